Background: an optimization exercise with open tools, aiming at small area and a short achievable clock period. Do not read the settings as production practice.
RTL that was checked went through simulation tests only; none was proved equivalent to the original.
Runs are listed by start time; runs that overlapped did not see each other's results, and the first one shown may already differ from the original design.
The series may have gaps, and a smaller design here may also do less where the tests do not look.
Function not checked in runs 5 to 7, 11, 12, 14, 15, 18, 21, 23, 25, 28 and 29: the RTL went through the layout flow alone.
Power and IR drop assume default switching activity. No driver is modelled on the clock port, so clocking that relies on it looks cheaper here than on a real chip.

File: design/flow/run.sh
#!/bin/bash
# synth_recipe.tcl (not shown) runs the flow's synth.tcl, then flattens the netlist and writes it again
# the make line also repeats each setting of config.mk as NAME=value (left out here)
make -C /OpenROAD-flow-scripts/flow DESIGN_CONFIG=/design/flow/config.mk WORK_HOME=/design/flow/orfs CLKGATE_MAP_FILE= SYNTH_SCRIPT=/design/flow/synth_recipe.tcl finish
File: design/flow/design.v
package core_cfg;
    localparam int REG_ADDR_WIDTH = 5;
    localparam int XLEN           = 64;
endpackage
module sram_bank #(
    parameter int ADDR_WIDTH = core_cfg::REG_ADDR_WIDTH,
    parameter int DATA_WIDTH = core_cfg::XLEN
) (
    input  logic                    clk,
    input  logic                    rst_n,
    input  logic                    req_valid,
    output logic                    req_ready,
    input  logic                    req_we,
    input  logic [ADDR_WIDTH-1:0]   req_addr,
    input  logic [DATA_WIDTH-1:0]   req_wdata,
    input  logic [DATA_WIDTH/8-1:0] req_be,
    output logic                    rsp_valid,
    input  logic                    rsp_ready,
    output logic [DATA_WIDTH-1:0]   rsp_rdata,
    output logic                    init_busy
);
    localparam int DEPTH = 2 ** ADDR_WIDTH;
    localparam int NB    = DATA_WIDTH / 8;
    generate
        if (DATA_WIDTH % 8 != 0) begin : g_width_check
            $error("sram_bank: DATA_WIDTH must be a multiple of 8");
        end
    endgenerate
    logic [DEPTH*DATA_WIDTH-1:0] mem_q;
    logic                  in_idle;
    logic                  init_we;
    logic [ADDR_WIDTH-1:0] init_cnt;
    logic                  accept;
    logic                  rd_accept;
    logic                  wr_accept;
    typedef enum logic {
        ST_INIT = 1'b0,
        ST_IDLE = 1'b1
    } state_t;
    state_t state;
    state_t state_nxt;
    always_ff @(posedge clk or negedge rst_n) begin
        if (!rst_n) begin
            state    <= ST_INIT;
            init_cnt <= '0;
        end else begin
            state <= state_nxt;
            if (state == ST_INIT) begin
                init_cnt <= init_cnt + 1'b1;
            end
        end
    end
    always_comb begin
        state_nxt = state;
        case (state)
            ST_INIT: begin
                if (init_cnt == {ADDR_WIDTH{1'b1}}) begin
                    state_nxt = ST_IDLE;
                end
            end
            ST_IDLE: state_nxt = ST_IDLE;
            default: state_nxt = ST_INIT;
        endcase
    end
    assign in_idle   = (state == ST_IDLE);
    assign init_we   = (state == ST_INIT);
    assign init_busy = rst_n && (state == ST_INIT);
    assign req_ready = in_idle && (!rsp_valid || rsp_ready);
    assign accept    = req_valid && req_ready;
    assign rd_accept = accept && !req_we;
    assign wr_accept = accept && req_we;
    logic [DEPTH-1:0]      wr_sel;
    logic [DEPTH-1:0]      clr_sel;
    logic [DATA_WIDTH-1:0] wr_data;
    always_comb begin
        for (int w = 0; w < DEPTH; w++) begin
            wr_sel[w]  = wr_accept && (req_addr == ADDR_WIDTH'(w));
            clr_sel[w] = init_we && (init_cnt == ADDR_WIDTH'(w));
        end
    end
    assign wr_data = init_we ? '0 : req_wdata;
    for (genvar w = 0; w < DEPTH; w++) begin : g_word
        for (genvar b = 0; b < NB; b++) begin : g_byte
            always_ff @(posedge clk) begin
                if (clr_sel[w] || (wr_sel[w] && req_be[b])) begin
                    mem_q[w*DATA_WIDTH + 8*b +: 8] <= wr_data[8*b +: 8];
                end
            end
        end
    end
    always_ff @(posedge clk or negedge rst_n) begin
        if (!rst_n) begin
            rsp_valid <= 1'b0;
            rsp_rdata <= '0;
        end else if (rd_accept) begin
            rsp_valid <= 1'b1;
            rsp_rdata <= mem_q[req_addr*DATA_WIDTH +: DATA_WIDTH];
        end else if (rsp_ready) begin
            rsp_valid <= 1'b0;
        end
    end
endmodule
File: design/flow/config.mk
export PLATFORM = sky130hd
export DESIGN_NAME = sram_bank
export DESIGN_NICKNAME = sram_bank
export VERILOG_FILES = /design/flow/design.v
export SDC_FILE = /design/flow/constraint.sdc
export NUM_CORES = 4
export LEC_CHECK = 0
export CAP_MARGIN = 20
export CORE_MARGIN = 2
export CORE_UTILIZATION = 40
export SLEW_MARGIN = 20
File: design/flow/constraint.sdc
create_clock -name core_clock -period 5.0 [get_ports {clk}]
set_input_delay 1.0000 -clock core_clock [delete_from_list [all_inputs] [get_ports {clk}]]
set_output_delay 1.0000 -clock core_clock [all_outputs]
set_load 0.01 [all_outputs]
==> impl_metrics.json, run 1 <==
{
  "synth_cells": 4252,
  "numCtsBuffers": 210,
  "initial_core_util": 0.4033,
  "final_nets": 4570,
  "clkTransAtPathRegs_ns": 0.06,
  "clock-root-buffer": "clkbuf_16",
  "dp_hpwl_um": 148900,
  "synthFlopType": "edfxtp_1",
  "wl_met3_um": 21110,
  "drc": 0,
  "synthArstFlopShare": 0.03351,
  "cp.depth": 4,
  "outcome": "complete, no violations",
  "clk_latency_ns": 0.86,
  "antenna_found_initial": 8,
  "dp_slack_ns": 0.8073,
  "grt_use_total": 0.2216,
  "criticalPathCategory": "in -> out",
  "p_leak_nw": 33.06,
  "met1_length_um": 99560,
  "hold_viol": 0,
  "crit_family": "buffers and inverters",
  "syn_area_per_cell_sq_um": 19.68,
  "max_slew_margin": 0.1605,
  "worstSetupStartpointType": "input port",
  "ctsResizeCount": 0,
  "portBuffers": 148,
  "drv_slew": 0,
  "ys_seq_area_frac": 0.7561,
  "slowest_delay_ns": 0.56,
  "max_freq_mhz": 281.8,
  "post_cts_buffers": 0,
  "syn_to_final_growth_pct": 14.54,
  "routed_via_density": 5.884,
  "slowest_stage": "clkdlybuf4s50_1",
  "worstPathArrival_ns": 2.55,
  "crit_fanout": 8,
  "reg2reg_slack_ns": 1.52,
  "maxCapViolCount": 0,
  "rows": 167,
  "synth_edf_count": 2048,
  "h-tree-depth": 4,
  "synth_common_cells": "edfxtp_1 (2048), mux2i_1 (512), a21o_1 (256), mux4_2 (256), o22ai_1 (192)",
  "die_y_um": 461.4,
  "setup_slack_ns": 1.451,
  "met2_length_um": 109200,
  "grt_pass1_wl_um": 333000,
  "synth_top_area_cell": "edfxtp_1",
  "end_kind": "output pin",
  "crit_path_end": "init_busy",
  "fin_setup_tns_ns": 0,
  "fin_skew_ns": 0.04265,
  "r2r_end": "mem_q[1257]$_DFFE_PP_",
  "routed_wl_um": 237900,
  "ir_worst_vdd_mv": 0.3509,
  "synth-seq-cells": 2119,
  "dieArea_sq_um": 212900,
  "yosysMostFrequentCell": "edfxtp_1",
  "synth_area_leaders": "edfxtp_1 (73%), mux4_2 (6.9%), mux2i_1 (6.1%)",
  "yosys.area.top_type_share": 0.7349,
  "first_iter_violations": 5689,
  "cts_hold_buf": 1,
  "setup_viol": 0,
  "path_cells": "dlygate4sd3_1 > buf_4 > nor2b_1 > clkdlybuf4s50_1",
  "grt_pass1_vias": 43140,
  "die_w_um": 461.4,
  "firstDrtPassIters": 5,
  "cp.required_ns": 4.00,
  "cp-startpoint": "rst_n",
  "place.gp.congestion": 0.8713,
  "grt_overflow_total": 0,
  "grt_max_degree": 82,
  "p_per_area_nw_per_um2": 392.5,
  "ys_warn_count": 1,
  "whs_ns": 0.5587,
  "tritoncts": "done",
  "drive_gt1_frac": 0.2053,
  "wl_per_cell_um": 31.90,
  "final.period_utilization": 0.7098,
  "syn_area_sq_um": 83690,
  "ff2ff_path_depth": 4,
  "pin_count": 149,
  "nFillCells": 17280,
  "core-area_sq_um": 207500,
  "antenna_left": 0,
  "rsz0062_at_grt": "no",
  "top_layer_used": "met5",
  "finalCriticalPeriod_ns": 3.549,
  "worst-path-buf-inv": 3,
  "timing.rr.start": "state$_DFF_PN0_",
  "hp-class": "reg -> reg",
  "worst_pin_slew_ns": 1.258,
  "vias": 43880,
  "ys_types": 35,
  "clock-sinks": 2119,
  "cts_buffer_depth": 3
}
## stage by stage
step	power [mW]	std cells	util	area (sq um)
final	37.62	7457	0.4620	95850
after global routing	38.62	7456	0.4619	95850
after CTS	37.80	7449	0.4617	95790
after detailed placement	22.29	7057	0.4284	88890
after global placement	22.26	7051	0.4278	88760
after floorplan	21.21	4252	-	83690
## metal layers
layer | track usage | up-vias
li1 | - | 18090
met1 | 0.3161 | 23170
met2 | 0.3399 | 2193
met3 | 0.04636 | 418
met4 | 0.07193 | 4
met5 | 0 | -
## report_power, final
part           leakage [nW]  switching (mW)  internal [mW]
clock network          3.35            6.83           8.89
logic                  10.5            1.28          0.809
registers              19.2           0.205           19.6
total                  33.1            8.32           29.3
## cells in the final DEF, fill, tap and decap left out, types with 7 or more instances in the layout
master,count
clkinv_16,7
clkbuf_16,212
dfrtp_1,70
clkbuf_8,24
and3_1,7
clkinv_2,31
diode_2,8
mux4_2,256
nor2_2,14
a22oi_1,64
nand2b_1,7
nor2_1,74
and2_2,54
clkinv_1,30
buf_12,19
clkbuf_1,62
o22ai_1,192
a211oi_1,128
edfxtp_1,2048
clkdlybuf4s50_1,137
o211ai_1,64
mux2i_1,512
and2_1,13
nor3_2,30
nand2_1,12
mux2_2,65
bufinv_16,13
buf_4,124
a2111oi_2,64
a21o_1,256
## final cells by class
class                      count  area [sq um]  area share
sequential                  2119         63280      0.6602
multi-input combinational   1850         19270      0.2011
clock buffer                 298          5868     0.06122
tap                         2788          3488     0.03639
timing repair buffer         296          2879     0.03004
clock inverter                93          1022     0.01066
inverter                       5         21.27   0.0002219
antenna                        8         20.02   0.0002089
## state kept, by name, summed over array words and instances (netlist names)
name       count
rsp_rdata     64
mem_q       2048
state          1
rsp_valid      1
init_cnt       5
## how the worst min path moves through the flow
stage / startpoint / end / slack [ns] / cells after the start
after global placement: init_cnt[4]$_DFFE_PN0N_ / init_cnt[4]$_DFFE_PN0N_ / 0.54 / 2
after global routing: rst_n / rsp_rdata[55]$_DFFE_PN0P_ / 0.54 / 2
after floorplan: init_cnt[3]$_DFFE_PN0N_ / init_cnt[3]$_DFFE_PN0N_ / 0.50 / 1
after CTS: rst_n / rsp_rdata[55]$_DFFE_PN0P_ / 0.52 / 2
final: init_cnt[3]$_DFFE_PN0N_ / init_cnt[3]$_DFFE_PN0N_ / 0.56 / 1
after detailed placement: init_cnt[3]$_DFFE_PN0N_ / init_cnt[3]$_DFFE_PN0N_ / 0.55 / 1
## logic make-up after synthesis
logic type                 share of synthesized area
DFF                                           0.7561
muxes                                         0.1389
AOI/OAI and AO/OA                            0.07182
buffers and inverters                        0.01555
and+or+nand+nor                              0.01643
adders and majority gates                  0.0008970
xor gates and xnor gates                   0.0003140
==> run 2: changes to the inputs <==
==> design/flow/design.v (replaced) <==
module sram_aoi222 (
    input  logic a1, a2, b1, b2, c1, c2,
    output logic y
);
    assign y = !((a1 && a2) || (b1 && b2) || (c1 && c2));
endmodule
module sram_aoi22 (
    input  logic a1, a2, b1, b2,
    output logic y
);
    assign y = !((a1 && a2) || (b1 && b2));
endmodule
module sram_nandn #(
    parameter int N = 11
) (
    input  logic [N-1:0] t,
    output logic         y
);
    assign y = !(&t);
endmodule
module sram_lane (
    input  logic word_n,
    input  logic byte_n,
    output logic en
);
    assign en = !(word_n || byte_n);
endmodule
module sram_rdbit #(
    parameter int N = 33
) (
    input  logic [N-1:0] sel,
    input  logic [N-1:0] d,
    output logic             y
);
    localparam int NG3 = N / 3;
    localparam int REM = N % 3;
    localparam int NT  = NG3 + (REM != 0 ? 1 : 0);
    logic [NT-1:0] t;
    for (genvar g = 0; g < NG3; g++) begin : g_aoi
        sram_aoi222 u_aoi (
            .a1(sel[3*g]),   .a2(d[3*g]),
            .b1(sel[3*g+1]), .b2(d[3*g+1]),
            .c1(sel[3*g+2]), .c2(d[3*g+2]),
            .y(t[g])
        );
    end
    if (REM == 2) begin : g_rem2
        sram_aoi22 u_aoi (
            .a1(sel[3*NG3]),   .a2(d[3*NG3]),
            .b1(sel[3*NG3+1]), .b2(d[3*NG3+1]),
            .y(t[NG3])
        );
    end else if (REM == 1) begin : g_rem1
        assign t[NG3] = !(sel[3*NG3] && d[3*NG3]);
    end
    sram_nandn #(.N(NT)) u_or (.t(t), .y(y));
endmodule
module sram_bank #(
    parameter int ADDR_WIDTH = 5,
    parameter int DATA_WIDTH = 64
) (
    input  logic                    clk,
    input  logic                    rst_n,
    input  logic                    req_valid,
    output logic                    req_ready,
    input  logic                    req_we,
    input  logic [ADDR_WIDTH-1:0]   req_addr,
    input  logic [DATA_WIDTH-1:0]   req_wdata,
    input  logic [DATA_WIDTH/8-1:0] req_be,
    output logic                    rsp_valid,
    input  logic                    rsp_ready,
    output logic [DATA_WIDTH-1:0]   rsp_rdata,
    output logic                    init_busy
);
    localparam int DEPTH = 2 ** ADDR_WIDTH;
    localparam int NB    = DATA_WIDTH / 8;
    logic [DATA_WIDTH-1:0] mem_q [DEPTH];
    logic                  init_q;
    logic [ADDR_WIDTH-1:0] init_cnt;
    always_ff @(posedge clk or negedge rst_n) begin
        if (!rst_n) begin
            init_q   <= 1'b1;
            init_cnt <= '0;
        end else if (init_q) begin
            init_cnt <= init_cnt + 1'b1;
            if (&init_cnt) init_q <= 1'b0;
        end
    end
    assign init_busy = rst_n && init_q;
    assign req_ready = !init_q && (!rsp_valid || rsp_ready);
    logic wr_accept;
    assign wr_accept = req_valid && req_ready && req_we;
    logic [ADDR_WIDTH-1:0] w_addr;
    logic [NB-1:0]         w_be_n;
    logic                  w_en;
    logic [DATA_WIDTH-1:0] w_data;
    logic [DEPTH-1:0]      w_word_n;
    assign w_addr = init_q ? init_cnt : req_addr;
    assign w_be_n = ~(req_be | {NB{init_q}});
    assign w_en   = init_q || wr_accept;
    assign w_data = init_q ? '0 : req_wdata;
    always_comb begin
        for (int w = 0; w < DEPTH; w++) begin
            w_word_n[w] = !(w_en && (w_addr == ADDR_WIDTH'(w)));
        end
    end
    for (genvar w = 0; w < DEPTH; w++) begin : g_word
        for (genvar b = 0; b < NB; b++) begin : g_byte
            logic lane_en;
            sram_lane u_lane (.word_n(w_word_n[w]), .byte_n(w_be_n[b]), .en(lane_en));
            always_ff @(posedge clk) begin
                if (lane_en) begin
                    mem_q[w][8*b +: 8] <= w_data[8*b +: 8];
                end
            end
        end
    end
    logic                  rd_accept;
    logic                  rsp_ld;
    logic [DEPTH:0]        rsel;
    logic [DATA_WIDTH-1:0] rword;
    assign rd_accept = req_valid && req_ready && !req_we;
    assign rsp_ld    = !rsp_valid || rsp_ready;
    always_comb begin
        for (int w = 0; w < DEPTH; w++) begin
            rsel[w] = rsp_ld && (req_addr == ADDR_WIDTH'(w));
        end
        rsel[DEPTH] = !rsp_ld;
    end
    for (genvar i = 0; i < DATA_WIDTH; i++) begin : g_rd
        logic [DEPTH:0] col;
        for (genvar w = 0; w < DEPTH; w++) begin : g_col
            assign col[w] = mem_q[w][i];
        end
        assign col[DEPTH] = rsp_rdata[i];
        sram_rdbit #(.N(DEPTH + 1)) u_rd (.sel(rsel), .d(col), .y(rword[i]));
    end
    always_ff @(posedge clk or negedge rst_n) begin
        if (!rst_n) begin
            rsp_valid <= 1'b0;
        end else if (rsp_ld) begin
            rsp_valid <= rd_accept;
        end
    end
    always_ff @(posedge clk) begin
        rsp_rdata <= rword;
    end
endmodule
--- a/design/flow/config.mk
+++ b/design/flow/config.mk
@@ -9,3 +9,5 @@
 export CORE_MARGIN = 2
 export CORE_UTILIZATION = 40
 export SLEW_MARGIN = 20
+export SYNTH_HIERARCHICAL = 1
+export SYNTH_MINIMUM_KEEP_SIZE = 0
==> impl_metrics.json, run 2 <==
{
  "outcome": "complete, no violations",
  "grt_overflow_total": 0,
  "clkTransAtPathRegs_ns": 0.06,
  "synthArstFlopShare": 0.003303,
  "final_area_sq_um": 88180,
  "synth_cells": 3613,
  "finalCriticalPeriod_ns": 3.968,
  "dp_hpwl_um": 138900,
  "routed_wl_um": 218100,
  "largest-register": "mem_q",
  "drive_gt1_frac": 0.1703,
  "ff2ff_path_depth": 6,
  "synth_edf_count": 2048,
  "layout_commonest_cell": "edfxtp_1",
  "fin_util": 0.4771,
  "firstDrtPassIters": 9,
  "final.period_utilization": 0.7936,
  "fin_setup_tns_ns": 0,
  "cts_hold_buf": 0,
  "ctsResizeCount": 0,
  "ys_warn_count": 8,
  "synth_top_area_cell": "edfxtp_1",
  "grt_pass1_wl_um": 306200,
  "die_w_um": 434.7,
  "synth-seq-cells": 2119,
  "maxCapViolCount": 0,
  "clkPwrFrac": 0.424,
  "grt_max_degree": 65,
  "p_leak_nw": 27.99,
  "synthFlopType": "edfxtp_1",
  "slowest_delay_ns": 0.53,
  "wl_per_cell_um": 31.73,
  "max_slew_margin": 0.2450,
  "yosysMostFrequentCell": "edfxtp_1",
  "hp-class": "in -> async",
  "antenna_found_initial": 2,
  "ys_seq_area_frac": 0.8484,
  "setup_slack_ns": 1.032,
  "portBuffers": 148,
  "routed_via_density": 6.175,
  "timing.rr.start": "init_q$_DFF_PN1_",
  "worstPathArrival_ns": 2.97,
  "final_nets": 4299,
  "dpl_cell_area_sq_um": 81350,
  "grt_pass1_vias": 40630,
  "first_iter_violations": 8730,
  "criticalPathCategory": "in -> out",
  "seq_power_share": 0.539,
  "clock-sinks": 2119,
  "dp_slack_ns": 0.5255,
  "die_y_um": 434.7,
  "layout_common_cells": "edfxtp_1 (2048), a222oi_1 (704), buf_4 (321)",
  "clk_latency_ns": 0.83,
  "rsz0062_at_grt": "no",
  "antenna_left": 0,
  "r2r_end": "mem_q[11][53]$_DFFE_PP_",
  "synth_area_leaders": "edfxtp_1 (83%), a222oi_1 (9.5%), dfxtp_1 (1.7%)",
  "pin_count": 149,
  "syn_area_per_cell_sq_um": 20.54,
  "end_kind": "output pin",
  "hold_viol": 0,
  "drv_slew": 0,
  "vias": 42440,
  "grt_use_total": 0.2245,
  "ir_worst_vdd_mv": 0.3492,
  "h-tree-depth": 4,
  "cts_buffer_depth": 3,
  "total_power_mw": 36.66,
  "p_sw_mw": 7.454,
  "largest_reg_flops": 2048,
  "synth_common_cells": "edfxtp_1 (2048), a222oi_1 (704), nor2_1 (298), nand4_1 (148), nand3_1 (81)",
  "p_sw_frac": 0.2033,
  "crit_fanout": 41,
  "whs_ns": 0.5213,
  "yosys.area.top_type_share": 0.8287,
  "fin_skew_ns": 0.02390,
  "syn_area_sq_um": 74210,
  "internal_power_mw": 29.21,
  "ys_types": 39,
  "clock-root-buffer": "clkbuf_16",
  "numCtsBuffers": 201,
  "layoutNonFillerInstCount": 6873,
  "dp.cells": 6491,
  "core-area_sq_um": 184800,
  "path_cells": "clkdlybuf4s50_1 > nand2b_2 > clkinv_2 > buf_4 > nor2_1 > clkdlybuf4s50_1",
  "rows": 158,
  "comb_power_share": 0.037,
  "nFillCells": 15140,
  "reg.largest.list": "mem_q x2048, rsp_rdata x64, init_cnt x5",
  "initial_core_util": 0.4015,
  "syn_to_final_growth_pct": 18.83,
  "slowest_stage": "buf_4",
  "worst_pin_slew_ns": 1.130,
  "cp.required_ns": 4.00,
  "drc": 0,
  "p_per_area_nw_per_um2": 415.8,
  "reg2reg_slack_ns": 1.23,
  "tritoncts": "done",
  "setup_viol": 0,
  "dieArea_sq_um": 189000,
  "max_freq_mhz": 252.0,
  "worstSetupStartpointType": "input port",
  "place.gp.congestion": 0.8466,
  "crit_top_cell": "clkdlybuf4s50_1",
  "post_cts_buffers": 0
}
==> run 2: layout make-up <==
type / count / area [sq um] / share of cell area
inverters: 1 / 5.005 / 0.00005676
well taps: 2480 / 3103 / 0.03519
clock buffers: 283 / 5657 / 0.06415
flip-flops and latches: 2119 / 62960 / 0.7140
multi-input cells: 1410 / 11170 / 0.1267
diodes: 2 / 5.005 / 0.00005676
repair buffers: 482 / 4138 / 0.04692
clock inverters: 96 / 1137 / 0.01290
==> run 2: Yosys stat by module (local to each module, per instance), excerpt <==
| module | copies in the design | cells inside | flip-flops and latches |
|---|---|---|---|
| sram_aoi222 | 704 | 1 | 0 |
| sram_bank | 1 | 2397 | 2119 |
| sram_lane | 256 | 1 | 0 |
==> run 2: worst max-delay path by stage <==
stage                start                 endpoint  cells after the start
2_1_floorplan    rsp_ready     rsp_rdata[0]$_DFF_P_                      7
3_3_place_gp   req_addr[2]  mem_q[11][53]$_DFFE_PP_                      7
3_5_place_dp   req_addr[2]  mem_q[11][53]$_DFFE_PP_                      7
4_1_cts          rsp_ready                req_ready                      6
5_1_grt          rsp_ready                req_ready                      6
6_report         rsp_ready                req_ready                      6
==> run 2: per-layer routing <==
| layer | up-vias | wire length (um) | share of wire | global-route usage |
|---|---|---|---|---|
| li1 | 17630 | - | - | - |
| met1 | 21840 | 82680 | 0.38 | 0.3064 |
| met2 | 2639 | 104900 | 0.48 | 0.3612 |
| met3 | 338 | 22000 | 0.10 | 0.03848 |
| met4 | 2 | 8454 | 0.039 | 0.08537 |
| met5 | - | 13 | 0.000060 | 0 |
==> run 2: kinds of logic (layout without fill, tap and decap cells) <==
group | Yosys count | after routing | share of synthesized area
AOI/OAI and AO/OA | 716 | 716 | 0.09628
and+or+nand+nor | 686 | 686 | 0.04650
other | 0 | 2 | 0
DFF | 2119 | 2119 | 0.8484
muxes | 3 | 3 | 0.0004384
buffers and inverters | 84 | 862 | 0.007705
xor gates and xnor gates | 3 | 3 | 0.0003541
adders and majority gates | 2 | 2 | 0.0003372
==> run 2: critical path: cells and delay by family <==
kind          cells  cell delay (ns)
buf+inv           4             1.57
simple gates      2             0.40
==> run 2: power by group through the flow <==
stage,Clock [mW],Sequential (mW),Combinational [mW]
after floorplan,0,20.0,0.692
after global placement,0,20.2,1.32
after detailed placement,0,20.1,1.34
after CTS,15.7,19.8,1.35
after global routing,16.4,19.8,1.42
final,15.6,19.8,1.35
==> run 3: changes to the inputs <==
--- a/design/flow/config.mk
+++ b/design/flow/config.mk
@@ -7,7 +7,10 @@
 export LEC_CHECK = 0
 export CAP_MARGIN = 20
 export CORE_MARGIN = 2
-export CORE_UTILIZATION = 40
+export CORE_UTILIZATION = 60
+export CTS_BUF_LIST = sky130_fd_sc_hd__clkbuf_8
+export CTS_CLUSTER_SIZE = 30
+export SETUP_SLACK_MARGIN = 2.6
 export SLEW_MARGIN = 20
 export SYNTH_HIERARCHICAL = 1
 export SYNTH_MINIMUM_KEEP_SIZE = 0
==> impl_metrics.json, run 3 <==
{
  "largest_reg_flops": 2048,
  "synth-seq-cells": 2119,
  "fin_setup_tns_ns": 0,
  "synthFlopType": "edfxtp_1",
  "max_freq_mhz": 326.8,
  "layout_commonest_cell": "edfxtp_1",
  "initial_core_util": 0.6026,
  "cp.required_ns": 5.86,
  "rows": 129,
  "total_power_mw": 35.20,
  "drc": 0,
  "yosys.area_share.simple": 0.04650,
  "ff2ff_path_depth": 10,
  "hp-class": "in -> async",
  "pin_count": 149,
  "routed_wl_um": 252300,
  "final.period_utilization": 0.6120,
  "clkTransAtPathRegs_ns": 0.06,
  "syn_area_sq_um": 74210,
  "grt_pass1_wl_um": 329300,
  "synth_cells": 3613,
  "p_leak_nw": 31.80,
  "vias": 47640,
  "layout_common_cells": "edfxtp_1 (2048), a222oi_1 (704), clkbuf_8 (362)",
  "portBuffers": 148,
  "ys_types": 39,
  "synth_fa_ha_area_frac": 0.0003372,
  "outcome": "complete, no violations",
  "reg.largest.list": "mem_q x2048, rsp_rdata x64, init_cnt x5",
  "tritoncts": "done",
  "synth_area_leaders": "edfxtp_1 (83%), a222oi_1 (9.5%), dfxtp_1 (1.7%)",
  "synth_common_cells": "edfxtp_1 (2048), a222oi_1 (704), nor2_1 (298), nand4_1 (148), nand3_1 (81)",
  "h-tree-depth": 5,
  "fin_skew_ns": 0.04464,
  "clock-root-buffer": "clkbuf_8",
  "grt_use_total": 0.3761,
  "worst_pin_slew_ns": 1.189,
  "ir_worst_vdd_mv": 0.3400,
  "worstPathArrival_ns": 3.92,
  "yosys.area.top_type_share": 0.8287,
  "path_cells": "nand2b_4 > clkinvlp_4 > buf_4 > buf_6 > or3_4 > nor2_4 > bufbuf_16 > a222oi_1 > nand4_1 > or3_1",
  "dp_slack_ns": 0.7109,
  "reg2reg_slack_ns": 1.94,
  "end_kind": "register",
  "synth_comb_area_leader": "compound AO/OA/AOI/OAI gates",
  "rsz0062_at_grt": "yes",
  "synth_compound_area_frac": 0.09628,
  "grt_pass1_vias": 45310,
  "die_w_um": 355.7,
  "drv_slew": 0,
  "wl_per_cell_um": 38.22,
  "clk_latency_ns": 1.02,
  "synthArstFlopShare": 0.003303,
  "p_per_area_nw_per_um2": 365.4,
  "ys_warn_count": 8,
  "routed_via_density": 7.217,
  "die_y_um": 355.7,
  "clock-sinks": 2119,
  "first_iter_violations": 10100,
  "place.gp.congestion": 0.8765,
  "hold_viol": 0,
  "grt_overflow_total": 0,
  "slowest_stage": "a222oi_1",
  "final_nets": 4795,
  "grt_max_degree": 65,
  "yosysMostFrequentCell": "edfxtp_1",
  "synth_edf_count": 2048,
  "largest-register": "mem_q",
  "nFillCells": 6351,
  "setup_viol": 0,
  "synth_mux_area_frac": 0.0004384,
  "dieArea_sq_um": 126500,
  "crit_fanout": 28,
  "max_slew_margin": 0.2067,
  "dp_hpwl_um": 130600,
  "cts_buffer_depth": 4,
  "core-area_sq_um": 123200,
  "dpl_cell_area_sq_um": 81110,
  "finalCriticalPeriod_ns": 3.060,
  "slowest_delay_ns": 0.57,
  "antenna_found_initial": 8,
  "maxCapViolCount": 0,
  "setup_slack_ns": 1.940,
  "worstSetupStartpointType": "register",
  "final_area_sq_um": 96320,
  "synth_xor_area_frac": 0.0003541,
  "criticalPathCategory": "reg -> reg",
  "firstDrtPassIters": 13,
  "syn_area_per_cell_sq_um": 20.54,
  "ys_seq_area_frac": 0.8484,
  "numCtsBuffers": 342,
  "antenna_left": 0,
  "syn_to_final_growth_pct": 29.80,
  "synth_top_area_cell": "edfxtp_1",
  "fin_util": 0.7821,
  "drive_gt1_frac": 0.3320
}
-- run 3: cell counts after synthesis --
Identical to the previous run, type by type.
-- run 3: modules after synthesis, one instance, submodules excluded, excerpt --
module,cell area (sq um),flip-flops and latches
sram_bank,64680,2119
sram_aoi222,10.01,0
sram_lane,3.754,0
-- run 3: final timing paths --
| kind | endpoint | from |
|---|---|---|
| min in group core_clock | rsp_rdata[56]$_DFF_P_ | mem_q[5][56]$_DFFE_PP_ |
| worst max-delay path | rsp_rdata[4]$_DFF_P_ | rsp_valid$_DFFE_PN0N_ |
| worst max register to register | rsp_rdata[4]$_DFF_P_ | rsp_valid$_DFFE_PN0N_ |
| max in group asynchronous | rsp_valid$_DFFE_PN0N_ | rst_n |
| worst min-delay path | init_q$_DFF_PN1_ | rst_n |
| worst min register to register | rsp_rdata[56]$_DFF_P_ | mem_q[5][56]$_DFFE_PP_ |
-- run 3: final cells by class --
class | instances | area [sq um] | share of cell area
Inverter | 1 | 7.507 | 0.00007794
Clock inverter | 229 | 1111 | 0.01153
Sequential cell | 2119 | 63100 | 0.6550
Tap cell | 1637 | 2048 | 0.02126
Timing Repair Buffer | 826 | 11310 | 0.1175
Multi-Input combinational cell | 1421 | 13750 | 0.1427
Antenna cell | 6 | 15.01 | 0.0001559
Clock buffer | 362 | 4982 | 0.05173
-- run 3: cells by family (layout without fill, tap and decap cells) --
family / after synthesis / count (layout)
flops: 2119 / 2119
fa+ha+maj: 2 / 2
xor+xnor: 3 / 3
simple gates: 686 / 697
buf+inv: 84 / 1418
compound gates: 716 / 716
mux: 3 / 3
other cells: 0 / 6
-- run 3: worst max-delay path, delay by kind of cell (launching register included) --
family / cells / cell delay (ns)
buffers and inverters: 4 / 0.73
AND/OR/NAND/NOR: 5 / 1.22
flip-flops: 1 / 0.39
AO/OA/AOI/OAI: 1 / 0.57
-- run 3: where the power goes --
part / leakage [nW] / internal (mW) / total (mW) / switching (mW)
combinational: 9.14 / 0.759 / 1.87 / 1.11
sequential: 19.1 / 19.6 / 19.8 / 0.145
clock: 3.61 / 7.01 / 13.6 / 6.55
-- run 3: timing repair --
item	4_1_cts	5_1_grt
endpoints found under the setup margin	2239	2608
resized for setup	738	184
endpoints found under the hold margin	0	6
hold buffers	0	1
setup buffers	336	114
cloned	27	39
pin swaps	381	259
-- run 3: metrics by stage --
stage | cells | hold slack, ns
2_1_floorplan | 3613 | 0.5033
3_3_place_gp | 5487 | 0.5380
3_5_place_dp | 5487 | 0.5483
4_1_cts | 6441 | 0.2448
5_1_grt | 6596 | 0.01486
6_report | 6601 | 0.03923
-- run 3: layer usage --
| metal | vias up | global-route usage | share of wire |
|---|---|---|---|
| li1 | 18740 | - | - |
| met4 | 2 | 0.1907 | 0.056 |
| met3 | 722 | 0.1043 | 0.15 |
| met1 | 24070 | 0.5013 | 0.34 |
| met5 | - | 0 | 0.000052 |
| met2 | 4107 | 0.5761 | 0.46 |
==> run 4: changes to the inputs <==
--- a/design/flow/config.mk
+++ b/design/flow/config.mk
@@ -7,9 +7,7 @@
 export LEC_CHECK = 0
 export CAP_MARGIN = 20
 export CORE_MARGIN = 2
-export CORE_UTILIZATION = 60
-export CTS_BUF_LIST = sky130_fd_sc_hd__clkbuf_8
-export CTS_CLUSTER_SIZE = 30
+export CORE_UTILIZATION = 40
 export SETUP_SLACK_MARGIN = 2.6
 export SLEW_MARGIN = 20
 export SYNTH_HIERARCHICAL = 1
==> impl_metrics.json, run 4 <==
{
  "outcome": "complete, no violations",
  "syn_area_per_cell_sq_um": 20.54,
  "grt_pass1_vias": 43510,
  "portBuffers": 148,
  "clkPwrFrac": 0.404,
  "worstSetupStartpointType": "input port",
  "clkTransAtPathRegs_ns": 0.06,
  "syn_to_final_growth_pct": 31.43,
  "rows": 158,
  "dieArea_sq_um": 189000,
  "worst_pin_slew_ns": 0.9108,
  "dp.cells": 6367,
  "layoutNonFillerInstCount": 7216,
  "p_sw_frac": 0.2155,
  "final.period_utilization": 0.6042,
  "reg.largest.list": "mem_q x2048, rsp_rdata x64, init_cnt x5",
  "max_freq_mhz": 331.0,
  "layout_common_cells": "edfxtp_1 (2048), a222oi_1 (704), nor2_4 (303)",
  "synth_common_cells": "edfxtp_1 (2048), a222oi_1 (704), nor2_1 (298), nand4_1 (148), nand3_1 (81)",
  "crit_fanout": 6,
  "ff2ff_path_depth": 14,
  "antenna_left": 0,
  "ir_worst_vdd_mv": 0.2939,
  "synth_top_area_cell": "edfxtp_1",
  "syn_area_sq_um": 74210,
  "wl_per_cell_um": 33.84,
  "initial_core_util": 0.4015,
  "grt_pass1_wl_um": 331700,
  "final_nets": 4651,
  "grt_use_total": 0.2458,
  "layout_commonest_cell": "edfxtp_1",
  "yosysMostFrequentCell": "edfxtp_1",
  "tritoncts": "done",
  "clk_latency_ns": 0.86,
  "synthArstFlopShare": 0.003303,
  "ys_warn_count": 8,
  "cp.required_ns": 5.72,
  "largest-register": "mem_q",
  "synth-seq-cells": 2119,
  "antenna_found_initial": 8,
  "drive_gt1_frac": 0.3167,
  "clock-sinks": 2119,
  "p_leak_nw": 31.08,
  "fin_setup_tns_ns": 0,
  "synth_cells": 3613,
  "drc": 0,
  "synth_edf_count": 2048,
  "fin_skew_ns": 0.04688,
  "routed_via_density": 6.324,
  "drv_slew": 0,
  "cts_buffer_depth": 3,
  "maxCapViolCount": 0,
  "place.gp.congestion": 0.8200,
  "hp-class": "in -> async",
  "cts_hold_buf": 0,
  "yosys.area.top_type_share": 0.8287,
  "p_per_area_nw_per_um2": 369.5,
  "synthFlopType": "edfxtp_1",
  "grt_max_degree": 65,
  "finalCriticalPeriod_ns": 3.021,
  "firstDrtPassIters": 10,
  "routed_wl_um": 244200,
  "internal_power_mw": 28.27,
  "worstPathArrival_ns": 3.74,
  "die_y_um": 434.7,
  "clock-root-buffer": "clkbuf_16",
  "p_sw_mw": 7.769,
  "pin_count": 149,
  "ys_types": 39,
  "core-area_sq_um": 184800,
  "largest_reg_flops": 2048,
  "hold_viol": 0,
  "max_slew_margin": 0.3915,
  "h-tree-depth": 4,
  "rsz0062_at_grt": "yes",
  "die_w_um": 434.7,
  "setup_viol": 0,
  "dp_hpwl_um": 136300,
  "seq_power_share": 0.549,
  "end_kind": "register",
  "synth_area_leaders": "edfxtp_1 (83%), a222oi_1 (9.5%), dfxtp_1 (1.7%)",
  "numCtsBuffers": 199,
  "comb_power_share": 0.047,
  "criticalPathCategory": "in -> reg",
  "first_iter_violations": 9065,
  "grt_overflow_total": 0,
  "ys_seq_area_frac": 0.8484,
  "vias": 45630
}
run 4: cell count changes in the layout (fill, tap and decap cells not counted), moves of 20 or more:
cell	before	now
buf_12	235	269
nor2b_4	32	12
buf_4	228	202
clkbuf_8	362	15
clkinv_1	57	37
inv_1	124	0
clkbuf_1	0	63
clkbuf_16	26	208
buf_2	1	23
run 4: kinds of logic after synthesis:
logic type / count (synthesis) / synth area share
compound gates: 716 / 0.09628
xor+xnor: 3 / 0.0003541
fa+ha+maj: 2 / 0.0003372
buf+inv: 84 / 0.007705
flops: 2119 / 0.8484
mux: 3 / 0.0004384
simple gates: 686 / 0.04650
run 4: layout make-up:
type / instances / area [sq um]
Multi-Input combinational cell: 1417 / 13620
Inverter: 1 / 7.507
Timing Repair Buffer: 829 / 11390
Clock buffer: 279 / 5473
Antenna cell: 6 / 15.01
Tap cell: 2480 / 3103
Sequential cell: 2119 / 63140
Fill cell: 13980 / 87310
Clock inverter: 85 / 780.7
run 4: worst paths after layout:
| path | slack, ns | endpoint | start |
|---|---|---|---|
| min in group core_clock | 0.55 | rsp_rdata[43]$_DFF_P_ | mem_q[25][43]$_DFFE_PP_ |
| max in group asynchronous | 4.53 | init_q$_DFF_PN1_ | rst_n |
| worst max-delay path | 1.98 | rsp_rdata[1]$_DFF_P_ | rsp_ready |
| worst min-delay path | 0.15 | init_cnt[3]$_DFFE_PN0P_ | rst_n |
| worst min register to register | 0.55 | rsp_rdata[43]$_DFF_P_ | mem_q[25][43]$_DFFE_PP_ |
| worst max register to register | 1.99 | rsp_rdata[1]$_DFF_P_ | rsp_valid$_DFFE_PN0N_ |
run 4: stage by stage:
stage | utilization | setup slack (ns) | hold slack, ns | cell area, sq um | total power, mW
2_1_floorplan | - | 1.349 | 0.5033 | 76400 | 20.80
3_3_place_gp | 0.4452 | 0.5887 | 0.5386 | 82280 | 21.53
3_5_place_dp | 0.4455 | 0.6197 | 0.5427 | 82350 | 21.55
4_1_cts | 0.5178 | 1.950 | 0.08299 | 95720 | 36.07
5_1_grt | 0.5276 | 1.926 | 0.1230 | 97520 | 36.92
6_report | 0.5276 | 1.979 | 0.1489 | 97530 | 36.04
run 4: timing repair:
item,CTS,global route
gates resized for setup,779,149
setup buffers,362,78
pin swaps,437,306
setup endpoints to repair,2713,2083
gates cloned,31,8
run 4: power by group through the flow:
stage | sequential, mW | combinational [mW] | clock, mW
after floorplan | 20.0 | 0.782 | 0
after global placement | 20.1 | 1.40 | 0
after detailed placement | 20.1 | 1.43 | 0
after CTS | 19.8 | 1.62 | 14.7
after global routing | 19.8 | 1.76 | 15.4
final | 19.8 | 1.70 | 14.6
run 4: per-module statistics from Yosys (local to each module, per instance), excerpt:
module,flops+latches,cell area (sq um),copies in the design,cells
sram_lane,0,3.754,256,1
sram_bank,2119,64680,1,2397
sram_aoi222,0,10.01,704,1
run 4: worst max-delay path: stages:
cell and delay, ns:
clkdlybuf4s15_1 0.16, nand2b_4 0.19, clkinvlp_4 0.14, buf_6 0.12, buf_12 0.13, buf_16 0.10, or3_4 0.14, buf_12 0.11
buf_6 0.09, nor2_4 0.06, buf_6 0.15, buf_12 0.13, a222oi_1 0.49, nand4_1 0.28, or3_1 0.42
run 4: routing by layer:
metal  up-vias  global-route usage  wire, um
met1     23630              0.3242     87400
met5         -                   0        19
li1      18390                   -         -
met3       535             0.04727     27410
met4         2              0.1216     12750
met2      3075              0.3913    116600
==> run 5: changes to the inputs <==
--- a/design/flow/design.v
+++ b/design/flow/design.v
@@ -75,19 +75,21 @@
     localparam int DEPTH = 2 ** ADDR_WIDTH;
     localparam int NB    = DATA_WIDTH / 8;
     logic [DATA_WIDTH-1:0] mem_q [DEPTH];
+    logic                  done_q;
     logic                  init_q;
     logic [ADDR_WIDTH-1:0] init_cnt;
     always_ff @(posedge clk or negedge rst_n) begin
         if (!rst_n) begin
-            init_q   <= 1'b1;
+            done_q   <= 1'b0;
             init_cnt <= '0;
-        end else if (init_q) begin
+        end else if (!done_q) begin
             init_cnt <= init_cnt + 1'b1;
-            if (&init_cnt) init_q <= 1'b0;
+            if (&init_cnt) done_q <= 1'b1;
         end
     end
-    assign init_busy = rst_n && init_q;
-    assign req_ready = !init_q && (!rsp_valid || rsp_ready);
+    assign init_q    = !done_q;
+    assign init_busy = rst_n && !done_q;
+    assign req_ready = done_q && (!rsp_valid || rsp_ready);
     logic wr_accept;
     assign wr_accept = req_valid && req_ready && req_we;
     logic [ADDR_WIDTH-1:0] w_addr;
--- a/design/flow/config.mk
+++ b/design/flow/config.mk
@@ -8,6 +8,8 @@
 export CAP_MARGIN = 20
 export CORE_MARGIN = 2
 export CORE_UTILIZATION = 40
+export CTS_CLUSTER_DIAMETER = 80
+export CTS_CLUSTER_SIZE = 25
 export SETUP_SLACK_MARGIN = 2.6
 export SLEW_MARGIN = 20
 export SYNTH_HIERARCHICAL = 1
==> impl_metrics.json, run 5 <==
{
  "setup_viol": 0,
  "seq_power_share": 0.644,
  "worstPathArrival_ns": 3.34,
  "syn_to_final_growth_pct": 27.22,
  "max_slew_margin": 0.2702,
  "grt_pass1_vias": 43240,
  "synth_fa_ha_area_frac": 0.0003369,
  "synth-seq-cells": 2119,
  "finalCriticalPeriod_ns": 2.897,
  "tritoncts": "done",
  "initial_core_util": 0.4014,
  "dieArea_sq_um": 189100,
  "reg.largest.list": "mem_q x2048, rsp_rdata x64, init_cnt x5",
  "h-tree-depth": 3,
  "final.period_utilization": 0.5794,
  "wl_per_cell_um": 34.81,
  "numCtsBuffers": 96,
  "synth_comb_area_leader": "compound AO/OA/AOI/OAI gates",
  "antenna_left": 0,
  "p_per_area_nw_per_um2": 324.4,
  "largest-register": "mem_q",
  "layout_commonest_cell": "edfxtp_1",
  "grt_use_total": 0.2496,
  "max_freq_mhz": 345.2,
  "die_y_um": 434.9,
  "routed_via_density": 6.376,
  "setup_slack_ns": 2.103,
  "whs_ns": 0.4008,
  "ys_types": 38,
  "drv_slew": 0,
  "crit_fanout": 10,
  "grtUsageMet3": 0.04680,
  "fin_skew_ns": 0.04185,
  "ys_warn_count": 8,
  "outcome": "complete, no violations",
  "criticalPathCategory": "reg -> reg",
  "p_sw_frac": 0.2148,
  "hp-class": "in -> async",
  "drive_gt1_frac": 0.2957,
  "synth_xor_area_frac": 0.0003538,
  "fin_setup_tns_ns": 0,
  "nFillCells": 14410,
  "comb_power_share": 0.056,
  "pin_count": 149,
  "rows": 158,
  "yosys.area.top_type_share": 0.8280,
  "dp_slack_ns": 0.5150,
  "firstDrtPassIters": 9,
  "syn_area_sq_um": 74270,
  "synth_common_cells": "edfxtp_1 (2048), a222oi_1 (704), nor2_1 (289), nand4_1 (147), nand3_1 (81)",
  "rsz0062_at_grt": "yes",
  "first_iter_violations": 9400,
  "core-area_sq_um": 185000,
  "cts_buffer_depth": 3,
  "portBuffers": 148,
  "largest_reg_flops": 2048,
  "die_w_um": 434.9,
  "dp_hpwl_um": 139700,
  "synth_mux_area_frac": 0.001179,
  "top_usage_layer": "met2",
  "clock-root-buffer": "clkbuf_16",
  "final_nets": 4607,
  "synth_cells": 3614,
  "synth_area_leaders": "edfxtp_1 (83%), a222oi_1 (9.5%), dfxtp_1 (1.7%)",
  "clkPwrFrac": 0.299,
  "ys_seq_area_frac": 0.8476,
  "cp.required_ns": 5.45,
  "synth_edf_count": 2048,
  "final_area_sq_um": 94490,
  "clk_latency_ns": 0.76,
  "ir_worst_vdd_mv": 0.2651,
  "grt_util_met1": 0.3239,
  "hold_viol": 0,
  "yosysMostFrequentCell": "edfxtp_1",
  "maxCapViolCount": 0,
  "layout_common_cells": "edfxtp_1 (2048), a222oi_1 (704), nor2_4 (304)",
  "clkTransAtPathRegs_ns": 0.10,
  "p_sw_mw": 6.586,
  "grt_pass1_wl_um": 335300,
  "synth_compound_area_frac": 0.09574,
  "end_kind": "register",
  "worst_pin_slew_ns": 1.095,
  "vias": 45180,
  "syn_area_per_cell_sq_um": 20.55,
  "worstSetupStartpointType": "register",
  "synth_top_area_cell": "edfxtp_1",
  "grt_overflow_total": 0,
  "dpl_cell_area_sq_um": 81390,
  "drc": 0,
  "synthArstFlopShare": 0.003303,
  "internal_power_mw": 24.07,
  "p_leak_nw": 29.54,
  "place.gp.congestion": 0.8771,
  "yosys.area_share.simple": 0.04709,
  "grt_max_degree": 41,
  "clock-sinks": 2119,
  "routed_wl_um": 246700,
  "grt_util_met2": 0.3920,
  "synthFlopType": "edfxtp_1",
  "antenna_found_initial": 8
}
[run 5: cell types whose count changed after synthesis, moves of 2 or more]
cell / change
buf_2: +3
and2_1: +64
nor2b_1: -56
nand2b_4: +2
nand3b_1: -3
or2_2: +2
mux2i_2: +4
nor2_1: -9
nand2_1: +2
o21ai_2: +2
nand2b_1: +2
o21ai_1: -3
clkbuf_1: -6
[run 5: Yosys stat by module (local to each module, per instance), excerpt]
module / flops+latches / times used / cells inside / area, sq um
sram_bank: 2119 / 1 / 2398 / 64740
sram_lane: 0 / 256 / 1 / 3.754
sram_aoi222: 0 / 704 / 1 / 10.01
[run 5: routing by layer]
layer  share of wire  vias to the layer above
met5        0.000093                        -
met4           0.067                        4
met3            0.12                      507
met2            0.47                     3145
met1            0.35                    23300
li1                -                    18230
[run 5: kinds of logic (layout without fill, tap and decap cells)]
family / count (synthesis) / after routing
flip-flops: 2119 / 2119
AO/OA/AOI/OAI: 712 / 712
AND/OR/NAND/NOR: 689 / 706
buffers and inverters: 82 / 1054
multiplexers: 7 / 7
XOR/XNOR: 3 / 3
adder cells (fa/ha/maj): 2 / 2
other: 0 / 3
[run 5: final timing paths]
path | end | slack, ns | cells after the start | from
min in group core_clock | rsp_rdata[34]$_DFF_P_ | 0.57 | 3 | mem_q[31][34]$_DFFE_PP_
min | init_cnt[1]$_DFFE_PN0N_ | 0.40 | 2 | rst_n
max reg2reg | mem_q[9][28]$_DFFE_PP_ | 2.10 | 6 | done_q$_DFF_PN0_
max | mem_q[9][28]$_DFFE_PP_ | 2.10 | 6 | done_q$_DFF_PN0_
min reg2reg | rsp_rdata[34]$_DFF_P_ | 0.57 | 3 | mem_q[31][34]$_DFFE_PP_
max in group asynchronous | done_q$_DFF_PN0_ | 4.40 | 2 | rst_n
[run 5: cell type report]
class,count,area (sq um),area share
clock inverter,6,88.84,0.0009402
multi-input combinational,1430,13490,0.1428
sequential,2119,63140,0.6682
antenna,3,7.507,0.00007945
tap,2480,3103,0.03284
timing repair buffer,875,11870,0.1256
inverter,1,7.507,0.00007945
clock buffer,172,2783,0.02945
[run 5: what timing repair did]
action,in CTS,in global routing
endpoints found under the setup margin,2819,2114
setup buffers,323,62
gates resized for setup,1269,139
hold buffers,0,0
pin swaps,384,290
gates cloned,54,3
[run 5: stage by stage]
stage            util  power [mW]  instances
6_report       0.5107       30.66       7086
5_1_grt        0.5106       31.33       7085
4_1_cts        0.5035       30.62       7018
3_5_place_dp   0.4399       21.51       6463
3_3_place_gp   0.4385       21.48       6453
2_1_floorplan       -       20.72       3614
[run 5: power by group through the flow]
stage                     combinational [mW]  sequential [mW]  clock [mW]
after global routing                    1.77             19.8        9.79
after global placement                  1.34             20.1           0
final                                   1.72             19.8        9.18
after detailed placement                1.36             20.1           0
after floorplan                        0.708             20.0           0
after CTS                               1.65             19.8        9.21
[run 5: critical path, cell delays in order (launching register included)]
cell and delay, ns:
dfrtp_4 0.50, buf_6 0.24, mux2i_2 0.73, nand4_1 0.43
buf_6 0.29, buf_12 0.14, nor2_4 0.24
==> run 6: changes to the inputs <==
==> design/flow/flow/run.sh (new file) <==
#!/bin/bash
# Standard ORFS layout (standard.sh) with three changes:
#  - port buffers are sky130_fd_sc_hd__buf_2 cells,
#  - the resizer may swap a cell for one of another footprint,
#  - CTS clusters up to 25 sinks within 80 um and inserts no dummy loads.
# make's full output goes to flow_make.log here; ORFS's per-step logs stay
# under orfs/logs/.
set -euo pipefail
bash standard.sh \
  MATCH_CELL_FOOTPRINT=0 \
  "BUFFER_PORTS_ARGS=-buffer_cell sky130_fd_sc_hd__buf_2" \
  "CTS_ARGS=-sink_clustering_enable -repair_clock_nets -dont_use_dummy_load -sink_clustering_size 25 -sink_clustering_max_diameter 80" \
  finish > flow_make.log 2>&1
==> design/flow/standard.sh (new file) <==
#!/bin/bash
# synth_recipe.tcl (not shown) runs the flow's synth.tcl, then flattens the netlist and writes it again
# the make line also repeats each setting of config.mk as NAME=value (left out here)
make -C /OpenROAD-flow-scripts/flow DESIGN_CONFIG=/design/flow/config.mk WORK_HOME=/design/flow/orfs CLKGATE_MAP_FILE= SYNTH_SCRIPT=/design/flow/synth_recipe.tcl "${@:-finish}"
--- a/design/flow/config.mk
+++ b/design/flow/config.mk
@@ -8,8 +8,6 @@
 export CAP_MARGIN = 20
 export CORE_MARGIN = 2
 export CORE_UTILIZATION = 40
-export CTS_CLUSTER_DIAMETER = 80
-export CTS_CLUSTER_SIZE = 25
 export SETUP_SLACK_MARGIN = 2.6
 export SLEW_MARGIN = 20
 export SYNTH_HIERARCHICAL = 1
removed: design/flow/run.sh
==> impl_metrics.json, run 6 <==
{
  "worst_pin_slew_ns": 1.096,
  "slowest_stage": "a222oi_1",
  "pin_count": 149,
  "outcome": "complete, no violations",
  "clkTransAtPathRegs_ns": 0.10,
  "hold_viol": 0,
  "p_sw_frac": 0.2120,
  "fin_setup_tns_ns": 0,
  "ff_latch_area_sq_um": 62990,
  "grt_pass1_vias": 41440,
  "dp_hpwl_um": 135900,
  "timing.rr.start": "rsp_valid$_DFFE_PN0N_",
  "routed_via_density": 6.497,
  "worstSetupStartpointType": "input port",
  "slowest_delay_ns": 0.44,
  "fin_skew_ns": 0.08527,
  "portBuffers": 148,
  "path_cells": "buf_6 > nand2b_4 > clkinvlp_4 > buf_6 > buf_12 > or3_4 > buf_6 > nor2_4 > buf_12 > buf_12 > clkbuf_16 > a222oi_1 > nand4_1 > or3_1",
  "comb_power_share": 0.052,
  "routed_wl_um": 241700,
  "p_per_area_nw_per_um2": 327.5,
  "synth-seq-cells": 2119,
  "die_y_um": 434.9,
  "wl_per_cell_um": 35.11,
  "synth_cells": 3614,
  "synthArstFlopShare": 0.003303,
  "ys_seq_area_frac": 0.8476,
  "layout_commonest_cell": "edfxtp_1",
  "largest_reg_flops": 2048,
  "dieArea_sq_um": 189100,
  "final_area_sq_um": 91110,
  "largest-register": "mem_q",
  "vias": 44720,
  "cts_buffer_depth": 3,
  "syn_area_sq_um": 74270,
  "drive_gt1_frac": 0.2874,
  "max_slew_margin": 0.2684,
  "synth_edf_count": 2048,
  "yosys.area.top_type_share": 0.8280,
  "ys_warn_count": 8,
  "internal_power_mw": 23.51,
  "layout_common_cells": "edfxtp_1 (2048), a222oi_1 (704), nor2_4 (298)",
  "first_iter_violations": 8923,
  "antenna_found_initial": 9,
  "rows": 158,
  "synthFlopType": "edfxtp_1",
  "crit_fanout": 6,
  "total_power_mw": 29.84,
  "grt_overflow_total": 0,
  "cp.required_ns": 5.64,
  "whs_ns": 0.1906,
  "clkPwrFrac": 0.287,
  "clock-root-buffer": "clkbuf_16",
  "h-tree-depth": 3,
  "initial_core_util": 0.4014,
  "syn_to_final_growth_pct": 22.68,
  "nFillCells": 14660,
  "tritoncts": "done",
  "p_leak_nw": 28.25,
  "die_w_um": 434.9,
  "seq_power_share": 0.660,
  "fin_util": 0.4924,
  "ir_worst_vdd_mv": 0.2548,
  "setup_slack_ns": 1.940,
  "worstPathArrival_ns": 3.70,
  "multiInputGateArea_sq_um": 13570,
  "grt_pass1_wl_um": 320200,
  "reg.largest.list": "mem_q x2048, rsp_rdata x64, init_cnt x5",
  "ys_types": 38,
  "setup_viol": 0,
  "cp-startpoint": "rsp_ready",
  "final_nets": 4481,
  "syn_area_per_cell_sq_um": 20.55,
  "dp_slack_ns": 0.8403,
  "synth_area_leaders": "edfxtp_1 (83%), a222oi_1 (9.5%), dfxtp_1 (1.7%)",
  "place.gp.congestion": 0.8669,
  "end_kind": "register",
  "layoutNonFillerInstCount": 6884,
  "max_freq_mhz": 326.7,
  "grt_use_total": 0.2375,
  "clk_latency_ns": 0.77,
  "maxCapViolCount": 0,
  "rsz0062_at_grt": "yes",
  "yosysMostFrequentCell": "edfxtp_1",
  "p_sw_mw": 6.327,
  "drc": 0,
  "criticalPathCategory": "in -> reg",
  "dp.cells": 6314,
  "core-area_sq_um": 185000,
  "dpl_cell_area_sq_um": 79180,
  "hp-class": "in -> async",
  "firstDrtPassIters": 13,
  "final.period_utilization": 0.6121,
  "synth_top_area_cell": "edfxtp_1",
  "grt_max_degree": 41,
  "numCtsBuffers": 96,
  "drv_slew": 0,
  "synth_common_cells": "edfxtp_1 (2048), a222oi_1 (704), nor2_1 (289), nand4_1 (147), nand3_1 (81)",
  "finalCriticalPeriod_ns": 3.060,
  "antenna_left": 0,
  "clock-sinks": 2119
}
run 6: routing by layer:
metal  share of wire  track usage  vias up
met1            0.35       0.3127    23020
li1                -            -    17880
met4           0.072       0.1420        2
met5        0.000054     0.002016        -
met2            0.46       0.3745     3224
met3            0.11      0.03601      597
run 6: Yosys stat by module (local to each module, per instance), excerpt:
module / times used / flops+latches / cells inside
sram_bank: 1 / 2119 / 2398
sram_lane: 256 / 0 / 1
sram_aoi222: 704 / 0 / 1
run 6: power by group through the flow:
stage	sequential (mW)	combinational [mW]	clock [mW]
global route	19.7	1.61	9.16
finish	19.7	1.56	8.57
global placement	20.1	1.16	0
floorplan	20.0	0.708	0
CTS	19.7	1.42	8.61
detailed placement	20.1	1.19	0
run 6: logic make-up (layout without fill, tap and decap cells):
logic type                 count (synthesis)  after routing  share of synthesized area
muxes                                      7              7                   0.001179
AOI/OAI and AO/OA                        712            712                    0.09574
adders and majority gates                  2              2                  0.0003369
xor gates and xnor gates                   3              3                  0.0003538
buffers and inverters                     82            843                   0.007665
other                                      0              9                          0
and+or+nand+nor                          689            709                    0.04709
DFF                                     2119           2119                     0.8476
run 6: worst paths after layout:
kind                                    endpoint  slack [ns]  depth (start not counted)
max in group asynchronous  rsp_valid$_DFFE_PN0N_        4.42                          1
min in group core_clock    rsp_valid$_DFFE_PN0N_        0.49                          2
hold reg to reg            rsp_rdata[27]$_DFF_P_        0.54                          3
setup / recovery           rsp_rdata[13]$_DFF_P_        1.94                         14
setup reg to reg           rsp_rdata[13]$_DFF_P_        1.98                         13
hold / removal                  done_q$_DFF_PN0_        0.19                          1
run 6: final cells by class:
class                   instances  share of cell area
flip-flops and latches       2119              0.6913
inverters                       1          0.00008239
diodes                          9           0.0002472
well taps                    2480             0.03406
multi-input cells            1433              0.1490
repair buffers                746             0.09892
clock buffers                  96             0.02637
run 6: timing repair:
item	4_1_cts	5_1_grt
pin swaps	319	280
gates resized for setup	684	269
cloned	45	8
setup buffers	230	182
setup endpoints to repair	2600	1848
hold buffers	0	0
run 6: worst max-delay path: cells and delay by family:
family | cells | cell delay (ns)
simple gates | 5 | 1.17
compound gates | 1 | 0.44
buf+inv | 8 | 1.08
==> run 7: changes to the inputs <==
--- a/design/flow/design.v
+++ b/design/flow/design.v
@@ -74,42 +74,54 @@
 );
     localparam int DEPTH = 2 ** ADDR_WIDTH;
     localparam int NB    = DATA_WIDTH / 8;
+    localparam int LO    = ADDR_WIDTH / 2;          
+    localparam int HI    = ADDR_WIDTH - LO;
     logic [DATA_WIDTH-1:0] mem_q [DEPTH];
     logic                  done_q;
-    logic                  init_q;
+    logic                  done_o_q;
+    logic                  done_r_q;
     logic [ADDR_WIDTH-1:0] init_cnt;
+    logic                  last_cnt;
+    assign last_cnt = &init_cnt;
     always_ff @(posedge clk or negedge rst_n) begin
         if (!rst_n) begin
             done_q   <= 1'b0;
+            done_o_q <= 1'b0;
+            done_r_q <= 1'b0;
             init_cnt <= '0;
-        end else if (!done_q) begin
-            init_cnt <= init_cnt + 1'b1;
-            if (&init_cnt) done_q <= 1'b1;
+        end else begin
+            done_q   <= done_q   || last_cnt;
+            done_o_q <= done_o_q || last_cnt;
+            done_r_q <= done_r_q || last_cnt;
+            if (!done_q) init_cnt <= init_cnt + 1'b1;
         end
     end
-    assign init_q    = !done_q;
-    assign init_busy = rst_n && !done_q;
-    assign req_ready = done_q && (!rsp_valid || rsp_ready);
-    logic wr_accept;
-    assign wr_accept = req_valid && req_ready && req_we;
+    logic rv_q;
+    logic rv_r_q;
+    assign init_busy = rst_n && !done_o_q;
+    assign req_ready = done_r_q && (!rv_r_q || rsp_ready);
+    logic rsp_ld;        
+    logic acc;           
+    assign rsp_ld = !rv_q || rsp_ready;
+    assign acc    = req_valid && rsp_ld;
     logic [ADDR_WIDTH-1:0] w_addr;
-    logic [NB-1:0]         w_be_n;
-    logic                  w_en;
+    logic [NB-1:0]         w_byte_n;
     logic [DATA_WIDTH-1:0] w_data;
+    logic [2**LO-1:0]      w_lo;
+    logic [2**HI-1:0]      w_hi;
     logic [DEPTH-1:0]      w_word_n;
-    assign w_addr = init_q ? init_cnt : req_addr;
-    assign w_be_n = ~(req_be | {NB{init_q}});
-    assign w_en   = init_q || wr_accept;
-    assign w_data = init_q ? '0 : req_wdata;
+    assign w_addr   = done_q ? req_addr : init_cnt;
+    assign w_byte_n = done_q ? ~(req_be & {NB{acc && req_we}}) : '0;
+    assign w_data   = done_q ? req_wdata : '0;
     always_comb begin
-        for (int w = 0; w < DEPTH; w++) begin
-            w_word_n[w] = !(w_en && (w_addr == ADDR_WIDTH'(w)));
-        end
+        for (int j = 0; j < 2**LO; j++) w_lo[j] = (w_addr[LO-1:0] == LO'(j));
+        for (int k = 0; k < 2**HI; k++) w_hi[k] = (w_addr[ADDR_WIDTH-1:LO] == HI'(k));
+        for (int w = 0; w < DEPTH; w++) w_word_n[w] = !(w_lo[w % 2**LO] && w_hi[w / 2**LO]);
     end
     for (genvar w = 0; w < DEPTH; w++) begin : g_word
         for (genvar b = 0; b < NB; b++) begin : g_byte
             logic lane_en;
-            sram_lane u_lane (.word_n(w_word_n[w]), .byte_n(w_be_n[b]), .en(lane_en));
+            sram_lane u_lane (.word_n(w_word_n[w]), .byte_n(w_byte_n[b]), .en(lane_en));
             always_ff @(posedge clk) begin
                 if (lane_en) begin
                     mem_q[w][8*b +: 8] <= w_data[8*b +: 8];
@@ -118,15 +130,15 @@
         end
     end
     logic                  rd_accept;
-    logic                  rsp_ld;
+    logic [2**LO-1:0]      r_lo;
+    logic [2**HI-1:0]      r_hi;
     logic [DEPTH:0]        rsel;
     logic [DATA_WIDTH-1:0] rword;
-    assign rd_accept = req_valid && req_ready && !req_we;
-    assign rsp_ld    = !rsp_valid || rsp_ready;
+    assign rd_accept = done_q && acc && !req_we;
     always_comb begin
-        for (int w = 0; w < DEPTH; w++) begin
-            rsel[w] = rsp_ld && (req_addr == ADDR_WIDTH'(w));
-        end
+        for (int j = 0; j < 2**LO; j++) r_lo[j] = (req_addr[LO-1:0] == LO'(j));
+        for (int k = 0; k < 2**HI; k++) r_hi[k] = rsp_ld && (req_addr[ADDR_WIDTH-1:LO] == HI'(k));
+        for (int w = 0; w < DEPTH; w++) rsel[w] = r_lo[w % 2**LO] && r_hi[w / 2**LO];
         rsel[DEPTH] = !rsp_ld;
     end
     for (genvar i = 0; i < DATA_WIDTH; i++) begin : g_rd
@@ -140,8 +152,12 @@
     always_ff @(posedge clk or negedge rst_n) begin
         if (!rst_n) begin
             rsp_valid <= 1'b0;
-        end else if (rsp_ld) begin
-            rsp_valid <= rd_accept;
+            rv_q      <= 1'b0;
+            rv_r_q    <= 1'b0;
+        end else begin
+            if (!rsp_valid || rsp_ready) rsp_valid <= rd_accept;
+            if (!rv_q      || rsp_ready) rv_q      <= rd_accept;
+            if (!rv_r_q    || rsp_ready) rv_r_q    <= rd_accept;
         end
     end
     always_ff @(posedge clk) begin
==> design/flow/run.sh (new file) <==
#!/bin/bash
# synth_recipe.tcl (not shown) runs the flow's synth.tcl, then flattens the netlist and writes it again
# the make line also repeats each setting of config.mk as NAME=value (left out here)
make -C /OpenROAD-flow-scripts/flow DESIGN_CONFIG=/design/flow/config.mk WORK_HOME=/design/flow/orfs CLKGATE_MAP_FILE= SYNTH_SCRIPT=/design/flow/synth_recipe.tcl finish
--- a/design/flow/config.mk
+++ b/design/flow/config.mk
@@ -8,6 +8,8 @@
 export CAP_MARGIN = 20
 export CORE_MARGIN = 2
 export CORE_UTILIZATION = 40
+export CTS_CLUSTER_DIAMETER = 80
+export CTS_CLUSTER_SIZE = 25
 export SETUP_SLACK_MARGIN = 2.6
 export SLEW_MARGIN = 20
 export SYNTH_HIERARCHICAL = 1
removed: design/flow/flow/run.sh
removed: design/flow/standard.sh
==> impl_metrics.json, run 7 <==
{
  "outcome": "complete, no violations",
  "grt_pass1_wl_um": 326100,
  "drv_slew": 0,
  "internal_power_mw": 24.32,
  "grt_use_total": 0.2411,
  "synth_area_leaders": "edfxtp_1 (82%), a222oi_1 (9.4%), dfxtp_1 (1.7%)",
  "synth-seq-cells": 2123,
  "antenna_found_initial": 12,
  "drive_gt1_frac": 0.2569,
  "portBuffers": 148,
  "die_w_um": 437.0,
  "yosys.area.top_type_share": 0.8201,
  "comb_power_share": 0.052,
  "routed_via_density": 6.478,
  "numCtsBuffers": 100,
  "p_sw_mw": 6.772,
  "fin_setup_tns_ns": 0,
  "syn_area_per_cell_sq_um": 20.60,
  "ys_warn_count": 8,
  "rsz0062_at_grt": "yes",
  "synthFlopType": "edfxtp_1",
  "final.period_utilization": 0.5586,
  "synth_common_cells": "edfxtp_1 (2048), a222oi_1 (704), nor2_1 (256), nand4_1 (128), and2_1 (66)",
  "clock-root-buffer": "clkbuf_16",
  "initial_core_util": 0.4036,
  "p_per_area_nw_per_um2": 344.0,
  "final_nets": 4319,
  "synth_cells": 3641,
  "layout_commonest_cell": "edfxtp_1",
  "dp_hpwl_um": 135500,
  "max_freq_mhz": 358.0,
  "clk_latency_ns": 0.81,
  "max_slew_margin": 0.3437,
  "cts_hold_buf": 0,
  "clock-sinks": 2123,
  "synthArstFlopShare": 0.005181,
  "rows": 158,
  "vias": 44120,
  "routed_wl_um": 239100,
  "grt_pass1_vias": 41420,
  "cts_buffer_depth": 3,
  "dieArea_sq_um": 191000,
  "core-area_sq_um": 185800,
  "yosysMostFrequentCell": "edfxtp_1",
  "hold_viol": 0,
  "ys_types": 43,
  "p_leak_nw": 27.41,
  "ir_worst_vdd_mv": 0.2859,
  "wl_per_cell_um": 35.10,
  "worstSetupStartpointType": "input port",
  "worstPathArrival_ns": 3.49,
  "h-tree-depth": 3,
  "p_sw_frac": 0.2178,
  "syn_to_final_growth_pct": 20.52,
  "ys_seq_area_frac": 0.8408,
  "largest-register": "mem_q",
  "pin_count": 149,
  "tritoncts": "done",
  "grt_overflow_total": 0,
  "firstDrtPassIters": 12,
  "cp.required_ns": 5.69,
  "fin_skew_ns": 0.08791,
  "place.gp.congestion": 0.8330,
  "worst_pin_slew_ns": 0.9845,
  "crit_fanout": 32,
  "clkTransAtPathRegs_ns": 0.11,
  "first_iter_violations": 8715,
  "setup_viol": 0,
  "total_power_mw": 31.09,
  "syn_area_sq_um": 74990,
  "drc": 0,
  "maxCapViolCount": 0,
  "clkPwrFrac": 0.311,
  "antenna_left": 0,
  "end_kind": "register",
  "criticalPathCategory": "in -> reg",
  "synth_edf_count": 2048,
  "grt_max_degree": 41,
  "die_y_um": 437.0,
  "layout_common_cells": "edfxtp_1 (2048), a222oi_1 (704), buf_4 (239)",
  "largest_reg_flops": 2048,
  "finalCriticalPeriod_ns": 2.793,
  "synth_top_area_cell": "edfxtp_1",
  "seq_power_share": 0.637,
  "hp-class": "in -> async",
  "reg.largest.list": "mem_q x2048, rsp_rdata x64, init_cnt x5"
}
run 7: area by class of cell:
cell class | count | area [sq um]
fillers | 14970 | 95450
flip-flops and latches | 2123 | 63270
multi-input cells | 1418 | 13950
repair buffers | 586 | 6769
well taps | 2480 | 3103
clock buffers | 163 | 2843
clock inverters | 25 | 332.8
repair inverters | 3 | 52.55
inverters | 3 | 31.28
diodes | 10 | 25.02
run 7: per-layer routing:
layer	global-route usage	up-vias	part of all wire
met4	0.1143	2	0.052
met5	0	-	0.000033
met3	0.04374	436	0.11
met1	0.3238	23010	0.36
li1	-	17750	-
met2	0.3813	2918	0.47
run 7: worst paths after layout:
kind	slack [ns]	to	from	cells after the start
max	2.21	rsp_rdata[39]$_DFF_P_	rsp_ready	10
min	0.29	init_cnt[2]$_DFFE_PN0N_	rst_n	4
max reg2reg	2.24	rsp_rdata[39]$_DFF_P_	rv_q$_DFFE_PN0P_	9
min reg2reg	0.49	done_r_q$_DFF_PN0_	done_r_q$_DFF_PN0_	1
max in group asynchronous	4.45	init_cnt[3]$_DFFE_PN0N_	rst_n	4
min in group core_clock	0.43	rsp_valid$_DFFE_PN0P_	rsp_ready	2
run 7: cells by family (layout without fill, tap and decap cells):
kind of cell	Yosys count	count (layout)	synth area share
AO/OA/AOI/OAI	746	749	0.09745
XOR/XNOR	3	3	0.0003504
adder cells (fa/ha/maj)	2	2	0.0003336
buffers and inverters	103	780	0.009594
flip-flops	2123	2123	0.8408
multiplexers	2	2	0.0003003
other	0	10	0
AND/OR/NAND/NOR	662	662	0.05114
run 7: repair_timing:
action | 4_1_cts | 5_1_grt
setup buffers | 185 | 45
endpoints found under the setup margin | 3004 | 985
gates resized for setup | 1063 | 63
cloned | 42 | 2
pin swaps | 320 | 131
run 7: power by group through the flow:
stage	clock (mW)	combinational [mW]	sequential [mW]
after floorplan	0	0.751	20.0
after global placement	0	1.37	20.2
after detailed placement	0	1.40	20.2
after CTS	9.74	1.57	19.8
after global routing	10.3	1.69	19.8
final	9.66	1.63	19.8
run 7: modules after synthesis (local to each module, per instance), excerpt:
module | times used | cells inside | flip-flops and latches
sram_bank | 1 | 2425 | 2123
sram_aoi222 | 704 | 1 | 0
sram_lane | 256 | 1 | 0
run 7: stage by stage:
stage | hold WS, ns | cells | cell area (sq um) | setup WS (ns) | utilization
floorplan | 0.4301 | 3641 | 75340 | 1.383 | -
global placement | 0.4465 | 6334 | 80860 | 0.5513 | 0.4351
finish | 0.2902 | 6811 | 90380 | 2.207 | 0.4863
CTS | 0.1830 | 6754 | 89560 | 2.254 | 0.4819
detailed placement | 0.4598 | 6339 | 80990 | 0.5223 | 0.4358
global route | 0.2994 | 6807 | 90370 | 2.258 | 0.4863
run 7: worst max-delay path: stages:
cell and delay, ns:
buf_6 0.10, nand2b_4 0.19, inv_16 0.10, buf_12 0.11, buf_4 0.11, nor4b_4 0.05
buf_4 0.29, a222oi_1 0.68, nand4_1 0.40, or3_1 0.42
==> run 8: changes to the inputs <==
--- a/design/flow/design.v
+++ b/design/flow/design.v
@@ -132,22 +132,20 @@
     logic                  rd_accept;
     logic [2**LO-1:0]      r_lo;
     logic [2**HI-1:0]      r_hi;
-    logic [DEPTH:0]        rsel;
+    logic [DEPTH-1:0]      rsel;
     logic [DATA_WIDTH-1:0] rword;
     assign rd_accept = done_q && acc && !req_we;
     always_comb begin
         for (int j = 0; j < 2**LO; j++) r_lo[j] = (req_addr[LO-1:0] == LO'(j));
-        for (int k = 0; k < 2**HI; k++) r_hi[k] = rsp_ld && (req_addr[ADDR_WIDTH-1:LO] == HI'(k));
+        for (int k = 0; k < 2**HI; k++) r_hi[k] = (req_addr[ADDR_WIDTH-1:LO] == HI'(k));
         for (int w = 0; w < DEPTH; w++) rsel[w] = r_lo[w % 2**LO] && r_hi[w / 2**LO];
-        rsel[DEPTH] = !rsp_ld;
     end
     for (genvar i = 0; i < DATA_WIDTH; i++) begin : g_rd
-        logic [DEPTH:0] col;
+        logic [DEPTH-1:0] col;
         for (genvar w = 0; w < DEPTH; w++) begin : g_col
             assign col[w] = mem_q[w][i];
         end
-        assign col[DEPTH] = rsp_rdata[i];
-        sram_rdbit #(.N(DEPTH + 1)) u_rd (.sel(rsel), .d(col), .y(rword[i]));
+        sram_rdbit #(.N(DEPTH)) u_rd (.sel(rsel), .d(col), .y(rword[i]));
     end
     always_ff @(posedge clk or negedge rst_n) begin
         if (!rst_n) begin
@@ -161,6 +159,6 @@
         end
     end
     always_ff @(posedge clk) begin
-        rsp_rdata <= rword;
+        if (rsp_ld) rsp_rdata <= rword;
     end
 endmodule
--- a/design/flow/config.mk
+++ b/design/flow/config.mk
@@ -7,7 +7,7 @@
 export LEC_CHECK = 0
 export CAP_MARGIN = 20
 export CORE_MARGIN = 2
-export CORE_UTILIZATION = 40
+export CORE_UTILIZATION = 60
 export CTS_CLUSTER_DIAMETER = 80
 export CTS_CLUSTER_SIZE = 25
 export SETUP_SLACK_MARGIN = 2.6
==> impl_metrics.json, run 8 <==
{
  "outcome": "complete, no violations",
  "dieArea_sq_um": 127600,
  "cts_buffer_depth": 3,
  "hp-class": "in -> async",
  "routed_via_density": 7.429,
  "layoutNonFillerInstCount": 5994,
  "syn_area_per_cell_sq_um": 21.03,
  "synthFlopType": "edfxtp_1",
  "syn_to_final_growth_pct": 21.49,
  "reg2reg_slack_ns": 2.55,
  "reg.largest.list": "mem_q x2048, rsp_rdata x64, init_cnt x5",
  "synth_edf_count": 2112,
  "clk_latency_ns": 0.74,
  "grt_overflow_total": 0,
  "final.period_utilization": 0.5288,
  "yosysMostFrequentCell": "edfxtp_1",
  "fin_skew_ns": 0.03991,
  "rsz0062_at_grt": "yes",
  "layout_common_cells": "edfxtp_1 (2112), a222oi_1 (640), nor2_4 (277)",
  "finalCriticalPeriod_ns": 2.644,
  "grt_use_total": 0.3687,
  "clock-sinks": 2123,
  "core-area_sq_um": 123800,
  "timing.rr.start": "done_q$_DFF_PN0_",
  "clkTransAtPathRegs_ns": 0.09,
  "grt_pass1_wl_um": 322700,
  "clock-root-buffer": "clkbuf_16",
  "worst_pin_slew_ns": 1.040,
  "ys_warn_count": 8,
  "routed_wl_um": 237600,
  "syn_area_sq_um": 74850,
  "synthArstFlopShare": 0.005181,
  "cp.required_ns": 5.47,
  "yosys.area.top_type_share": 0.8474,
  "wl_per_cell_um": 39.64,
  "largest-register": "mem_q",
  "antenna_found_initial": 6,
  "crit_fanout": 16,
  "final_nets": 4422,
  "synth-seq-cells": 2123,
  "tritoncts": "done",
  "antenna_left": 0,
  "criticalPathCategory": "in -> reg",
  "final_area_sq_um": 90930,
  "synth_cells": 3559,
  "r2r_end": "mem_q[0][30]$_DFFE_PP_",
  "dp.cells": 5465,
  "drc": 0,
  "nFillCells": 7019,
  "ff2ff_path_depth": 7,
  "place.gp.congestion": 0.8516,
  "h-tree-depth": 3,
  "die_w_um": 357.2,
  "end_kind": "register",
  "ys_seq_area_frac": 0.8510,
  "worstPathArrival_ns": 3.11,
  "largest_reg_flops": 2048,
  "portBuffers": 148,
  "grt_max_degree": 66,
  "synth_top_area_cell": "edfxtp_1",
  "dpl_cell_area_sq_um": 80990,
  "vias": 44530,
  "worstSetupStartpointType": "input port",
  "grt_pass1_vias": 42680,
  "setup_viol": 0,
  "die_y_um": 357.2,
  "hold_viol": 0,
  "numCtsBuffers": 96,
  "synth_area_leaders": "edfxtp_1 (85%), a222oi_1 (8.6%), nor2_1 (1.4%)",
  "drive_gt1_frac": 0.2734,
  "fin_setup_tns_ns": 0,
  "drv_slew": 0,
  "p_leak_nw": 27.91,
  "first_iter_violations": 9433,
  "initial_core_util": 0.6046,
  "layout_commonest_cell": "edfxtp_1",
  "max_slew_margin": 0.3059,
  "firstDrtPassIters": 25,
  "ys_types": 41,
  "pin_count": 149,
  "fin_util": 0.7345,
  "synth_common_cells": "edfxtp_1 (2112), a222oi_1 (640), nor2_1 (288), nand4_1 (128), and2_1 (66)",
  "max_freq_mhz": 378.2,
  "rows": 129,
  "dp_hpwl_um": 131300,
  "ir_worst_vdd_mv": 0.2919,
  "maxCapViolCount": 0,
  "p_per_area_nw_per_um2": 330.4
}
==> run 8: per-layer routing <==
metal,global-route usage,up-vias,part of all wire
met5,0,-,0
met3,0.08704,515,0.14
met1,0.5018,22680,0.34
met2,0.5683,3518,0.46
met4,0.1834,0,0.060
li1,-,17820,-
==> run 8: worst max path at each step <==
stage	start	to	slack [ns]
2_1_floorplan	req_addr[4]	rsp_rdata[10]$_DFFE_PP_	1.94
3_3_place_gp	req_addr[4]	rsp_rdata[38]$_DFFE_PP_	0.44
3_5_place_dp	req_addr[4]	rsp_rdata[2]$_DFFE_PP_	0.48
4_1_cts	req_addr[2]	rsp_rdata[19]$_DFFE_PP_	2.49
5_1_grt	req_addr[2]	rsp_rdata[4]$_DFFE_PP_	2.32
6_report	req_addr[2]	rsp_rdata[23]$_DFFE_PP_	2.36
==> run 8: kinds of logic after synthesis <==
| family | after synthesis | share of synthesized area |
|---|---|---|
| AO/OA/AOI/OAI | 746 | 0.09978 |
| XOR/XNOR | 3 | 0.0003511 |
| adder cells (fa/ha/maj) | 2 | 0.0003343 |
| buffers and inverters | 26 | 0.001855 |
| flip-flops | 2123 | 0.8510 |
| multiplexers | 2 | 0.0003009 |
| AND/OR/NAND/NOR | 657 | 0.04634 |
==> run 8: modules after synthesis, one instance, submodules excluded, a selection <==
module | cells inside | copies in the design
sram_bank | 2343 | 1
sram_aoi222 | 1 | 640
sram_aoi22 | 1 | 64
sram_lane | 1 | 256
==> run 8: repair_timing <==
action,4_1_cts,5_1_grt
resized for setup,788,84
hold buffers,0,0
pin swaps,312,197
setup endpoints to repair,3067,1413
setup buffers,303,43
gates cloned,57,9
==> run 8: through the flow <==
step	power [mW]	hold WS, ns	setup WS, ns
after floorplan	20.70	0.4301	1.935
after global placement	21.46	0.4475	0.4392
after detailed placement	21.50	0.4695	0.4837
after CTS	29.98	0.2560	2.487
after global routing	30.73	0.3837	2.321
final	30.04	0.3727	2.356
==> run 8: power breakdown <==
part           leakage (nW)  total, mW  internal (mW)  switching, mW
registers              19.2       19.8           19.7         0.0860
logic                  7.46       1.64          0.580           1.06
clock network          1.24       8.62           3.53           5.09
total                  27.9       30.0           23.8           6.24
==> run 8: cell type report <==
class | instances | area, sq um | share of cell area
multi-input cells | 1436 | 14040 | 0.1545
clock buffers | 107 | 2465 | 0.02711
clock inverters | 9 | 73.82 | 0.0008118
flip-flops and latches | 2123 | 63700 | 0.7006
diodes | 1 | 2.502 | 0.00002752
inverters | 3 | 31.28 | 0.0003440
well taps | 1637 | 2048 | 0.02252
repair buffers | 678 | 8564 | 0.09418
==> run 8: worst max-delay path: stages <==
cell and delay, ns:
buf_12 0.08, buf_6 0.09, nand3b_1 0.19, buf_6 0.15
buf_12 0.10, buf_12 0.10, nor2_4 0.11, buf_6 0.20
a222oi_1 0.40, nand3_1 0.25, or3_1 0.40
==> run 9: changes to the inputs <==
--- a/design/flow/config.mk
+++ b/design/flow/config.mk
@@ -10,7 +10,7 @@
 export CORE_UTILIZATION = 60
 export CTS_CLUSTER_DIAMETER = 80
 export CTS_CLUSTER_SIZE = 25
-export SETUP_SLACK_MARGIN = 2.6
+export SETUP_SLACK_MARGIN = 2.45
 export SLEW_MARGIN = 20
 export SYNTH_HIERARCHICAL = 1
 export SYNTH_MINIMUM_KEEP_SIZE = 0
==> impl_metrics.json, run 9 <==
{
  "reg.largest.list": "mem_q x2048, rsp_rdata x64, init_cnt x5",
  "dpl_cell_area_sq_um": 80630,
  "antenna_left": 0,
  "synthFlopType": "edfxtp_1",
  "synth_cells": 3559,
  "synth_common_cells": "edfxtp_1 (2112), a222oi_1 (640), nor2_1 (288), nand4_1 (128), and2_1 (66)",
  "synth-seq-cells": 2123,
  "wl_per_cell_um": 40.94,
  "synth_top_area_cell": "edfxtp_1",
  "p_leak_nw": 27.09,
  "die_w_um": 357.2,
  "h-tree-depth": 3,
  "nFillCells": 7304,
  "path_cells": "buf_12 > or2_4 > buf_4 > nor2_4 > buf_12 > a222oi_1 > nand4_1 > or3_1",
  "rsz0062_at_grt": "yes",
  "final_nets": 4306,
  "fin_skew_ns": 0.01604,
  "slowest_delay_ns": 0.56,
  "ys_seq_area_frac": 0.8510,
  "largest_reg_flops": 2048,
  "p_per_area_nw_per_um2": 342.9,
  "rows": 129,
  "dp_hpwl_um": 134600,
  "ys_types": 41,
  "ir_worst_vdd_mv": 0.2966,
  "yosysMostFrequentCell": "edfxtp_1",
  "layout_common_cells": "edfxtp_1 (2112), a222oi_1 (640), buf_4 (249)",
  "hold_viol": 0,
  "grt_pass1_vias": 42030,
  "synth_area_leaders": "edfxtp_1 (85%), a222oi_1 (8.6%), nor2_1 (1.4%)",
  "syn_area_sq_um": 74850,
  "drc": 0,
  "place.gp.congestion": 0.8767,
  "finalCriticalPeriod_ns": 2.740,
  "largest-register": "mem_q",
  "syn_to_final_growth_pct": 18.83,
  "ff_latch_area_sq_um": 63700,
  "slowest_stage": "or3_1",
  "worstSetupStartpointType": "input port",
  "final_area_sq_um": 88940,
  "syn_area_per_cell_sq_um": 21.03,
  "max_freq_mhz": 364.9,
  "numCtsBuffers": 97,
  "clock-root-buffer": "clkbuf_16",
  "worst_pin_slew_ns": 1.165,
  "crit_fanout": 12,
  "firstDrtPassIters": 24,
  "routed_via_density": 7.557,
  "grt_max_degree": 65,
  "setup_viol": 0,
  "max_slew_margin": 0.2236,
  "grt_use_total": 0.3654,
  "worstPathArrival_ns": 3.18,
  "antenna_found_initial": 14,
  "cts_buffer_depth": 3,
  "outcome": "complete, no violations",
  "cts_hold_buf": 0,
  "drive_gt1_frac": 0.2451,
  "clk_latency_ns": 0.73,
  "synthArstFlopShare": 0.005181,
  "clkTransAtPathRegs_ns": 0.10,
  "synth_edf_count": 2112,
  "cp.required_ns": 5.44,
  "final.period_utilization": 0.5480,
  "drv_slew": 0,
  "routed_wl_um": 241800,
  "initial_core_util": 0.6046,
  "maxCapViolCount": 0,
  "criticalPathCategory": "in -> reg",
  "fin_setup_tns_ns": 0,
  "dieArea_sq_um": 127600,
  "end_kind": "register",
  "multiInputGateArea_sq_um": 13880,
  "first_iter_violations": 10170,
  "tritoncts": "done",
  "yosys.area.top_type_share": 0.8474,
  "clock-sinks": 2123,
  "layout_commonest_cell": "edfxtp_1",
  "vias": 44630,
  "grt_pass1_wl_um": 320900,
  "pin_count": 149,
  "crit_top_cell": "buf_12",
  "ys_warn_count": 8,
  "core-area_sq_um": 123800,
  "die_y_um": 357.2,
  "hp-class": "in -> async",
  "portBuffers": 148,
  "grt_overflow_total": 0
}
-- run 9: layout make-up --
cell class                      instances  area share
Inverter                                3   0.0004643
Clock inverter                         16    0.002096
Clock buffer                          128     0.02967
Multi-Input combinational cell       1442      0.1560
Timing Repair Buffer                  555     0.07237
Antenna cell                            2  0.00005627
Tap cell                             1637     0.02303
Sequential cell                      2123      0.7163
-- run 9: cells by family (layout without fill, tap and decap cells) --
group | Yosys count | in the layout | synth area share
other | 0 | 2 | 0
muxes | 2 | 2 | 0.0003009
and+or+nand+nor | 657 | 683 | 0.04634
AOI/OAI and AO/OA | 746 | 752 | 0.09978
xor gates and xnor gates | 3 | 3 | 0.0003511
adders and majority gates | 2 | 2 | 0.0003343
buffers and inverters | 26 | 702 | 0.001855
DFF | 2123 | 2123 | 0.8510
-- run 9: worst paths after layout --
| check | start | slack, ns | cells after the start | endpoint |
|---|---|---|---|---|
| min reg2reg | rv_r_q$_DFFE_PN0P_ | 0.57 | 2 | rv_r_q$_DFFE_PN0P_ |
| min in group core_clock | rsp_ready | 0.52 | 2 | rsp_valid$_DFFE_PN0P_ |
| min | rst_n | 0.38 | 3 | done_o_q$_DFF_PN0_ |
| max in group asynchronous | rst_n | 4.34 | 3 | rsp_valid$_DFFE_PN0P_ |
| max | req_addr[1] | 2.26 | 8 | rsp_rdata[23]$_DFFE_PP_ |
| max reg2reg | done_q$_DFF_PN0_ | 2.29 | 7 | mem_q[29][46]$_DFFE_PP_ |
-- run 9: per-stage QoR --
step	std cells	hold slack, ns	total power [mW]	setup slack [ns]	util
after floorplan	3559	0.4301	20.70	1.935	-
after global placement	5459	0.4675	21.48	0.5231	0.6510
after detailed placement	5460	0.5186	21.52	0.4697	0.6513
after CTS	5809	0.3256	30.43	2.266	0.7055
after global routing	5904	0.3510	31.17	2.295	0.7184
final	5906	0.3765	30.49	2.260	0.7184
-- run 9: per-module statistics from Yosys, one instance, submodules excluded, a selection --
module       copies in the design  flops+latches
sram_bank                       1           2123
sram_aoi222                   640              0
sram_lane                     256              0
sram_aoi22                     64              0
-- run 9: timing repair --
action                     in CTS  in global routing
setup endpoints to repair    3014               1203
pin swaps                     126                149
gates cloned                   41                 23
gates resized for setup       543                 96
setup buffers                 164                 72
-- run 9: power breakdown --
part | total (mW) | switching [mW] | internal, mW
sequential | 19.8 | 0.0871 | 19.7
combinational | 1.62 | 1.08 | 0.540
clock | 9.09 | 5.20 | 3.89
-- run 9: routing by layer --
layer | vias to the layer above | part of all wire | track usage
li1 | 17570 | - | -
met1 | 22870 | 0.34 | 0.5041
met2 | 3598 | 0.47 | 0.5775
met3 | 582 | 0.13 | 0.06765
met4 | 14 | 0.057 | 0.1663
met5 | - | 0.00042 | 0
-- run 9: critical path, delay by kind of cell --
family	cells	cell delay [ns]
and+or+nand+nor	4	1.23
buffers and inverters	3	0.47
AOI/OAI and AO/OA	1	0.46
==> run 10: changes to the inputs <==
==> design/flow/flow/run.sh (new file) <==
#!/bin/bash
# Standard ORFS layout (standard.sh) with three changes:
#  - port buffers are sky130_fd_sc_hd__buf_2 cells,
#  - the resizer may swap a cell for one of another footprint,
#  - CTS clusters up to 25 sinks within 80 um and inserts no dummy loads.
# make's full output goes to flow_make.log here; ORFS's per-step logs stay
# under orfs/logs/.
set -euo pipefail
bash standard.sh \
  MATCH_CELL_FOOTPRINT=0 \
  "BUFFER_PORTS_ARGS=-buffer_cell sky130_fd_sc_hd__buf_2" \
  "CTS_ARGS=-sink_clustering_enable -repair_clock_nets -dont_use_dummy_load -sink_clustering_size 25 -sink_clustering_max_diameter 80" \
  finish > flow_make.log 2>&1
==> design/flow/standard.sh (new file) <==
#!/bin/bash
# synth_recipe.tcl (not shown) runs the flow's synth.tcl, then flattens the netlist and writes it again
# the make line also repeats each setting of config.mk as NAME=value (left out here)
make -C /OpenROAD-flow-scripts/flow DESIGN_CONFIG=/design/flow/config.mk WORK_HOME=/design/flow/orfs CLKGATE_MAP_FILE= SYNTH_SCRIPT=/design/flow/synth_recipe.tcl "${@:-finish}"
--- a/design/flow/config.mk
+++ b/design/flow/config.mk
@@ -8,9 +8,7 @@
 export CAP_MARGIN = 20
 export CORE_MARGIN = 2
 export CORE_UTILIZATION = 60
-export CTS_CLUSTER_DIAMETER = 80
-export CTS_CLUSTER_SIZE = 25
-export SETUP_SLACK_MARGIN = 2.45
+export SETUP_SLACK_MARGIN = 2.6
 export SLEW_MARGIN = 20
 export SYNTH_HIERARCHICAL = 1
 export SYNTH_MINIMUM_KEEP_SIZE = 0
removed: design/flow/run.sh
==> impl_metrics.json, run 10 <==
{
  "outcome": "complete, no violations",
  "hp-class": "in -> async",
  "drv_slew": 0,
  "final.period_utilization": 0.5299,
  "r2r_end": "mem_q[26][31]$_DFFE_PP_",
  "dpl_cell_area_sq_um": 80020,
  "p_per_area_nw_per_um2": 334.7,
  "ys_warn_count": 8,
  "first_iter_violations": 10750,
  "synth_xor_area_frac": 0.0003511,
  "reg.largest.list": "mem_q x2048, rsp_rdata x64, init_cnt x5",
  "final_nets": 4407,
  "largest_reg_flops": 2048,
  "synth_common_cells": "edfxtp_1 (2112), a222oi_1 (640), nor2_1 (288), nand4_1 (128), and2_1 (66)",
  "grt_pass1_vias": 42510,
  "vias": 45250,
  "end_kind": "register",
  "initial_core_util": 0.6046,
  "synth_area_leaders": "edfxtp_1 (85%), a222oi_1 (8.6%), nor2_1 (1.4%)",
  "worst_pin_slew_ns": 1.182,
  "grt_overflow_total": 0,
  "synth-seq-cells": 2123,
  "synth_fa_ha_area_frac": 0.0003343,
  "drc": 0,
  "syn_to_final_growth_pct": 19.51,
  "fin_setup_tns_ns": 0,
  "synthFlopType": "edfxtp_1",
  "cp-startpoint": "req_addr[4]",
  "slowest_stage": "a222oi_1",
  "synth_top_area_cell": "edfxtp_1",
  "fin_skew_ns": 0.07233,
  "crit_path_end": "rsp_rdata[29]$_DFFE_PP_",
  "ys_types": 41,
  "synthArstFlopShare": 0.005181,
  "maxCapViolCount": 0,
  "yosys.area.top_type_share": 0.8474,
  "synth_compound_area_frac": 0.09978,
  "rsz0062_at_grt": "yes",
  "syn_area_sq_um": 74850,
  "whs_ns": 0.2483,
  "criticalPathCategory": "in -> reg",
  "layoutNonFillerInstCount": 5972,
  "max_freq_mhz": 377.4,
  "ir_worst_vdd_mv": 0.3015,
  "setup_viol": 0,
  "synth_comb_area_leader": "compound AO/OA/AOI/OAI gates",
  "reg2reg_slack_ns": 2.53,
  "antenna_left": 0,
  "grt_max_degree": 65,
  "antenna_found_initial": 8,
  "die_w_um": 357.2,
  "cp.required_ns": 5.45,
  "worstSetupStartpointType": "input port",
  "h-tree-depth": 3,
  "max_slew_margin": 0.2121,
  "rows": 129,
  "clock-root-buffer": "clkbuf_16",
  "place.gp.congestion": 0.8518,
  "layout_common_cells": "edfxtp_1 (2112), a222oi_1 (640), buf_4 (275)",
  "largest-register": "mem_q",
  "dp_hpwl_um": 131700,
  "synth_cells": 3559,
  "layout_commonest_cell": "edfxtp_1",
  "crit_fanout": 7,
  "ff2ff_path_depth": 6,
  "finalCriticalPeriod_ns": 2.649,
  "clock-sinks": 2123,
  "wl_per_cell_um": 41.23,
  "drive_gt1_frac": 0.2923,
  "worstPathArrival_ns": 3.10,
  "routed_via_density": 7.578,
  "grt_use_total": 0.3739,
  "path_cells": "clkbuf_16 > or3b_4 > buf_6 > nor2_4 > buf_6 > a222oi_1 > nand4_1 > or3_1",
  "timing.rr.start": "done_q$_DFF_PN0_",
  "synth_edf_count": 2112,
  "die_y_um": 357.2,
  "ys_seq_area_frac": 0.8510,
  "yosys.area_share.simple": 0.04634,
  "tritoncts": "done",
  "routed_wl_um": 246200,
  "firstDrtPassIters": 29,
  "clk_latency_ns": 0.74,
  "clkTransAtPathRegs_ns": 0.10,
  "p_leak_nw": 27.42,
  "hold_viol": 0,
  "numCtsBuffers": 99,
  "dp.cells": 5453,
  "crit_top_cell": "buf_6",
  "slowest_delay_ns": 0.64,
  "final_area_sq_um": 89450,
  "grt_pass1_wl_um": 327000,
  "cts_buffer_depth": 3,
  "dieArea_sq_um": 127600,
  "core-area_sq_um": 123800,
  "syn_area_per_cell_sq_um": 21.03,
  "yosysMostFrequentCell": "edfxtp_1",
  "synth_mux_area_frac": 0.0003009,
  "pin_count": 149,
  "portBuffers": 148
}
## run 10: cell counts after synthesis
No cell type changed its count.
## run 10: per-layer routing
| layer | up-vias | GRT usage | part of all wire |
|---|---|---|---|
| met5 | - | 0 | 0 |
| met4 | 0 | 0.1530 | 0.054 |
| met3 | 591 | 0.09541 | 0.15 |
| met2 | 3818 | 0.5698 | 0.45 |
| met1 | 23130 | 0.5247 | 0.34 |
| li1 | 17710 | - | - |
## run 10: worst max-delay path, delay by kind of cell
kind	cells	cell delay [ns]
compound gates	1	0.64
buf+inv	3	0.37
simple gates	4	1.08
## run 10: worst min path at each step
stage / from / cells after the start / endpoint / slack (ns)
floorplan: done_r_q$_DFF_PN0_ / 1 / done_r_q$_DFF_PN0_ / 0.43
global placement: done_r_q$_DFF_PN0_ / 1 / done_r_q$_DFF_PN0_ / 0.45
detailed placement: done_r_q$_DFF_PN0_ / 1 / done_r_q$_DFF_PN0_ / 0.45
CTS: rst_n / 2 / init_cnt[4]$_DFFE_PN0N_ / 0.22
global route: rst_n / 2 / done_o_q$_DFF_PN0_ / 0.22
finish: rst_n / 2 / init_cnt[4]$_DFFE_PN0N_ / 0.25
## run 10: timing repair
action | in CTS | in global routing
hold buffers | 0 | 0
resized for setup | 497 | 111
cloned | 58 | 17
endpoints found under the setup margin | 2572 | 1199
setup buffers | 261 | 70
pin swaps | 294 | 260
## run 10: kinds of logic after synthesis
family / after synthesis
muxes: 2
buffers and inverters: 26
DFF: 2123
and+or+nand+nor: 657
xor gates and xnor gates: 3
adders and majority gates: 2
AOI/OAI and AO/OA: 746
## run 10: modules after synthesis, one instance, submodules excluded, excerpt
module,copies in the design,cell area [sq um]
sram_bank,1,65160
sram_aoi222,640,10.01
sram_lane,256,3.754
sram_aoi22,64,12.51
## run 10: metrics by stage
step	util	worst slack (ns)	power, mW
4_1_cts	0.7103	2.408	29.85
3_3_place_gp	0.6451	0.9554	21.33
3_5_place_dp	0.6464	0.9278	21.37
2_1_floorplan	-	1.959	20.70
5_1_grt	0.7222	2.424	30.61
6_report	0.7225	2.351	29.94
## run 10: final cells by class
cell class,instances,area [sq um]
well taps,1637,2048
fillers,7189,34350
flip-flops and latches,2123,63700
clock buffers,99,2477
repair buffers,664,7169
multi-input cells,1432,13970
diodes,14,35.03
inverters,3,41.29
## run 10: where the power goes
group | switching, mW | total (mW) | internal [mW]
Combinational | 1.07 | 1.57 | 0.503
Clock | 5.07 | 8.60 | 3.53
Sequential | 0.0740 | 19.8 | 19.7
==> run 11: changes to the inputs <==
--- a/design/flow/design.v
+++ b/design/flow/design.v
@@ -10,13 +10,13 @@
 );
     assign y = !((a1 && a2) || (b1 && b2));
 endmodule
-module sram_nandn #(
+module sram_andn #(
     parameter int N = 11
 ) (
     input  logic [N-1:0] t,
-    output logic         y
+    output logic         y_n
 );
-    assign y = !(&t);
+    assign y_n = &t;
 endmodule
 module sram_lane (
     input  logic word_n,
@@ -30,7 +30,7 @@
 ) (
     input  logic [N-1:0] sel,
     input  logic [N-1:0] d,
-    output logic             y
+    output logic             y_n
 );
     localparam int NG3 = N / 3;
     localparam int REM = N % 3;
@@ -53,7 +53,7 @@
     end else if (REM == 1) begin : g_rem1
         assign t[NG3] = !(sel[3*NG3] && d[3*NG3]);
     end
-    sram_nandn #(.N(NT)) u_or (.t(t), .y(y));
+    sram_andn #(.N(NT)) u_or (.t(t), .y_n(y_n));
 endmodule
 module sram_bank #(
     parameter int ADDR_WIDTH = 5,
@@ -133,7 +133,8 @@
     logic [2**LO-1:0]      r_lo;
     logic [2**HI-1:0]      r_hi;
     logic [DEPTH-1:0]      rsel;
-    logic [DATA_WIDTH-1:0] rword;
+    logic [DATA_WIDTH-1:0] rword_n;
+    logic [DATA_WIDTH-1:0] rdata_n_q;    
     assign rd_accept = done_q && acc && !req_we;
     always_comb begin
         for (int j = 0; j < 2**LO; j++) r_lo[j] = (req_addr[LO-1:0] == LO'(j));
@@ -145,7 +146,7 @@
         for (genvar w = 0; w < DEPTH; w++) begin : g_col
             assign col[w] = mem_q[w][i];
         end
-        sram_rdbit #(.N(DEPTH)) u_rd (.sel(rsel), .d(col), .y(rword[i]));
+        sram_rdbit #(.N(DEPTH)) u_rd (.sel(rsel), .d(col), .y_n(rword_n[i]));
     end
     always_ff @(posedge clk or negedge rst_n) begin
         if (!rst_n) begin
@@ -159,6 +160,7 @@
         end
     end
     always_ff @(posedge clk) begin
-        if (rsp_ld) rsp_rdata <= rword;
+        if (rsp_ld) rdata_n_q <= rword_n;
     end
+    assign rsp_rdata = ~rdata_n_q;
 endmodule
==> impl_metrics.json, run 11 <==
{
  "synth_top_area_cell": "edfxtp_1",
  "clk_latency_ns": 0.76,
  "end_kind": "output pin",
  "grt_pass1_wl_um": 313300,
  "grt_overflow_total": 0,
  "maxCapViolCount": 0,
  "grt_use_total": 0.3524,
  "max_slew_margin": 0.3826,
  "max_freq_mhz": 386.0,
  "p_leak_nw": 26.54,
  "core-area_sq_um": 125200,
  "yosys.area.top_type_share": 0.8406,
  "p_sw_mw": 6.190,
  "fin_skew_ns": 0.07258,
  "rsz0062_at_grt": "yes",
  "internal_power_mw": 23.61,
  "total_power_mw": 29.80,
  "layout_commonest_cell": "edfxtp_1",
  "tritoncts": "done",
  "ys_types": 45,
  "synth_cells": 3637,
  "synth_area_leaders": "edfxtp_1 (84%), a222oi_1 (8.5%), nor2_1 (1.4%)",
  "ys_seq_area_frac": 0.8442,
  "clock-root-buffer": "clkbuf_16",
  "ir_worst_vdd_mv": 0.2702,
  "clock-sinks": 2123,
  "ff2ff_path_depth": 6,
  "clkTransAtPathRegs_ns": 0.10,
  "final.period_utilization": 0.5182,
  "die_y_um": 358.6,
  "finalCriticalPeriod_ns": 2.591,
  "grt_max_degree": 65,
  "synthArstFlopShare": 0.005181,
  "worst_pin_slew_ns": 0.9261,
  "layout_common_cells": "edfxtp_1 (2112), a222oi_1 (640), nor2_4 (266)",
  "dp_hpwl_um": 132700,
  "routed_wl_um": 231200,
  "vias": 43910,
  "final_area_sq_um": 87700,
  "rows": 130,
  "drive_gt1_frac": 0.2776,
  "first_iter_violations": 9518,
  "drv_slew": 0,
  "dpl_cell_area_sq_um": 80580,
  "portBuffers": 148,
  "worstPathArrival_ns": 1.59,
  "drc": 0,
  "dieArea_sq_um": 128600,
  "die_w_um": 358.6,
  "h-tree-depth": 3,
  "final_nets": 4311,
  "reg.largest.list": "mem_q x2048, rdata_n_q x64, init_cnt x5",
  "clkPwrFrac": 0.286,
  "grt_pass1_vias": 41380,
  "seq_power_share": 0.663,
  "whs_ns": 0.1005,
  "timing.rr.start": "done_q$_DFF_PN0_",
  "p_sw_frac": 0.2077,
  "worstSetupStartpointType": "input port",
  "comb_power_share": 0.051,
  "setup_viol": 0,
  "r2r_end": "mem_q[30][0]$_DFFE_PP_",
  "yosysMostFrequentCell": "edfxtp_1",
  "wl_per_cell_um": 39.34,
  "largest_reg_flops": 2048,
  "reg2reg_slack_ns": 2.54,
  "syn_area_per_cell_sq_um": 20.75,
  "antenna_found_initial": 4,
  "pin_count": 149,
  "place.gp.congestion": 0.8584,
  "firstDrtPassIters": 10,
  "routed_via_density": 7.471,
  "synthFlopType": "edfxtp_1",
  "criticalPathCategory": "in -> out",
  "crit_fanout": 3,
  "numCtsBuffers": 97,
  "outcome": "complete, no violations",
  "largest-register": "mem_q",
  "synth_common_cells": "edfxtp_1 (2112), a222oi_1 (640), nor2_1 (288), nand4_1 (128)",
  "syn_area_sq_um": 75450,
  "fin_setup_tns_ns": 0,
  "ys_warn_count": 8,
  "synth-seq-cells": 2123,
  "hold_viol": 0,
  "cts_buffer_depth": 3,
  "cp-startpoint": "rsp_ready",
  "synth_edf_count": 2112,
  "cp.required_ns": 4.00,
  "syn_to_final_growth_pct": 16.24,
  "initial_core_util": 0.6024,
  "crit_path_end": "req_ready",
  "p_per_area_nw_per_um2": 339.8,
  "antenna_left": 0,
  "hp-class": "in -> async"
}
[run 11: cell types whose count changed in the layout (fill, tap and decap cells not counted), moves of 29 or more]
cell	before	now
clkbuf_16	135	106
buf_4	275	226
inv_1	1	62
or3_1	62	0
nor3_2	1	65
buf_6	86	35
[run 11: logic make-up after synthesis]
logic type / share of synthesized area
buffers and inverters: 0.005406
adder cells (fa/ha/maj): 0.0003316
multiplexers: 0.0002985
flip-flops: 0.8442
AO/OA/AOI/OAI: 0.09899
AND/OR/NAND/NOR: 0.05041
XOR/XNOR: 0.0003483
[run 11: timing repair]
item / in CTS / in global routing
pin swaps: 99 / 55
hold endpoints to repair: 0 / 0
gates resized for setup: 442 / 89
setup buffers: 183 / 35
setup endpoints to repair: 3086 / 1270
hold buffers: 0 / 0
cloned: 23 / 6
[run 11: worst min path at each step]
stage	endpoint	slack [ns]	cells after the start
2_1_floorplan	done_r_q$_DFF_PN0_	0.43	1
3_3_place_gp	done_r_q$_DFF_PN0_	0.46	1
3_5_place_dp	done_r_q$_DFF_PN0_	0.45	1
4_1_cts	rv_q$_DFFE_PN0P_	0.06	1
5_1_grt	rv_q$_DFFE_PN0P_	0.08	1
6_report	done_r_q$_DFF_PN0_	0.10	1
[run 11: modules after synthesis (local to each module, per instance), a selection]
module / cells inside / flops+latches
sram_lane: 1 / 0
sram_aoi22: 1 / 0
sram_bank: 2421 / 2123
sram_aoi222: 1 / 0
[run 11: power by group through the flow]
stage | Sequential, mW | Clock [mW] | Combinational [mW]
2_1_floorplan | 20.1 | 0 | 0.645
3_3_place_gp | 20.2 | 0 | 1.23
3_5_place_dp | 20.2 | 0 | 1.27
4_1_cts | 19.8 | 8.56 | 1.46
5_1_grt | 19.8 | 9.13 | 1.58
6_report | 19.8 | 8.52 | 1.53
[run 11: metal layers]
metal | track usage | vias up | part of all wire | wire (um)
met2 | 0.5435 | 3238 | 0.47 | 107900
met5 | 0 | - | 0.00092 | 212
met3 | 0.07193 | 392 | 0.13 | 30300
met4 | 0.1293 | 9 | 0.040 | 9172
li1 | - | 17530 | - | -
met1 | 0.5070 | 22740 | 0.36 | 83630
[run 11: critical path: stages]
cell      delay (ns)
buf_6           0.10
nand2b_4        0.17
and2_4          0.18
buf_6           0.12
[run 11: area by class of cell]
cell class | count | area, sq um
Sequential cell | 2123 | 63700
Fill cell | 7748 | 37540
Multi-Input combinational cell | 1436 | 14350
Timing Repair Buffer | 501 | 4860
Clock buffer | 97 | 2427
Tap cell | 1650 | 2064
Inverter | 67 | 281.5
Timing Repair inverter | 1 | 11.26
Antenna cell | 2 | 5.005
[run 11: per-stage QoR]
| stage | util | cells | setup WS [ns] |
|---|---|---|---|
| after floorplan | - | 3637 | 1.859 |
| after global placement | 0.6431 | 5529 | 0.9398 |
| after detailed placement | 0.6434 | 5531 | 1.021 |
| after CTS | 0.6935 | 5834 | 2.354 |
| after global routing | 0.7002 | 5875 | 2.386 |
| final | 0.7002 | 5877 | 2.409 |
==> run 12: changes to the inputs <==
--- a/design/flow/design.v
+++ b/design/flow/design.v
@@ -18,6 +18,12 @@
 );
     assign y_n = &t;
 endmodule
+module sram_o21a (
+    input  logic a1, a2, b1,
+    output logic y
+);
+    assign y = (a1 || a2) && b1;
+endmodule
 module sram_lane (
     input  logic word_n,
     input  logic byte_n,
@@ -26,34 +32,32 @@
     assign en = !(word_n || byte_n);
 endmodule
 module sram_rdbit #(
-    parameter int N = 33
+    parameter int N = 32
 ) (
     input  logic [N-1:0] sel,
     input  logic [N-1:0] d,
-    output logic             y_n
+    input  logic         ld_n,
+    input  logic         hold_n,
+    output logic         y_n
 );
-    localparam int NG3 = N / 3;
-    localparam int REM = N % 3;
-    localparam int NT  = NG3 + (REM != 0 ? 1 : 0);
-    logic [NT-1:0] t;
-    for (genvar g = 0; g < NG3; g++) begin : g_aoi
+    localparam int NG = (N + 1) / 3;
+    logic [N:0]    s_all;
+    logic [N:0]    d_all;
+    logic [NG-1:0] t;
+    assign s_all = {ld_n, sel};
+    assign d_all = {!hold_n, d};
+    if (3*NG != N + 1) begin : g_bad
+        $error("sram_rdbit: N + 1 must be a multiple of 3");
+    end
+    for (genvar g = 0; g < NG; g++) begin : g_aoi
         sram_aoi222 u_aoi (
-            .a1(sel[3*g]),   .a2(d[3*g]),
-            .b1(sel[3*g+1]), .b2(d[3*g+1]),
-            .c1(sel[3*g+2]), .c2(d[3*g+2]),
+            .a1(s_all[3*g]),   .a2(d_all[3*g]),
+            .b1(s_all[3*g+1]), .b2(d_all[3*g+1]),
+            .c1(s_all[3*g+2]), .c2(d_all[3*g+2]),
             .y(t[g])
         );
     end
-    if (REM == 2) begin : g_rem2
-        sram_aoi22 u_aoi (
-            .a1(sel[3*NG3]),   .a2(d[3*NG3]),
-            .b1(sel[3*NG3+1]), .b2(d[3*NG3+1]),
-            .y(t[NG3])
-        );
-    end else if (REM == 1) begin : g_rem1
-        assign t[NG3] = !(sel[3*NG3] && d[3*NG3]);
-    end
-    sram_andn #(.N(NT)) u_or (.t(t), .y_n(y_n));
+    sram_andn #(.N(NG)) u_or (.t(t), .y_n(y_n));
 endmodule
 module sram_bank #(
     parameter int ADDR_WIDTH = 5,
@@ -99,7 +103,9 @@
     logic rv_q;
     logic rv_r_q;
     assign init_busy = rst_n && !done_o_q;
-    assign req_ready = done_r_q && (!rv_r_q || rsp_ready);
+    logic rv_r_n;
+    assign rv_r_n = !rv_r_q;
+    sram_o21a u_ready (.a1(rv_r_n), .a2(rsp_ready), .b1(done_r_q), .y(req_ready));
     logic rsp_ld;        
     logic acc;           
     assign rsp_ld = !rv_q || rsp_ready;
@@ -133,20 +139,24 @@
     logic [2**LO-1:0]      r_lo;
     logic [2**HI-1:0]      r_hi;
     logic [DEPTH-1:0]      rsel;
+    logic                  rsp_ld_n;
     logic [DATA_WIDTH-1:0] rword_n;
-    logic [DATA_WIDTH-1:0] rdata_n_q;    
+    logic [DATA_WIDTH-1:0] rdata_n_q;
     assign rd_accept = done_q && acc && !req_we;
     always_comb begin
         for (int j = 0; j < 2**LO; j++) r_lo[j] = (req_addr[LO-1:0] == LO'(j));
-        for (int k = 0; k < 2**HI; k++) r_hi[k] = (req_addr[ADDR_WIDTH-1:LO] == HI'(k));
+        for (int k = 0; k < 2**HI; k++) r_hi[k] = rsp_ld && (req_addr[ADDR_WIDTH-1:LO] == HI'(k));
         for (int w = 0; w < DEPTH; w++) rsel[w] = r_lo[w % 2**LO] && r_hi[w / 2**LO];
     end
+    assign rsp_ld_n = !rsp_ld;
     for (genvar i = 0; i < DATA_WIDTH; i++) begin : g_rd
         logic [DEPTH-1:0] col;
         for (genvar w = 0; w < DEPTH; w++) begin : g_col
             assign col[w] = mem_q[w][i];
         end
-        sram_rdbit #(.N(DEPTH)) u_rd (.sel(rsel), .d(col), .y_n(rword_n[i]));
+        sram_rdbit #(.N(DEPTH)) u_rd (
+            .sel(rsel), .d(col), .ld_n(rsp_ld_n), .hold_n(rdata_n_q[i]), .y_n(rword_n[i])
+        );
     end
     always_ff @(posedge clk or negedge rst_n) begin
         if (!rst_n) begin
@@ -160,7 +170,7 @@
         end
     end
     always_ff @(posedge clk) begin
-        if (rsp_ld) rdata_n_q <= rword_n;
+        rdata_n_q <= rword_n;
     end
     assign rsp_rdata = ~rdata_n_q;
 endmodule
==> design/flow/flow/run.sh (replaced) <==
#!/bin/bash
# Standard ORFS layout (standard.sh) with these changes:
#  - port buffers are sky130_fd_sc_hd__buf_2 cells,
#  - the resizer may swap a cell for one of another footprint,
#  - no timing repair at floorplan (it has no wire parasitics yet); the
#    buffers synthesis inserted are removed there instead,
#  - CTS clusters up to 30 sinks within 100 um and inserts no dummy loads.
# make's full output goes to flow_make.log here; ORFS's per-step logs stay
# under orfs/logs/.
set -euo pipefail
bash standard.sh \
  MATCH_CELL_FOOTPRINT=0 \
  REMOVE_ABC_BUFFERS=1 \
  "BUFFER_PORTS_ARGS=-buffer_cell sky130_fd_sc_hd__buf_2" \
  "CTS_ARGS=-sink_clustering_enable -repair_clock_nets -dont_use_dummy_load -sink_clustering_size 30 -sink_clustering_max_diameter 100" \
  finish > flow_make.log 2>&1
--- a/design/flow/config.mk
+++ b/design/flow/config.mk
@@ -7,7 +7,7 @@
 export LEC_CHECK = 0
 export CAP_MARGIN = 20
 export CORE_MARGIN = 2
-export CORE_UTILIZATION = 60
+export CORE_UTILIZATION = 65
 export SETUP_SLACK_MARGIN = 2.6
 export SLEW_MARGIN = 20
 export SYNTH_HIERARCHICAL = 1
==> impl_metrics.json, run 12 <==
{
  "met1_length_um": 77560,
  "ys_types": 45,
  "rsz0062_at_grt": "yes",
  "p_per_area_nw_per_um2": 335.8,
  "dp_slack_ns": 0.4460,
  "cts_hold_buf": 0,
  "grt_pass1_vias": 41200,
  "grt_pass1_wl_um": 301400,
  "worstSetupStartpointType": "register",
  "wl_per_cell_um": 39.41,
  "pin_count": 149,
  "synthFlopType": "edfxtp_1",
  "wl_met3_um": 35310,
  "criticalPathCategory": "reg -> reg",
  "core-area_sq_um": 114700,
  "h-tree-depth": 3,
  "grt_overflow_total": 0,
  "initial_core_util": 0.6563,
  "ys_seq_area_frac": 0.8380,
  "top_layer_used": "met5",
  "layout_commonest_cell": "edfxtp_1",
  "routed_via_density": 7.755,
  "largest_reg_flops": 2048,
  "clk_latency_ns": 0.73,
  "portBuffers": 148,
  "worstPathArrival_ns": 3.26,
  "clock-root-buffer": "clkbuf_16",
  "hp-class": "in -> async",
  "yosysMostFrequentCell": "edfxtp_1",
  "grt_max_degree": 57,
  "yosys.area.top_type_share": 0.8173,
  "dpl_cell_area_sq_um": 79600,
  "max_freq_mhz": 375.7,
  "place.gp.congestion": 0.8853,
  "die_w_um": 344.3,
  "setup_slack_ns": 2.338,
  "synthArstFlopShare": 0.005181,
  "end_kind": "register",
  "ir_worst_vdd_mv": 0.3229,
  "layout_common_cells": "edfxtp_1 (2048), a222oi_1 (704), nor2_4 (244)",
  "cts_buffer_depth": 3,
  "ys_warn_count": 8,
  "crit_fanout": 32,
  "drive_gt1_frac": 0.2370,
  "clock-sinks": 2123,
  "final_area_sq_um": 86690,
  "antenna_left": 0,
  "firstDrtPassIters": 13,
  "p_leak_nw": 26.72,
  "routed_wl_um": 226200,
  "rows": 124,
  "antenna_found_initial": 8,
  "synth_cells": 3705,
  "syn_area_per_cell_sq_um": 20.31,
  "met2_length_um": 102300,
  "hold_viol": 0,
  "worst_pin_slew_ns": 1.072,
  "synth-seq-cells": 2123,
  "vias": 44510,
  "finalCriticalPeriod_ns": 2.662,
  "syn_area_sq_um": 75250,
  "tritoncts": "done",
  "cp.required_ns": 5.60,
  "synth_edf_count": 2048,
  "final.period_utilization": 0.5324,
  "synth_common_cells": "edfxtp_1 (2048), a222oi_1 (704), nor2_1 (256), inv_1 (131), nand4_1 (128)",
  "largest-register": "mem_q",
  "outcome": "complete, no violations",
  "drv_slew": 0,
  "dp_hpwl_um": 130200,
  "dieArea_sq_um": 118500,
  "synth_area_leaders": "edfxtp_1 (82%), a222oi_1 (9.4%), dfxtp_1 (1.7%)",
  "first_iter_violations": 10740,
  "syn_to_final_growth_pct": 15.20,
  "final_nets": 4306,
  "drc": 0,
  "synth_top_area_cell": "edfxtp_1",
  "fin_skew_ns": 0.05152,
  "numCtsBuffers": 80,
  "reg.largest.list": "mem_q x2048, rdata_n_q x64, init_cnt x5",
  "clkTransAtPathRegs_ns": 0.12,
  "max_slew_margin": 0.2850,
  "die_y_um": 344.3,
  "grt_use_total": 0.3643,
  "setup_viol": 0,
  "maxCapViolCount": 0
}
## run 12: timing repair
action | 4_1_cts | 5_1_grt
setup buffers | 75 | 50
setup endpoints to repair | 2386 | 1850
cloned | 14 | 18
pin swaps | 169 | 180
gates resized for setup | 558 | 237
## run 12: modules after synthesis, one instance, submodules excluded, a selection
module	area, sq um	cells	copies in the design
sram_aoi222	10.01	1	704
sram_lane	3.754	1	256
sram_o21a	7.507	1	1
sram_bank	65230	2424	1
## run 12: worst paths after layout
kind / cells after the start / end / slack, ns / start
min in group core_clock: 1 / done_r_q$_DFF_PN0_ / 0.48 / done_r_q$_DFF_PN0_
max: 9 / rdata_n_q[50]$_DFF_P_ / 2.34 / rv_q$_DFFE_PN0P_
max in group asynchronous: 2 / done_q$_DFF_PN0_ / 4.58 / rst_n
min: 2 / init_cnt[0]$_DFFE_PN0N_ / 0.20 / rst_n
max reg2reg: 9 / rdata_n_q[50]$_DFF_P_ / 2.34 / rv_q$_DFFE_PN0P_
min reg2reg: 1 / done_r_q$_DFF_PN0_ / 0.48 / done_r_q$_DFF_PN0_
## run 12: final cells by class
class / instances / area, sq um
sequential: 2123 / 63070
fill: 6238 / 27970
multi-input combinational: 1414 / 14230
timing repair buffer: 466 / 4852
clock buffer: 80 / 2002
tap: 1512 / 1892
inverter: 132 / 521.8
timing repair inverter: 5 / 98.84
antenna: 8 / 20.02
## run 12: metal layers
metal	vias up	global-route usage
met2	3918	0.5480
li1	17610	-
met3	507	0.08229
met4	2	0.1376
met1	22480	0.5318
met5	-	0.006410
## run 12: power breakdown
part           total [mW]  switching, mW  internal (mW)
registers            19.7          0.127           19.6
clock network        7.72           4.82           2.90
logic                1.66           1.15          0.512
total                29.1           6.10           23.0
## run 12: kinds of logic after synthesis
group           count (synthesis)  share of synthesized area
simple gates                  660                    0.05424
flops                        2123                     0.8380
xor+xnor                        3                  0.0003492
buf+inv                       168                   0.009594
mux                             2                  0.0002993
fa+ha+maj                       2                  0.0003325
compound gates                747                    0.09724
## run 12: critical path, cell delays in order (launching register included)
cell	delay [ns]
dfrtp_1	0.38
or2b_4	0.21
buf_12	0.17
buf_12	0.17
clkinv_16	0.08
nor4_4	0.72
buf_12	0.31
a222oi_1	0.17
nand4_1	0.20
nor3_2	0.06
## run 12: through the flow
step | cells | TNS [ns] | power [mW] | utilization | hold WS, ns
after floorplan | 3669 | -160.01 | 20.73 | - | 0.4374
after global placement | 5493 | 0 | 21.48 | 0.6940 | 0.4598
after detailed placement | 5495 | 0 | 21.51 | 0.6942 | 0.4507
after CTS | 5664 | 0 | 29.00 | 0.7388 | 0.1597
after global routing | 5732 | 0 | 29.78 | 0.7559 | 0.1852
final | 5740 | 0 | 29.11 | 0.7561 | 0.1965
==> run 13: changes to the inputs <==
--- a/design/flow/design.v
+++ b/design/flow/design.v
@@ -17,12 +17,6 @@
     output logic         y_n
 );
     assign y_n = &t;
-endmodule
-module sram_o21a (
-    input  logic a1, a2, b1,
-    output logic y
-);
-    assign y = (a1 || a2) && b1;
 endmodule
 module sram_lane (
     input  logic word_n,
@@ -103,9 +97,7 @@
     logic rv_q;
     logic rv_r_q;
     assign init_busy = rst_n && !done_o_q;
-    logic rv_r_n;
-    assign rv_r_n = !rv_r_q;
-    sram_o21a u_ready (.a1(rv_r_n), .a2(rsp_ready), .b1(done_r_q), .y(req_ready));
+    assign req_ready = done_r_q && (!rv_r_q || rsp_ready);
     logic rsp_ld;        
     logic acc;           
     assign rsp_ld = !rv_q || rsp_ready;
==> design/flow/flow/run.sh (replaced) <==
#!/bin/bash
# Standard ORFS layout (standard.sh) with three changes:
#  - port buffers are sky130_fd_sc_hd__buf_2 cells,
#  - the resizer may swap a cell for one of another footprint,
#  - CTS clusters up to 25 sinks within 80 um and inserts no dummy loads.
# make's full output goes to flow_make.log here; ORFS's per-step logs stay
# under orfs/logs/.
set -euo pipefail
bash standard.sh \
  MATCH_CELL_FOOTPRINT=0 \
  "BUFFER_PORTS_ARGS=-buffer_cell sky130_fd_sc_hd__buf_2" \
  "CTS_ARGS=-sink_clustering_enable -repair_clock_nets -dont_use_dummy_load -sink_clustering_size 25 -sink_clustering_max_diameter 80" \
  finish > flow_make.log 2>&1
--- a/design/flow/config.mk
+++ b/design/flow/config.mk
@@ -7,7 +7,7 @@
 export LEC_CHECK = 0
 export CAP_MARGIN = 20
 export CORE_MARGIN = 2
-export CORE_UTILIZATION = 65
+export CORE_UTILIZATION = 60
 export SETUP_SLACK_MARGIN = 2.6
 export SLEW_MARGIN = 20
 export SYNTH_HIERARCHICAL = 1
==> impl_metrics.json, run 13 <==
{
  "clock-root-buffer": "clkbuf_16",
  "fin_setup_tns_ns": 0,
  "layout_commonest_cell": "edfxtp_1",
  "slowest_delay_ns": 0.13,
  "ys_warn_count": 8,
  "vias": 42980,
  "synth_area_leaders": "edfxtp_1 (82%), a222oi_1 (9.4%), dfxtp_1 (1.7%)",
  "antenna_left": 0,
  "worstSetupStartpointType": "input port",
  "grt_use_total": 0.3363,
  "hp-class": "in -> async",
  "synth_cells": 3705,
  "worstPathArrival_ns": 1.47,
  "synth_edf_count": 2048,
  "setup_slack_ns": 2.528,
  "tritoncts": "done",
  "finalCriticalPeriod_ns": 2.472,
  "synth_common_cells": "edfxtp_1 (2048), a222oi_1 (704), nor2_1 (256), inv_1 (130), nand4_1 (128)",
  "reg.largest.list": "mem_q x2048, rdata_n_q x64, init_cnt x5",
  "core-area_sq_um": 124100,
  "p_leak_nw": 26.63,
  "criticalPathCategory": "in -> out",
  "wl_per_cell_um": 37.45,
  "die_y_um": 358.1,
  "ys_seq_area_frac": 0.8381,
  "grt_max_degree": 49,
  "routed_wl_um": 219000,
  "synthFlopType": "edfxtp_1",
  "dieArea_sq_um": 128200,
  "final_nets": 4290,
  "yosysMostFrequentCell": "edfxtp_1",
  "dp_hpwl_um": 130900,
  "hold_viol": 0,
  "timing.rr.start": "done_q$_DFF_PN0_",
  "outcome": "complete, no violations",
  "cts_buffer_depth": 3,
  "die_w_um": 358.1,
  "layoutNonFillerInstCount": 5848,
  "max_slew_margin": 0.2830,
  "slowest_stage": "nand2b_4",
  "path_cells": "buf_6 > nand2b_4 > and2_4 > buf_6",
  "max_freq_mhz": 404.5,
  "cp-startpoint": "rsp_ready",
  "drv_slew": 0,
  "firstDrtPassIters": 10,
  "yosys.area.top_type_share": 0.8174,
  "first_iter_violations": 8788,
  "largest-register": "mem_q",
  "whs_ns": 0.2076,
  "setup_viol": 0,
  "maxCapViolCount": 0,
  "syn_to_final_growth_pct": 14.58,
  "crit_family": "simple AND/OR/NAND/NOR gates",
  "rsz0062_at_grt": "yes",
  "final.period_utilization": 0.4945,
  "rows": 129,
  "dp_slack_ns": 1.001,
  "initial_core_util": 0.6061,
  "clk_latency_ns": 0.74,
  "worst-path-buf-inv": 2,
  "largest_reg_flops": 2048,
  "total_power_mw": 29.78,
  "ys_types": 42,
  "clock-sinks": 2123,
  "drc": 0,
  "grt_overflow_total": 0,
  "fin_skew_ns": 0.04169,
  "routed_via_density": 7.349,
  "clkTransAtPathRegs_ns": 0.08,
  "cts_hold_buf": 0,
  "pin_count": 149,
  "h-tree-depth": 3,
  "numCtsBuffers": 98,
  "end_kind": "output pin",
  "drive_gt1_frac": 0.2443,
  "crit_top_cell": "buf_6",
  "portBuffers": 148,
  "worst_pin_slew_ns": 1.075,
  "cp.required_ns": 4.00,
  "syn_area_per_cell_sq_um": 20.31,
  "grt_pass1_wl_um": 301200,
  "ir_worst_vdd_mv": 0.3047,
  "crit_fanout": 3,
  "synth_top_area_cell": "edfxtp_1",
  "synthArstFlopShare": 0.005181,
  "grt_pass1_vias": 41720,
  "place.gp.congestion": 0.8500,
  "dp.cells": 5591,
  "antenna_found_initial": 6,
  "layout_common_cells": "edfxtp_1 (2048), a222oi_1 (704), nor2_4 (175)",
  "synth-seq-cells": 2123,
  "p_per_area_nw_per_um2": 345.5,
  "syn_area_sq_um": 75230
}
## run 13: area by class of cell
type,instances,area (sq um)
Tap cell,1637,2048
Sequential cell,2123,63070
Clock buffer,98,2452
Timing Repair Buffer,432,4011
Antenna cell,7,17.52
Timing Repair inverter,5,98.84
Inverter,131,521.8
Multi-Input combinational cell,1415,13980
Fill cell,7670,37920
## run 13: per-module statistics from Yosys, one instance, submodules excluded, a selection
| module | flops+latches | area, sq um | times used |
|---|---|---|---|
| sram_aoi222 | 0 | 10.01 | 704 |
| sram_lane | 0 | 3.754 | 256 |
| sram_bank | 2123 | 65230 | 1 |
## run 13: stage by stage
step,utilization,instance area [sq um]
floorplan,-,75550
global placement,0.6411,79580
detailed placement,0.6412,79580
CTS,0.6856,85090
global route,0.6943,86180
finish,0.6945,86200
## run 13: power by group
| group | switching [mW] | internal, mW | total [mW] | leakage, nW |
|---|---|---|---|---|
| Sequential | 0.113 | 19.6 | 19.7 | 19.1 |
| Clock | 5.01 | 3.50 | 8.51 | 1.21 |
| Combinational | 1.09 | 0.472 | 1.56 | 6.35 |
## run 13: routing by layer
layer	vias up	GRT usage	routed length, um	share of wire
met2	2859	0.5255	102700	0.47
met5	-	0	16	0.000073
met4	2	0.1313	9882	0.045
met3	394	0.07267	27260	0.12
met1	22150	0.4704	79140	0.36
li1	17570	-	-	-
## run 13: repair_timing
item / 4_1_cts / 5_1_grt
endpoints found under the setup margin: 3653 / 1424
hold endpoints to repair: 0 / 0
gates cloned: 12 / 5
resized for setup: 546 / 106
pin swaps: 68 / 61
setup buffers: 89 / 46
## run 13: path summary, 6_finish.rpt
kind | to | slack [ns] | cells past startpoint
max | req_ready | 2.53 | 4
min reg2reg | done_o_q$_DFF_PN0_ | 0.49 | 1
min | done_o_q$_DFF_PN0_ | 0.21 | 2
max reg2reg | mem_q[9][3]$_DFFE_PP_ | 2.54 | 7
max in group asynchronous | done_q$_DFF_PN0_ | 4.58 | 2
min in group core_clock | done_o_q$_DFF_PN0_ | 0.49 | 1
## run 13: logic make-up after synthesis
| family | synth area share |
|---|---|
| compound gates | 0.09714 |
| xor+xnor | 0.0003493 |
| fa+ha+maj | 0.0003326 |
| buf+inv | 0.009596 |
| flops | 0.8381 |
| mux | 0.0002993 |
| simple gates | 0.05417 |
==> run 14: changes to the inputs <==
--- a/design/flow/design.v
+++ b/design/flow/design.v
@@ -17,6 +17,12 @@
     output logic         y_n
 );
     assign y_n = &t;
+endmodule
+module sram_o21a (
+    input  logic a1, a2, b1,
+    output logic y
+);
+    assign y = (a1 || a2) && b1;
 endmodule
 module sram_lane (
     input  logic word_n,
@@ -97,7 +103,9 @@
     logic rv_q;
     logic rv_r_q;
     assign init_busy = rst_n && !done_o_q;
-    assign req_ready = done_r_q && (!rv_r_q || rsp_ready);
+    logic rv_r_n;
+    assign rv_r_n = !rv_r_q;
+    sram_o21a u_ready (.a1(rv_r_n), .a2(rsp_ready), .b1(done_r_q), .y(req_ready));
     logic rsp_ld;        
     logic acc;           
     assign rsp_ld = !rv_q || rsp_ready;
--- a/design/flow/config.mk
+++ b/design/flow/config.mk
@@ -7,7 +7,7 @@
 export LEC_CHECK = 0
 export CAP_MARGIN = 20
 export CORE_MARGIN = 2
-export CORE_UTILIZATION = 60
+export CORE_UTILIZATION = 70
 export SETUP_SLACK_MARGIN = 2.6
 export SLEW_MARGIN = 20
 export SYNTH_HIERARCHICAL = 1
==> impl_metrics.json, run 14 <==
{
  "clock-root-buffer": "clkbuf_16",
  "dp_hpwl_um": 128700,
  "yosysMostFrequentCell": "edfxtp_1",
  "worstSetupStartpointType": "input port",
  "end_kind": "register",
  "p_sw_mw": 6.318,
  "p_sw_frac": 0.2121,
  "initial_core_util": 0.7039,
  "h-tree-depth": 3,
  "worst_pin_slew_ns": 0.8642,
  "dieArea_sq_um": 110100,
  "hp-class": "in -> async",
  "p_per_area_nw_per_um2": 341.7,
  "tritoncts": "done",
  "syn_area_sq_um": 75250,
  "grt_pass1_wl_um": 319100,
  "dp.cells": 5334,
  "internal_power_mw": 23.47,
  "outcome": "complete, no violations",
  "firstDrtPassIters": 10,
  "drc": 0,
  "final_nets": 4312,
  "finalCriticalPeriod_ns": 2.807,
  "criticalPathCategory": "in -> reg",
  "synth_common_cells": "edfxtp_1 (2048), a222oi_1 (704), nor2_1 (256), inv_1 (131), nand4_1 (128)",
  "clk_latency_ns": 0.73,
  "reg.largest.list": "mem_q x2048, rdata_n_q x64, init_cnt x5",
  "grt_use_total": 0.4177,
  "slowest_delay_ns": 0.70,
  "numCtsBuffers": 94,
  "die_w_um": 331.9,
  "ff_latch_area_sq_um": 63080,
  "grt_overflow_total": 0,
  "hold_viol": 0,
  "nFillCells": 5101,
  "grt_max_degree": 49,
  "synth_top_area_cell": "edfxtp_1",
  "ys_warn_count": 8,
  "cts_hold_buf": 0,
  "clock-sinks": 2123,
  "p_leak_nw": 27.01,
  "rsz0062_at_grt": "yes",
  "seq_power_share": 0.662,
  "synth-seq-cells": 2123,
  "synthFlopType": "edfxtp_1",
  "wl_per_cell_um": 42.66,
  "synth_area_leaders": "edfxtp_1 (82%), a222oi_1 (9.4%), dfxtp_1 (1.7%)",
  "final.period_utilization": 0.5614,
  "first_iter_violations": 11540,
  "pin_count": 149,
  "fin_util": 0.8155,
  "synth_edf_count": 2048,
  "cts_buffer_depth": 3,
  "routed_wl_um": 240900,
  "reg2reg_slack_ns": 2.21,
  "largest_reg_flops": 2048,
  "setup_viol": 0,
  "slowest_stage": "a222oi_1",
  "synth_cells": 3705,
  "path_cells": "buf_2 > nand2b_4 > buf_6 > nor4_4 > buf_6 > a222oi_1 > nand3_1 > nor3_2",
  "max_freq_mhz": 356.3,
  "drv_slew": 0,
  "maxCapViolCount": 0,
  "cp.required_ns": 5.66,
  "syn_to_final_growth_pct": 15.86,
  "yosys.area.top_type_share": 0.8173,
  "fin_skew_ns": 0.03144,
  "routed_via_density": 8.126,
  "grt_pass1_vias": 42760,
  "rows": 120,
  "cp-startpoint": "req_addr[4]",
  "layout_commonest_cell": "edfxtp_1",
  "vias": 45880,
  "antenna_left": 0,
  "multiInputGateArea_sq_um": 14250,
  "clkPwrFrac": 0.281,
  "layout_common_cells": "edfxtp_1 (2048), a222oi_1 (704), nor2_4 (236)",
  "total_power_mw": 29.79,
  "worstPathArrival_ns": 3.46,
  "place.gp.congestion": 0.9135,
  "clkTransAtPathRegs_ns": 0.11,
  "crit_path_end": "rdata_n_q[8]$_DFF_P_",
  "ys_types": 45,
  "syn_area_per_cell_sq_um": 20.31,
  "crit_top_cell": "buf_6",
  "timing.rr.start": "rv_q$_DFFE_PN0P_",
  "drive_gt1_frac": 0.2515,
  "ys_seq_area_frac": 0.8380,
  "ir_worst_vdd_mv": 0.2865,
  "die_y_um": 331.9,
  "largest-register": "mem_q",
  "synthArstFlopShare": 0.005181,
  "comb_power_share": 0.057,
  "r2r_end": "rdata_n_q[8]$_DFF_P_",
  "antenna_found_initial": 13,
  "layoutNonFillerInstCount": 5646,
  "fin_setup_tns_ns": 0,
  "max_slew_margin": 0.4195,
  "crit_fanout": 40,
  "core-area_sq_um": 106900,
  "portBuffers": 148,
  "ff2ff_path_depth": 10
}
## run 14: how the worst min path moves through the flow
stage | slack (ns) | endpoint | cells past startpoint | start
finish | 0.07 | init_cnt[3]$_DFFE_PN0N_ | 1 | rst_n
global route | 0.07 | init_cnt[3]$_DFFE_PN0N_ | 1 | rst_n
CTS | 0.06 | done_o_q$_DFF_PN0_ | 1 | rst_n
detailed placement | 0.47 | done_r_q$_DFF_PN0_ | 1 | done_r_q$_DFF_PN0_
global placement | 0.48 | done_r_q$_DFF_PN0_ | 1 | done_r_q$_DFF_PN0_
floorplan | 0.44 | done_r_q$_DFF_PN0_ | 1 | done_r_q$_DFF_PN0_
## run 14: kinds of logic after synthesis
group                      after synthesis  synth area share
muxes                                    2         0.0002993
xor gates and xnor gates                 3         0.0003492
DFF                                   2123            0.8380
adders and majority gates                2         0.0003325
and+or+nand+nor                        660           0.05424
AOI/OAI and AO/OA                      747           0.09724
buffers and inverters                  168          0.009594
## run 14: metrics by stage
step / worst slack (ns) / hold WS (ns) / instance area [sq um]
after floorplan: 1.338 / 0.4374 / 75550
after global placement: 0.8743 / 0.4757 / 78970
after detailed placement: 0.7654 / 0.4697 / 79020
after CTS: 2.275 / 0.05642 / 85300
after global routing: 2.270 / 0.07452 / 87150
final: 2.193 / 0.07489 / 87180
## run 14: worst max-delay path, delay by kind of cell
kind	cells	cell delay, ns
AND/OR/NAND/NOR	4	0.91
buffers and inverters	3	0.76
AO/OA/AOI/OAI	1	0.70
## run 14: per-layer routing
| layer | track usage | vias up | share of wire |
|---|---|---|---|
| li1 | - | 17660 | - |
| met1 | 0.5745 | 22710 | 0.31 |
| met2 | 0.6092 | 4654 | 0.44 |
| met3 | 0.1251 | 844 | 0.18 |
| met4 | 0.2357 | 8 | 0.076 |
| met5 | 0 | - | 0.00040 |
## run 14: cell type report
| type | count | area share |
|---|---|---|
| diodes | 17 | 0.0004880 |
| clock buffers | 94 | 0.02698 |
| inverters | 132 | 0.006028 |
| multi-input cells | 1414 | 0.1635 |
| flip-flops and latches | 2123 | 0.7235 |
| well taps | 1403 | 0.02014 |
| repair buffers | 458 | 0.05837 |
| repair inverters | 5 | 0.0009759 |
## run 14: what timing repair did
action	in CTS	in global routing
cloned	30	14
pin swaps	171	199
gates resized for setup	654	207
endpoints found under the setup margin	3372	1958
setup buffers	98	59
## run 14: per-module statistics from Yosys, one instance, submodules excluded, excerpt
| module | copies in the design | area (sq um) | flip-flops and latches | cells inside |
|---|---|---|---|---|
| sram_bank | 1 | 65230 | 2123 | 2424 |
| sram_lane | 256 | 3.754 | 0 | 1 |
| sram_aoi222 | 704 | 10.01 | 0 | 1 |
| sram_o21a | 1 | 7.507 | 0 | 1 |
## run 14: power groups by stage
stage | clock [mW] | combinational [mW] | sequential (mW)
2_1_floorplan | 0 | 0.720 | 20.0
6_report | 8.36 | 1.70 | 19.7
3_3_place_gp | 0 | 1.30 | 20.1
3_5_place_dp | 0 | 1.35 | 20.1
5_1_grt | 8.86 | 1.73 | 19.7
4_1_cts | 8.29 | 1.55 | 19.7
==> run 15: changes to the inputs <==
--- a/design/flow/design.v
+++ b/design/flow/design.v
@@ -23,6 +23,30 @@
     output logic y
 );
     assign y = (a1 || a2) && b1;
+endmodule
+module sram_rdec #(
+    parameter int AW = 5
+) (
+    input  logic            rv,
+    input  logic            rdy,
+    input  logic [AW-1:0]   addr,
+    output logic [2**AW-1:0] rsel,
+    output logic            ld_n
+);
+    localparam int LO = AW / 2;
+    localparam int HI = AW - LO;
+    logic             ld;
+    logic [2**LO-1:0] r_lo_n;
+    logic [2**HI-1:0] r_hi_n;
+    assign ld   = !rv || rdy;
+    assign ld_n = rv && !rdy;
+    always_comb begin
+        for (int j = 0; j < 2**LO; j++) r_lo_n[j] = !(addr[LO-1:0] == LO'(j));
+        for (int k = 0; k < 2**HI; k++) r_hi_n[k] = !(ld && (addr[AW-1:LO] == HI'(k)));
+    end
+    for (genvar w = 0; w < 2**AW; w++) begin : g_sel
+        sram_lane u_sel (.word_n(r_lo_n[w % 2**LO]), .byte_n(r_hi_n[w / 2**LO]), .en(rsel[w]));
+    end
 endmodule
 module sram_lane (
     input  logic word_n,
@@ -84,6 +108,8 @@
     logic                  done_q;
     logic                  done_o_q;
     logic                  done_r_q;
+    logic                  done_w_q;
+    logic                  done_d_q;
     logic [ADDR_WIDTH-1:0] init_cnt;
     logic                  last_cnt;
     assign last_cnt = &init_cnt;
@@ -92,11 +118,15 @@
             done_q   <= 1'b0;
             done_o_q <= 1'b0;
             done_r_q <= 1'b0;
+            done_w_q <= 1'b0;
+            done_d_q <= 1'b0;
             init_cnt <= '0;
         end else begin
             done_q   <= done_q   || last_cnt;
             done_o_q <= done_o_q || last_cnt;
             done_r_q <= done_r_q || last_cnt;
+            done_w_q <= done_w_q || last_cnt;
+            done_d_q <= done_d_q || last_cnt;
             if (!done_q) init_cnt <= init_cnt + 1'b1;
         end
     end
@@ -116,9 +146,9 @@
     logic [2**LO-1:0]      w_lo;
     logic [2**HI-1:0]      w_hi;
     logic [DEPTH-1:0]      w_word_n;
-    assign w_addr   = done_q ? req_addr : init_cnt;
-    assign w_byte_n = done_q ? ~(req_be & {NB{acc && req_we}}) : '0;
-    assign w_data   = done_q ? req_wdata : '0;
+    assign w_addr   = done_w_q ? req_addr : init_cnt;
+    assign w_byte_n = done_w_q ? ~(req_be & {NB{acc && req_we}}) : '0;
+    assign w_data   = done_d_q ? req_wdata : '0;
     always_comb begin
         for (int j = 0; j < 2**LO; j++) w_lo[j] = (w_addr[LO-1:0] == LO'(j));
         for (int k = 0; k < 2**HI; k++) w_hi[k] = (w_addr[ADDR_WIDTH-1:LO] == HI'(k));
@@ -135,27 +165,27 @@
             end
         end
     end
+    localparam int NH = 2;                   
+    localparam int BH = DATA_WIDTH / NH;     
     logic                  rd_accept;
-    logic [2**LO-1:0]      r_lo;
-    logic [2**HI-1:0]      r_hi;
-    logic [DEPTH-1:0]      rsel;
-    logic                  rsp_ld_n;
+    logic [DEPTH-1:0]      rsel [NH];
+    logic [NH-1:0]         rsp_ld_n;
     logic [DATA_WIDTH-1:0] rword_n;
     logic [DATA_WIDTH-1:0] rdata_n_q;
     assign rd_accept = done_q && acc && !req_we;
-    always_comb begin
-        for (int j = 0; j < 2**LO; j++) r_lo[j] = (req_addr[LO-1:0] == LO'(j));
-        for (int k = 0; k < 2**HI; k++) r_hi[k] = rsp_ld && (req_addr[ADDR_WIDTH-1:LO] == HI'(k));
-        for (int w = 0; w < DEPTH; w++) rsel[w] = r_lo[w % 2**LO] && r_hi[w / 2**LO];
-    end
-    assign rsp_ld_n = !rsp_ld;
+    for (genvar h = 0; h < NH; h++) begin : g_rdec
+        sram_rdec #(.AW(ADDR_WIDTH)) u_rdec (
+            .rv(rv_q), .rdy(rsp_ready), .addr(req_addr), .rsel(rsel[h]), .ld_n(rsp_ld_n[h])
+        );
+    end
     for (genvar i = 0; i < DATA_WIDTH; i++) begin : g_rd
         logic [DEPTH-1:0] col;
         for (genvar w = 0; w < DEPTH; w++) begin : g_col
             assign col[w] = mem_q[w][i];
         end
         sram_rdbit #(.N(DEPTH)) u_rd (
-            .sel(rsel), .d(col), .ld_n(rsp_ld_n), .hold_n(rdata_n_q[i]), .y_n(rword_n[i])
+            .sel(rsel[i / BH]), .d(col), .ld_n(rsp_ld_n[i / BH]), .hold_n(rdata_n_q[i]),
+            .y_n(rword_n[i])
         );
     end
     always_ff @(posedge clk or negedge rst_n) begin
--- a/design/flow/config.mk
+++ b/design/flow/config.mk
@@ -7,7 +7,7 @@
 export LEC_CHECK = 0
 export CAP_MARGIN = 20
 export CORE_MARGIN = 2
-export CORE_UTILIZATION = 70
+export CORE_UTILIZATION = 60
 export SETUP_SLACK_MARGIN = 2.6
 export SLEW_MARGIN = 20
 export SYNTH_HIERARCHICAL = 1
==> impl_metrics.json, run 15 <==
{
  "outcome": "complete, no violations",
  "dp_hpwl_um": 135200,
  "clkPwrFrac": 0.282,
  "final_area_sq_um": 86800,
  "pin_count": 149,
  "antenna_left": 0,
  "synthFlopType": "edfxtp_1",
  "internal_power_mw": 23.58,
  "p_per_area_nw_per_um2": 343.6,
  "p_sw_frac": 0.2093,
  "vias": 44670,
  "dp_slack_ns": 1.082,
  "max_freq_mhz": 307.2,
  "dieArea_sq_um": 128200,
  "fin_skew_ns": 0.05405,
  "clock-root-buffer": "clkbuf_16",
  "hp-class": "in -> async",
  "grt_pass1_wl_um": 300300,
  "h-tree-depth": 3,
  "syn_area_per_cell_sq_um": 20.01,
  "criticalPathCategory": "in -> reg",
  "ys_warn_count": 11,
  "fin_setup_tns_ns": 0,
  "ff_latch_area_sq_um": 63140,
  "antenna_found_initial": 10,
  "firstDrtPassIters": 13,
  "clk_latency_ns": 0.74,
  "grt_use_total": 0.3356,
  "grt_pass1_vias": 41790,
  "portBuffers": 148,
  "final.period_utilization": 0.6511,
  "hold_viol": 0,
  "drv_slew": 0,
  "maxCapViolCount": 0,
  "die_w_um": 358.0,
  "routed_via_density": 7.431,
  "tritoncts": "done",
  "whs_ns": 0.2063,
  "setup_slack_ns": 1.745,
  "largest_reg_flops": 2048,
  "p_sw_mw": 6.242,
  "dp.cells": 5629,
  "layoutNonFillerInstCount": 6011,
  "rows": 129,
  "reg2reg_slack_ns": 1.78,
  "ys_seq_area_frac": 0.8391,
  "finalCriticalPeriod_ns": 3.255,
  "worstPathArrival_ns": 3.85,
  "syn_area_sq_um": 75210,
  "p_leak_nw": 26.80,
  "synth_top_area_cell": "edfxtp_1",
  "drc": 0,
  "worst_pin_slew_ns": 1.187,
  "first_iter_violations": 9875,
  "nFillCells": 7591,
  "numCtsBuffers": 97,
  "drive_gt1_frac": 0.2551,
  "worstSetupStartpointType": "input port",
  "place.gp.congestion": 0.8830,
  "fin_util": 0.6993,
  "yosysMostFrequentCell": "edfxtp_1",
  "seq_power_share": 0.662,
  "synth_common_cells": "edfxtp_1 (2048), a222oi_1 (704), nor2_1 (322), inv_1 (132), nand4_1 (130)",
  "layout_common_cells": "edfxtp_1 (2048), a222oi_1 (704), buf_4 (259)",
  "routed_wl_um": 229100,
  "crit_fanout": 32,
  "ys_types": 41,
  "yosys.area.top_type_share": 0.8177,
  "setup_viol": 0,
  "layout_commonest_cell": "edfxtp_1",
  "grt_max_degree": 36,
  "synth-seq-cells": 2125,
  "grt_overflow_total": 0,
  "synth_cells": 3758,
  "die_y_um": 358.0,
  "reg.largest.list": "mem_q x2048, rdata_n_q x64, init_cnt x5",
  "ir_worst_vdd_mv": 0.2897,
  "max_slew_margin": 0.2067,
  "end_kind": "register",
  "total_power_mw": 29.82,
  "synthArstFlopShare": 0.006118,
  "cp.required_ns": 5.60,
  "core-area_sq_um": 124100,
  "cts_buffer_depth": 3,
  "initial_core_util": 0.6059,
  "multiInputGateArea_sq_um": 14240,
  "largest-register": "mem_q",
  "synth_edf_count": 2048,
  "rsz0062_at_grt": "yes",
  "comb_power_share": 0.056,
  "wl_per_cell_um": 38.11,
  "syn_to_final_growth_pct": 15.41,
  "dpl_cell_area_sq_um": 79910,
  "final_nets": 4453,
  "clock-sinks": 2125,
  "synth_area_leaders": "edfxtp_1 (82%), a222oi_1 (9.4%), dfxtp_1 (1.7%)",
  "cts_hold_buf": 0,
  "clkTransAtPathRegs_ns": 0.09
}
[run 15: cell count changes in the layout (fill, tap and decap cells not counted), sizes merged, moves of 4 or more]
cell and delta:
clkinv -4, clkbuf -21, buf +68, nor4b -16, diode -10, a31oi +4
nor2b +5, nand3 +6, nand3b +6, nor2 +98, nor4 -16
[run 15: layer usage]
| metal | global-route usage | vias up | share of wire | routed length [um] |
|---|---|---|---|---|
| met5 | 0 | - | 0.00012 | 27 |
| met4 | 0.1183 | 4 | 0.040 | 9052 |
| met3 | 0.08036 | 426 | 0.14 | 32520 |
| met2 | 0.5272 | 3250 | 0.47 | 106600 |
| met1 | 0.4673 | 23010 | 0.35 | 80930 |
| li1 | - | 17970 | - | - |
[run 15: area by class of cell]
class / count / share of cell area
antenna: 7 / 0.0002018
clock buffer: 97 / 0.02797
inverter: 133 / 0.005752
multi-input combinational: 1510 / 0.1641
sequential: 2125 / 0.7274
tap: 1637 / 0.02360
timing repair buffer: 502 / 0.05104
[run 15: cells by family after synthesis]
kind of cell | share of synthesized area
muxes | 0.0002994
xor gates and xnor gates | 0.0003494
DFF | 0.8391
and+or+nand+nor | 0.05420
AOI/OAI and AO/OA | 0.09729
adders and majority gates | 0.0003327
buffers and inverters | 0.008418
[run 15: modules after synthesis, one instance, submodules excluded, excerpt]
module	flip-flops and latches	cell area (sq um)	cells	copies in the design
sram_lane	0	3.754	1	320
sram_aoi222	0	10.01	1	704
sram_bank	2125	64740	2377	1
sram_o21a	0	7.507	1	1
[run 15: path summary, 6_finish.rpt]
kind                                          from                     to  cells past startpoint
worst min register to register  done_o_q$_DFF_PN0_     done_o_q$_DFF_PN0_                      1
max in group asynchronous                    rst_n     done_d_q$_DFF_PN0_                      2
worst min-delay path                         rst_n     done_w_q$_DFF_PN0_                      2
min in group core_clock         done_o_q$_DFF_PN0_     done_o_q$_DFF_PN0_                      1
worst max-delay path                     rsp_ready  rdata_n_q[45]$_DFF_P_                      7
worst max register to register    rv_q$_DFFE_PN0P_  rdata_n_q[45]$_DFF_P_                      6
[run 15: critical path, stage by stage]
cell and delay (ns):
clkbuf_4 0.20, nand2b_1 0.42, nand3b_1 0.41, nor2_4 1.01
a222oi_1 0.35, nand4_1 0.35, nor3_2 0.09
[run 15: power groups by stage]
stage | Combinational, mW | Clock, mW | Sequential, mW
final | 1.67 | 8.42 | 19.7
after global routing | 1.74 | 9.07 | 19.7
after CTS | 1.52 | 8.48 | 19.7
after detailed placement | 1.41 | 0 | 20.1
after global placement | 1.37 | 0 | 20.1
after floorplan | 0.729 | 0 | 20.1
[run 15: what timing repair did]
action,4_1_cts,5_1_grt
resized for setup,287,121
cloned,12,24
endpoints found under the setup margin,2395,2040
setup buffers,107,135
pin swaps,31,55
==> run 16: changes to the inputs <==
==> design/flow/design.v: back to that of run 13 <==
--- a/design/flow/config.mk
+++ b/design/flow/config.mk
@@ -7,7 +7,7 @@
 export LEC_CHECK = 0
 export CAP_MARGIN = 20
 export CORE_MARGIN = 2
-export CORE_UTILIZATION = 60
+export CORE_UTILIZATION = 50
 export SETUP_SLACK_MARGIN = 2.6
 export SLEW_MARGIN = 20
 export SYNTH_HIERARCHICAL = 1
==> impl_metrics.json, run 16 <==
{
  "routed_wl_um": 220800,
  "clock-root-buffer": "clkbuf_16",
  "p_per_area_nw_per_um2": 343.6,
  "criticalPathCategory": "in -> out",
  "antenna_found_initial": 8,
  "ys_warn_count": 8,
  "first_iter_violations": 8160,
  "layoutNonFillerInstCount": 6290,
  "synth_edf_count": 2048,
  "dp_slack_ns": 1.109,
  "worstPathArrival_ns": 1.57,
  "cts_buffer_depth": 3,
  "portBuffers": 148,
  "maxCapViolCount": 0,
  "synth_comb_area_leader": "compound AO/OA/AOI/OAI gates",
  "h-tree-depth": 3,
  "drc": 0,
  "ys_seq_area_frac": 0.8381,
  "fin_setup_tns_ns": 0,
  "drv_slew": 0,
  "clk_latency_ns": 0.74,
  "clkTransAtPathRegs_ns": 0.10,
  "firstDrtPassIters": 8,
  "grt_max_degree": 49,
  "synth_cells": 3705,
  "final.period_utilization": 0.5130,
  "synth_top_area_cell": "edfxtp_1",
  "reg.largest.list": "mem_q x2048, rdata_n_q x64, init_cnt x5",
  "layout_commonest_cell": "edfxtp_1",
  "synthFlopType": "edfxtp_1",
  "layout_common_cells": "edfxtp_1 (2048), a222oi_1 (704), buf_4 (228)",
  "outcome": "complete, no violations",
  "synth_fa_ha_area_frac": 0.0003326,
  "p_leak_nw": 27.00,
  "final_nets": 4358,
  "max_slew_margin": 0.2521,
  "finalCriticalPeriod_ns": 2.565,
  "die_w_um": 391.9,
  "syn_to_final_growth_pct": 16.01,
  "synth_xor_area_frac": 0.0003492,
  "tritoncts": "done",
  "antenna_left": 0,
  "pin_count": 149,
  "slowest_delay_ns": 0.28,
  "worst_pin_slew_ns": 1.122,
  "vias": 43060,
  "largest-register": "mem_q",
  "hp-class": "in -> async",
  "yosysMostFrequentCell": "edfxtp_1",
  "crit_family": "buffers and inverters",
  "dpl_cell_area_sq_um": 80340,
  "setup_viol": 0,
  "grt_overflow_total": 0,
  "syn_area_sq_um": 75230,
  "clock-sinks": 2123,
  "synth_area_leaders": "edfxtp_1 (82%), a222oi_1 (9.4%), dfxtp_1 (1.7%)",
  "synth_compound_area_frac": 0.09714,
  "grt_use_total": 0.2808,
  "hold_viol": 0,
  "initial_core_util": 0.5029,
  "grt_pass1_vias": 40640,
  "syn_area_per_cell_sq_um": 20.31,
  "yosys.area.top_type_share": 0.8174,
  "path_cells": "buf_12 > nor2b_4 > buf_6",
  "worst-path-buf-inv": 2,
  "numCtsBuffers": 100,
  "reg2reg_slack_ns": 2.49,
  "ir_worst_vdd_mv": 0.2627,
  "routed_via_density": 6.846,
  "wl_per_cell_um": 35.11,
  "ys_types": 42,
  "max_freq_mhz": 389.8,
  "dp_hpwl_um": 132000,
  "rsz0062_at_grt": "yes",
  "worstSetupStartpointType": "input port",
  "synthArstFlopShare": 0.005181,
  "grt_pass1_wl_um": 303700,
  "rows": 142,
  "dieArea_sq_um": 153600,
  "synth_common_cells": "edfxtp_1 (2048), a222oi_1 (704), nor2_1 (256), inv_1 (130), nand4_1 (128)",
  "fin_skew_ns": 0.06096,
  "crit_fanout": 12,
  "cp.required_ns": 4.00,
  "dp.cells": 6009,
  "place.gp.congestion": 0.8069,
  "slowest_stage": "nor2b_4",
  "core-area_sq_um": 149600,
  "die_y_um": 391.9,
  "setup_slack_ns": 2.435,
  "synth_mux_area_frac": 0.0002994,
  "fin_util": 0.5834,
  "yosys.area_share.simple": 0.05417,
  "largest_reg_flops": 2048,
  "final_area_sq_um": 87280,
  "end_kind": "output pin",
  "synth-seq-cells": 2123,
  "drive_gt1_frac": 0.2500
}
[run 16: cell types whose count changed in the layout (fill, tap and decap cells not counted), sizes merged, moves of 3 or more]
cell    delta
nor2b      -5
nand4b     -3
nand3      -6
inv        -3
nor4b     +16
nand3b     -6
nor4      +16
buf        -7
clkbuf     +5
diode      -5
nor2      -98
[run 16: per-layer routing]
metal	vias to the layer above	track usage	wire, um
li1	17720	-	-
met3	314	0.05745	25460
met1	22400	0.3975	83410
met2	2620	0.4364	104100
met5	-	0	41
met4	6	0.09874	7820
[run 16: kinds of logic after synthesis]
family,after synthesis
xor+xnor,3
compound gates,746
simple gates,662
mux,2
flops,2123
fa+ha+maj,2
buf+inv,167
[run 16: Yosys stat by module (local to each module, per instance), excerpt]
module,cells,flops+latches,copies in the design
sram_aoi222,1,0,704
sram_lane,1,0,256
sram_bank,2425,2123,1
[run 16: worst paths after layout]
path                                    start                       to  depth (start not counted)
hold / removal                          rst_n  init_cnt[2]$_DFFE_PN0N_                          1
hold reg to reg            done_r_q$_DFF_PN0_       done_r_q$_DFF_PN0_                          1
max in group asynchronous               rst_n  init_cnt[0]$_DFFE_PN0N_                          1
setup reg to reg             done_q$_DFF_PN0_  mem_q[21][26]$_DFFE_PP_                          7
setup / recovery                        rst_n                init_busy                          3
min in group core_clock             rsp_ready    rsp_valid$_DFFE_PN0P_                          2
[run 16: timing repair]
action | CTS | global route
hold buffers | 0 | 0
setup buffers | 119 | 48
gates cloned | 7 | 5
pin swaps | 58 | 86
gates resized for setup | 529 | 139
setup endpoints to repair | 2559 | 1054
[run 16: power by group]
| group | internal (mW) | switching (mW) |
|---|---|---|
| registers | 19.6 | 0.120 |
| logic | 0.496 | 1.09 |
| clock network | 3.57 | 5.11 |
| total | 23.7 | 6.32 |
[run 16: through the flow]
stage | hold slack [ns] | power (mW)
2_1_floorplan | 0.4301 | 20.77
3_3_place_gp | 0.4502 | 21.48
3_5_place_dp | 0.4655 | 21.50
4_1_cts | 0.01013 | 30.04
5_1_grt | 0.03133 | 30.78
6_report | 0.04026 | 29.99
[run 16: final cells by class]
class                   instances  area, sq um
flip-flops and latches       2123        63080
repair inverters                2        50.05
repair buffers                497         4531
fillers                     10900        62320
inverters                     131        521.8
well taps                    2016         2522
clock buffers                 100         2502
multi-input cells            1419        14060
diodes                          2        5.005
==> run 17: changes to the inputs <==
==> design/flow/flow/run.sh (replaced) <==
#!/bin/bash
# Standard ORFS layout (standard.sh) with these changes:
#  - port buffers are sky130_fd_sc_hd__buf_2 cells,
#  - the resizer may swap a cell for one of another footprint,
#  - CTS clusters up to 25 sinks within 80 um and inserts no dummy loads,
#  - no timing repair at floorplan (it has no wire parasitics yet); the
#    buffers synthesis inserted are removed there instead.
# make's full output goes to flow_make.log here; ORFS's per-step logs stay
# under orfs/logs/.
set -euo pipefail
bash standard.sh \
  MATCH_CELL_FOOTPRINT=0 \
  REMOVE_ABC_BUFFERS=1 \
  "BUFFER_PORTS_ARGS=-buffer_cell sky130_fd_sc_hd__buf_2" \
  "CTS_ARGS=-sink_clustering_enable -repair_clock_nets -dont_use_dummy_load -sink_clustering_size 25 -sink_clustering_max_diameter 80" \
  finish > flow_make.log 2>&1
--- a/design/flow/config.mk
+++ b/design/flow/config.mk
@@ -7,7 +7,7 @@
 export LEC_CHECK = 0
 export CAP_MARGIN = 20
 export CORE_MARGIN = 2
-export CORE_UTILIZATION = 50
+export CORE_UTILIZATION = 60
 export SETUP_SLACK_MARGIN = 2.6
 export SLEW_MARGIN = 20
 export SYNTH_HIERARCHICAL = 1
==> impl_metrics.json, run 17 <==
{
  "outcome": "complete, no violations",
  "synth_common_cells": "edfxtp_1 (2048), a222oi_1 (704), nor2_1 (256), inv_1 (130), nand4_1 (128)",
  "crit_fanout": 40,
  "grt_overflow_total": 0,
  "fin_skew_ns": 0.03534,
  "layout_commonest_cell": "edfxtp_1",
  "r2r_end": "mem_q[13][56]$_DFFE_PP_",
  "clock-root-buffer": "clkbuf_16",
  "whs_ns": 0.07552,
  "worst_pin_slew_ns": 1.127,
  "h-tree-depth": 3,
  "synth_xor_area_frac": 0.0003492,
  "dp_hpwl_um": 130600,
  "finalCriticalPeriod_ns": 2.549,
  "die_y_um": 358.1,
  "syn_area_sq_um": 75230,
  "yosysMostFrequentCell": "edfxtp_1",
  "comb_power_share": 0.054,
  "timing.rr.start": "done_q$_DFF_PN0_",
  "worstSetupStartpointType": "input port",
  "drive_gt1_frac": 0.2511,
  "multiInputGateArea_sq_um": 14270,
  "max_freq_mhz": 392.2,
  "end_kind": "register",
  "largest-register": "mem_q",
  "synthFlopType": "edfxtp_1",
  "ys_warn_count": 8,
  "ys_types": 42,
  "synth_cells": 3705,
  "drv_slew": 0,
  "dp.cells": 5594,
  "largest_reg_flops": 2048,
  "die_w_um": 358.1,
  "synth_mux_area_frac": 0.0002994,
  "fin_setup_tns_ns": 0,
  "p_per_area_nw_per_um2": 340.8,
  "dp_slack_ns": 0.9609,
  "final_nets": 4344,
  "place.gp.congestion": 0.8560,
  "syn_to_final_growth_pct": 16.06,
  "hp-class": "in -> async",
  "ys_seq_area_frac": 0.8381,
  "clk_latency_ns": 0.72,
  "ir_worst_vdd_mv": 0.3505,
  "rsz0062_at_grt": "yes",
  "reg.largest.list": "mem_q x2048, rdata_n_q x64, init_cnt x5",
  "nFillCells": 7543,
  "synth_fa_ha_area_frac": 0.0003326,
  "core-area_sq_um": 124100,
  "vias": 43890,
  "max_slew_margin": 0.2488,
  "firstDrtPassIters": 9,
  "grt_use_total": 0.3346,
  "syn_area_per_cell_sq_um": 20.31,
  "worstPathArrival_ns": 3.20,
  "p_leak_nw": 26.99,
  "yosys.area.top_type_share": 0.8174,
  "tritoncts": "done",
  "setup_slack_ns": 2.451,
  "layout_common_cells": "edfxtp_1 (2048), a222oi_1 (704), nor2_4 (227)",
  "internal_power_mw": 23.54,
  "synthArstFlopShare": 0.005181,
  "synth_edf_count": 2048,
  "seq_power_share": 0.663,
  "grt_pass1_wl_um": 300400,
  "clkPwrFrac": 0.283,
  "antenna_left": 0,
  "antenna_found_initial": 8,
  "p_sw_frac": 0.2090,
  "p_sw_mw": 6.218,
  "fin_util": 0.7035,
  "ff_latch_area_sq_um": 63070,
  "synth_area_leaders": "edfxtp_1 (82%), a222oi_1 (9.4%), dfxtp_1 (1.7%)",
  "synth-seq-cells": 2123,
  "ff2ff_path_depth": 6,
  "rows": 129,
  "total_power_mw": 29.76,
  "numCtsBuffers": 96,
  "cp.required_ns": 5.65,
  "layoutNonFillerInstCount": 5897,
  "portBuffers": 148,
  "clkTransAtPathRegs_ns": 0.10,
  "dieArea_sq_um": 128200,
  "clock-sinks": 2123,
  "criticalPathCategory": "in -> reg",
  "drc": 0,
  "maxCapViolCount": 0,
  "grt_max_degree": 52,
  "dpl_cell_area_sq_um": 79520,
  "wl_per_cell_um": 38.36,
  "routed_wl_um": 226200,
  "final.period_utilization": 0.5099,
  "synth_compound_area_frac": 0.09714,
  "synth_top_area_cell": "edfxtp_1",
  "grt_pass1_vias": 41420,
  "hold_viol": 0,
  "final_area_sq_um": 87320,
  "cts_buffer_depth": 3,
  "synth_comb_area_leader": "compound AO/OA/AOI/OAI gates",
  "yosys.area_share.simple": 0.05417,
  "first_iter_violations": 9753,
  "initial_core_util": 0.6061,
  "pin_count": 149,
  "reg2reg_slack_ns": 2.49,
  "setup_viol": 0,
  "routed_via_density": 7.443
}
[run 17: cell count changes in the layout (fill, tap and decap cells not counted), sizes merged]
| cell | before | now |
|---|---|---|
| a31oi | 12 | 10 |
| inv | 130 | 131 |
| clkbuf | 108 | 114 |
| buf | 489 | 471 |
| clkinv | 2 | 1 |
[run 17: timing repair]
action,in CTS,in global routing
gates cloned,6,18
resized for setup,569,168
setup endpoints to repair,3105,1275
setup buffers,112,67
hold buffers,0,0
pin swaps,63,144
hold endpoints to repair,0,0
[run 17: layout make-up]
cell class	instances	share of cell area
repair buffers	489	0.05686
well taps	1637	0.02346
flip-flops and latches	2123	0.7223
inverters	131	0.005975
diodes	2	0.00005732
repair inverters	2	0.0003582
clock buffers	96	0.02751
multi-input cells	1417	0.1635
[run 17: routing by layer]
layer  GRT usage  routed length, um  up-vias
met1      0.4644              80330    22590
met4      0.1290              10750        4
met5           0                 28        -
li1            -                  -    17680
met2      0.5264             105900     3158
met3     0.07415              29260      459
[run 17: cell families after synthesis]
logic type               count (synthesis)
flip-flops                            2123
buffers and inverters                  167
AND/OR/NAND/NOR                        662
XOR/XNOR                                 3
AO/OA/AOI/OAI                          746
adder cells (fa/ha/maj)                  2
multiplexers                             2
[run 17: worst max path at each step]
stage / end / startpoint / slack (ns) / depth (start not counted)
2_1_floorplan: rdata_n_q[0]$_DFF_P_ / rsp_ready / -2.54 / 6
3_3_place_gp: rdata_n_q[53]$_DFF_P_ / req_addr[0] / 0.95 / 7
3_5_place_dp: rdata_n_q[2]$_DFF_P_ / req_addr[2] / 0.96 / 7
4_1_cts: mem_q[24][36]$_DFFE_PP_ / req_valid / 2.32 / 6
5_1_grt: req_ready / rsp_ready / 2.47 / 4
6_report: rdata_n_q[2]$_DFF_P_ / rsp_ready / 2.45 / 11
[run 17: critical path, stage by stage]
cell	delay [ns]
buf_8	0.11
nand2b_4	0.14
buf_12	0.16
buf_12	0.13
inv_8	0.06
buf_4	0.12
nor4_4	0.06
buf_12	0.21
a222oi_1	0.62
nand4_1	0.36
nor3_2	0.19
[run 17: modules after synthesis (local to each module, per instance), a selection]
module / flip-flops and latches / times used / area, sq um
sram_bank: 2123 / 1 / 65230
sram_aoi222: 0 / 704 / 10.01
sram_lane: 0 / 256 / 3.754
[run 17: power groups by stage]
| stage | combinational [mW] | clock (mW) | sequential [mW] |
|---|---|---|---|
| after floorplan | 0.682 | 0 | 20.0 |
| after global placement | 1.31 | 0 | 20.1 |
| after detailed placement | 1.35 | 0 | 20.1 |
| after CTS | 1.50 | 8.48 | 19.7 |
| after global routing | 1.69 | 9.08 | 19.7 |
| final | 1.61 | 8.43 | 19.7 |
==> run 18: changes to the inputs <==
--- a/design/flow/design.v
+++ b/design/flow/design.v
@@ -17,6 +17,12 @@
     output logic         y_n
 );
     assign y_n = &t;
+endmodule
+module sram_o21a (
+    input  logic a1, a2, b1,
+    output logic y
+);
+    assign y = (a1 || a2) && b1;
 endmodule
 module sram_lane (
     input  logic word_n,
@@ -78,6 +84,8 @@
     logic                  done_q;
     logic                  done_o_q;
     logic                  done_r_q;
+    logic                  done_w_q;
+    logic                  done_d_q;
     logic [ADDR_WIDTH-1:0] init_cnt;
     logic                  last_cnt;
     assign last_cnt = &init_cnt;
@@ -86,18 +94,24 @@
             done_q   <= 1'b0;
             done_o_q <= 1'b0;
             done_r_q <= 1'b0;
+            done_w_q <= 1'b0;
+            done_d_q <= 1'b0;
             init_cnt <= '0;
         end else begin
             done_q   <= done_q   || last_cnt;
             done_o_q <= done_o_q || last_cnt;
             done_r_q <= done_r_q || last_cnt;
+            done_w_q <= done_w_q || last_cnt;
+            done_d_q <= done_d_q || last_cnt;
             if (!done_q) init_cnt <= init_cnt + 1'b1;
         end
     end
     logic rv_q;
     logic rv_r_q;
     assign init_busy = rst_n && !done_o_q;
-    assign req_ready = done_r_q && (!rv_r_q || rsp_ready);
+    logic rv_r_n;
+    assign rv_r_n = !rv_r_q;
+    sram_o21a u_ready (.a1(rv_r_n), .a2(rsp_ready), .b1(done_r_q), .y(req_ready));
     logic rsp_ld;        
     logic acc;           
     assign rsp_ld = !rv_q || rsp_ready;
@@ -108,9 +122,9 @@
     logic [2**LO-1:0]      w_lo;
     logic [2**HI-1:0]      w_hi;
     logic [DEPTH-1:0]      w_word_n;
-    assign w_addr   = done_q ? req_addr : init_cnt;
-    assign w_byte_n = done_q ? ~(req_be & {NB{acc && req_we}}) : '0;
-    assign w_data   = done_q ? req_wdata : '0;
+    assign w_addr   = done_w_q ? req_addr : init_cnt;
+    assign w_byte_n = done_w_q ? ~(req_be & {NB{acc && req_we}}) : '0;
+    assign w_data   = done_d_q ? req_wdata : '0;
     always_comb begin
         for (int j = 0; j < 2**LO; j++) w_lo[j] = (w_addr[LO-1:0] == LO'(j));
         for (int k = 0; k < 2**HI; k++) w_hi[k] = (w_addr[ADDR_WIDTH-1:LO] == HI'(k));
==> design/flow/flow/run.sh (replaced) <==
#!/bin/bash
# Standard ORFS layout (standard.sh) with three changes:
#  - port buffers are sky130_fd_sc_hd__buf_2 cells,
#  - the resizer may swap a cell for one of another footprint,
#  - CTS clusters up to 25 sinks within 80 um and inserts no dummy loads.
# make's full output goes to flow_make.log here; ORFS's per-step logs stay
# under orfs/logs/.
set -euo pipefail
bash standard.sh \
  MATCH_CELL_FOOTPRINT=0 \
  "BUFFER_PORTS_ARGS=-buffer_cell sky130_fd_sc_hd__buf_2" \
  "CTS_ARGS=-sink_clustering_enable -repair_clock_nets -dont_use_dummy_load -sink_clustering_size 25 -sink_clustering_max_diameter 80" \
  finish > flow_make.log 2>&1
==> impl_metrics.json, run 18 <==
{
  "vias": 44570,
  "whs_ns": 0.2073,
  "firstDrtPassIters": 10,
  "crit_family": "simple AND/OR/NAND/NOR gates",
  "synthFlopType": "edfxtp_1",
  "clock-root-buffer": "clkbuf_16",
  "slowest_stage": "a222oi_1",
  "worstPathArrival_ns": 3.34,
  "fin_setup_tns_ns": 0,
  "drive_gt1_frac": 0.2439,
  "worst-path-buf-inv": 5,
  "clk_latency_ns": 0.73,
  "slowest_delay_ns": 0.49,
  "syn_area_sq_um": 75070,
  "top_layer_used": "met5",
  "initial_core_util": 0.6056,
  "dp.cells": 5605,
  "synth_common_cells": "edfxtp_1 (2048), a222oi_1 (704), nor2_1 (256), inv_1 (131), nand4_1 (128)",
  "timing.rr.start": "rv_q$_DFFE_PN0P_",
  "clkTransAtPathRegs_ns": 0.10,
  "outcome": "complete, no violations",
  "grt_overflow_total": 0,
  "met1_length_um": 83010,
  "pin_count": 149,
  "layout_commonest_cell": "edfxtp_1",
  "crit_fanout": 64,
  "drv_slew": 0,
  "criticalPathCategory": "in -> reg",
  "h-tree-depth": 3,
  "antenna_found_initial": 13,
  "fin_skew_ns": 0.05731,
  "hold_viol": 0,
  "syn_to_final_growth_pct": 15.45,
  "grt_use_total": 0.3647,
  "final.period_utilization": 0.5405,
  "synth-seq-cells": 2125,
  "routed_wl_um": 235100,
  "die_y_um": 357.7,
  "setup_viol": 0,
  "wl_met3_um": 34510,
  "first_iter_violations": 9772,
  "max_freq_mhz": 370.1,
  "multiInputGateArea_sq_um": 13390,
  "synth_area_leaders": "edfxtp_1 (82%), a222oi_1 (9.4%), dfxtp_1 (1.7%)",
  "final_nets": 4333,
  "hp-class": "in -> async",
  "ys_warn_count": 8,
  "nFillCells": 7649,
  "grt_max_degree": 65,
  "portBuffers": 148,
  "routed_via_density": 7.566,
  "synth_edf_count": 2048,
  "layoutNonFillerInstCount": 5891,
  "worst_pin_slew_ns": 0.9083,
  "worstSetupStartpointType": "input port",
  "ir_worst_vdd_mv": 0.2966,
  "cts_hold_buf": 0,
  "synth_cells": 3697,
  "ff_latch_area_sq_um": 63140,
  "antenna_left": 0,
  "cp.required_ns": 5.64,
  "largest-register": "mem_q",
  "maxCapViolCount": 0,
  "layout_common_cells": "edfxtp_1 (2048), a222oi_1 (704), buf_4 (163)",
  "cp.depth": 10,
  "reg2reg_slack_ns": 2.32,
  "ys_types": 44,
  "wl_per_cell_um": 39.91,
  "path_cells": "buf_8 > or2b_4 > buf_12 > inv_16 > buf_16 > nor4_4 > buf_12 > a222oi_1 > nand4_1 > nor3_2",
  "core-area_sq_um": 124000,
  "numCtsBuffers": 97,
  "ys_seq_area_frac": 0.8406,
  "r2r_end": "rdata_n_q[39]$_DFF_P_",
  "clock-sinks": 2125,
  "grt_pass1_wl_um": 322500,
  "grt_pass1_vias": 42190,
  "dp_hpwl_um": 134100,
  "tritoncts": "done",
  "place.gp.congestion": 0.8725,
  "synthArstFlopShare": 0.006118,
  "end_kind": "register",
  "crit_path_end": "rdata_n_q[39]$_DFF_P_",
  "syn_area_per_cell_sq_um": 20.31,
  "rows": 129,
  "max_slew_margin": 0.3945,
  "synth_top_area_cell": "edfxtp_1",
  "ff2ff_path_depth": 9,
  "dieArea_sq_um": 128000,
  "largest_reg_flops": 2048,
  "yosysMostFrequentCell": "edfxtp_1",
  "die_w_um": 357.7,
  "cp-startpoint": "rsp_ready",
  "met2_length_um": 106900,
  "reg.largest.list": "mem_q x2048, rdata_n_q x64, init_cnt x5",
  "cts_buffer_depth": 3,
  "p_per_area_nw_per_um2": 344.2,
  "yosys.area.top_type_share": 0.8192,
  "crit_top_cell": "buf_12",
  "drc": 0,
  "total_power_mw": 29.84,
  "rsz0062_at_grt": "yes",
  "finalCriticalPeriod_ns": 2.702,
  "p_leak_nw": 26.98
}
run 18: per-layer routing:
metal / track usage / vias to the layer above
li1: - / 17640
met1: 0.5153 / 22890
met2: 0.5497 / 3558
met3: 0.09924 / 481
met4: 0.1423 / 6
met5: 0 / -
run 18: repair_timing:
action,CTS,global route
cloned,37,4
setup buffers,117,24
pin swaps,268,150
setup endpoints to repair,2160,1501
gates resized for setup,526,135
run 18: kinds of logic after synthesis:
| kind of cell | count (synthesis) | share of synthesized area |
|---|---|---|
| muxes | 2 | 0.0003000 |
| adders and majority gates | 2 | 0.0003333 |
| and+or+nand+nor | 653 | 0.05200 |
| DFF | 2125 | 0.8406 |
| buffers and inverters | 165 | 0.008966 |
| xor gates and xnor gates | 3 | 0.0003501 |
| AOI/OAI and AO/OA | 747 | 0.09747 |
run 18: power by group:
part | switching (mW) | internal, mW
sequential | 0.124 | 19.6
clock | 4.99 | 3.46
combinational | 1.14 | 0.504
total | 6.25 | 23.6
run 18: per-module statistics from Yosys (local to each module, per instance), excerpt:
module,cell area [sq um],cells inside
sram_aoi222,10.01,1
sram_bank,65060,2416
sram_lane,3.754,1
sram_o21a,7.507,1
run 18: final cells by class:
class                           count  share of cell area
Sequential cell                  2125              0.7285
Multi-Input combinational cell   1407              0.1545
Timing Repair Buffer              485             0.05906
Clock buffer                       97             0.02801
Tap cell                         1637             0.02363
Inverter                          132            0.005948
Antenna cell                        7           0.0002021
Timing Repair inverter              1           0.0001299
run 18: worst min path at each step:
stage | end | slack (ns)
6_report | init_cnt[3]$_DFFE_PN0N_ | 0.21
5_1_grt | done_q$_DFF_PN0_ | 0.19
4_1_cts | done_o_q$_DFF_PN0_ | 0.18
3_5_place_dp | done_r_q$_DFF_PN0_ | 0.46
3_3_place_gp | done_r_q$_DFF_PN0_ | 0.46
2_1_floorplan | done_r_q$_DFF_PN0_ | 0.44
run 18: per-stage QoR:
stage	instance area, sq um	util	setup slack (ns)
floorplan	75470	-	1.280
global placement	79630	0.6424	0.7004
detailed placement	79750	0.6434	0.7224
CTS	85820	0.6923	2.419
global route	86650	0.6990	2.355
finish	86670	0.6992	2.298
==> run 19: changes to the inputs <==
--- a/design/flow/design.v
+++ b/design/flow/design.v
@@ -17,12 +17,6 @@
     output logic         y_n
 );
     assign y_n = &t;
-endmodule
-module sram_o21a (
-    input  logic a1, a2, b1,
-    output logic y
-);
-    assign y = (a1 || a2) && b1;
 endmodule
 module sram_lane (
     input  logic word_n,
@@ -84,8 +78,6 @@
     logic                  done_q;
     logic                  done_o_q;
     logic                  done_r_q;
-    logic                  done_w_q;
-    logic                  done_d_q;
     logic [ADDR_WIDTH-1:0] init_cnt;
     logic                  last_cnt;
     assign last_cnt = &init_cnt;
@@ -94,24 +86,18 @@
             done_q   <= 1'b0;
             done_o_q <= 1'b0;
             done_r_q <= 1'b0;
-            done_w_q <= 1'b0;
-            done_d_q <= 1'b0;
             init_cnt <= '0;
         end else begin
             done_q   <= done_q   || last_cnt;
             done_o_q <= done_o_q || last_cnt;
             done_r_q <= done_r_q || last_cnt;
-            done_w_q <= done_w_q || last_cnt;
-            done_d_q <= done_d_q || last_cnt;
             if (!done_q) init_cnt <= init_cnt + 1'b1;
         end
     end
     logic rv_q;
     logic rv_r_q;
     assign init_busy = rst_n && !done_o_q;
-    logic rv_r_n;
-    assign rv_r_n = !rv_r_q;
-    sram_o21a u_ready (.a1(rv_r_n), .a2(rsp_ready), .b1(done_r_q), .y(req_ready));
+    assign req_ready = done_r_q && (!rv_r_q || rsp_ready);
     logic rsp_ld;        
     logic acc;           
     assign rsp_ld = !rv_q || rsp_ready;
@@ -122,9 +108,9 @@
     logic [2**LO-1:0]      w_lo;
     logic [2**HI-1:0]      w_hi;
     logic [DEPTH-1:0]      w_word_n;
-    assign w_addr   = done_w_q ? req_addr : init_cnt;
-    assign w_byte_n = done_w_q ? ~(req_be & {NB{acc && req_we}}) : '0;
-    assign w_data   = done_d_q ? req_wdata : '0;
+    assign w_addr   = done_q ? req_addr : init_cnt;
+    assign w_byte_n = done_q ? ~(req_be & {NB{acc && req_we}}) : '0;
+    assign w_data   = done_q ? req_wdata : '0;
     always_comb begin
         for (int j = 0; j < 2**LO; j++) w_lo[j] = (w_addr[LO-1:0] == LO'(j));
         for (int k = 0; k < 2**HI; k++) w_hi[k] = (w_addr[ADDR_WIDTH-1:LO] == HI'(k));
--- a/design/flow/config.mk
+++ b/design/flow/config.mk
@@ -8,6 +8,7 @@
 export CAP_MARGIN = 20
 export CORE_MARGIN = 2
 export CORE_UTILIZATION = 60
+export PLACE_DENSITY = 0.72
 export SETUP_SLACK_MARGIN = 2.6
 export SLEW_MARGIN = 20
 export SYNTH_HIERARCHICAL = 1
==> impl_metrics.json, run 19 <==
{
  "nFillCells": 7195,
  "clock-root-buffer": "clkbuf_16",
  "criticalPathCategory": "in -> reg",
  "synth_common_cells": "edfxtp_1 (2048), a222oi_1 (704), nor2_1 (256), inv_1 (130), nand4_1 (128)",
  "whs_ns": 0.1982,
  "reg.largest.list": "mem_q x2048, rdata_n_q x64, init_cnt x5",
  "synth_top_area_cell": "edfxtp_1",
  "ys_seq_area_frac": 0.8381,
  "end_kind": "register",
  "hp-class": "in -> async",
  "slowest_stage": "a222oi_1",
  "dp_hpwl_um": 126400,
  "worst_pin_slew_ns": 0.7672,
  "worst-path-buf-inv": 3,
  "p_per_area_nw_per_um2": 342.6,
  "final_nets": 4332,
  "slowest_delay_ns": 0.55,
  "maxCapViolCount": 0,
  "antenna_found_initial": 3,
  "die_w_um": 358.1,
  "vias": 44810,
  "ys_types": 42,
  "drv_slew": 0,
  "largest_reg_flops": 2048,
  "synth-seq-cells": 2123,
  "outcome": "complete, no violations",
  "cts_hold_buf": 0,
  "layout_commonest_cell": "edfxtp_1",
  "ir_worst_vdd_mv": 0.2725,
  "dieArea_sq_um": 128200,
  "routed_via_density": 7.608,
  "syn_area_per_cell_sq_um": 20.31,
  "multiInputGateArea_sq_um": 14240,
  "grt_overflow_total": 0,
  "synth_cells": 3705,
  "drc": 0,
  "routed_wl_um": 223200,
  "grt_use_total": 0.3316,
  "synthFlopType": "edfxtp_1",
  "setup_viol": 0,
  "path_cells": "clkbuf_4 > nand2b_4 > buf_4 > nor4b_4 > buf_6 > a222oi_1 > nand4_1 > nor3_2",
  "synth_edf_count": 2048,
  "fin_setup_tns_ns": 0,
  "yosysMostFrequentCell": "edfxtp_1",
  "rows": 129,
  "final.period_utilization": 0.5340,
  "worstPathArrival_ns": 3.30,
  "largest-register": "mem_q",
  "synthArstFlopShare": 0.005181,
  "max_freq_mhz": 374.5,
  "numCtsBuffers": 96,
  "grt_pass1_vias": 41750,
  "rsz0062_at_grt": "yes",
  "clkTransAtPathRegs_ns": 0.10,
  "hold_viol": 0,
  "dpl_cell_area_sq_um": 79500,
  "firstDrtPassIters": 15,
  "fin_skew_ns": 0.07517,
  "p_leak_nw": 26.93,
  "grt_pass1_wl_um": 299600,
  "final_area_sq_um": 87050,
  "ys_warn_count": 8,
  "die_y_um": 358.1,
  "worstSetupStartpointType": "input port",
  "place.gp.congestion": 0.8637,
  "synth_area_leaders": "edfxtp_1 (82%), a222oi_1 (9.4%), dfxtp_1 (1.7%)",
  "max_slew_margin": 0.4885,
  "portBuffers": 148,
  "syn_area_sq_um": 75230,
  "syn_to_final_growth_pct": 15.70,
  "layout_common_cells": "edfxtp_1 (2048), a222oi_1 (704), nor2_4 (209)",
  "crit_fanout": 32,
  "layoutNonFillerInstCount": 5890,
  "clock-sinks": 2123,
  "crit_family": "simple AND/OR/NAND/NOR gates",
  "yosys.area.top_type_share": 0.8174,
  "dp.cells": 5587,
  "antenna_left": 0,
  "pin_count": 149,
  "cp.required_ns": 5.63,
  "core-area_sq_um": 124100,
  "wl_per_cell_um": 37.89,
  "finalCriticalPeriod_ns": 2.670,
  "initial_core_util": 0.6061,
  "ff_latch_area_sq_um": 63080,
  "clk_latency_ns": 0.73,
  "h-tree-depth": 3,
  "first_iter_violations": 10340,
  "cts_buffer_depth": 3,
  "tritoncts": "done",
  "grt_max_degree": 65,
  "drive_gt1_frac": 0.2525
}
==> run 19: changes by cell type in the layout (fill, tap and decap cells not counted), moves of 6 or more <==
cell       previous run  this run
nor2_2              145        41
nor2_4              107       209
and2_1               59        16
and2_2                6        48
clkbuf_16           123       106
buf_4               163       174
dfxtp_2              17         7
dfxtp_1              47        56
a31oi_4               1         7
==> run 19: layer usage <==
layer  part of all wire  wire (um)  track usage
met1               0.33      74580       0.4565
met2               0.46     102800       0.5181
met3               0.15      32530      0.07313
met4              0.060      13310       0.1444
met5                  0          0            0
==> run 19: repair_timing <==
item | 4_1_cts | 5_1_grt
resized for setup | 568 | 175
endpoints found under the setup margin | 3240 | 1334
setup buffers | 121 | 60
cloned | 9 | 10
pin swaps | 68 | 104
==> run 19: kinds of logic (layout without fill, tap and decap cells) <==
| kind of cell | Yosys count | after routing | synth area share |
|---|---|---|---|
| mux | 2 | 2 | 0.0002993 |
| fa+ha+maj | 2 | 2 | 0.0003326 |
| compound gates | 746 | 750 | 0.09714 |
| simple gates | 662 | 662 | 0.05417 |
| flops | 2123 | 2123 | 0.8381 |
| buf+inv | 167 | 704 | 0.009596 |
| xor+xnor | 3 | 3 | 0.0003493 |
| other cells | 0 | 7 | 0 |
==> run 19: modules after synthesis, one instance, submodules excluded, excerpt <==
module | flip-flops and latches | cells inside
sram_bank | 2123 | 2425
sram_aoi222 | 0 | 1
sram_lane | 0 | 1
==> run 19: area by class of cell <==
type / instances / share of cell area
inverter: 131 / 0.005994
antenna: 7 / 0.0002012
multi-input combinational: 1419 / 0.1636
timing repair inverter: 3 / 0.0004312
sequential: 2123 / 0.7246
tap: 1637 / 0.02353
timing repair buffer: 474 / 0.05405
clock buffer: 96 / 0.02760
==> run 19: final timing paths <==
kind | endpoint | depth (start not counted) | start | slack, ns
min reg2reg | done_r_q$_DFF_PN0_ | 1 | done_r_q$_DFF_PN0_ | 0.53
max reg2reg | rdata_n_q[11]$_DFF_P_ | 9 | rv_q$_DFFE_PN0P_ | 2.41
max in group asynchronous | done_q$_DFF_PN0_ | 2 | rst_n | 4.59
max | rdata_n_q[11]$_DFF_P_ | 8 | req_addr[0] | 2.33
min in group core_clock | rsp_valid$_DFFE_PN0P_ | 2 | rsp_ready | 0.46
min | done_q$_DFF_PN0_ | 2 | rst_n | 0.20
==> run 19: per-stage QoR <==
step	setup slack (ns)	power [mW]	util
2_1_floorplan	1.311	20.77	-
3_3_place_gp	0.7424	21.46	0.6397
3_5_place_dp	0.6966	21.49	0.6405
4_1_cts	2.479	29.69	0.6889
5_1_grt	2.471	30.46	0.7012
6_report	2.330	29.82	0.7013
==> run 19: power breakdown <==
part / switching (mW) / internal, mW
registers: 0.136 / 19.6
clock network: 5.01 / 3.43
logic: 1.13 / 0.508
==> run 20: changes to the inputs <==
--- a/design/flow/config.mk
+++ b/design/flow/config.mk
@@ -8,8 +8,8 @@
 export CAP_MARGIN = 20
 export CORE_MARGIN = 2
 export CORE_UTILIZATION = 60
-export PLACE_DENSITY = 0.72
 export SETUP_SLACK_MARGIN = 2.6
 export SLEW_MARGIN = 20
 export SYNTH_HIERARCHICAL = 1
 export SYNTH_MINIMUM_KEEP_SIZE = 0
+export TNS_END_PERCENT = 30
==> impl_metrics.json, run 20 <==
{
  "vias": 43450,
  "crit_top_cell": "buf_4",
  "reg2reg_slack_ns": 2.43,
  "crit_fanout": 11,
  "worstPathArrival_ns": 3.00,
  "ff2ff_path_depth": 5,
  "largest_reg_flops": 2048,
  "cp.required_ns": 5.44,
  "rows": 129,
  "drc": 0,
  "clock-sinks": 2123,
  "clkPwrFrac": 0.286,
  "path_cells": "buf_4 > and4bb_2 > o22ai_4 > buf_4 > nor2_4",
  "routed_via_density": 7.430,
  "synthFlopType": "edfxtp_1",
  "setup_viol": 0,
  "syn_to_final_growth_pct": 14.52,
  "initial_core_util": 0.6061,
  "ir_worst_vdd_mv": 0.3050,
  "grt_pass1_vias": 41350,
  "synth-seq-cells": 2123,
  "largest-register": "mem_q",
  "numCtsBuffers": 98,
  "dp_hpwl_um": 130900,
  "clkTransAtPathRegs_ns": 0.09,
  "place.gp.congestion": 0.8500,
  "p_leak_nw": 26.73,
  "worstSetupStartpointType": "register",
  "h-tree-depth": 3,
  "yosys.area.top_type_share": 0.8174,
  "seq_power_share": 0.661,
  "tritoncts": "done",
  "wl_per_cell_um": 38.40,
  "hold_viol": 0,
  "r2r_end": "mem_q[26][28]$_DFFE_PP_",
  "first_iter_violations": 9089,
  "clk_latency_ns": 0.74,
  "dp.cells": 5591,
  "worst-path-buf-inv": 2,
  "final.period_utilization": 0.5136,
  "ys_types": 42,
  "fin_setup_tns_ns": 0,
  "antenna_left": 0,
  "dpl_cell_area_sq_um": 79580,
  "p_sw_mw": 6.232,
  "worst_pin_slew_ns": 1.041,
  "ys_seq_area_frac": 0.8381,
  "synthArstFlopShare": 0.005181,
  "internal_power_mw": 23.58,
  "grt_max_degree": 49,
  "layoutNonFillerInstCount": 5848,
  "finalCriticalPeriod_ns": 2.568,
  "reg.largest.list": "mem_q x2048, rdata_n_q x64, init_cnt x5",
  "end_kind": "register",
  "firstDrtPassIters": 10,
  "p_per_area_nw_per_um2": 346.1,
  "fin_skew_ns": 0.04361,
  "setup_slack_ns": 2.432,
  "die_y_um": 358.1,
  "yosysMostFrequentCell": "edfxtp_1",
  "clock-root-buffer": "clkbuf_16",
  "routed_wl_um": 224600,
  "p_sw_frac": 0.2090,
  "crit_family": "buffers and inverters",
  "cts_buffer_depth": 3,
  "grt_pass1_wl_um": 295600,
  "slowest_stage": "dfrtp_4",
  "grt_use_total": 0.3289,
  "synth_top_area_cell": "edfxtp_1",
  "rsz0062_at_grt": "yes",
  "slowest_delay_ns": 0.58,
  "synth_edf_count": 2048,
  "pin_count": 149,
  "drive_gt1_frac": 0.2400,
  "grt_overflow_total": 0,
  "comb_power_share": 0.053,
  "layout_common_cells": "edfxtp_1 (2048), a222oi_1 (704), buf_4 (162)",
  "antenna_found_initial": 5,
  "portBuffers": 148,
  "core-area_sq_um": 124100,
  "synth_common_cells": "edfxtp_1 (2048), a222oi_1 (704), nor2_1 (256), inv_1 (130), nand4_1 (128)",
  "max_slew_margin": 0.3058,
  "final_area_sq_um": 86160,
  "final_nets": 4294,
  "syn_area_per_cell_sq_um": 20.31,
  "drv_slew": 0,
  "synth_cells": 3705,
  "die_w_um": 358.1,
  "max_freq_mhz": 389.4,
  "ys_warn_count": 8,
  "syn_area_sq_um": 75230,
  "synth_area_leaders": "edfxtp_1 (82%), a222oi_1 (9.4%), dfxtp_1 (1.7%)",
  "outcome": "complete, no violations",
  "timing.rr.start": "done_q$_DFF_PN0_",
  "layout_commonest_cell": "edfxtp_1",
  "maxCapViolCount": 0,
  "criticalPathCategory": "reg -> reg",
  "hp-class": "in -> async",
  "dieArea_sq_um": 128200,
  "dp_slack_ns": 1.001
}
==> run 20: changes by cell type in the layout (fill, tap and decap cells not counted), sizes merged <==
cell,previous run,this run
buf,461,415
clkbuf,109,120
a31oi,12,8
diode,7,3
clkinv,1,4
inv,132,130
==> run 20: modules after synthesis, one instance, submodules excluded, excerpt <==
module | copies in the design | cells inside | flops+latches
sram_bank | 1 | 2425 | 2123
sram_lane | 256 | 1 | 0
sram_aoi222 | 704 | 1 | 0
==> run 20: final cells by class <==
class,count,area [sq um]
Antenna cell,3,7.507
Clock buffer,98,2452
Fill cell,7693,37960
Inverter,131,521.8
Multi-Input combinational cell,1415,13730
Sequential cell,2123,63060
Tap cell,1637,2048
Timing Repair Buffer,437,4248
Timing Repair inverter,4,87.58
==> run 20: metal layers <==
layer	routed length, um	vias up	GRT usage
li1	-	17560	-
met1	80450	22390	0.4630
met2	105600	3100	0.5215
met3	28500	396	0.06565
met4	9976	0	0.1142
met5	0	-	0
==> run 20: per-stage QoR <==
step	hold slack, ns	utilization	power [mW]
after floorplan	0.4301	-	20.77
after global placement	0.4483	0.6411	21.44
after detailed placement	0.4689	0.6412	21.49
after CTS	0.1567	0.6781	29.74
after global routing	0.04700	0.6941	30.54
final	0.07878	0.6941	29.81
==> run 20: power groups by stage <==
| stage | sequential (mW) | combinational (mW) | clock (mW) |
|---|---|---|---|
| floorplan | 20.0 | 0.719 | 0 |
| global placement | 20.1 | 1.32 | 0 |
| detailed placement | 20.1 | 1.36 | 0 |
| CTS | 19.7 | 1.44 | 8.58 |
| global route | 19.7 | 1.66 | 9.16 |
| finish | 19.7 | 1.58 | 8.52 |
==> run 20: logic make-up (layout without fill, tap and decap cells) <==
group                      Yosys count  in the layout  share of synthesized area
DFF                               2123           2123                     0.8381
AOI/OAI and AO/OA                  746            746                    0.09714
xor gates and xnor gates             3              3                  0.0003493
muxes                                2              2                  0.0002993
adders and majority gates            2              2                  0.0003326
and+or+nand+nor                    662            662                    0.05417
other                                0              3                          0
buffers and inverters              167            670                   0.009596
==> run 20: how the worst max path moves through the flow <==
stage	from	to	slack, ns	depth (start not counted)
after floorplan	rsp_ready	rdata_n_q[0]$_DFF_P_	1.31	8
after global placement	rsp_ready	rdata_n_q[15]$_DFF_P_	1.04	9
after detailed placement	rsp_ready	rdata_n_q[15]$_DFF_P_	1.00	8
after CTS	rst_n	init_busy	2.34	3
after global routing	done_q$_DFF_PN0_	mem_q[11][39]$_DFFE_PP_	2.42	5
final	done_q$_DFF_PN0_	mem_q[26][28]$_DFFE_PP_	2.43	5
==> run 20: worst reg2reg max path: stages (launching register included) <==
cell and delay [ns]:
dfrtp_4 0.58, buf_4 0.24, and4bb_2 0.31, o22ai_4 0.52, buf_4 0.49, nor2_4 0.16
==> run 20: repair_timing <==
| action | in CTS | in global routing |
|---|---|---|
| hold buffers | 0 | 0 |
| gates resized for setup | 370 | 233 |
| endpoints found under the hold margin | 0 | 0 |
| gates cloned | 2 | 23 |
| pin swaps | 31 | 85 |
| endpoints found under the setup margin | 3653 | 1928 |
| setup buffers | 62 | 69 |
==> run 21: changes to the inputs <==
--- a/design/flow/design.v
+++ b/design/flow/design.v
@@ -18,6 +18,12 @@
 );
     assign y_n = &t;
 endmodule
+module sram_o21a (
+    input  logic a1, a2, b1,
+    output logic y
+);
+    assign y = (a1 || a2) && b1;
+endmodule
 module sram_lane (
     input  logic word_n,
     input  logic byte_n,
@@ -26,32 +32,34 @@
     assign en = !(word_n || byte_n);
 endmodule
 module sram_rdbit #(
-    parameter int N = 32
+    parameter int N = 33
 ) (
     input  logic [N-1:0] sel,
     input  logic [N-1:0] d,
-    input  logic         ld_n,
-    input  logic         hold_n,
-    output logic         y_n
+    output logic             y_n
 );
-    localparam int NG = (N + 1) / 3;
-    logic [N:0]    s_all;
-    logic [N:0]    d_all;
-    logic [NG-1:0] t;
-    assign s_all = {ld_n, sel};
-    assign d_all = {!hold_n, d};
-    if (3*NG != N + 1) begin : g_bad
-        $error("sram_rdbit: N + 1 must be a multiple of 3");
-    end
-    for (genvar g = 0; g < NG; g++) begin : g_aoi
+    localparam int NG3 = N / 3;
+    localparam int REM = N % 3;
+    localparam int NT  = NG3 + (REM != 0 ? 1 : 0);
+    logic [NT-1:0] t;
+    for (genvar g = 0; g < NG3; g++) begin : g_aoi
         sram_aoi222 u_aoi (
-            .a1(s_all[3*g]),   .a2(d_all[3*g]),
-            .b1(s_all[3*g+1]), .b2(d_all[3*g+1]),
-            .c1(s_all[3*g+2]), .c2(d_all[3*g+2]),
+            .a1(sel[3*g]),   .a2(d[3*g]),
+            .b1(sel[3*g+1]), .b2(d[3*g+1]),
+            .c1(sel[3*g+2]), .c2(d[3*g+2]),
             .y(t[g])
         );
     end
-    sram_andn #(.N(NG)) u_or (.t(t), .y_n(y_n));
+    if (REM == 2) begin : g_rem2
+        sram_aoi22 u_aoi (
+            .a1(sel[3*NG3]),   .a2(d[3*NG3]),
+            .b1(sel[3*NG3+1]), .b2(d[3*NG3+1]),
+            .y(t[NG3])
+        );
+    end else if (REM == 1) begin : g_rem1
+        assign t[NG3] = !(sel[3*NG3] && d[3*NG3]);
+    end
+    sram_andn #(.N(NT)) u_or (.t(t), .y_n(y_n));
 endmodule
 module sram_bank #(
     parameter int ADDR_WIDTH = 5,
@@ -97,7 +105,9 @@
     logic rv_q;
     logic rv_r_q;
     assign init_busy = rst_n && !done_o_q;
-    assign req_ready = done_r_q && (!rv_r_q || rsp_ready);
+    logic rv_r_n;
+    assign rv_r_n = !rv_r_q;
+    sram_o21a u_ready (.a1(rv_r_n), .a2(rsp_ready), .b1(done_r_q), .y(req_ready));
     logic rsp_ld;        
     logic acc;           
     assign rsp_ld = !rv_q || rsp_ready;
@@ -131,24 +141,20 @@
     logic [2**LO-1:0]      r_lo;
     logic [2**HI-1:0]      r_hi;
     logic [DEPTH-1:0]      rsel;
-    logic                  rsp_ld_n;
     logic [DATA_WIDTH-1:0] rword_n;
-    logic [DATA_WIDTH-1:0] rdata_n_q;
+    logic [DATA_WIDTH-1:0] rdata_n_q;    
     assign rd_accept = done_q && acc && !req_we;
     always_comb begin
         for (int j = 0; j < 2**LO; j++) r_lo[j] = (req_addr[LO-1:0] == LO'(j));
-        for (int k = 0; k < 2**HI; k++) r_hi[k] = rsp_ld && (req_addr[ADDR_WIDTH-1:LO] == HI'(k));
+        for (int k = 0; k < 2**HI; k++) r_hi[k] = (req_addr[ADDR_WIDTH-1:LO] == HI'(k));
         for (int w = 0; w < DEPTH; w++) rsel[w] = r_lo[w % 2**LO] && r_hi[w / 2**LO];
     end
-    assign rsp_ld_n = !rsp_ld;
     for (genvar i = 0; i < DATA_WIDTH; i++) begin : g_rd
         logic [DEPTH-1:0] col;
         for (genvar w = 0; w < DEPTH; w++) begin : g_col
             assign col[w] = mem_q[w][i];
         end
-        sram_rdbit #(.N(DEPTH)) u_rd (
-            .sel(rsel), .d(col), .ld_n(rsp_ld_n), .hold_n(rdata_n_q[i]), .y_n(rword_n[i])
-        );
+        sram_rdbit #(.N(DEPTH)) u_rd (.sel(rsel), .d(col), .y_n(rword_n[i]));
     end
     always_ff @(posedge clk or negedge rst_n) begin
         if (!rst_n) begin
@@ -162,7 +168,7 @@
         end
     end
     always_ff @(posedge clk) begin
-        rdata_n_q <= rword_n;
+        if (rsp_ld) rdata_n_q <= rword_n;
     end
     assign rsp_rdata = ~rdata_n_q;
 endmodule
--- a/design/flow/config.mk
+++ b/design/flow/config.mk
@@ -12,4 +12,3 @@
 export SLEW_MARGIN = 20
 export SYNTH_HIERARCHICAL = 1
 export SYNTH_MINIMUM_KEEP_SIZE = 0
-export TNS_END_PERCENT = 30
==> impl_metrics.json, run 21 <==
{
  "outcome": "complete, no violations",
  "ir_worst_vdd_mv": 0.3296,
  "diodes": 0,
  "reg.largest.list": "mem_q x2048, rdata_n_q x64, init_cnt x5",
  "fin_setup_tns_ns": 0,
  "ff2ff_path_depth": 5,
  "cp.depth": 6,
  "syn_area_sq_um": 75450,
  "synth-seq-cells": 2123,
  "crit_fanout": 79,
  "first_iter_violations": 9408,
  "maxCapViolCount": 0,
  "end_kind": "register",
  "drive_gt1_frac": 0.2807,
  "slowest_delay_ns": 0.53,
  "p_leak_nw": 26.85,
  "reg2reg_slack_ns": 2.56,
  "grt_pass1_wl_um": 314200,
  "die_w_um": 358.6,
  "p_per_area_nw_per_um2": 338.7,
  "cp.required_ns": 5.41,
  "routed_wl_um": 229500,
  "worstPathArrival_ns": 2.87,
  "synthFlopType": "edfxtp_1",
  "nFillCells": 7676,
  "place.gp.congestion": 0.8433,
  "crit_top_cell": "buf_6",
  "core-area_sq_um": 125200,
  "synth_top_area_cell": "edfxtp_1",
  "clkTransAtPathRegs_ns": 0.10,
  "pin_count": 149,
  "antenna_left": 0,
  "cts_buffer_depth": 3,
  "synth_cells": 3637,
  "largest-register": "mem_q",
  "ys_seq_area_frac": 0.8442,
  "clock-sinks": 2123,
  "routed_via_density": 7.431,
  "portBuffers": 148,
  "slowest_stage": "buf_6",
  "tritoncts": "done",
  "cp-startpoint": "rsp_ready",
  "synth_area_leaders": "edfxtp_1 (84%), a222oi_1 (8.5%), nor2_1 (1.4%)",
  "clock-root-buffer": "clkbuf_16",
  "dieArea_sq_um": 128600,
  "hold_viol": 0,
  "timing.rr.start": "rv_q$_DFFE_PN0P_",
  "setup_slack_ns": 2.532,
  "h-tree-depth": 3,
  "grt_pass1_vias": 41620,
  "synthArstFlopShare": 0.005181,
  "dp_slack_ns": 0.9741,
  "rows": 130,
  "setup_viol": 0,
  "fin_skew_ns": 0.05076,
  "final_nets": 4339,
  "crit_path_end": "mem_q[31][33]$_DFFE_PP_",
  "drv_slew": 0,
  "crit_family": "buffers and inverters",
  "grt_use_total": 0.3539,
  "yosys.area.top_type_share": 0.8406,
  "grt_overflow_total": 0,
  "die_y_um": 358.6,
  "layout_commonest_cell": "edfxtp_1",
  "yosysMostFrequentCell": "edfxtp_1",
  "wl_per_cell_um": 38.87,
  "numCtsBuffers": 98,
  "r2r_end": "mem_q[31][33]$_DFFE_PP_",
  "worstSetupStartpointType": "input port",
  "ys_types": 46,
  "max_slew_margin": 0.3377,
  "initial_core_util": 0.6024,
  "synth_edf_count": 2112,
  "worst_pin_slew_ns": 0.9924,
  "grt_max_degree": 80,
  "dp_hpwl_um": 133400,
  "rsz0062_at_grt": "yes",
  "path_cells": "buf_6 > nor2b_4 > inv_16 > a31oi_4 > buf_6 > nor2_2",
  "hp-class": "in -> async",
  "final.period_utilization": 0.4936,
  "ys_warn_count": 8,
  "layout_common_cells": "edfxtp_1 (2112), a222oi_1 (640), nor2_4 (250)",
  "synth_common_cells": "edfxtp_1 (2112), a222oi_1 (640), nor2_1 (288), nand4_1 (128), inv_1 (66)",
  "clk_latency_ns": 0.73,
  "syn_to_final_growth_pct": 16.78,
  "largest_reg_flops": 2048,
  "worst-path-buf-inv": 3,
  "vias": 43860,
  "criticalPathCategory": "in -> reg",
  "cts_hold_buf": 0,
  "firstDrtPassIters": 10,
  "finalCriticalPeriod_ns": 2.468,
  "drc": 0,
  "max_freq_mhz": 405.2,
  "syn_area_per_cell_sq_um": 20.75,
  "antenna_found_initial": 5
}
## run 21: changes by cell type in the layout (fill, tap and decap cells not counted), moves of 54 or more
cell	before	now
a222oi_1	704	640
a22oi_2	0	64
buf_12	46	105
buf_4	162	241
dfxtp_1	64	0
edfxtp_1	2048	2112
inv_1	129	56
nor2_2	104	50
nor2_4	137	250
## run 21: stage by stage
step	util	power [mW]	cell area, sq um	hold slack, ns	cells
6_report	0.7035	29.84	88110	0.2524	5903
3_3_place_gp	0.6439	21.42	80640	0.4549	5539
5_1_grt	0.7035	30.55	88110	0.2258	5903
4_1_cts	0.6969	29.83	87280	0.2185	5863
2_1_floorplan	-	20.76	76570	0.4374	3637
3_5_place_dp	0.6444	21.45	80710	0.4728	5542
## run 21: timing repair
action                                 in CTS  in global routing
pin swaps                                 117                 40
gates cloned                               24                  3
resized for setup                         422                 87
endpoints found under the hold margin       0                  0
setup endpoints to repair                3374               2023
setup buffers                             199                 37
## run 21: area by class of cell
cell class	count	area (sq um)	share of cell area
multi-input combinational	1436	14250	0.1618
tap	1650	2064	0.02343
clock buffer	98	2452	0.02783
sequential	2123	63710	0.7230
inverter	68	276.5	0.003138
timing repair buffer	528	5359	0.06082
## run 21: routing by layer
layer	track usage	vias up	part of all wire	routed length, um
met4	0.1398	6	0.045	10300
met5	0	-	0.00018	41
met3	0.06863	417	0.12	28640
li1	-	17570	-	-
met1	0.5038	22650	0.36	83460
met2	0.5493	3226	0.47	107000
## run 21: kinds of logic after synthesis
logic type,share of synthesized area
compound gates,0.09910
flops,0.8442
fa+ha+maj,0.0003316
xor+xnor,0.0003483
buf+inv,0.005456
simple gates,0.05025
mux,0.0002985
## run 21: where the power goes
group / leakage, nW / switching [mW] / internal, mW
clock: 1.21 / 5.02 / 3.50
sequential: 19.2 / 0.0654 / 19.7
combinational: 6.48 / 1.08 / 0.491
total: 26.9 / 6.17 / 23.7
## run 21: worst min-delay path by stage
stage | end | slack, ns | cells past startpoint
3_3_place_gp | done_o_q$_DFF_PN0_ | 0.45 | 1
2_1_floorplan | done_r_q$_DFF_PN0_ | 0.44 | 1
6_report | rv_r_q$_DFFE_PN0P_ | 0.25 | 2
4_1_cts | rv_r_q$_DFFE_PN0P_ | 0.22 | 2
5_1_grt | rv_q$_DFFE_PN0P_ | 0.23 | 2
3_5_place_dp | done_o_q$_DFF_PN0_ | 0.47 | 1
## run 21: worst register-to-register path: cells and delay by family, from the launching register on
family                 cells  cell delay, ns
AO/OA/AOI/OAI              1            0.35
flip-flops                 1            0.38
buffers and inverters      2            0.64
AND/OR/NAND/NOR            2            0.73
## run 21: Yosys stat by module, one instance, submodules excluded, excerpt
module / cells / flip-flops and latches / times used
sram_aoi22: 1 / 0 / 64
sram_aoi222: 1 / 0 / 640
sram_bank: 2420 / 2123 / 1
sram_lane: 1 / 0 / 256
sram_o21a: 1 / 0 / 1
==> run 22: changes to the inputs <==
==> design/flow/design.v: back to that of run 13 <==
--- a/design/flow/config.mk
+++ b/design/flow/config.mk
@@ -8,7 +8,7 @@
 export CAP_MARGIN = 20
 export CORE_MARGIN = 2
 export CORE_UTILIZATION = 60
-export SETUP_SLACK_MARGIN = 2.6
+export SETUP_SLACK_MARGIN = 2.75
 export SLEW_MARGIN = 20
 export SYNTH_HIERARCHICAL = 1
 export SYNTH_MINIMUM_KEEP_SIZE = 0
==> impl_metrics.json, run 22 <==
{
  "worstSetupStartpointType": "input port",
  "largest_reg_flops": 2048,
  "wl_per_cell_um": 40.64,
  "max_freq_mhz": 376.9,
  "setup_slack_ns": 2.347,
  "synth_xor_area_frac": 0.0003492,
  "synth_edf_count": 2048,
  "die_y_um": 358.1,
  "dieArea_sq_um": 128200,
  "ys_seq_area_frac": 0.8381,
  "synth-seq-cells": 2123,
  "hp-class": "in -> async",
  "crit_fanout": 32,
  "routed_wl_um": 247000,
  "largest-register": "mem_q",
  "drv_slew": 0,
  "worstPathArrival_ns": 3.28,
  "final.period_utilization": 0.5306,
  "yosys.area.top_type_share": 0.8174,
  "clk_latency_ns": 0.72,
  "clock-root-buffer": "clkbuf_16",
  "dp.cells": 5597,
  "syn_area_per_cell_sq_um": 20.31,
  "layoutNonFillerInstCount": 6079,
  "whs_ns": 0.1198,
  "synthArstFlopShare": 0.005181,
  "rsz0062_at_grt": "yes",
  "grt_pass1_vias": 43360,
  "dp_slack_ns": 0.9808,
  "pin_count": 149,
  "yosysMostFrequentCell": "edfxtp_1",
  "final_nets": 4519,
  "max_slew_margin": 0.3550,
  "hold_viol": 0,
  "grt_pass1_wl_um": 330500,
  "syn_area_sq_um": 75230,
  "h-tree-depth": 3,
  "fin_skew_ns": 0.04135,
  "synth_compound_area_frac": 0.09714,
  "fin_setup_tns_ns": 0,
  "p_leak_nw": 28.37,
  "layout_commonest_cell": "edfxtp_1",
  "core-area_sq_um": 124100,
  "reg.largest.list": "mem_q x2048, rdata_n_q x64, init_cnt x5",
  "synth_top_area_cell": "edfxtp_1",
  "cp.required_ns": 5.62,
  "die_w_um": 358.1,
  "cts_buffer_depth": 3,
  "synth_common_cells": "edfxtp_1 (2048), a222oi_1 (704), nor2_1 (256), inv_1 (130), nand4_1 (128)",
  "clkTransAtPathRegs_ns": 0.10,
  "syn_to_final_growth_pct": 20.64,
  "grt_max_degree": 51,
  "drc": 0,
  "tritoncts": "done",
  "synth_area_leaders": "edfxtp_1 (82%), a222oi_1 (9.4%), dfxtp_1 (1.7%)",
  "finalCriticalPeriod_ns": 2.653,
  "total_power_mw": 30.17,
  "synthFlopType": "edfxtp_1",
  "criticalPathCategory": "in -> reg",
  "ys_warn_count": 8,
  "fin_util": 0.7312,
  "routed_via_density": 7.533,
  "place.gp.congestion": 0.8540,
  "drive_gt1_frac": 0.3054,
  "maxCapViolCount": 0,
  "antenna_left": 0,
  "grt_overflow_total": 0,
  "synth_mux_area_frac": 0.0002994,
  "firstDrtPassIters": 9,
  "synth_fa_ha_area_frac": 0.0003326,
  "yosys.area_share.simple": 0.05417,
  "end_kind": "register",
  "ir_worst_vdd_mv": 0.2806,
  "setup_viol": 0,
  "numCtsBuffers": 96,
  "layout_common_cells": "edfxtp_1 (2048), a222oi_1 (704), nor2_4 (256)",
  "vias": 45800,
  "dpl_cell_area_sq_um": 79580,
  "final_area_sq_um": 90760,
  "p_per_area_nw_per_um2": 332.4,
  "clock-sinks": 2123,
  "grt_use_total": 0.3753,
  "antenna_found_initial": 16,
  "first_iter_violations": 10480,
  "nFillCells": 7208,
  "rows": 129,
  "ys_types": 42,
  "synth_cells": 3705,
  "cts_hold_buf": 0,
  "synth_comb_area_leader": "compound AO/OA/AOI/OAI gates",
  "portBuffers": 148,
  "worst_pin_slew_ns": 0.9676,
  "dp_hpwl_um": 132300,
  "initial_core_util": 0.6061,
  "outcome": "complete, no violations"
}
## run 22: report_power, final
group	switching, mW	internal, mW	leakage [nW]	total [mW]
sequential	0.129	19.6	19.1	19.8
clock	5.04	3.43	1.18	8.48
combinational	1.23	0.708	8.11	1.94
total	6.40	23.8	28.4	30.2
## run 22: final cells by class
type                       count  area [sq um]  share of cell area
timing repair buffer         664          8066             0.08888
tap                         1637          2048             0.02257
sequential                  2123         63210              0.6965
clock buffer                  96          2402             0.02647
timing repair inverter         4         71.32           0.0007858
inverter                     131         516.7            0.005693
multi-input combinational   1415         14420              0.1589
antenna                        9         22.52           0.0002481
## run 22: worst paths after layout
check / start / end / slack, ns / depth (start not counted)
max in group asynchronous: rst_n / init_cnt[4]$_DFFE_PN0N_ / 4.65 / 1
min in group core_clock: rsp_ready / rsp_valid$_DFFE_PN0P_ / 0.48 / 2
setup / recovery: rsp_ready / rdata_n_q[32]$_DFF_P_ / 2.35 / 11
setup reg to reg: rv_q$_DFFE_PN0P_ / rdata_n_q[32]$_DFF_P_ / 2.42 / 11
hold reg to reg: rv_r_q$_DFFE_PN0P_ / rv_r_q$_DFFE_PN0P_ / 0.51 / 2
hold / removal: rst_n / done_q$_DFF_PN0_ / 0.12 / 1
## run 22: what timing repair did
item / CTS / global route
pin swaps: 314 / 178
resized for setup: 1025 / 176
setup buffers: 230 / 84
endpoints found under the setup margin: 3364 / 2116
gates cloned: 50 / 13
## run 22: modules after synthesis (local to each module, per instance), excerpt
module	cells inside	flops+latches	cell area [sq um]
sram_aoi222	1	0	10.01
sram_lane	1	0	3.754
sram_bank	2425	2123	65230
## run 22: critical path, cell delays in order
cell and delay (ns):
buf_8 0.10, nand2b_4 0.23, buf_12 0.18, clkinv_8 0.06, buf_4 0.11, buf_12 0.11, nor4_4 0.05, buf_6 0.20
a222oi_1 0.53, nand4_1 0.42, nor3_2 0.20
## run 22: cells by family (layout without fill, tap and decap cells)
logic type / Yosys count / after routing
flops: 2123 / 2123
compound gates: 746 / 746
simple gates: 662 / 662
buf+inv: 167 / 895
xor+xnor: 3 / 3
fa+ha+maj: 2 / 2
mux: 2 / 2
other cells: 0 / 9
## run 22: layer usage
layer / share of wire / global-route usage
met5: 0 / 0
met4: 0.063 / 0.2040
met3: 0.14 / 0.07812
met2: 0.45 / 0.5681
met1: 0.34 / 0.5194
==> run 23: changes to the inputs <==
--- a/design/flow/design.v
+++ b/design/flow/design.v
@@ -17,6 +17,26 @@
     output logic         y_n
 );
     assign y_n = &t;
+endmodule
+module sram_rdec #(
+    parameter int AW = 5
+) (
+    input  logic             rv,
+    input  logic             rdy,
+    input  logic [AW-1:0]    addr,
+    output logic [2**AW-1:0] rsel
+);
+    localparam int LO = AW / 2;
+    localparam int HI = AW - LO;
+    logic             ld;
+    logic [2**LO-1:0] r_lo;
+    logic [2**HI-1:0] r_hi;
+    assign ld = !rv || rdy;
+    always_comb begin
+        for (int j = 0; j < 2**LO; j++) r_lo[j] = (addr[LO-1:0] == LO'(j));
+        for (int k = 0; k < 2**HI; k++) r_hi[k] = ld && (addr[AW-1:LO] == HI'(k));
+        for (int w = 0; w < 2**AW; w++) rsel[w] = r_lo[w % 2**LO] && r_hi[w / 2**LO];
+    end
 endmodule
 module sram_lane (
     input  logic word_n,
@@ -127,27 +147,28 @@
             end
         end
     end
+    localparam int NH = 2;                   
+    localparam int BH = DATA_WIDTH / NH;     
     logic                  rd_accept;
-    logic [2**LO-1:0]      r_lo;
-    logic [2**HI-1:0]      r_hi;
-    logic [DEPTH-1:0]      rsel;
+    logic [DEPTH-1:0]      rsel [NH];
     logic                  rsp_ld_n;
     logic [DATA_WIDTH-1:0] rword_n;
     logic [DATA_WIDTH-1:0] rdata_n_q;
     assign rd_accept = done_q && acc && !req_we;
-    always_comb begin
-        for (int j = 0; j < 2**LO; j++) r_lo[j] = (req_addr[LO-1:0] == LO'(j));
-        for (int k = 0; k < 2**HI; k++) r_hi[k] = rsp_ld && (req_addr[ADDR_WIDTH-1:LO] == HI'(k));
-        for (int w = 0; w < DEPTH; w++) rsel[w] = r_lo[w % 2**LO] && r_hi[w / 2**LO];
+    assign rsp_ld_n  = !rsp_ld;
+    for (genvar h = 0; h < NH; h++) begin : g_rdec
+        sram_rdec #(.AW(ADDR_WIDTH)) u_rdec (
+            .rv(rv_q), .rdy(rsp_ready), .addr(req_addr), .rsel(rsel[h])
+        );
     end
-    assign rsp_ld_n = !rsp_ld;
     for (genvar i = 0; i < DATA_WIDTH; i++) begin : g_rd
         logic [DEPTH-1:0] col;
         for (genvar w = 0; w < DEPTH; w++) begin : g_col
             assign col[w] = mem_q[w][i];
         end
         sram_rdbit #(.N(DEPTH)) u_rd (
-            .sel(rsel), .d(col), .ld_n(rsp_ld_n), .hold_n(rdata_n_q[i]), .y_n(rword_n[i])
+            .sel(rsel[i / BH]), .d(col), .ld_n(rsp_ld_n), .hold_n(rdata_n_q[i]),
+            .y_n(rword_n[i])
         );
     end
     always_ff @(posedge clk or negedge rst_n) begin
--- a/design/flow/config.mk
+++ b/design/flow/config.mk
@@ -8,7 +8,7 @@
 export CAP_MARGIN = 20
 export CORE_MARGIN = 2
 export CORE_UTILIZATION = 60
-export SETUP_SLACK_MARGIN = 2.75
+export SETUP_SLACK_MARGIN = 2.6
 export SLEW_MARGIN = 20
 export SYNTH_HIERARCHICAL = 1
 export SYNTH_MINIMUM_KEEP_SIZE = 0
==> impl_metrics.json, run 23 <==
{
  "layout_commonest_cell": "edfxtp_1",
  "met1_length_um": 78810,
  "antenna_found_initial": 5,
  "h-tree-depth": 3,
  "max_slew_margin": 0.2151,
  "worstPathArrival_ns": 3.25,
  "grt_overflow_total": 0,
  "crit_fanout": 7,
  "yosys.area.top_type_share": 0.8123,
  "ys_seq_area_frac": 0.8328,
  "place.gp.congestion": 0.8650,
  "portBuffers": 148,
  "drv_slew": 0,
  "clock-sinks": 2123,
  "synth_common_cells": "edfxtp_1 (2048), a222oi_1 (704), nor2_1 (256), inv_1 (131), nand4_1 (128)",
  "hold_viol": 0,
  "clkTransAtPathRegs_ns": 0.09,
  "final_nets": 4447,
  "first_iter_violations": 9033,
  "grt_max_degree": 42,
  "largest_reg_flops": 2048,
  "antenna_left": 0,
  "top_layer_used": "met5",
  "nFillCells": 7640,
  "outcome": "complete, no violations",
  "numCtsBuffers": 97,
  "routed_via_density": 7.243,
  "syn_to_final_growth_pct": 16.79,
  "synth_top_area_cell": "edfxtp_1",
  "synth-seq-cells": 2123,
  "core-area_sq_um": 125400,
  "drive_gt1_frac": 0.2720,
  "met2_length_um": 107200,
  "cp.required_ns": 5.63,
  "final.period_utilization": 0.5240,
  "vias": 43550,
  "fin_setup_tns_ns": 0,
  "p_per_area_nw_per_um2": 338.2,
  "die_w_um": 359.2,
  "layout_common_cells": "edfxtp_1 (2048), a222oi_1 (704), buf_4 (241)",
  "synthArstFlopShare": 0.005181,
  "syn_area_per_cell_sq_um": 20.21,
  "crit_top_cell": "buf_6",
  "synth_edf_count": 2048,
  "max_freq_mhz": 381.7,
  "rsz0062_at_grt": "yes",
  "slowest_stage": "dfrtp_2",
  "synthFlopType": "edfxtp_1",
  "end_kind": "register",
  "path_cells": "nor2b_4 > buf_6 > buf_6 > buf_6 > buf_4 > nor4_4 > buf_6 > buf_8 > a222oi_1 > nand4_1 > nor3_2",
  "fin_skew_ns": 0.04021,
  "wl_per_cell_um": 35.88,
  "synth_cells": 3746,
  "cts_hold_buf": 0,
  "pin_count": 149,
  "grt_pass1_wl_um": 302400,
  "clk_latency_ns": 0.72,
  "yosysMostFrequentCell": "edfxtp_1",
  "dp_hpwl_um": 136100,
  "grt_pass1_vias": 42630,
  "syn_area_sq_um": 75710,
  "initial_core_util": 0.6037,
  "clock-root-buffer": "clkbuf_16",
  "worst-path-buf-inv": 6,
  "cts_buffer_depth": 3,
  "worstSetupStartpointType": "register",
  "drc": 0,
  "die_y_um": 359.2,
  "crit_family": "simple AND/OR/NAND/NOR gates",
  "reg2reg_slack_ns": 2.38,
  "maxCapViolCount": 0,
  "tritoncts": "done",
  "ir_worst_vdd_mv": 0.2738,
  "worst_pin_slew_ns": 1.177,
  "whs_ns": 0.2183,
  "setup_viol": 0,
  "finalCriticalPeriod_ns": 2.620,
  "p_leak_nw": 27.58,
  "dp.cells": 5643,
  "rows": 130,
  "criticalPathCategory": "reg -> reg",
  "ys_warn_count": 11,
  "layoutNonFillerInstCount": 6013,
  "synth_area_leaders": "edfxtp_1 (81%), a222oi_1 (9.3%), dfxtp_1 (1.7%)",
  "reg.largest.list": "mem_q x2048, rdata_n_q x64, init_cnt x5",
  "firstDrtPassIters": 13,
  "routed_wl_um": 215700,
  "dieArea_sq_um": 129000,
  "slowest_delay_ns": 0.46,
  "grt_use_total": 0.3260,
  "hp-class": "in -> async",
  "wl_met3_um": 21820,
  "ys_types": 40,
  "largest-register": "mem_q"
}
==> run 23: cell count changes after synthesis, sizes merged, moves of 2 or more <==
| cell | delta |
|---|---|
| nor4 | +15 |
| buf | +8 |
| nor4b | +14 |
| nor3b | -2 |
| nor2b | +2 |
| and3b | -3 |
| nand2 | +2 |
| or2 | +2 |
| nand2b | +4 |
==> run 23: area by class of cell <==
class | count | area (sq um) | share of cell area
Timing Repair Buffer | 557 | 5565 | 0.06294
Antenna cell | 2 | 5.005 | 0.00005660
Inverter | 131 | 499.2 | 0.005646
Clock buffer | 97 | 2427 | 0.02745
Timing Repair inverter | 1 | 7.507 | 0.00008490
Multi-Input combinational cell | 1452 | 14780 | 0.1672
Sequential cell | 2123 | 63080 | 0.7133
Tap cell | 1650 | 2064 | 0.02335
==> run 23: metal layers <==
layer	track usage	vias to the layer above
met3	0.05747	331
met5	0	-
met4	0.1071	6
met2	0.5419	2722
met1	0.4430	22530
li1	-	17960
==> run 23: per-module statistics from Yosys, one instance, submodules excluded, excerpt <==
module,cells,flip-flops and latches,area (sq um),copies in the design
sram_lane,1,0,3.754,256
sram_bank,2358,2123,64520,1
sram_aoi222,1,0,10.01,704
==> run 23: cell families (layout without fill, tap and decap cells) <==
logic type               Yosys count  in the layout  share of synthesized area
other                              0              2                          0
XOR/XNOR                           3              3                  0.0003471
flip-flops                      2123           2123                     0.8328
multiplexers                       2              2                  0.0002974
AO/OA/AOI/OAI                    746            750                    0.09653
buffers and inverters            175            786                    0.01054
AND/OR/NAND/NOR                  695            695                    0.05913
adder cells (fa/ha/maj)            2              2                  0.0003305
==> run 23: path summary, 6_finish.rpt <==
kind	endpoint	from	depth (start not counted)
min in group core_clock	rsp_valid$_DFFE_PN0P_	rsp_ready	2
max	rdata_n_q[42]$_DFF_P_	rv_q$_DFFE_PN0P_	11
min	done_r_q$_DFF_PN0_	rst_n	2
max reg2reg	rdata_n_q[42]$_DFF_P_	rv_q$_DFFE_PN0P_	11
min reg2reg	done_o_q$_DFF_PN0_	done_o_q$_DFF_PN0_	1
max in group asynchronous	init_cnt[3]$_DFFE_PN0N_	rst_n	2
==> run 23: where the power goes <==
part / switching, mW / internal (mW) / leakage (nW) / total (mW)
Combinational: 1.17 / 0.574 / 7.31 / 1.74
Sequential: 0.114 / 19.6 / 19.1 / 19.7
Clock: 4.98 / 3.47 / 1.20 / 8.45
Total: 6.26 / 23.6 / 27.6 / 29.9
==> run 23: timing repair <==
action,CTS,global route
resized for setup,396,126
setup buffers,191,65
pin swaps,114,170
gates cloned,7,8
setup endpoints to repair,3199,535
==> run 23: through the flow <==
| step | instance area, sq um | util | setup slack (ns) | power [mW] |
|---|---|---|---|---|
| after detailed placement | 81050 | 0.6463 | 0.8838 | 21.58 |
| final | 88430 | 0.7051 | 2.380 | 29.90 |
| after floorplan | 77150 | - | 2.200 | 20.85 |
| after global routing | 88420 | 0.7051 | 2.390 | 30.69 |
| after global placement | 80920 | 0.6452 | 0.8787 | 21.53 |
| after CTS | 87030 | 0.6940 | 2.385 | 29.90 |
==> run 24: changes to the inputs <==
--- a/design/flow/design.v
+++ b/design/flow/design.v
@@ -17,26 +17,6 @@
     output logic         y_n
 );
     assign y_n = &t;
-endmodule
-module sram_rdec #(
-    parameter int AW = 5
-) (
-    input  logic             rv,
-    input  logic             rdy,
-    input  logic [AW-1:0]    addr,
-    output logic [2**AW-1:0] rsel
-);
-    localparam int LO = AW / 2;
-    localparam int HI = AW - LO;
-    logic             ld;
-    logic [2**LO-1:0] r_lo;
-    logic [2**HI-1:0] r_hi;
-    assign ld = !rv || rdy;
-    always_comb begin
-        for (int j = 0; j < 2**LO; j++) r_lo[j] = (addr[LO-1:0] == LO'(j));
-        for (int k = 0; k < 2**HI; k++) r_hi[k] = ld && (addr[AW-1:LO] == HI'(k));
-        for (int w = 0; w < 2**AW; w++) rsel[w] = r_lo[w % 2**LO] && r_hi[w / 2**LO];
-    end
 endmodule
 module sram_lane (
     input  logic word_n,
@@ -147,28 +127,27 @@
             end
         end
     end
-    localparam int NH = 2;                   
-    localparam int BH = DATA_WIDTH / NH;     
     logic                  rd_accept;
-    logic [DEPTH-1:0]      rsel [NH];
+    logic [2**LO-1:0]      r_lo;
+    logic [2**HI-1:0]      r_hi;
+    logic [DEPTH-1:0]      rsel;
     logic                  rsp_ld_n;
     logic [DATA_WIDTH-1:0] rword_n;
     logic [DATA_WIDTH-1:0] rdata_n_q;
     assign rd_accept = done_q && acc && !req_we;
-    assign rsp_ld_n  = !rsp_ld;
-    for (genvar h = 0; h < NH; h++) begin : g_rdec
-        sram_rdec #(.AW(ADDR_WIDTH)) u_rdec (
-            .rv(rv_q), .rdy(rsp_ready), .addr(req_addr), .rsel(rsel[h])
-        );
+    always_comb begin
+        for (int j = 0; j < 2**LO; j++) r_lo[j] = (req_addr[LO-1:0] == LO'(j));
+        for (int k = 0; k < 2**HI; k++) r_hi[k] = rsp_ld && (req_addr[ADDR_WIDTH-1:LO] == HI'(k));
+        for (int w = 0; w < DEPTH; w++) rsel[w] = r_lo[w % 2**LO] && r_hi[w / 2**LO];
     end
+    assign rsp_ld_n = !rsp_ld;
     for (genvar i = 0; i < DATA_WIDTH; i++) begin : g_rd
         logic [DEPTH-1:0] col;
         for (genvar w = 0; w < DEPTH; w++) begin : g_col
             assign col[w] = mem_q[w][i];
         end
         sram_rdbit #(.N(DEPTH)) u_rd (
-            .sel(rsel[i / BH]), .d(col), .ld_n(rsp_ld_n), .hold_n(rdata_n_q[i]),
-            .y_n(rword_n[i])
+            .sel(rsel), .d(col), .ld_n(rsp_ld_n), .hold_n(rdata_n_q[i]), .y_n(rword_n[i])
         );
     end
     always_ff @(posedge clk or negedge rst_n) begin
--- a/design/flow/config.mk
+++ b/design/flow/config.mk
@@ -8,7 +8,7 @@
 export CAP_MARGIN = 20
 export CORE_MARGIN = 2
 export CORE_UTILIZATION = 60
-export SETUP_SLACK_MARGIN = 2.6
+export SETUP_SLACK_MARGIN = 2.5
 export SLEW_MARGIN = 20
 export SYNTH_HIERARCHICAL = 1
 export SYNTH_MINIMUM_KEEP_SIZE = 0
==> impl_metrics.json, run 24 <==
{
  "outcome": "complete, no violations",
  "worst_pin_slew_ns": 1.067,
  "wl_per_cell_um": 36.67,
  "criticalPathCategory": "in -> reg",
  "drc": 0,
  "die_w_um": 358.1,
  "setup_viol": 0,
  "pin_count": 149,
  "synth-seq-cells": 2123,
  "ys_seq_area_frac": 0.8381,
  "nFillCells": 7847,
  "clock-root-buffer": "clkbuf_16",
  "routed_via_density": 7.345,
  "layout_common_cells": "edfxtp_1 (2048), a222oi_1 (704), buf_4 (167)",
  "grt_pass1_vias": 41330,
  "max_slew_margin": 0.2887,
  "layout_commonest_cell": "edfxtp_1",
  "cts_buffer_depth": 3,
  "synthArstFlopShare": 0.005181,
  "synth_common_cells": "edfxtp_1 (2048), a222oi_1 (704), nor2_1 (256), inv_1 (130), nand4_1 (128)",
  "fin_skew_ns": 0.03872,
  "rsz0062_at_grt": "yes",
  "initial_core_util": 0.6061,
  "hp-class": "in -> async",
  "grt_use_total": 0.3294,
  "fin_setup_tns_ns": 0,
  "reg.largest.list": "mem_q x2048, rdata_n_q x64, init_cnt x5",
  "ff2ff_path_depth": 5,
  "finalCriticalPeriod_ns": 2.689,
  "grt_overflow_total": 0,
  "tritoncts": "done",
  "total_power_mw": 29.72,
  "synth_top_area_cell": "edfxtp_1",
  "largest-register": "mem_q",
  "antenna_found_initial": 7,
  "clock-sinks": 2123,
  "syn_area_per_cell_sq_um": 20.31,
  "timing.rr.start": "done_q$_DFF_PN0_",
  "core-area_sq_um": 124100,
  "crit_fanout": 14,
  "r2r_end": "mem_q[5][10]$_DFFE_PP_",
  "grt_max_degree": 49,
  "largest_reg_flops": 2048,
  "synthFlopType": "edfxtp_1",
  "die_y_um": 358.1,
  "numCtsBuffers": 98,
  "first_iter_violations": 8546,
  "synth_area_leaders": "edfxtp_1 (82%), a222oi_1 (9.4%), dfxtp_1 (1.7%)",
  "max_freq_mhz": 371.9,
  "p_leak_nw": 26.27,
  "cp.required_ns": 5.38,
  "reg2reg_slack_ns": 2.36,
  "worstPathArrival_ns": 3.07,
  "yosysMostFrequentCell": "edfxtp_1",
  "vias": 42550,
  "h-tree-depth": 3,
  "grt_pass1_wl_um": 295900,
  "ys_warn_count": 8,
  "yosys.area.top_type_share": 0.8174,
  "ir_worst_vdd_mv": 0.3028,
  "drive_gt1_frac": 0.2323,
  "hold_viol": 0,
  "rows": 129,
  "portBuffers": 148,
  "firstDrtPassIters": 10,
  "syn_to_final_growth_pct": 12.90,
  "routed_wl_um": 212400,
  "dieArea_sq_um": 128200,
  "drv_slew": 0,
  "synth_edf_count": 2048,
  "final.period_utilization": 0.5378,
  "place.gp.congestion": 0.8500,
  "p_per_area_nw_per_um2": 349.8,
  "final_nets": 4240,
  "maxCapViolCount": 0,
  "clkTransAtPathRegs_ns": 0.08,
  "clk_latency_ns": 0.73,
  "end_kind": "register",
  "syn_area_sq_um": 75230,
  "dp_hpwl_um": 130900,
  "ys_types": 42,
  "antenna_left": 0,
  "worstSetupStartpointType": "input port",
  "synth_cells": 3705
}
## run 24: per-stage QoR
stage / setup WS (ns) / hold slack, ns / utilization / cells / cell area [sq um]
after floorplan: 1.311 / 0.4301 / - / 3705 / 75550
after global placement: 1.044 / 0.4483 / 0.6411 / 5591 / 79580
after detailed placement: 1.001 / 0.4689 / 0.6412 / 5591 / 79580
after CTS: 2.382 / 0.06120 / 0.6791 / 5754 / 84290
after global routing: 2.335 / 0.07092 / 0.6843 / 5791 / 84940
final: 2.311 / 0.09618 / 0.6843 / 5792 / 84940
## run 24: worst max path at each step
stage	start	endpoint	slack, ns
floorplan	rsp_ready	rdata_n_q[0]$_DFF_P_	1.31
CTS	done_q$_DFF_PN0_	mem_q[3][25]$_DFFE_PP_	2.38
global placement	rsp_ready	rdata_n_q[15]$_DFF_P_	1.04
finish	req_addr[2]	mem_q[1][62]$_DFFE_PP_	2.31
detailed placement	rsp_ready	rdata_n_q[15]$_DFF_P_	1.00
global route	done_q$_DFF_PN0_	mem_q[0][56]$_DFFE_PP_	2.33
## run 24: layer usage
metal	track usage	wire length (um)	vias up
met5	0	59	-
met4	0.1133	8670	10
met3	0.06835	24930	369
met2	0.5229	100200	2742
met1	0.4618	78480	21980
li1	-	-	17440
## run 24: logic make-up (layout without fill, tap and decap cells)
kind of cell | after synthesis | in the layout | synth area share
buffers and inverters | 167 | 616 | 0.009596
AND/OR/NAND/NOR | 662 | 662 | 0.05417
adder cells (fa/ha/maj) | 2 | 2 | 0.0003326
XOR/XNOR | 3 | 3 | 0.0003493
multiplexers | 2 | 2 | 0.0002993
flip-flops | 2123 | 2123 | 0.8381
AO/OA/AOI/OAI | 746 | 746 | 0.09714
other | 0 | 1 | 0
## run 24: per-module statistics from Yosys, one instance, submodules excluded, a selection
module       copies in the design  flops+latches  area, sq um  cells inside
sram_aoi222                   704              0        10.01             1
sram_lane                     256              0        3.754             1
sram_bank                       1           2123        65230          2425
## run 24: critical path: stages
cell	delay, ns
buf_4	0.20
nor4b_2	0.69
o22ai_2	0.48
buf_4	0.36
nor2_4	0.33
## run 24: where the power goes
group / internal, mW / total [mW] / switching [mW]
clock network: 3.50 / 8.50 / 5.00
registers: 19.6 / 19.7 / 0.113
logic: 0.452 / 1.51 / 1.05
total: 23.5 / 29.7 / 6.17
## run 24: area by class of cell
| cell class | instances | area, sq um | area share |
|---|---|---|---|
| Sequential cell | 2123 | 63060 | 0.7425 |
| Multi-Input combinational cell | 1415 | 13620 | 0.1603 |
| Timing Repair Buffer | 384 | 3196 | 0.03762 |
| Clock buffer | 98 | 2452 | 0.02887 |
| Tap cell | 1637 | 2048 | 0.02411 |
| Inverter | 131 | 521.8 | 0.006143 |
| Timing Repair inverter | 3 | 38.79 | 0.0004566 |
| Antenna cell | 1 | 2.502 | 0.00002946 |
## run 24: timing repair
action	4_1_cts	5_1_grt
pin swaps	27	17
hold buffers	0	0
setup buffers	61	36
endpoints found under the setup margin	3445	1131
gates resized for setup	412	85
gates cloned	4	1
==> run 25: changes to the inputs <==
--- a/design/flow/design.v
+++ b/design/flow/design.v
@@ -17,6 +17,12 @@
     output logic         y_n
 );
     assign y_n = &t;
+endmodule
+module sram_o21a (
+    input  logic a1, a2, b1,
+    output logic y
+);
+    assign y = (a1 || a2) && b1;
 endmodule
 module sram_lane (
     input  logic word_n,
@@ -97,7 +103,9 @@
     logic rv_q;
     logic rv_r_q;
     assign init_busy = rst_n && !done_o_q;
-    assign req_ready = done_r_q && (!rv_r_q || rsp_ready);
+    logic rv_r_n;
+    assign rv_r_n = !rv_r_q;
+    sram_o21a u_ready (.a1(rv_r_n), .a2(rsp_ready), .b1(done_r_q), .y(req_ready));
     logic rsp_ld;        
     logic acc;           
     assign rsp_ld = !rv_q || rsp_ready;
--- a/design/flow/config.mk
+++ b/design/flow/config.mk
@@ -8,7 +8,7 @@
 export CAP_MARGIN = 20
 export CORE_MARGIN = 2
 export CORE_UTILIZATION = 60
-export SETUP_SLACK_MARGIN = 2.5
+export SETUP_SLACK_MARGIN = 2.6
 export SLEW_MARGIN = 20
 export SYNTH_HIERARCHICAL = 1
 export SYNTH_MINIMUM_KEEP_SIZE = 0
==> impl_metrics.json, run 25 <==
{
  "cp.required_ns": 5.64,
  "synth_top_area_cell": "edfxtp_1",
  "synth_xor_area_frac": 0.0003492,
  "synth_comb_area_leader": "compound AO/OA/AOI/OAI gates",
  "worst_pin_slew_ns": 0.8067,
  "ys_warn_count": 8,
  "numCtsBuffers": 98,
  "final_nets": 4265,
  "grt_util_met2": 0.5175,
  "internal_power_mw": 23.58,
  "p_leak_nw": 26.73,
  "maxCapViolCount": 0,
  "h-tree-depth": 3,
  "rsz0062_at_grt": "yes",
  "synthArstFlopShare": 0.005181,
  "synth_fa_ha_area_frac": 0.0003325,
  "largest-register": "mem_q",
  "setup_viol": 0,
  "clkPwrFrac": 0.286,
  "yosysMostFrequentCell": "edfxtp_1",
  "portBuffers": 148,
  "layout_common_cells": "edfxtp_1 (2048), a222oi_1 (704), nor2_4 (201)",
  "outcome": "complete, no violations",
  "worstPathArrival_ns": 3.24,
  "path_cells": "buf_8 > or2b_4 > clkinv_16 > buf_4 > nor4_4 > buf_12 > a222oi_1 > nand4_1 > nor3_2",
  "synthFlopType": "edfxtp_1",
  "tritoncts": "done",
  "grt_use_total": 0.3433,
  "synth_common_cells": "edfxtp_1 (2048), a222oi_1 (704), nor2_1 (256), inv_1 (131), nand4_1 (128)",
  "vias": 43490,
  "grt_pass1_wl_um": 307300,
  "max_freq_mhz": 385.7,
  "largest_reg_flops": 2048,
  "cts_buffer_depth": 3,
  "initial_core_util": 0.6063,
  "worstSetupStartpointType": "input port",
  "dpl_cell_area_sq_um": 79510,
  "synth_area_leaders": "edfxtp_1 (82%), a222oi_1 (9.4%), dfxtp_1 (1.7%)",
  "rows": 129,
  "reg.largest.list": "mem_q x2048, rdata_n_q x64, init_cnt x5",
  "final_area_sq_um": 86260,
  "max_slew_margin": 0.4622,
  "p_sw_mw": 6.242,
  "final.period_utilization": 0.5185,
  "drv_slew": 0,
  "layoutNonFillerInstCount": 5824,
  "first_iter_violations": 9546,
  "die_w_um": 358.1,
  "firstDrtPassIters": 13,
  "clock-sinks": 2123,
  "grt_util_met1": 0.5011,
  "slowest_delay_ns": 0.75,
  "dieArea_sq_um": 128300,
  "routed_wl_um": 221600,
  "syn_to_final_growth_pct": 14.63,
  "routed_via_density": 7.467,
  "drc": 0,
  "clk_latency_ns": 0.71,
  "ir_worst_vdd_mv": 0.2916,
  "antenna_left": 0,
  "dp_hpwl_um": 131300,
  "end_kind": "register",
  "yosys.area_share.simple": 0.05424,
  "slowest_stage": "a222oi_1",
  "synth_edf_count": 2048,
  "die_y_um": 358.1,
  "grt_max_degree": 65,
  "seq_power_share": 0.661,
  "grt_pass1_vias": 41320,
  "top_usage_layer": "met2",
  "core-area_sq_um": 124100,
  "syn_area_per_cell_sq_um": 20.31,
  "synth-seq-cells": 2123,
  "hold_viol": 0,
  "layout_commonest_cell": "edfxtp_1",
  "clkTransAtPathRegs_ns": 0.10,
  "p_sw_frac": 0.2093,
  "antenna_found_initial": 11,
  "comb_power_share": 0.053,
  "ys_seq_area_frac": 0.8380,
  "clock-root-buffer": "clkbuf_16",
  "hp-class": "in -> async",
  "grtUsageMet3": 0.07980,
  "criticalPathCategory": "in -> reg",
  "synth_cells": 3705,
  "fin_setup_tns_ns": 0,
  "dp.cells": 5580,
  "yosys.area.top_type_share": 0.8173,
  "syn_area_sq_um": 75250,
  "place.gp.congestion": 0.8578,
  "grt_overflow_total": 0,
  "ys_types": 45,
  "drive_gt1_frac": 0.2381,
  "synth_mux_area_frac": 0.0002993,
  "finalCriticalPeriod_ns": 2.592,
  "fin_skew_ns": 0.08301,
  "pin_count": 149,
  "crit_fanout": 40,
  "wl_per_cell_um": 38.04,
  "p_per_area_nw_per_um2": 345.7,
  "synth_compound_area_frac": 0.09724
}
-- run 25: cell types whose count changed after synthesis, sizes merged --
cell and change:
o21a +1, buf -2, nand2b -2, and2 -1
o21ai -1, inv +1, clkbuf +2, o22ai +1
or2b +1
-- run 25: path summary, 6_finish.rpt --
| path | start | endpoint | slack, ns | depth (start not counted) |
|---|---|---|---|---|
| worst max register to register | rv_q$_DFFE_PN0P_ | rdata_n_q[31]$_DFF_P_ | 2.47 | 8 |
| worst max-delay path | rsp_ready | rdata_n_q[31]$_DFF_P_ | 2.41 | 9 |
| worst min-delay path | rst_n | done_o_q$_DFF_PN0_ | 0.30 | 2 |
| min in group core_clock | rsp_ready | rsp_valid$_DFFE_PN0P_ | 0.49 | 2 |
| max in group asynchronous | rst_n | init_cnt[0]$_DFFE_PN0N_ | 4.43 | 2 |
| worst min register to register | mem_q[13][29]$_DFFE_PP_ | rdata_n_q[29]$_DFF_P_ | 0.55 | 3 |
-- run 25: logic make-up after synthesis --
| logic type | after synthesis |
|---|---|
| AND/OR/NAND/NOR | 660 |
| buffers and inverters | 168 |
| flip-flops | 2123 |
| AO/OA/AOI/OAI | 747 |
| multiplexers | 2 |
| XOR/XNOR | 3 |
| adder cells (fa/ha/maj) | 2 |
-- run 25: per-module statistics from Yosys, one instance, submodules excluded, excerpt --
module       cells  area [sq um]  copies in the design  flops+latches
sram_lane        1         3.754                   256              0
sram_o21a        1         7.507                     1              0
sram_aoi222      1         10.01                   704              0
sram_bank     2424         65230                     1           2123
-- run 25: power by group through the flow --
| stage | sequential [mW] | clock (mW) | combinational [mW] |
|---|---|---|---|
| 2_1_floorplan | 20.0 | 0 | 0.720 |
| 3_3_place_gp | 20.1 | 0 | 1.35 |
| 3_5_place_dp | 20.1 | 0 | 1.39 |
| 4_1_cts | 19.7 | 8.57 | 1.54 |
| 5_1_grt | 19.7 | 9.17 | 1.67 |
| 6_report | 19.7 | 8.52 | 1.60 |
-- run 25: cell type report --
class | instances | area, sq um
Timing Repair Buffer | 410 | 4124
Multi-Input combinational cell | 1414 | 13980
Timing Repair inverter | 2 | 36.28
Inverter | 132 | 525.5
Fill cell | 7695 | 37860
Antenna cell | 8 | 20.02
Sequential cell | 2123 | 63080
Tap cell | 1637 | 2048
Clock buffer | 98 | 2452
-- run 25: timing repair --
item | 4_1_cts | 5_1_grt
cloned | 14 | 1
resized for setup | 633 | 99
setup endpoints to repair | 3189 | 1814
setup buffers | 97 | 26
pin swaps | 118 | 100
hold buffers | 0 | 0
-- run 25: metrics by stage --
stage,util,power [mW],worst slack [ns],hold WS [ns]
2_1_floorplan,-,20.77,1.338,0.4374
3_3_place_gp,0.6399,21.47,0.8947,0.4598
3_5_place_dp,0.6406,21.51,0.8020,0.4734
4_1_cts,0.6890,29.83,2.368,0.2513
5_1_grt,0.6948,30.56,2.396,0.2730
6_report,0.6950,29.82,2.408,0.2975
-- run 25: routing by layer --
layer / vias up / part of all wire
met5: - / 0.00012
met4: 4 / 0.036
met3: 310 / 0.14
met2: 3177 / 0.46
met1: 22450 / 0.37
li1: 17550 / -
-- run 25: critical path, delay by kind of cell --
family / cells / cell delay (ns)
AO/OA/AOI/OAI: 1 / 0.75
buffers and inverters: 4 / 0.57
AND/OR/NAND/NOR: 4 / 0.86
==> run 26: changes to the inputs <==
--- a/design/flow/design.v
+++ b/design/flow/design.v
@@ -17,12 +17,6 @@
     output logic         y_n
 );
     assign y_n = &t;
-endmodule
-module sram_o21a (
-    input  logic a1, a2, b1,
-    output logic y
-);
-    assign y = (a1 || a2) && b1;
 endmodule
 module sram_lane (
     input  logic word_n,
@@ -103,9 +97,7 @@
     logic rv_q;
     logic rv_r_q;
     assign init_busy = rst_n && !done_o_q;
-    logic rv_r_n;
-    assign rv_r_n = !rv_r_q;
-    sram_o21a u_ready (.a1(rv_r_n), .a2(rsp_ready), .b1(done_r_q), .y(req_ready));
+    assign req_ready = done_r_q && (!rv_r_q || rsp_ready);
     logic rsp_ld;        
     logic acc;           
     assign rsp_ld = !rv_q || rsp_ready;
--- a/design/flow/config.mk
+++ b/design/flow/config.mk
@@ -8,6 +8,7 @@
 export CAP_MARGIN = 20
 export CORE_MARGIN = 2
 export CORE_UTILIZATION = 60
+export GPL_TIMING_DRIVEN = 0
 export SETUP_SLACK_MARGIN = 2.6
 export SLEW_MARGIN = 20
 export SYNTH_HIERARCHICAL = 1
==> impl_metrics.json, run 26 <==
{
  "outcome": "complete, no violations",
  "slowest_delay_ns": 0.58,
  "layoutNonFillerInstCount": 6058,
  "final_nets": 4501,
  "p_per_area_nw_per_um2": 333.2,
  "p_sw_frac": 0.2086,
  "comb_power_share": 0.058,
  "initial_core_util": 0.6061,
  "clock-sinks": 2123,
  "ys_seq_area_frac": 0.8381,
  "max_freq_mhz": 367.4,
  "pin_count": 149,
  "finalCriticalPeriod_ns": 2.722,
  "clock-root-buffer": "clkbuf_16",
  "synth_common_cells": "edfxtp_1 (2048), a222oi_1 (704), nor2_1 (256), inv_1 (130), nand4_1 (128)",
  "synth-seq-cells": 2123,
  "dieArea_sq_um": 128200,
  "portBuffers": 148,
  "tritoncts": "done",
  "max_slew_margin": 0.4497,
  "seq_power_share": 0.660,
  "grt_max_degree": 37,
  "synth_cells": 3705,
  "firstDrtPassIters": 12,
  "final.period_utilization": 0.5444,
  "routed_wl_um": 226900,
  "rsz0062_at_grt": "yes",
  "drv_slew": 0,
  "first_iter_violations": 9428,
  "rows": 129,
  "dp.cells": 5743,
  "ys_types": 42,
  "die_w_um": 358.1,
  "dp_hpwl_um": 145300,
  "crit_fanout": 11,
  "numCtsBuffers": 96,
  "grt_pass1_wl_um": 311400,
  "vias": 44320,
  "grt_overflow_total": 0,
  "largest-register": "mem_q",
  "ys_warn_count": 8,
  "syn_area_sq_um": 75230,
  "yosysMostFrequentCell": "edfxtp_1",
  "grt_pass1_vias": 43050,
  "cp.required_ns": 5.66,
  "end_kind": "register",
  "grt_use_total": 0.3501,
  "die_y_um": 358.1,
  "path_cells": "buf_6 > nand2b_4 > buf_12 > inv_16 > buf_16 > buf_8 > buf_6 > nor4b_4 > buf_6 > buf_12 > buf_12 > a222oi_1 > nand4_1 > nor3_2",
  "worst_pin_slew_ns": 0.8255,
  "worstSetupStartpointType": "input port",
  "yosys.area.top_type_share": 0.8174,
  "dp_slack_ns": 0.6717,
  "p_sw_mw": 6.220,
  "place.gp.congestion": 0.8158,
  "antenna_found_initial": 10,
  "core-area_sq_um": 124100,
  "h-tree-depth": 3,
  "routed_via_density": 7.316,
  "synthFlopType": "edfxtp_1",
  "fin_setup_tns_ns": 0,
  "fin_skew_ns": 0.04418,
  "drc": 0,
  "ir_worst_vdd_mv": 0.3285,
  "hold_viol": 0,
  "nFillCells": 7290,
  "layout_commonest_cell": "edfxtp_1",
  "maxCapViolCount": 0,
  "clkTransAtPathRegs_ns": 0.10,
  "drive_gt1_frac": 0.2806,
  "synth_area_leaders": "edfxtp_1 (82%), a222oi_1 (9.4%), dfxtp_1 (1.7%)",
  "clkPwrFrac": 0.282,
  "synthArstFlopShare": 0.005181,
  "layout_common_cells": "edfxtp_1 (2048), a222oi_1 (704), nor2_4 (174)",
  "largest_reg_flops": 2048,
  "clk_latency_ns": 0.72,
  "syn_area_per_cell_sq_um": 20.31,
  "setup_slack_ns": 2.278,
  "wl_per_cell_um": 37.45,
  "p_leak_nw": 28.25,
  "synth_edf_count": 2048,
  "criticalPathCategory": "in -> reg",
  "hp-class": "in -> async",
  "syn_to_final_growth_pct": 18.97,
  "setup_viol": 0,
  "internal_power_mw": 23.60,
  "slowest_stage": "a222oi_1",
  "reg.largest.list": "mem_q x2048, rdata_n_q x64, init_cnt x5",
  "cts_buffer_depth": 3,
  "antenna_left": 0,
  "worstPathArrival_ns": 3.38,
  "synth_top_area_cell": "edfxtp_1"
}
-- run 26: area by class of cell --
class                      count  area (sq um)  share of cell area
antenna                        6         15.01           0.0001678
buffer                        36         396.6            0.004431
clock buffer                  96          2402             0.02684
inverter                     131         511.7            0.005717
multi-input combinational   1415         14050              0.1570
sequential                  2123         63060              0.7045
tap                         1637          2048             0.02288
timing repair buffer         614          7022             0.07845
-- run 26: power groups by stage --
stage | Combinational (mW) | Sequential [mW] | Clock [mW]
2_1_floorplan | 0.719 | 20.0 | 0
3_3_place_gp | 1.29 | 20.1 | 0
3_5_place_dp | 1.46 | 20.1 | 0
4_1_cts | 1.64 | 19.7 | 8.47
5_1_grt | 1.79 | 19.7 | 9.08
6_report | 1.72 | 19.7 | 8.42
-- run 26: final timing paths --
kind	slack, ns	endpoint	depth (start not counted)	startpoint
setup / recovery	2.28	rdata_n_q[1]$_DFF_P_	14	rsp_ready
hold / removal	0.20	rsp_valid$_DFFE_PN0P_	2	rst_n
setup reg to reg	2.34	rdata_n_q[1]$_DFF_P_	13	rv_q$_DFFE_PN0P_
hold reg to reg	0.49	done_o_q$_DFF_PN0_	1	done_o_q$_DFF_PN0_
max in group asynchronous	4.56	done_q$_DFF_PN0_	2	rst_n
min in group core_clock	0.49	done_o_q$_DFF_PN0_	1	done_o_q$_DFF_PN0_
-- run 26: modules after synthesis (local to each module, per instance), a selection --
module,area (sq um),cells,copies in the design
sram_aoi222,10.01,1,704
sram_bank,65230,2425,1
sram_lane,3.754,1,256
-- run 26: timing repair --
action / 4_1_cts / 5_1_grt
setup endpoints to repair: 3465 / 1886
hold buffers: 0 / 0
gates resized for setup: 633 / 126
gates cloned: 8 / 3
pin swaps: 277 / 176
setup buffers: 167 / 35
-- run 26: worst max-delay path, delay by kind of cell --
family | cells | cell delay [ns]
compound gates | 1 | 0.58
buf+inv | 9 | 1.11
simple gates | 4 | 0.67
-- run 26: routing by layer --
layer  GRT usage  wire (um)
met1      0.4879      80970
met2      0.5336     103700
met3     0.07766      29170
met4      0.1668      13000
met5           0         82
-- run 26: cell families after synthesis --
kind of cell	count (synthesis)	share of synthesized area
AO/OA/AOI/OAI	746	0.09714
XOR/XNOR	3	0.0003493
adder cells (fa/ha/maj)	2	0.0003326
buffers and inverters	167	0.009596
flip-flops	2123	0.8381
multiplexers	2	0.0002993
AND/OR/NAND/NOR	662	0.05417
-- run 26: per-stage QoR --
stage | utilization | hold WS [ns] | area, sq um | total power, mW
floorplan | - | 0.4301 | 75550 | 20.77
global placement | 0.6311 | 0.4583 | 78340 | 21.38
detailed placement | 0.6642 | 0.4490 | 82440 | 21.55
CTS | 0.7137 | 0.1605 | 88580 | 29.80
global route | 0.7210 | 0.1804 | 89490 | 30.57
finish | 0.7211 | 0.1970 | 89500 | 29.82
==> run 27: changes to the inputs <==
==> design/flow/config.mk (replaced) <==
export PLATFORM = sky130hd
export DESIGN_NAME = sram_bank
export DESIGN_NICKNAME = sram_bank
export VERILOG_FILES = /design/flow/design.v
export SDC_FILE = /design/flow/constraint.sdc
export NUM_CORES = 4
export LEC_CHECK = 0
export CAP_MARGIN = 5
export CORE_MARGIN = 2
export CORE_UTILIZATION = 60
export SETUP_SLACK_MARGIN = 2.6
export SLEW_MARGIN = 5
export SYNTH_HIERARCHICAL = 1
export SYNTH_MINIMUM_KEEP_SIZE = 0
==> impl_metrics.json, run 27 <==
{
  "largest-register": "mem_q",
  "layout_common_cells": "edfxtp_1 (2048), a222oi_1 (704), nor2_4 (197)",
  "synthArstFlopShare": 0.005181,
  "dpl_cell_area_sq_um": 79580,
  "worstSetupStartpointType": "input port",
  "synth_fa_ha_area_frac": 0.0003326,
  "p_leak_nw": 26.66,
  "rsz0062_at_grt": "yes",
  "drv_slew": 0,
  "p_per_area_nw_per_um2": 343.7,
  "top_usage_layer": "met2",
  "routed_wl_um": 219500,
  "synth_mux_area_frac": 0.0002994,
  "synthFlopType": "edfxtp_1",
  "grt_use_total": 0.3363,
  "cts_hold_buf": 0,
  "antenna_left": 0,
  "grt_util_met1": 0.4701,
  "fin_skew_ns": 0.05336,
  "h-tree-depth": 3,
  "syn_to_final_growth_pct": 14.87,
  "syn_area_sq_um": 75230,
  "crit_fanout": 25,
  "max_freq_mhz": 400.5,
  "reg.largest.list": "mem_q x2048, rdata_n_q x64, init_cnt x5",
  "synth_top_area_cell": "edfxtp_1",
  "setup_viol": 0,
  "yosysMostFrequentCell": "edfxtp_1",
  "clkTransAtPathRegs_ns": 0.10,
  "die_y_um": 358.1,
  "dieArea_sq_um": 128200,
  "place.gp.congestion": 0.8500,
  "first_iter_violations": 9256,
  "clock-root-buffer": "clkbuf_16",
  "final_area_sq_um": 86420,
  "ys_warn_count": 8,
  "drive_gt1_frac": 0.2392,
  "initial_core_util": 0.6061,
  "antenna_found_initial": 8,
  "synth_edf_count": 2048,
  "synth-seq-cells": 2123,
  "grtUsageMet3": 0.06896,
  "whs_ns": 0.1946,
  "nFillCells": 7678,
  "hp-class": "in -> async",
  "core-area_sq_um": 124100,
  "drc": 0,
  "yosys.area_share.simple": 0.05417,
  "clk_latency_ns": 0.74,
  "synth_comb_area_leader": "compound AO/OA/AOI/OAI gates",
  "synth_area_leaders": "edfxtp_1 (82%), a222oi_1 (9.4%), dfxtp_1 (1.7%)",
  "firstDrtPassIters": 10,
  "criticalPathCategory": "in -> reg",
  "ff_latch_area_sq_um": 63070,
  "routed_via_density": 7.403,
  "grt_overflow_total": 0,
  "syn_area_per_cell_sq_um": 20.31,
  "worst_pin_slew_ns": 1.376,
  "rows": 129,
  "wl_per_cell_um": 37.56,
  "ys_types": 42,
  "cp.required_ns": 5.63,
  "final.period_utilization": 0.4994,
  "die_w_um": 358.1,
  "synth_common_cells": "edfxtp_1 (2048), a222oi_1 (704), nor2_1 (256), inv_1 (130), nand4_1 (128)",
  "finalCriticalPeriod_ns": 2.497,
  "clock-sinks": 2123,
  "yosys.area.top_type_share": 0.8174,
  "fin_setup_tns_ns": 0,
  "worstPathArrival_ns": 3.13,
  "maxCapViolCount": 0,
  "tritoncts": "done",
  "ys_seq_area_frac": 0.8381,
  "grt_max_degree": 49,
  "ir_worst_vdd_mv": 0.2755,
  "total_power_mw": 29.71,
  "max_slew_margin": 0.08293,
  "synth_xor_area_frac": 0.0003492,
  "largest_reg_flops": 2048,
  "synth_cells": 3705,
  "portBuffers": 148,
  "cts_buffer_depth": 3,
  "grt_util_met2": 0.5284,
  "multiInputGateArea_sq_um": 14060,
  "grt_pass1_vias": 41590,
  "outcome": "complete, no violations",
  "grt_pass1_wl_um": 301100,
  "end_kind": "register",
  "final_nets": 4284,
  "pin_count": 149,
  "vias": 43260,
  "hold_viol": 0,
  "numCtsBuffers": 96,
  "synth_compound_area_frac": 0.09714,
  "dp_hpwl_um": 131400,
  "layout_commonest_cell": "edfxtp_1"
}
[run 27: cell counts after synthesis]
Identical to the previous run, type by type.
[run 27: kinds of logic after synthesis]
group	Yosys count
AND/OR/NAND/NOR	662
AO/OA/AOI/OAI	746
XOR/XNOR	3
adder cells (fa/ha/maj)	2
buffers and inverters	167
multiplexers	2
flip-flops	2123
[run 27: layout make-up]
cell class / instances / area share
Sequential cell: 2123 / 0.7298
Timing Repair inverter: 5 / 0.001086
Timing Repair Buffer: 428 / 0.04862
Antenna cell: 8 / 0.0002316
Tap cell: 1637 / 0.02370
Clock buffer: 96 / 0.02780
Inverter: 131 / 0.006037
Multi-Input combinational cell: 1415 / 0.1627
[run 27: modules after synthesis, one instance, submodules excluded, a selection]
module / copies in the design / cell area (sq um) / flip-flops and latches / cells inside
sram_bank: 1 / 65230 / 2123 / 2425
sram_aoi222: 704 / 10.01 / 0 / 1
sram_lane: 256 / 3.754 / 0 / 1
[run 27: worst max-delay path: stages]
cell      delay, ns
buf_2          0.22
or2_4          0.30
nor4_4         0.08
buf_6          0.20
buf_8          0.22
a222oi_1       0.47
nand4_1        0.36
nor3_2         0.27
[run 27: per-stage QoR]
stage,setup slack [ns],std cells,utilization
after global routing,2.505,5835,0.6961
after detailed placement,1.013,5591,0.6411
final,2.503,5843,0.6963
after global placement,1.044,5591,0.6411
after CTS,2.376,5790,0.6872
after floorplan,1.311,3705,-
[run 27: repair_timing]
action | CTS | global route
cloned | 11 | 5
gates resized for setup | 588 | 123
endpoints found under the hold margin | 0 | 0
setup buffers | 92 | 39
setup endpoints to repair | 3718 | 2058
pin swaps | 82 | 96
[run 27: final timing paths]
| kind | startpoint | endpoint | slack [ns] | cells past startpoint |
|---|---|---|---|---|
| max reg2reg | done_q$_DFF_PN0_ | mem_q[31][12]$_DFFE_PP_ | 2.53 | 5 |
| max | req_addr[4] | rdata_n_q[15]$_DFF_P_ | 2.50 | 8 |
| min in group core_clock | rsp_ready | rsp_valid$_DFFE_PN0P_ | 0.48 | 2 |
| max in group asynchronous | rst_n | init_cnt[0]$_DFFE_PN0N_ | 4.60 | 2 |
| min reg2reg | done_o_q$_DFF_PN0_ | done_o_q$_DFF_PN0_ | 0.49 | 1 |
| min | rst_n | done_r_q$_DFF_PN0_ | 0.19 | 2 |
[run 27: report_power, final]
part / leakage, nW / internal (mW) / switching (mW)
registers: 19.1 / 19.6 / 0.116
logic: 6.40 / 0.484 / 1.10
clock network: 1.18 / 3.43 / 4.97
[run 27: metal layers]
layer / share of wire / wire (um)
met1: 0.36 / 78960
met2: 0.47 / 103900
met3: 0.12 / 27030
met4: 0.043 / 9515
met5: 0.00011 / 25
==> run 28: changes to the inputs <==
--- a/design/flow/design.v
+++ b/design/flow/design.v
@@ -3,12 +3,6 @@
     output logic y
 );
     assign y = !((a1 && a2) || (b1 && b2) || (c1 && c2));
-endmodule
-module sram_aoi22 (
-    input  logic a1, a2, b1, b2,
-    output logic y
-);
-    assign y = !((a1 && a2) || (b1 && b2));
 endmodule
 module sram_andn #(
     parameter int N = 11
@@ -19,11 +13,11 @@
     assign y_n = &t;
 endmodule
 module sram_lane (
-    input  logic word_n,
-    input  logic byte_n,
+    input  logic word_sel,
+    input  logic byte_sel,
     output logic en
 );
-    assign en = !(word_n || byte_n);
+    assign en = word_sel && byte_sel;
 endmodule
 module sram_rdbit #(
     parameter int N = 32
@@ -103,23 +97,23 @@
     assign rsp_ld = !rv_q || rsp_ready;
     assign acc    = req_valid && rsp_ld;
     logic [ADDR_WIDTH-1:0] w_addr;
-    logic [NB-1:0]         w_byte_n;
+    logic [NB-1:0]         w_byte;
     logic [DATA_WIDTH-1:0] w_data;
     logic [2**LO-1:0]      w_lo;
     logic [2**HI-1:0]      w_hi;
-    logic [DEPTH-1:0]      w_word_n;
+    logic [DEPTH-1:0]      w_word;
     assign w_addr   = done_q ? req_addr : init_cnt;
-    assign w_byte_n = done_q ? ~(req_be & {NB{acc && req_we}}) : '0;
+    assign w_byte   = done_q ? (req_be & {NB{acc && req_we}}) : '1;
     assign w_data   = done_q ? req_wdata : '0;
     always_comb begin
         for (int j = 0; j < 2**LO; j++) w_lo[j] = (w_addr[LO-1:0] == LO'(j));
         for (int k = 0; k < 2**HI; k++) w_hi[k] = (w_addr[ADDR_WIDTH-1:LO] == HI'(k));
-        for (int w = 0; w < DEPTH; w++) w_word_n[w] = !(w_lo[w % 2**LO] && w_hi[w / 2**LO]);
+        for (int w = 0; w < DEPTH; w++) w_word[w] = w_lo[w % 2**LO] && w_hi[w / 2**LO];
     end
     for (genvar w = 0; w < DEPTH; w++) begin : g_word
         for (genvar b = 0; b < NB; b++) begin : g_byte
             logic lane_en;
-            sram_lane u_lane (.word_n(w_word_n[w]), .byte_n(w_byte_n[b]), .en(lane_en));
+            sram_lane u_lane (.word_sel(w_word[w]), .byte_sel(w_byte[b]), .en(lane_en));
             always_ff @(posedge clk) begin
                 if (lane_en) begin
                     mem_q[w][8*b +: 8] <= w_data[8*b +: 8];
--- a/design/flow/config.mk
+++ b/design/flow/config.mk
@@ -5,10 +5,10 @@
 export SDC_FILE = /design/flow/constraint.sdc
 export NUM_CORES = 4
 export LEC_CHECK = 0
-export CAP_MARGIN = 5
+export CAP_MARGIN = 20
 export CORE_MARGIN = 2
 export CORE_UTILIZATION = 60
 export SETUP_SLACK_MARGIN = 2.6
-export SLEW_MARGIN = 5
+export SLEW_MARGIN = 20
 export SYNTH_HIERARCHICAL = 1
 export SYNTH_MINIMUM_KEEP_SIZE = 0
==> impl_metrics.json, run 28 <==
{
  "maxCapViolCount": 0,
  "layout_commonest_cell": "edfxtp_1",
  "first_iter_violations": 9707,
  "largest-register": "mem_q",
  "max_slew_margin": 0.4569,
  "synth_area_leaders": "edfxtp_1 (81%), a222oi_1 (9.3%), and2_1 (2.7%)",
  "grt_pass1_vias": 41630,
  "clock-root-buffer": "clkbuf_16",
  "worst-path-buf-inv": 5,
  "h-tree-depth": 3,
  "cp.required_ns": 5.64,
  "dieArea_sq_um": 128800,
  "cp-startpoint": "req_addr[2]",
  "cts_buffer_depth": 3,
  "total_power_mw": 29.68,
  "fin_util": 0.6833,
  "routed_wl_um": 221700,
  "die_y_um": 358.9,
  "fin_skew_ns": 0.03942,
  "core-area_sq_um": 125200,
  "initial_core_util": 0.6033,
  "synth_cells": 3700,
  "hold_viol": 0,
  "largest_reg_flops": 2048,
  "timing.rr.start": "rv_q$_DFFE_PN0P_",
  "layout_common_cells": "edfxtp_1 (2048), a222oi_1 (704), and2_4 (166)",
  "wl_per_cell_um": 37.77,
  "p_leak_nw": 27.52,
  "p_per_area_nw_per_um2": 346.8,
  "routed_via_density": 7.384,
  "pin_count": 149,
  "yosys.area.top_type_share": 0.8139,
  "worst_pin_slew_ns": 0.8146,
  "numCtsBuffers": 96,
  "clock-sinks": 2123,
  "grt_max_degree": 49,
  "rows": 130,
  "final.period_utilization": 0.5161,
  "vias": 43340,
  "syn_area_per_cell_sq_um": 20.42,
  "ys_warn_count": 8,
  "crit_family": "buffers and inverters",
  "dp_hpwl_um": 137700,
  "syn_area_sq_um": 75560,
  "worstSetupStartpointType": "input port",
  "antenna_left": 0,
  "rsz0062_at_grt": "yes",
  "syn_to_final_growth_pct": 13.25,
  "max_freq_mhz": 387.5,
  "grt_pass1_wl_um": 308400,
  "final_nets": 4290,
  "synth_edf_count": 2048,
  "end_kind": "register",
  "synth_top_area_cell": "edfxtp_1",
  "yosysMostFrequentCell": "edfxtp_1",
  "ys_types": 37,
  "antenna_found_initial": 17,
  "cts_hold_buf": 0,
  "tritoncts": "done",
  "place.gp.congestion": 0.8792,
  "synth-seq-cells": 2123,
  "fin_setup_tns_ns": 0,
  "slowest_delay_ns": 0.63,
  "clk_latency_ns": 0.72,
  "die_w_um": 358.9,
  "drv_slew": 0,
  "crit_top_cell": "buf_12",
  "firstDrtPassIters": 10,
  "ir_worst_vdd_mv": 0.3378,
  "grt_overflow_total": 0,
  "crit_fanout": 14,
  "slowest_stage": "a222oi_1",
  "finalCriticalPeriod_ns": 2.580,
  "portBuffers": 148,
  "setup_viol": 0,
  "reg.largest.list": "mem_q x2048, rdata_n_q x64, init_cnt x5",
  "grt_use_total": 0.3377,
  "synth_common_cells": "edfxtp_1 (2048), a222oi_1 (704), and2_1 (321), inv_1 (137), nand4_1 (129)",
  "synthArstFlopShare": 0.005181,
  "outcome": "complete, no violations",
  "hp-class": "in -> async",
  "clkTransAtPathRegs_ns": 0.10,
  "ys_seq_area_frac": 0.8345,
  "criticalPathCategory": "in -> reg",
  "worstPathArrival_ns": 3.22,
  "synthFlopType": "edfxtp_1",
  "drc": 0,
  "path_cells": "buf_2 > buf_12 > buf_8 > nor4_4 > buf_6 > buf_12 > a222oi_1 > nand4_1 > nor3_2",
  "drive_gt1_frac": 0.2410
}
run 28: cell type report:
cell class	count	area [sq um]
antenna	16	40.04
tap	1650	2064
multi-input combinational	1411	13320
clock buffer	96	2402
fill	8043	39670
timing repair buffer	437	4156
inverter	137	514.2
sequential	2123	63080
run 28: path summary, 6_finish.rpt:
path / end / slack, ns / depth (start not counted)
worst min-delay path: rsp_valid$_DFFE_PN0P_ / 0.30 / 2
worst min register to register: done_r_q$_DFF_PN0_ / 0.49 / 1
worst max-delay path: rdata_n_q[31]$_DFF_P_ / 2.42 / 9
max in group asynchronous: done_q$_DFF_PN0_ / 4.48 / 2
worst max register to register: rdata_n_q[31]$_DFF_P_ / 2.44 / 9
min in group core_clock: done_r_q$_DFF_PN0_ / 0.49 / 1
run 28: timing repair:
action	CTS	global route
pin swaps	139	137
endpoints found under the setup margin	3015	1626
setup buffers	79	21
gates cloned	15	4
resized for setup	562	134
run 28: metal layers:
layer / up-vias / track usage / part of all wire
li1: 17540 / - / -
met1: 22500 / 0.4779 / 0.37
met2: 2909 / 0.5393 / 0.48
met3: 383 / 0.05990 / 0.11
met4: 14 / 0.1163 / 0.037
met5: - / 0 / 0.00041
run 28: power breakdown:
part | leakage (nW) | switching, mW | total, mW | internal, mW
sequential | 19.1 | 0.128 | 19.7 | 19.6
clock | 1.18 | 4.97 | 8.41 | 3.43
combinational | 7.26 | 1.06 | 1.54 | 0.484
run 28: cells by family (layout without fill, tap and decap cells):
group / after synthesis / count (layout) / synth area share
XOR/XNOR: 3 / 3 / 0.0003478
flip-flops: 2123 / 2123 / 0.8345
buffers and inverters: 171 / 670 / 0.009107
multiplexers: 2 / 2 / 0.0002980
other: 0 / 16 / 0
AND/OR/NAND/NOR: 653 / 654 / 0.05808
AO/OA/AOI/OAI: 746 / 750 / 0.09738
adder cells (fa/ha/maj): 2 / 2 / 0.0003311
run 28: Yosys stat by module (local to each module, per instance), excerpt:
module       flops+latches  cells inside
sram_bank             2123          2420
sram_lane                0             1
sram_aoi222              0             1
run 28: metrics by stage:
step,hold slack [ns],instances,cell area (sq um),setup WS [ns]
2_1_floorplan,0.4301,3700,76380,1.376
3_3_place_gp,0.4522,5632,80160,1.140
3_5_place_dp,0.4572,5639,80260,1.021
4_1_cts,0.2450,5829,84950,2.514
5_1_grt,0.2646,5855,85540,2.444
6_report,0.3047,5870,85580,2.420
==> run 29: changes to the inputs <==
--- a/design/flow/config.mk
+++ b/design/flow/config.mk
@@ -5,10 +5,10 @@
 export SDC_FILE = /design/flow/constraint.sdc
 export NUM_CORES = 4
 export LEC_CHECK = 0
-export CAP_MARGIN = 20
+export CAP_MARGIN = 5
 export CORE_MARGIN = 2
 export CORE_UTILIZATION = 60
 export SETUP_SLACK_MARGIN = 2.6
-export SLEW_MARGIN = 20
+export SLEW_MARGIN = 5
 export SYNTH_HIERARCHICAL = 1
 export SYNTH_MINIMUM_KEEP_SIZE = 0
==> impl_metrics.json, run 29 <==
{
  "outcome": "complete, no violations",
  "reg2reg_slack_ns": 2.31,
  "place.gp.congestion": 0.8792,
  "clock-root-buffer": "clkbuf_16",
  "ys_seq_area_frac": 0.8345,
  "drc": 0,
  "cp-startpoint": "rsp_ready",
  "grt_use_total": 0.3483,
  "multiInputGateArea_sq_um": 13370,
  "syn_to_final_growth_pct": 14.59,
  "r2r_end": "rdata_n_q[31]$_DFF_P_",
  "initial_core_util": 0.6033,
  "final.period_utilization": 0.5409,
  "dpl_cell_area_sq_um": 80160,
  "drv_slew": 0,
  "die_y_um": 358.9,
  "fin_skew_ns": 0.05104,
  "ys_warn_count": 8,
  "synthArstFlopShare": 0.005181,
  "ir_worst_vdd_mv": 0.3902,
  "routed_wl_um": 238400,
  "max_slew_margin": 0.07812,
  "worstSetupStartpointType": "input port",
  "grt_max_degree": 49,
  "cts_buffer_depth": 3,
  "syn_area_per_cell_sq_um": 20.42,
  "worst_pin_slew_ns": 1.383,
  "cp.required_ns": 5.66,
  "synth_edf_count": 2048,
  "total_power_mw": 29.82,
  "largest-register": "mem_q",
  "fin_util": 0.6914,
  "h-tree-depth": 3,
  "routed_via_density": 7.484,
  "finalCriticalPeriod_ns": 2.704,
  "core-area_sq_um": 125200,
  "timing.rr.start": "rv_q$_DFFE_PN0P_",
  "clock-sinks": 2123,
  "clkTransAtPathRegs_ns": 0.10,
  "crit_family": "simple AND/OR/NAND/NOR gates",
  "layout_commonest_cell": "edfxtp_1",
  "tritoncts": "done",
  "hp-class": "in -> async",
  "crit_top_cell": "buf_6",
  "seq_power_share": 0.662,
  "dieArea_sq_um": 128800,
  "worstPathArrival_ns": 3.36,
  "syn_area_sq_um": 75560,
  "p_sw_mw": 6.251,
  "worst-path-buf-inv": 4,
  "whs_ns": 0.2989,
  "yosys.area.top_type_share": 0.8139,
  "path_cells": "buf_6 > nor2b_4 > buf_6 > buf_8 > nor4b_4 > buf_4 > a222oi_1 > nand4_1 > nor3_2",
  "dp_hpwl_um": 137300,
  "firstDrtPassIters": 10,
  "synth_cells": 3700,
  "crit_path_end": "rdata_n_q[31]$_DFF_P_",
  "slowest_delay_ns": 0.63,
  "ys_types": 37,
  "die_w_um": 358.9,
  "clkPwrFrac": 0.285,
  "max_freq_mhz": 369.8,
  "fin_setup_tns_ns": 0,
  "synthFlopType": "edfxtp_1",
  "antenna_left": 0,
  "criticalPathCategory": "in -> reg",
  "clk_latency_ns": 0.72,
  "synth_area_leaders": "edfxtp_1 (81%), a222oi_1 (9.3%), and2_1 (2.7%)",
  "comb_power_share": 0.054,
  "rsz0062_at_grt": "yes",
  "synth_top_area_cell": "edfxtp_1",
  "numCtsBuffers": 97,
  "reg.largest.list": "mem_q x2048, rdata_n_q x64, init_cnt x5",
  "end_kind": "register",
  "final_nets": 4345,
  "p_per_area_nw_per_um2": 344.4,
  "antenna_found_initial": 18,
  "final_area_sq_um": 86590,
  "rows": 130,
  "cts_hold_buf": 0,
  "ff_latch_area_sq_um": 63070,
  "maxCapViolCount": 0,
  "wl_per_cell_um": 40.23,
  "grt_pass1_vias": 42020,
  "p_sw_frac": 0.2096,
  "internal_power_mw": 23.57,
  "slowest_stage": "a222oi_1",
  "portBuffers": 148,
  "pin_count": 149,
  "layout_common_cells": "edfxtp_1 (2048), a222oi_1 (704), and2_4 (198)",
  "grt_pass1_wl_um": 316200,
  "grt_overflow_total": 0,
  "drive_gt1_frac": 0.2491,
  "first_iter_violations": 10250,
  "nFillCells": 7943,
  "vias": 44350,
  "synth_common_cells": "edfxtp_1 (2048), a222oi_1 (704), and2_1 (321), inv_1 (137), nand4_1 (129)",
  "yosysMostFrequentCell": "edfxtp_1",
  "crit_fanout": 24,
  "p_leak_nw": 28.02,
  "largest_reg_flops": 2048,
  "cp.depth": 9,
  "ff2ff_path_depth": 8,
  "setup_viol": 0,
  "synth-seq-cells": 2123,
  "hold_viol": 0
}
[run 29: power groups by stage]
stage               Sequential (mW)  Clock, mW  Combinational, mW
finish                         19.7       8.49               1.61
global route                   19.7       9.18               1.67
CTS                            19.7       8.55               1.50
detailed placement             20.1          0               1.38
global placement               20.1          0               1.34
floorplan                      20.0          0              0.734
[run 29: final cells by class]
type / instances / area share
antenna: 16 / 0.0004624
clock buffer: 97 / 0.02803
inverter: 137 / 0.005939
multi-input combinational: 1410 / 0.1544
sequential: 2123 / 0.7284
tap: 1650 / 0.02384
timing repair buffer: 492 / 0.05897
[run 29: modules after synthesis (local to each module, per instance), a selection]
module | times used | flip-flops and latches | cells inside | area, sq um
sram_aoi222 | 704 | 0 | 1 | 10.01
sram_bank | 1 | 2123 | 2420 | 64910
sram_lane | 256 | 0 | 1 | 6.256
[run 29: through the flow]
stage,worst slack (ns),cells
6_report,2.296,5925
3_3_place_gp,1.140,5632
4_1_cts,2.417,5851
2_1_floorplan,1.376,3700
5_1_grt,2.350,5912
3_5_place_dp,1.039,5632
[run 29: kinds of logic (layout without fill, tap and decap cells)]
logic type                 after synthesis  after routing  synth area share
buffers and inverters                  171            726          0.009107
and+or+nand+nor                        653            653           0.05808
DFF                                   2123           2123            0.8345
AOI/OAI and AO/OA                      746            750           0.09738
adders and majority gates                2              2         0.0003311
xor gates and xnor gates                 3              3         0.0003478
other                                    0             16                 0
muxes                                    2              2         0.0002980
[run 29: worst min-delay path by stage]
| stage | from | to | cells past startpoint |
|---|---|---|---|
| finish | rst_n | done_q$_DFF_PN0_ | 2 |
| CTS | rst_n | init_cnt[1]$_DFFE_PN0N_ | 2 |
| global route | rst_n | init_cnt[1]$_DFFE_PN0N_ | 2 |
| detailed placement | done_r_q$_DFF_PN0_ | done_r_q$_DFF_PN0_ | 1 |
| floorplan | done_r_q$_DFF_PN0_ | done_r_q$_DFF_PN0_ | 1 |
| global placement | done_o_q$_DFF_PN0_ | done_o_q$_DFF_PN0_ | 1 |
[run 29: what timing repair did]
action,4_1_cts,5_1_grt
cloned,25,25
pin swaps,191,236
setup buffers,97,32
gates resized for setup,574,211
setup endpoints to repair,3295,1354
[run 29: routing by layer]
metal | track usage | vias to the layer above | wire length [um]
li1 | - | 17650 | -
met4 | 0.1477 | 2 | 11720
met2 | 0.5502 | 3364 | 111700
met5 | 0 | - | 18
met3 | 0.07094 | 467 | 31950
met1 | 0.4802 | 22860 | 82960

static timing again, ports no longer ideal:
The results above use ideal ports. As a check the final layouts listed here were re-extracted and re-timed, cells and wires unchanged.
Step 1 assumes that a clkbuf_16 drives the clock port and a buf_2 every other input.
Step 2 times the ports against the registers' clock, not the clock port: input delays grow and output delays shrink by t, the midpoint of the rising clock arrivals with the driver on.
Slacks: no drivers / after step 1 / after step 2; pairs: no drivers / after step 1.
| run | t (ns) | setup WS [ns] | worst hold slack (ns) | worst setup path after step 2 | worst register clock-pin slew, ns | pins driven straight from the clock port |
|---|---|---|---|---|---|---|
| run 1 | 0.932 | 1.451 / 1.429 / 0.692 | 0.559 / 0.501 / 0.559 | input to register | 0.07 / 0.07 | 1 |
| run 2 | 0.907 | 1.032 / 1.011 / 0.368 | 0.521 / 0.452 / 0.559 | input to register | 0.07 / 0.07 | 1 |
| run 3 | 1.062 | 1.940 / 1.920 / 1.003 | 0.039 / -0.004 / 0.556 | input to register | 0.08 / 0.08 | 1 |
| run 4 | 0.943 | 1.979 / 1.968 / 1.116 | 0.149 / 0.066 / 0.547 | input to register | 0.07 / 0.07 | 1 |
| run 5 | 0.843 | 2.103 / 2.096 / 1.253 | 0.401 / 0.330 / 0.570 | input to register | 0.11 / 0.11 | 1 |
| run 6 | 0.815 | 1.940 / 1.980 / 1.181 | 0.191 / 0.122 / 0.541 | input to register | 0.11 / 0.11 | 1 |
| run 7 | 0.852 | 2.207 / 2.238 / 1.386 | 0.290 / 0.247 / 0.486 | input to register | 0.11 / 0.11 | 1 |
| run 8 | 0.800 | 2.356 / 2.225 / 1.425 | 0.373 / 0.332 / 0.505 | input to register | 0.10 / 0.10 | 1 |
| run 9 | 0.800 | 2.260 / 2.166 / 1.366 | 0.376 / 0.319 / 0.569 | input to register | 0.10 / 0.10 | 1 |
| run 10 | 0.776 | 2.351 / 2.211 / 1.435 | 0.248 / 0.361 / 0.488 | input to register | 0.10 / 0.10 | 1 |
| run 11 | 0.800 | 2.409 / 2.332 / 1.727 | 0.101 / 0.066 / 0.500 | input to register | 0.10 / 0.10 | 1 |
| run 12 | 0.786 | 2.338 / 2.338 / 1.561 | 0.197 / 0.186 / 0.478 | input to register | 0.12 / 0.12 | 1 |
| run 13 | 0.788 | 2.528 / 2.461 / 1.673 | 0.208 / 0.194 / 0.489 | input to register | 0.10 / 0.10 | 1 |
| run 14 | 0.794 | 2.193 / 2.077 / 1.283 | 0.075 / 0.064 / 0.499 | input to register | 0.11 / 0.11 | 1 |
| run 15 | 0.778 | 1.745 / 1.775 / 1.006 | 0.206 / 0.228 / 0.479 | input to register | 0.10 / 0.10 | 1 |
| run 16 | 0.791 | 2.435 / 2.232 / 1.622 | 0.040 / 0.169 / 0.494 | input to register | 0.10 / 0.10 | 1 |
| run 17 | 0.780 | 2.451 / 2.372 / 1.591 | 0.076 / 0.056 / 0.491 | input to register | 0.10 / 0.10 | 1 |
| run 18 | 0.779 | 2.298 / 2.214 / 1.435 | 0.207 / 0.223 / 0.483 | input to register | 0.10 / 0.10 | 1 |
| run 19 | 0.770 | 2.330 / 2.221 / 1.451 | 0.198 / 0.188 / 0.531 | input to register | 0.10 / 0.10 | 1 |
| run 20 | 0.788 | 2.432 / 2.414 / 1.657 | 0.079 / 0.088 / 0.497 | input to register | 0.10 / 0.10 | 1 |
| run 21 | 0.784 | 2.532 / 2.492 / 1.735 | 0.252 / 0.261 / 0.487 | input to register | 0.10 / 0.10 | 1 |
| run 22 | 0.782 | 2.347 / 2.318 / 1.536 | 0.120 / 0.086 / 0.514 | input to register | 0.10 / 0.10 | 1 |
| run 23 | 0.791 | 2.380 / 2.380 / 1.622 | 0.218 / 0.223 / 0.489 | input to register | 0.10 / 0.10 | 1 |
| run 24 | 0.786 | 2.311 / 2.274 / 1.488 | 0.096 / 0.059 / 0.488 | input to register | 0.10 / 0.10 | 1 |
| run 25 | 0.749 | 2.408 / 2.413 / 1.680 | 0.297 / 0.363 / 0.547 | input to register | 0.10 / 0.10 | 1 |
| run 26 | 0.772 | 2.278 / 2.266 / 1.494 | 0.197 / 0.200 / 0.488 | input to register | 0.11 / 0.11 | 1 |
| run 27 | 0.784 | 2.503 / 2.412 / 1.628 | 0.195 / 0.183 / 0.489 | input to register | 0.10 / 0.10 | 1 |
| run 28 | 0.767 | 2.420 / 2.337 / 1.570 | 0.305 / 0.300 / 0.493 | input to register | 0.10 / 0.10 | 1 |
| run 29 | 0.778 | 2.296 / 2.227 / 1.448 | 0.299 / 0.281 / 0.496 | input to register | 0.10 / 0.10 | 1 |
After both steps every run listed still meets setup and hold. For run 3, which loses most, drivers alone change the setup slack by -0.020 ns; drivers and shift together by -0.937 ns.
